Context: an optimization exercise on an open-source flow, tuned for small area, a short achievable clock period and few clock cycles per item. The choices shown serve that exercise and are no tape-out recipe. At most, simulation tests tie the RTL to the original design; equivalence was not proved. The runs stand in the order in which they began. Some may have run side by side, so a run need not build on the results above it, and the first need not be the original design. The series may have gaps, and a smaller design here may also do less where the tests do not look. Only the layout flow was run in runs 4 to 8; the RTL was not checked for function there. Power and IR drop assume default switching activity.

--- design/flow/design.v ---
module axi_4_vlsu_req_sequencer_burst_calc
#(
    parameter int unsigned CNT_W      = 16,
    parameter int unsigned BURST_MAX  = 8,
    parameter int unsigned PAGE_BYTES = 4096,
    parameter int unsigned BEAT_BYTES = 8,
    parameter int unsigned N_W       = $clog2(BURST_MAX + 1)
) (
    input  logic [$clog2(PAGE_BYTES)-1:0] page_off,
    input  logic [CNT_W-1:0]              remaining,
    output logic [N_W-1:0]                n
);
    localparam int unsigned OffW      = $clog2(PAGE_BYTES);
    localparam int unsigned BeatShift = $clog2(BEAT_BYTES);
    logic [OffW:0] page_room;
    logic [31:0]   page_beats;
    logic [31:0]   lim;
    assign page_room  = (OffW + 1)'(PAGE_BYTES) - {1'b0, page_off};
    assign page_beats = 32'(page_room) >> BeatShift;
    always_comb begin
        lim = BURST_MAX;
        if (page_beats < lim) lim = page_beats;
        if (32'(remaining) < lim) lim = 32'(remaining);
    end
    assign n = N_W'(lim);
endmodule
module axi_4_vlsu_req_sequencer
#(
    parameter int unsigned ADDR_W    = 32,
    parameter int unsigned DATA_W    = 64,
    parameter int unsigned BURST_MAX = 8,
    parameter int unsigned CNT_W     = 16
) (
    input  logic                          clk,
    input  logic                          reset,
    input  logic                          req_valid,
    output logic                          req_ready,
    input  logic                          req_we,
    input  logic [ADDR_W-1:0]             req_addr,
    input  logic [CNT_W-1:0]              req_beats,
    input  logic                          wdata_valid,
    output logic                          wdata_ready,
    input  logic [DATA_W-1:0]             wdata,
    output logic                          rdata_valid,
    input  logic                          rdata_ready,
    output logic [DATA_W-1:0]             rdata,
    output logic                          done,
    output logic                          err,
    output logic                          ld_req,
    output logic                          st_req,
    output logic [ADDR_W-1:0]             base_addr,
    output logic [7:0]                    burst_len,
    output logic [2:0]                    burst_size,
    output logic [1:0]                    burst_type,
    output logic [DATA_W*BURST_MAX-1:0]   vlsu_wdata,
    output logic [(DATA_W/8)*BURST_MAX-1:0] write_strobe,
    input  logic [DATA_W*BURST_MAX-1:0]   burst_rdata_array,
    input  logic                          burst_valid_data,
    input  logic                          burst_wr_valid
);
    localparam int unsigned BEAT_BYTES    = 8;
    localparam int unsigned PAGE_BYTES    = 4096;
    localparam logic [2:0]  BURST_SIZE_8B = 3'd3;
    localparam logic [1:0]  BURST_INCR    = 2'b01;
    typedef enum logic [3:0] {
        StIdle,
        StCalc,
        StWfill,
        StWissue,
        StWwait,
        StRissue,
        StRwait,
        StRdrain,
        StFin
    } seq_state_e;
    localparam int unsigned N_W       = $clog2(BURST_MAX + 1);
    localparam int unsigned StrbW     = DATA_W / 8;
    localparam int unsigned WBufW     = DATA_W * BURST_MAX;
    localparam int unsigned SBufW     = StrbW * BURST_MAX;
    localparam int unsigned WOffW     = $clog2(WBufW);
    localparam int unsigned SOffW     = $clog2(SBufW);
    localparam int unsigned OffW      = $clog2(PAGE_BYTES);
    localparam int unsigned AlignW    = $clog2(BEAT_BYTES);
    seq_state_e          state_q;
    logic [ADDR_W-1:0]   addr_q;
    logic [CNT_W-1:0]    remaining_q;
    logic                we_q;
    logic                err_lat_q;
    logic [N_W-1:0]      burst_n_q;
    logic [N_W-1:0]      beat_idx_q;
    logic [WBufW-1:0]    rbuf_q;
    logic                req_ready_q;
    logic                wdata_ready_q;
    logic                rdata_valid_q;
    logic [DATA_W-1:0]   rdata_q;
    logic                done_q;
    logic                err_q;
    logic                ld_req_q;
    logic                st_req_q;
    logic [ADDR_W-1:0]   base_addr_q;
    logic [7:0]          burst_len_q;
    logic [WBufW-1:0]    vlsu_wdata_q;
    logic [SBufW-1:0]    write_strobe_q;
    logic [N_W-1:0]      calc_n;
    logic [N_W-1:0]      last_idx;
    logic [N_W-1:0]      next_idx;
    logic [WOffW-1:0]    wr_off;
    logic [WOffW-1:0]    rd_off;
    logic [SOffW-1:0]    st_off;
    logic [ADDR_W-1:0]   next_addr;
    logic                last_burst;
    axi_4_vlsu_req_sequencer_burst_calc #(
        .CNT_W     (CNT_W),
        .BURST_MAX (BURST_MAX),
        .PAGE_BYTES(PAGE_BYTES),
        .BEAT_BYTES(BEAT_BYTES),
        .N_W       (N_W)
    ) u_burst_calc (
        .page_off  (addr_q[OffW-1:0]),
        .remaining (remaining_q),
        .n         (calc_n)
    );
    assign last_idx   = burst_n_q - N_W'(1);
    assign next_idx   = beat_idx_q + N_W'(1);
    assign wr_off     = WOffW'(beat_idx_q) * WOffW'(DATA_W);
    assign rd_off     = WOffW'(next_idx) * WOffW'(DATA_W);
    assign st_off     = SOffW'(beat_idx_q) * SOffW'(StrbW);
    assign next_addr  = addr_q + (ADDR_W'(burst_n_q) << AlignW);
    assign last_burst = (remaining_q == CNT_W'(burst_n_q));
    always_ff @(posedge clk) begin
        if (reset) begin
            state_q        <= StIdle;
            addr_q         <= '0;
            remaining_q    <= '0;
            we_q           <= 1'b0;
            err_lat_q      <= 1'b0;
            burst_n_q      <= '0;
            beat_idx_q     <= '0;
            rbuf_q         <= '0;
            req_ready_q    <= 1'b1;
            wdata_ready_q  <= 1'b0;
            rdata_valid_q  <= 1'b0;
            rdata_q        <= '0;
            done_q         <= 1'b0;
            err_q          <= 1'b0;
            ld_req_q       <= 1'b0;
            st_req_q       <= 1'b0;
            base_addr_q    <= '0;
            burst_len_q    <= '0;
            vlsu_wdata_q   <= '0;
            write_strobe_q <= '0;
        end else begin
            case (state_q)
                StIdle: begin
                    done_q      <= 1'b0;
                    err_q       <= 1'b0;
                    req_ready_q <= 1'b1;
                    if (req_valid && req_ready_q) begin
                        req_ready_q <= 1'b0;
                        addr_q      <= req_addr;
                        remaining_q <= req_beats;
                        we_q        <= req_we;
                        err_lat_q   <= 1'b0;
                        if (req_addr[AlignW-1:0] != '0) begin
                            err_lat_q <= 1'b1;
                            state_q   <= StFin;
                        end else if (req_beats == '0) begin
                            state_q <= StFin;
                        end else begin
                            state_q <= StCalc;
                        end
                    end
                end
                StCalc: begin
                    burst_n_q   <= calc_n;
                    base_addr_q <= addr_q;
                    burst_len_q <= 8'(calc_n - N_W'(1));
                    beat_idx_q  <= '0;
                    if (we_q) begin
                        vlsu_wdata_q   <= '0;
                        write_strobe_q <= '0;
                        wdata_ready_q  <= 1'b1;
                        state_q        <= StWfill;
                    end else begin
                        ld_req_q <= 1'b1;
                        state_q  <= StRissue;
                    end
                end
                StWfill: begin
                    if (wdata_valid && wdata_ready_q) begin
                        vlsu_wdata_q[wr_off +: DATA_W]  <= wdata;
                        write_strobe_q[st_off +: StrbW] <= '1;
                        if (beat_idx_q == last_idx) begin
                            wdata_ready_q <= 1'b0;
                            st_req_q      <= 1'b1;
                            state_q       <= StWissue;
                        end else begin
                            beat_idx_q <= next_idx;
                        end
                    end
                end
                StWissue: begin
                    st_req_q <= 1'b0;
                    state_q  <= StWwait;
                end
                StWwait: begin
                    if (burst_wr_valid) begin
                        addr_q      <= next_addr;
                        remaining_q <= remaining_q - CNT_W'(burst_n_q);
                        state_q     <= last_burst ? StFin : StCalc;
                    end
                end
                StRissue: begin
                    ld_req_q <= 1'b0;
                    state_q  <= StRwait;
                end
                StRwait: begin
                    if (burst_valid_data) begin
                        rbuf_q        <= burst_rdata_array;
                        rdata_q       <= burst_rdata_array[DATA_W-1:0];
                        rdata_valid_q <= 1'b1;
                        beat_idx_q    <= '0;
                        state_q       <= StRdrain;
                    end
                end
                StRdrain: begin
                    if (rdata_ready) begin
                        if (beat_idx_q == last_idx) begin
                            rdata_valid_q <= 1'b0;
                            addr_q        <= next_addr;
                            remaining_q   <= remaining_q - CNT_W'(burst_n_q);
                            state_q       <= last_burst ? StFin : StCalc;
                        end else begin
                            beat_idx_q <= next_idx;
                            rdata_q    <= rbuf_q[rd_off +: DATA_W];
                        end
                    end
                end
                StFin: begin
                    done_q  <= 1'b1;
                    err_q   <= err_lat_q;
                    state_q <= StIdle;
                end
                default: state_q <= StIdle;
            endcase
        end
    end
    assign req_ready    = req_ready_q;
    assign wdata_ready  = wdata_ready_q;
    assign rdata_valid  = rdata_valid_q;
    assign rdata        = rdata_q;
    assign done         = done_q;
    assign err          = err_q;
    assign ld_req       = ld_req_q;
    assign st_req       = st_req_q;
    assign base_addr    = base_addr_q;
    assign burst_len    = burst_len_q;
    assign burst_size   = BURST_SIZE_8B;
    assign burst_type   = BURST_INCR;
    assign vlsu_wdata   = vlsu_wdata_q;
    assign write_strobe = write_strobe_q;
endmodule
--- design/flow/run.sh ---
#!/bin/bash
# synth_recipe.tcl (not shown) runs the flow's synth.tcl, then flattens the netlist and writes it again
# the make line also repeats each setting of config.mk as NAME=value (left out here)
make -C /OpenROAD-flow-scripts/flow DESIGN_CONFIG=/design/flow/config.mk WORK_HOME=/design/flow/orfs CLKGATE_MAP_FILE= SYNTH_SCRIPT=/design/flow/synth_recipe.tcl finish
--- design/flow/config.mk ---
export PLATFORM = sky130hd
export DESIGN_NAME = axi_4_vlsu_req_sequencer
export DESIGN_NICKNAME = axi_4_vlsu_req_sequencer
export VERILOG_FILES = /design/flow/design.v
export SDC_FILE = /design/flow/constraint.sdc
export NUM_CORES = 4
export LEC_CHECK = 0
export CAP_MARGIN = 20
export CORE_AREA = 10 10 510 510
export DIE_AREA = 0 0 520 520
export SLEW_MARGIN = 20
--- design/flow/constraint.sdc ---
create_clock -name core_clock -period 5.0 [get_ports {clk}]
set_input_delay 1.0000 -clock core_clock [delete_from_list [all_inputs] [get_ports {clk}]]
set_output_delay 1.0000 -clock core_clock [all_outputs]
set_load 0.01 [all_outputs]
==> flow_metrics.py, run 1 <==
metrics = {
    "timing": {
        "skew_ns": 0.0568,
        "timing.fmax_mhz": 252,
        "finalCritPeriodShare_pct": 79.3,
        "setup_viol": 0,
        "worst_slew_pin_slew_ns": 1.18,
        "slew_viol_final": 0,
        "period_needed_ns": 3.97,
        "fin_setup_tns_ns": 0,
        "rsz0062_at_grt": "false",
        "hold_viol": 0,
        "relSlewSlack_pct": 21.5,
    },
    "pwr": {
        "p_per_area_mw_per_mm2": 380,
        "ir_worst_vdd_v": 0.000285,
        "power.leakage_nw": 23.1,
    },
    "clocking": {
        "post_cts_buffers": 0,
        "cts-resized-gates": 0,
        "clk_latency_ns": 0.79,
        "clock-sinks": 1258,
        "cts.clk_slew.worst_paths_ns": 0.06,
        "cts_root_buffer": "clkbuf_16",
        "htree_levels": 4,
        "cts_buffers": 146,
        "hold_buffers": 0,
        "cts_tree": "done",
        "cts_max_path_buffers": 3,
    },
    "logic_synthesis": {
        "synth_mux_area_share_pct": 7.28,
        "ys_seq_area_share_pct": 51.4,
        "avgSynthCellArea_um2": 8.73,
        "synth_comb_area_leader": "compound AO/OA/AOI/OAI gates",
        "synth_edf_count": 0,
        "synthArstFlopShare_pct": 0,
        "synth_seq_cells": 1258,
        "syn_area_mm2": 0.0490,
        "syn_inst": 5609,
        "yosys.area_share.simple_pct": 17.6,
        "synth_warnings": 2,
        "synth_fa_ha_area_share_pct": 0.695,
        "synth-compound-area-share_pct": 18.2,
        "synthXorXnorAreaFrac_pct": 0.263,
        "synth.distinct_cells": 71,
        "yosys_most_used_dff": "dfxtp_1",
    },
    "setup_path": {
        "r2r_start": "addr_q[3]",
        "startpoint_type": "flip-flop",
        "r2r_cells": 12,
        "worstPathRequired_ns": 5.66,
        "r2r_setup_slack_ns": 1.03,
        "cp-startpoint": "addr_q[3]",
        "reg2reg_to": "burst_len_q[2]",
        "crit_end": "burst_len_q[2]",
        "critPathArrivalTime_ns": 4.63,
        "worstSetupPathType": "reg -> reg",
        "cp-end-kind": "flip-flop",
        "cp_max_fo": 7,
    },
    "drt": {
        "viasPerCell": 4.68,
        "wl_per_cell_um": 25.0,
        "num_vias": 47488,
        "wl_mm": 254,
        "drtPass1Iterations": 8,
        "drc": 0,
        "first_iter_violations": 5062,
        "ant_nets": 0,
    },
    "floorplanning": {
        "row_count": 183,
        "fp.dieH_um": 520,
        "die-area_mm2": 0.270,
        "core-area_mm2": 0.249,
        "die_w_um": 520,
        "start_util_pct": 19.7,
        "io_pins": 1324,
    },
    "finish": {
        "synthToLayoutAreaGrowth_pct": 44.7,
        "seqCellArea_mm2": 0.0252,
        "drive_gt1_share_pct": 7.64,
        "layout_common_cells": "clkdlybuf4s50_1 (1317), dfxtp_1 (1258), nand2_1 (1212)",
        "n_fill_cell": 26345,
        "finalNonFillerCells": 10142,
        "final_util_pct": 28.5,
        "nNetsFinal": 7295,
        "finish.instance_area_mm2": 0.0709,
        "multi_input_area_mm2": 0.0218,
        "layout_commonest_cell": "clkdlybuf4s50_1",
    },
    "flow_run": {
        "drv_cap": 0,
    },
    "worst_hold_path": {
        "hp-class": "reg -> reg",
        "holdPathStages": 2,
    },
    "grt": {
        "grt_pass1_vias": 45540,
        "grt_max_degree": 184,
        "grt_pass1_wl_mm": 351,
        "antenna_found_initial": 100,
        "overflow": 0,
        "grt_use_total_pct": 17.6,
    },
    "place": {
        "portBuffers": 1318,
        "gp_congestion": 0.884,
        "place_area_mm2": 0.0655,
        "hpwlAfterDp_mm": 191,
        "dp_cells": 9819,
    },
    "run_status": {
        "outcome": "finished clean",
    },
}
## routing by layer
layer | wire [µm] | track usage, %
met4 | 9550 | 6.51
met2 | 115000 | 28.0
met1 | 104000 | 21.8
met5 | 383 | 0
met3 | 24800 | 6.13
## per-stage QoR
stage / hold slack (ns) / total power, mW / setup WS [ns]
after global routing: 0.463 / 28.0 / 0.768
after floorplan: 0.433 / 13.2 / 1.38
after CTS: 0.451 / 27.2 / 1.07
final: 0.450 / 26.9 / 1.03
after global placement: 0.433 / 15.5 / 0.986
after detailed placement: 0.441 / 15.6 / 0.910
## state kept, by name, indices dropped and copies added (netlist names), 4 cells and up
| name | count |
|---|---|
| rbuf_q | 512 |
| vlsu_wdata_q | 512 |
| rdata_q | 64 |
| write_strobe_q | 64 |
| addr_q | 32 |
| base_addr_q | 32 |
| remaining_q | 16 |
| burst_len_q | 5 |
| beat_idx_q | 4 |
| burst_n_q | 4 |
| state_q | 4 |
## where the power goes
group	internal [mW]	switching, mW
Clock	6.72	4.84
Sequential	10.4	0.405
Combinational	1.77	2.85
## worst min path at each step
stage                            startpoint           endpoint  slack, ns
after floorplan                 rbuf_q[256]        rbuf_q[256]       0.43
after global placement    write_strobe_q[6]  write_strobe_q[6]       0.43
after detailed placement  write_strobe_q[1]  write_strobe_q[1]       0.44
after CTS                 write_strobe_q[1]  write_strobe_q[1]       0.45
after global routing            rbuf_q[340]        rbuf_q[340]       0.46
final                           rbuf_q[427]        rbuf_q[427]       0.45
## critical path, stage by stage, from the launching register on
cell and delay (ns):
dfxtp_1 0.38, or4_1 0.63, or3_1 0.35, and2_1 0.19, ha_1 0.18, a211oi_1 0.21
o211ai_1 0.12, a211oi_1 0.63, or2_2 0.29, a21oi_1 0.13, ha_1 0.22, or3_1 0.36
o211ai_1 0.16
## cells in the mapped netlist (12+ instances only)
library cell / number / area share [%]
a211oi_1: 16 / 0.25
a21oi_1: 605 / 6.2
a22oi_1: 517 / 7.9
a31oi_1: 18 / 0.23
and2_1: 76 / 0.97
and3_1: 12 / 0.15
buf_1: 35 / 0.27
buf_2: 39 / 0.40
clkbuf_1: 453 / 3.5
dfxtp_1: 1258 / 51
ha_1: 24 / 0.61
inv_1: 33 / 0.25
mux2i_1: 68 / 1.4
mux4_2: 128 / 5.9
nand2_1: 1220 / 9.4
nand3_1: 26 / 0.27
nand4_1: 12 / 0.15
nor2_1: 682 / 5.2
nor3_1: 30 / 0.31
nor4_1: 15 / 0.19
o21ai_0: 111 / 1.1
o2bb2ai_1: 64 / 1.1
## cell type report
class / instances / share of cell area (%)
Sequential cell: 1258 / 35.5
Timing Repair Buffer: 1406 / 20.0
Tap cell: 3330 / 5.88
Multi-Input combinational cell: 3791 / 30.8
Clock inverter: 73 / 1.52
Clock buffer: 196 / 5.90
Inverter: 34 / 0.191
Antenna cell: 54 / 0.191
## cells by family (layout without fill, tap and decap cells)
group           after synthesis  after routing
xor+xnor                     13             13
simple gates               2137           2137
other cells                   2             65
compound gates             1408           1408
fa+ha+maj                    26             26
flops                      1258           1258
mux                         196            196
buf+inv                     569           1709
Testbench counts, summed over its fixed seeds: cycles 35,822, beats 17,486.
==> inputs of run 2 (changes only) <==
==> design/flow/design.v (replaced) <==
module axi_4_vlsu_req_sequencer_burst_calc
#(
    parameter int unsigned CNT_W      = 16,
    parameter int unsigned BURST_MAX  = 8,
    parameter int unsigned PAGE_BYTES = 4096,
    parameter int unsigned BEAT_BYTES = 8,
    parameter int unsigned N_W        = $clog2(BURST_MAX + 1)
) (
    input  logic [$clog2(PAGE_BYTES)-1:0] page_off,
    input  logic [CNT_W-1:0]              remaining,
    output logic [2:0]                    nm1,      
    output logic [7:0]                    nth,      
    output logic                          last      
);
    logic [3:0] cap;
    logic       rsmall;
    logic [3:0] n;
    assign cap   = (&page_off[11:6]) ? (4'd8 - {1'b0, page_off[5:3]}) : 4'd8;
    assign rsmall = (remaining[CNT_W-1:4] == '0);
    assign last  = rsmall && (remaining[3:0] <= cap);
    assign n     = (rsmall && (remaining[3:0] < cap)) ? remaining[3:0] : cap;
    assign nm1   = 3'(n - 4'd1);
    always_comb begin
        for (int i = 0; i < 8; i++) nth[i] = (4'(i) < n);
    end
endmodule
module axi_4_vlsu_req_sequencer
#(
    parameter int unsigned ADDR_W    = 32,
    parameter int unsigned DATA_W    = 64,
    parameter int unsigned BURST_MAX = 8,
    parameter int unsigned CNT_W     = 16
) (
    input  logic                          clk,
    input  logic                          reset,
    input  logic                          req_valid,
    output logic                          req_ready,
    input  logic                          req_we,
    input  logic [ADDR_W-1:0]             req_addr,
    input  logic [CNT_W-1:0]              req_beats,
    input  logic                          wdata_valid,
    output logic                          wdata_ready,
    input  logic [DATA_W-1:0]             wdata,
    output logic                          rdata_valid,
    input  logic                          rdata_ready,
    output logic [DATA_W-1:0]             rdata,
    output logic                          done,
    output logic                          err,
    output logic                          ld_req,
    output logic                          st_req,
    output logic [ADDR_W-1:0]             base_addr,
    output logic [7:0]                    burst_len,
    output logic [2:0]                    burst_size,
    output logic [1:0]                    burst_type,
    output logic [DATA_W*BURST_MAX-1:0]   vlsu_wdata,
    output logic [(DATA_W/8)*BURST_MAX-1:0] write_strobe,
    input  logic [DATA_W*BURST_MAX-1:0]   burst_rdata_array,
    input  logic                          burst_valid_data,
    input  logic                          burst_wr_valid
);
    localparam int unsigned AW = ADDR_W - 3;    
    logic              req_ready_q;
    logic              we_q;
    logic              err_q;
    logic              done_q;
    logic              calc_q;      
    logic              rc_q;        
    logic [AW-1:0]     a_q;         
    logic [CNT_W-1:0]  r_q;         
    logic [2:0]        nm1_q;       
    logic [7:0]        nth_q;       
    logic              last_q;      
    logic [7:0]        n2th_q;      
    logic [2:0]        n2m1_q;
    logic              l2_q;
    logic              st_req_q;
    logic              ld_req_q;
    logic              pend_q;      
    logic              plast_q;     
    logic [7:0]        pth_q;       
    logic              wact_q;      
    logic              rmore_q;     
    logic              wrdy_q;
    logic              rvld_q;
    logic [7:0]        cnt_q;       
    logic [7:0]        idx_q;       
    logic [DATA_W-1:0] slot_q [BURST_MAX];
    logic [2:0] c_nm1;
    logic [7:0] c_nth;
    logic       c_last;
    axi_4_vlsu_req_sequencer_burst_calc #(
        .CNT_W     (CNT_W),
        .BURST_MAX (BURST_MAX)
    ) u_burst_calc (
        .page_off  ({a_q[8:0], 3'b000}),
        .remaining (r_q),
        .nm1       (c_nm1),
        .nth       (c_nth),
        .last      (c_last)
    );
    logic [3:0]       n_cur;
    logic [CNT_W-1:0] r_nx;
    logic [3:0]       cap2;
    logic             small2;
    logic [3:0]       n2;
    assign n_cur  = {1'b0, nm1_q} + 4'd1;
    assign r_nx   = r_q - CNT_W'(n_cur);
    assign cap2   = (a_q[8:3] == 6'd62 && nm1_q == 3'd7) ? (4'd8 - {1'b0, a_q[2:0]}) : 4'd8;
    assign small2 = (r_nx[CNT_W-1:4] == '0);
    assign n2     = (small2 && (r_nx[3:0] < cap2)) ? r_nx[3:0] : cap2;
    always_ff @(posedge clk) begin
        n2m1_q <= 3'(n2 - 4'd1);
        l2_q   <= small2 && (r_nx[3:0] <= cap2);
        for (int i = 0; i < 8; i++) n2th_q[i] <= (4'(i) < n2);
    end
    logic       accept, misal, empty, issue, resp;
    logic       take, pop;
    logic       pend_d;
    logic [7:0] cnt_w, cnt_wa, cnt_ra;
    logic       st_d, ld_d, done_d;
    assign accept = req_valid && req_ready_q;
    assign misal  = (req_addr[2:0] != 3'b000);
    assign empty  = (req_beats == '0);
    assign issue  = st_req_q || ld_req_q;
    assign resp   = burst_wr_valid || burst_valid_data;
    assign take   = wdata_valid && wrdy_q;
    assign pop    = rvld_q && rdata_ready;
    assign pend_d = issue || (pend_q && !resp);
    assign cnt_w  = st_req_q ? (last_q ? 8'h00 : n2th_q) : cnt_q;
    assign cnt_wa = calc_q ? c_nth : (take ? (cnt_w >> 1) : cnt_w);
    assign cnt_ra = burst_valid_data ? pth_q : (pop ? (cnt_q >> 1) : cnt_q);
    assign st_d   = we_q && wact_q && !cnt_wa[0] && !pend_d && !st_req_q;
    assign ld_d   = !we_q && (rmore_q || calc_q) && !cnt_ra[0] && !pend_d && !ld_req_q;
    assign done_d = (accept && (misal || empty)) ||
                    (we_q && burst_wr_valid && pend_q && plast_q) ||
                    (!we_q && pop && !cnt_q[1] && plast_q);
    always_ff @(posedge clk) begin
        if (reset) begin
            req_ready_q <= 1'b1;
            done_q      <= 1'b0;
            calc_q      <= 1'b0;
            st_req_q    <= 1'b0;
            ld_req_q    <= 1'b0;
            pend_q      <= 1'b0;
            plast_q     <= 1'b0;
            wact_q      <= 1'b0;
            rmore_q     <= 1'b0;
            wrdy_q      <= 1'b0;
            rvld_q      <= 1'b0;
            cnt_q       <= '0;
            idx_q       <= 8'h01;
        end else begin
            req_ready_q <= done_d || (req_ready_q && !req_valid);
            done_q      <= done_d;
            calc_q      <= accept && !misal && !empty;
            st_req_q    <= st_d;
            ld_req_q    <= ld_d;
            pend_q      <= pend_d;
            if (issue) plast_q <= last_q;
            if (calc_q)        wact_q <= we_q;
            else if (st_req_q) wact_q <= !last_q;
            if (calc_q)        rmore_q <= !we_q;
            else if (ld_req_q) rmore_q <= !last_q;
            wrdy_q      <= we_q && (cnt_wa[0] || (st_d && !last_q));
            rvld_q      <= !we_q && cnt_ra[0];
            cnt_q       <= we_q ? cnt_wa : cnt_ra;
            if (we_q) begin
                if (calc_q || (take && !cnt_w[1])) idx_q <= 8'h01;
                else if (take)                     idx_q <= {idx_q[6:0], idx_q[7]};
            end else begin
                if (burst_valid_data)              idx_q <= 8'h01;
                else if (pop)                      idx_q <= {idx_q[6:0], idx_q[7]};
            end
        end
    end
    always_ff @(posedge clk) begin
        if (req_ready_q) begin
            we_q  <= req_we;
            err_q <= misal;
            a_q   <= req_addr[ADDR_W-1:3];
            r_q   <= req_beats;
        end else if (issue) begin
            a_q   <= a_q + AW'(n_cur);
            r_q   <= r_nx;
        end
        if (calc_q || rc_q) begin
            nm1_q  <= c_nm1;
            nth_q  <= c_nth;
            last_q <= c_last;
        end else if (st_req_q) begin
            nm1_q  <= n2m1_q;
            nth_q  <= n2th_q;
            last_q <= l2_q;
        end
        if (issue) pth_q <= nth_q;
        rc_q <= ld_req_q;
    end
    logic             cap_rd;
    logic [7:0]       sel_w;
    logic [7:0]       sel_h;
    assign cap_rd = !we_q && !rvld_q;    
    assign sel_w  = idx_q & {8{wrdy_q}};
    assign sel_h  = ~(sel_w | {8{cap_rd}});
    always_ff @(posedge clk) begin
        for (int i = 0; i < BURST_MAX; i++) begin
            slot_q[i] <= ({DATA_W{sel_w[i]}} & wdata) |
                         ({DATA_W{cap_rd}}   & burst_rdata_array[DATA_W*i +: DATA_W]) |
                         ({DATA_W{sel_h[i]}} & slot_q[i]);
        end
    end
    always_comb begin
        rdata = '0;
        for (int i = 0; i < BURST_MAX; i++)
            rdata = rdata | ({DATA_W{idx_q[i]}} & slot_q[i]);
    end
    assign req_ready   = req_ready_q;
    assign wdata_ready = wrdy_q;
    assign rdata_valid = rvld_q;
    assign done        = done_q;
    assign err         = err_q;
    assign ld_req      = ld_req_q;
    assign st_req      = st_req_q;
    assign base_addr   = {a_q, 3'b000};
    assign burst_len   = {5'b00000, nm1_q};
    assign burst_size  = 3'd3;
    assign burst_type  = 2'b01;
    always_comb begin
        for (int i = 0; i < BURST_MAX; i++) begin
            vlsu_wdata[DATA_W*i +: DATA_W] = slot_q[i];
            write_strobe[8*i +: 8]         = {8{nth_q[i]}};
        end
    end
endmodule
==> run 2 against run 1 <==
  * Clock skew fell by 0.016 ns
  * Maximum frequency fell by 5.6%
  * Count of clock-buffer cells in the layout fell by 71
  * Utilization fell by 9.3 points
  * Total power fell by 32%
  * Final area fell by 33%
  * Critical endpoint is now rdata[63]
  * Highest routed layer unchanged
  * Largest cell class is now buffers
==> flow_metrics.py, run 2 <==
metrics = {
    "run_status": {
        "outcome": "finished clean",
    },
    "timing": {
        "setup_viol": 0,
        "skew_ns": 0.0407,
        "timing.fmax_mhz": 238,
        "rsz0062_at_grt": "false",
        "fin_setup_tns_ns": 0,
        "finalCritPeriodShare_pct": 84.1,
        "slew_viol_final": 0,
        "relSlewSlack_pct": 29.9,
        "fin_ws_ns": 0.796,
        "hold_viol": 0,
        "worst_slew_pin_slew_ns": 1.05,
        "period_needed_ns": 4.20,
    },
    "pwr": {
        "ir_worst_vdd_v": 0.000242,
        "power.leakage_nw": 18.3,
        "p_per_area_mw_per_mm2": 385,
    },
    "worst_hold_path": {
        "hp-class": "reg -> reg",
    },
    "grt": {
        "grt_pass1_wl_mm": 363,
        "busiest_layer": "met2",
        "grtUsageMet1_pct": 23.2,
        "grt_pass1_vias": 33361,
        "grt_max_degree": 109,
        "antenna_found_initial": 89,
        "overflow": 0,
        "met3_usage_pct": 10.2,
        "use_met2_pct": 31.0,
        "grt_use_total_pct": 20.0,
    },
    "finish": {
        "nNetsFinal": 5150,
        "top_regs": "slot_q x512, a_q x29, r_q x16",
        "synthToLayoutAreaGrowth_pct": 69.8,
        "largest-register": "slot_q",
        "layout_common_cells": "clkdlybuf4s50_1 (1310), nand2_1 (1108), a22oi_1 (780)",
        "drive_gt1_share_pct": 5.75,
        "largest_reg_flops": 512,
        "seqCellArea_mm2": 0.0131,
        "layout_commonest_cell": "clkdlybuf4s50_1",
        "multi_input_area_mm2": 0.0133,
        "n_fill_cell": 27739,
    },
    "logic_synthesis": {
        "synthArstFlopShare_pct": 0,
        "synth_warnings": 3,
        "ys_seq_area_share_pct": 46.6,
        "yosys_most_used_dff": "dfxtp_1",
        "ys_top_cells_by_area": "dfxtp_1 (39%), a22oi_1 (21%), nand2_1 (15%)",
        "avgSynthCellArea_um2": 8.28,
        "syn_area_mm2": 0.0281,
        "yosysMostFrequentCell": "nand2_1",
        "synth_area_leader_cell": "dfxtp_1",
        "synth_edf_count": 67,
        "synth_seq_cells": 619,
        "syn_inst": 3389,
        "synth.distinct_cells": 60,
        "yosys-top-cells-count": "nand2_1 (1108), a22oi_1 (780), dfxtp_1 (552), clkbuf_1 (232), buf_1 (78)",
        "synth_top_area_share_pct": 39.4,
    },
    "flow_run": {
        "drv_cap": 0,
    },
    "drt": {
        "wl_mm": 288,
        "drc": 0,
        "wl_per_cell_um": 36.3,
        "first_iter_violations": 4034,
        "num_vias": 34287,
        "ant_nets": 0,
        "viasPerCell": 4.32,
        "drtPass1Iterations": 6,
    },
    "setup_path": {
        "cp-end-kind": "primary output",
        "cp_max_fo": 35,
        "critPathArrivalTime_ns": 3.20,
        "worstSetupPathType": "reg -> out",
        "startpoint_type": "flip-flop",
        "worstPathRequired_ns": 4.00,
    },
    "clocking": {
        "clock-sinks": 619,
        "cts_buffers": 87,
        "hold_buffers": 0,
        "cts_max_path_buffers": 3,
        "cts_root_buffer": "clkbuf_16",
        "cts_tree": "done",
        "clk_latency_ns": 0.74,
        "post_cts_buffers": 0,
        "htree_levels": 3,
        "cts.clk_slew.worst_paths_ns": 0.06,
        "cts-resized-gates": 0,
    },
    "floorplanning": {
        "core-area_mm2": 0.249,
        "row_count": 183,
        "die_w_um": 520,
        "fp.dieH_um": 520,
        "io_pins": 1324,
        "start_util_pct": 11.3,
        "die-area_mm2": 0.270,
    },
    "place": {
        "hpwlAfterDp_mm": 228,
        "portBuffers": 1310,
        "gp_congestion": 0.950,
        "dp_slack_ns": 1.25,
    },
}
==> run 2: cell count changes after synthesis, moves of 128 or more <==
cell,previous run,this run
clkbuf_1,453,232
mux4_2,128,0
a22oi_1,517,780
a21oi_1,605,32
dfxtp_1,1258,552
nor2_1,682,73
==> run 2: report_power, final <==
group | internal (mW) | switching [mW]
registers | 5.71 | 0.968
clock network | 3.79 | 2.83
logic | 2.20 | 2.83
total | 11.7 | 6.63
==> run 2: metal layers <==
layer,part of all wire [%],wire length (µm)
met5,0.043,124
met4,4.6,13300
met3,13,37200
met2,44,126000
met1,39,111000
==> run 2: path summary, 6_finish.rpt <==
kind              startpoint  depth (start not counted)  slack, ns         to
setup / recovery    idx_q[1]                          3       0.80  rdata[63]
hold / removal      ld_req_q                          0       0.44       rc_q
setup reg to reg      a_q[0]                         12       1.20   nm1_q[2]
hold reg to reg     ld_req_q                          0       0.44       rc_q
==> run 2: layout make-up <==
cell class                 instances  share of cell area (%)
antenna                           43                   0.226
clock buffer                     125                    5.36
clock inverter                    29                   0.817
inverter                          32                   0.252
multi-input combinational       2369                    27.9
sequential                       619                    27.5
tap                             3330                    8.75
timing repair buffer            1385                    29.2
==> run 2: stage by stage <==
stage | instances | area [µm²] | util (%) | hold WS (ns) | total power [mW]
global placement | 7734 | 44600 | 17.9 | 0.429 | 11.8
floorplan | 3400 | 28100 | - | 0.415 | 7.84
global route | 7919 | 47600 | 19.1 | 0.465 | 19.0
CTS | 7889 | 47500 | 19.1 | 0.435 | 18.6
finish | 7932 | 47600 | 19.2 | 0.437 | 18.3
detailed placement | 7735 | 44600 | 17.9 | 0.427 | 11.8
==> run 2: kinds of logic after synthesis <==
kind of cell | after synthesis | share of synthesized area [%]
xor gates and xnor gates | 46 | 1.44
and+or+nand+nor | 1361 | 19.9
muxes | 26 | 0.977
other | 2 | 0.0268
buffers and inverters | 412 | 6.46
adders and majority gates | 24 | 1.12
DFF | 619 | 46.6
AOI/OAI and AO/OA | 899 | 23.5
==> run 2: critical path, cell delays in order (launching register included) <==
cell	delay, ns
dfxtp_4	0.91
a22oi_1	0.21
nand4_1	0.59
clkdlybuf4s50_1	0.68
Testbench counts for the RTL of run 2, summed over its fixed seeds: cycles 28,551, beats 17,486.
==> inputs of run 3 (changes only) <==
==> design/flow/flow/run.sh (new file) <==
#!/bin/bash
# Standard ORFS layout, with small buffers on the ports instead of the
# default delay-cell port buffers.
cp standard.sh standard.sh.txt
cp config.mk config.mk.txt
export BUFFER_PORTS_ARGS="-buffer_cell sky130_fd_sc_hd__buf_1"
bash standard.sh > standard.log 2>&1
==> design/flow/standard.sh (new file) <==
#!/bin/bash
# synth_recipe.tcl (not shown) runs the flow's synth.tcl, then flattens the netlist and writes it again
# the make line also repeats each setting of config.mk as NAME=value (left out here)
make -C /OpenROAD-flow-scripts/flow DESIGN_CONFIG=/design/flow/config.mk WORK_HOME=/design/flow/orfs CLKGATE_MAP_FILE= SYNTH_SCRIPT=/design/flow/synth_recipe.tcl "${@:-finish}"
removed: design/flow/run.sh
==> run 3 against run 2 <==
  * Critical path type unchanged
  * Wire length decreased by 4.8%
  * Largest power group unchanged
  * Synthesized area unchanged
  * Utilization is 3.4 points lower
  * Count of clock-buffer cells in the layout decreased by 13
==> flow_metrics.py, run 3 <==
metrics = {
    "finish": {
        "final_util_pct": 15.8,
        "largest-register": "slot_q",
        "drive_gt1_share_pct": 5.46,
        "layout_common_cells": "buf_1 (1308), nand2_1 (1108), a22oi_1 (780)",
        "nNetsFinal": 5134,
        "layout_commonest_cell": "buf_1",
        "top_regs": "slot_q x512, a_q x29, r_q x16",
        "finish.instance_area_mm2": 0.0392,
        "synthToLayoutAreaGrowth_pct": 39.7,
        "largest_reg_flops": 512,
    },
    "setup_path": {
        "r2r_setup_slack_ns": 1.36,
        "worstPathRequired_ns": 4.00,
        "cp-startpoint": "idx_q[2]",
        "cp_max_fo": 35,
        "r2r_cells": 12,
        "startpoint_type": "flip-flop",
        "r2r_start": "a_q[0]",
        "reg2reg_to": "nm1_q[2]",
        "worstSetupPathType": "reg -> out",
        "critPathArrivalTime_ns": 2.93,
        "cp-end-kind": "primary output",
    },
    "grt": {
        "grt_pass1_vias": 32007,
        "overflow": 0,
        "grt_max_degree": 146,
        "antenna_found_initial": 114,
        "grt_use_total_pct": 19.0,
        "grt_pass1_wl_mm": 344,
    },
    "place": {
        "place_area_mm2": 0.0362,
        "gp_congestion": 0.937,
        "hpwlAfterDp_mm": 223,
        "portBuffers": 1310,
        "dp_slack_ns": 1.41,
    },
    "flow_run": {
        "drv_cap": 0,
    },
    "pwr": {
        "p_comb_share_pct": 22.7,
        "swShare_pct": 37.9,
        "ir_worst_vdd_v": 0.000247,
        "p_int_mw": 10.4,
        "power_frac_seq_pct": 39.0,
        "power.leakage_nw": 14.6,
        "clock_power_share_pct": 38.3,
        "power_switching_mw": 6.35,
        "p_per_area_mw_per_mm2": 428,
    },
    "logic_synthesis": {
        "synth_top_area_share_pct": 39.4,
        "syn_area_mm2": 0.0281,
        "synth_warnings": 3,
        "avgSynthCellArea_um2": 8.28,
        "synth_seq_cells": 619,
        "yosys-top-cells-count": "nand2_1 (1108), a22oi_1 (780), dfxtp_1 (552), clkbuf_1 (232), buf_1 (78)",
        "synthArstFlopShare_pct": 0,
        "ys_seq_area_share_pct": 46.6,
        "synth_area_leader_cell": "dfxtp_1",
        "ys_top_cells_by_area": "dfxtp_1 (39%), a22oi_1 (21%), nand2_1 (15%)",
        "synth.distinct_cells": 60,
        "yosysMostFrequentCell": "nand2_1",
        "syn_inst": 3389,
        "synth_edf_count": 67,
        "yosys_most_used_dff": "dfxtp_1",
    },
    "clocking": {
        "htree_levels": 3,
        "hold_buffers": 0,
        "cts_max_path_buffers": 3,
        "cts.clk_slew.worst_paths_ns": 0.05,
        "clk_latency_ns": 0.74,
        "post_cts_buffers": 0,
        "cts_root_buffer": "clkbuf_16",
        "cts_buffers": 82,
        "cts-resized-gates": 0,
        "cts_tree": "done",
        "clock-sinks": 619,
    },
    "drt": {
        "num_vias": 33780,
        "wl_mm": 274,
        "drtPass1Iterations": 7,
        "wl_per_cell_um": 34.6,
        "first_iter_violations": 4410,
        "drc": 0,
        "ant_nets": 0,
        "viasPerCell": 4.28,
    },
    "timing": {
        "rsz0062_at_grt": "false",
        "setup_viol": 0,
        "hold_viol": 0,
        "skew_ns": 0.0876,
        "relSlewSlack_pct": 25.0,
        "finalCritPeriodShare_pct": 78.6,
        "slew_viol_final": 0,
        "timing.fmax_mhz": 254,
        "period_needed_ns": 3.93,
        "worst_slew_pin_slew_ns": 1.12,
        "fin_ws_ns": 1.07,
        "fin_setup_tns_ns": 0,
    },
    "floorplanning": {
        "core-area_mm2": 0.249,
        "row_count": 183,
        "io_pins": 1324,
        "fp.dieH_um": 520,
        "die-area_mm2": 0.270,
        "start_util_pct": 11.3,
        "die_w_um": 520,
    },
    "run_status": {
        "outcome": "finished clean",
    },
    "worst_hold_path": {
        "hold_end": "we_q",
        "holdPathStages": 1,
        "hp-class": "in -> reg",
        "hp-start": "req_we",
    },
}
[run 3: changes by cell type in the layout (fill, tap and decap cells not counted), moves of 2 or more]
cell | before | now
clkbuf_1 | 19 | 17
diode_2 | 43 | 29
clkbuf_8 | 15 | 12
clkinv_16 | 3 | 7
inv_6 | 8 | 4
bufinv_16 | 4 | 8
clkbuf_16 | 91 | 83
buf_12 | 18 | 9
buf_1 | 0 | 1308
clkdlybuf4s50_1 | 1310 | 0
[run 3: how the worst max path moves through the flow]
stage / slack [ns] / endpoint
finish: 1.07 / rdata[4]
global route: 0.94 / rdata[4]
CTS: 0.91 / rdata[12]
detailed placement: 1.41 / n2th_q[3]
global placement: 1.42 / n2th_q[3]
floorplan: 1.69 / nth_q[4]
[run 3: critical path, stage by stage (launching register included)]
cell,delay (ns)
dfxtp_4,0.89
buf_4,0.51
a22oi_1,0.30
nand4_1,0.18
buf_1,0.26
[run 3: final cells by class]
type | count | area (µm²)
Timing Repair Buffer | 1374 | 5520
Clock buffer | 112 | 2310
Inverter | 32 | 120
Sequential cell | 619 | 13100
Fill cell | 28674 | 209000
Multi-Input combinational cell | 2369 | 13300
Antenna cell | 29 | 72.6
Clock inverter | 36 | 592
Tap cell | 3330 | 4170
[run 3: power groups by stage]
| stage | sequential, mW | clock (mW) | combinational (mW) |
|---|---|---|---|
| 6_report | 6.53 | 6.42 | 3.80 |
| 3_3_place_gp | 6.59 | 0 | 3.87 |
| 4_1_cts | 6.51 | 6.58 | 3.88 |
| 3_5_place_dp | 6.60 | 0 | 3.87 |
| 5_1_grt | 6.58 | 6.74 | 4.16 |
| 2_1_floorplan | 6.57 | 0 | 1.27 |
[run 3: logic make-up (layout without fill, tap and decap cells)]
| group | Yosys count | in the layout | share of synthesized area (%) |
|---|---|---|---|
| and+or+nand+nor | 1361 | 1361 | 19.9 |
| AOI/OAI and AO/OA | 899 | 899 | 23.5 |
| DFF | 619 | 619 | 46.6 |
| buffers and inverters | 412 | 1554 | 6.46 |
| xor gates and xnor gates | 46 | 46 | 1.44 |
| muxes | 26 | 26 | 0.977 |
| adders and majority gates | 24 | 24 | 1.12 |
| other | 2 | 42 | 0.0268 |
[run 3: metal layers]
metal	track usage, %	up-vias	wire (µm)
met5	0	-	200
met1	21.0	16310	99400
li1	-	14220	-
met3	11.2	582	40700
met2	29.9	2638	120000
met4	7.52	30	13000
[run 3: metrics by stage]
| step | power [mW] | cells | hold slack [ns] |
|---|---|---|---|
| 2_1_floorplan | 7.84 | 3400 | 0.415 |
| 3_3_place_gp | 10.5 | 7724 | 0.446 |
| 3_5_place_dp | 10.5 | 7724 | 0.450 |
| 4_1_cts | 17.0 | 7872 | 0.317 |
| 5_1_grt | 17.5 | 7892 | 0.375 |
| 6_report | 16.8 | 7901 | 0.428 |
==> inputs of run 4 (changes only) <==
==> design/flow/design.v (replaced) <==
module axi_4_vlsu_req_sequencer_burst_calc
#(
    parameter int unsigned CNT_W      = 16,
    parameter int unsigned BURST_MAX  = 8,
    parameter int unsigned PAGE_BYTES = 4096,
    parameter int unsigned BEAT_BYTES = 8,
    parameter int unsigned N_W        = $clog2(BURST_MAX + 1)
) (
    input  logic [$clog2(PAGE_BYTES)-1:0] page_off,
    input  logic [CNT_W-1:0]              remaining,
    output logic [2:0]                    nm1,      
    output logic [7:0]                    nth,      
    output logic                          last      
);
    logic [3:0] cap;
    logic       rsmall;
    logic [3:0] n;
    assign cap   = (&page_off[11:6]) ? (4'd8 - {1'b0, page_off[5:3]}) : 4'd8;
    assign rsmall = (remaining[CNT_W-1:4] == '0);
    assign last  = rsmall && (remaining[3:0] <= cap);
    assign n     = (rsmall && (remaining[3:0] < cap)) ? remaining[3:0] : cap;
    assign nm1   = 3'(n - 4'd1);
    always_comb begin
        for (int i = 0; i < 8; i++) nth[i] = (4'(i) < n);
    end
endmodule
module axi_4_vlsu_req_sequencer
#(
    parameter int unsigned ADDR_W    = 32,
    parameter int unsigned DATA_W    = 64,
    parameter int unsigned BURST_MAX = 8,
    parameter int unsigned CNT_W     = 16
) (
    input  logic                          clk,
    input  logic                          reset,
    input  logic                          req_valid,
    output logic                          req_ready,
    input  logic                          req_we,
    input  logic [ADDR_W-1:0]             req_addr,
    input  logic [CNT_W-1:0]              req_beats,
    input  logic                          wdata_valid,
    output logic                          wdata_ready,
    input  logic [DATA_W-1:0]             wdata,
    output logic                          rdata_valid,
    input  logic                          rdata_ready,
    output logic [DATA_W-1:0]             rdata,
    output logic                          done,
    output logic                          err,
    output logic                          ld_req,
    output logic                          st_req,
    output logic [ADDR_W-1:0]             base_addr,
    output logic [7:0]                    burst_len,
    output logic [2:0]                    burst_size,
    output logic [1:0]                    burst_type,
    output logic [DATA_W*BURST_MAX-1:0]   vlsu_wdata,
    output logic [(DATA_W/8)*BURST_MAX-1:0] write_strobe,
    input  logic [DATA_W*BURST_MAX-1:0]   burst_rdata_array,
    input  logic                          burst_valid_data,
    input  logic                          burst_wr_valid
);
    localparam int unsigned AW = ADDR_W - 3;    
    logic              req_ready_q;   
    logic              we_q;
    logic              err_q;
    logic              done_q;
    logic [AW-1:0]     a_q;           
    logic [CNT_W-1:0]  r_q;           
    logic [2:0]        nm1_q;         
    logic [7:0]        nth_q;         
    logic              last_q;        
    logic [2:0]        n2m1_q;        
    logic [7:0]        n2th_q;
    logic              l2_q;
    logic              st_req_q;
    logic              ld_req_q;
    logic              rc_q;          
    logic              pend_q;        
    logic [7:0]        pth_q;         
    logic              wact_q;        
    logic              rmore_q;       
    logic              wrdy_q;
    logic              rvld_q;
    logic [7:0]        cnt_q;         
    logic [7:0]        idx_q;         
    logic [DATA_W-1:0] slot_q [BURST_MAX];
    logic [DATA_W-1:0] rdq;
    logic [2:0] c_nm1;
    logic [7:0] c_nth;
    logic       c_last;
    axi_4_vlsu_req_sequencer_burst_calc #(
        .CNT_W     (CNT_W),
        .BURST_MAX (BURST_MAX)
    ) u_burst_calc (
        .page_off  (req_addr[11:0]),
        .remaining (req_beats),
        .nm1       (c_nm1),
        .nth       (c_nth),
        .last      (c_last)
    );
    logic [3:0]       n_cur;
    logic [CNT_W-1:0] r_nx;
    logic [4:0]       r_lo;
    logic             small2;
    logic [3:0]       cap2;
    logic [3:0]       n2;
    assign n_cur  = {1'b0, nm1_q} + 4'd1;
    assign r_nx   = r_q - CNT_W'(n_cur);
    assign r_lo   = {1'b0, r_q[3:0]} - {1'b0, n_cur};
    assign small2 = r_lo[4] ? (r_q[CNT_W-1:4] == 12'd1) : (r_q[CNT_W-1:4] == '0);
    assign cap2   = (a_q[8:3] == 6'd62 && nm1_q == 3'd7) ? (4'd8 - {1'b0, a_q[2:0]}) : 4'd8;
    assign n2     = (small2 && (r_lo[3:0] < cap2)) ? r_lo[3:0] : cap2;
    always_ff @(posedge clk) begin
        n2m1_q <= 3'(n2 - 4'd1);
        l2_q   <= small2 && (r_lo[3:0] <= cap2);
        for (int i = 0; i < 8; i++) n2th_q[i] <= (4'(i) < n2);
    end
    logic       misal, empty, go, issue;
    logic       take, rfree;
    logic       pend_d;
    logic [7:0] cnt_w, cnt_wa, cnt_ra;
    logic [7:0] idx_ra;
    logic       st_d, ld_d;
    assign misal  = (req_addr[2:0] != 3'b000);
    assign empty  = (req_beats == '0);
    assign go     = req_valid && !misal && !empty;
    assign issue  = st_req_q || ld_req_q;
    assign pend_d = issue || (pend_q && !(burst_wr_valid || burst_valid_data));
    assign take   = wdata_valid && wrdy_q;
    assign cnt_w  = st_req_q ? (last_q ? 8'h00 : n2th_q) : cnt_q;
    assign cnt_wa = take ? (cnt_w >> 1) : cnt_w;
    assign st_d   = wact_q && !cnt_wa[0] && !pend_d && !st_req_q;
    assign rfree  = !rvld_q || rdata_ready;
    always_comb begin
        cnt_ra = cnt_q;
        idx_ra = idx_q;
        if (burst_valid_data) begin
            cnt_ra = rfree ? (pth_q >> 1) : pth_q;
            idx_ra = rfree ? 8'h02 : 8'h01;
        end else if (rfree && cnt_q[0]) begin
            cnt_ra = cnt_q >> 1;
            idx_ra = {idx_q[6:0], idx_q[7]};
        end
    end
    assign ld_d   = rmore_q && !cnt_ra[0] && !pend_d && !ld_req_q;
    always_ff @(posedge clk) begin
        if (reset) begin
            req_ready_q <= 1'b1;
            done_q      <= 1'b0;
            st_req_q    <= 1'b0;
            ld_req_q    <= 1'b0;
            rc_q        <= 1'b0;
            pend_q      <= 1'b0;
            wact_q      <= 1'b0;
            rmore_q     <= 1'b0;
            wrdy_q      <= 1'b0;
            rvld_q      <= 1'b0;
            cnt_q       <= '0;
            idx_q       <= 8'h01;
        end else if (req_ready_q) begin
            req_ready_q <= !go;
            done_q      <= req_valid && (misal || empty);
            st_req_q    <= 1'b0;
            ld_req_q    <= go && !req_we;
            rc_q        <= 1'b0;
            pend_q      <= 1'b0;
            wact_q      <= go && req_we;
            rmore_q     <= go && !req_we;
            wrdy_q      <= go && req_we;
            rvld_q      <= 1'b0;
            cnt_q       <= req_we ? c_nth : 8'h00;
            idx_q       <= 8'h01;
        end else if (we_q) begin
            req_ready_q <= burst_wr_valid && !wact_q;
            done_q      <= burst_wr_valid && !wact_q;
            st_req_q    <= st_d;
            pend_q      <= pend_d;
            if (st_req_q) wact_q <= !last_q;
            wrdy_q      <= cnt_wa[0] || (st_d && !last_q);
            cnt_q       <= cnt_wa;
            if (take) idx_q <= cnt_w[1] ? {idx_q[6:0], idx_q[7]} : 8'h01;
        end else begin
            req_ready_q <= rvld_q && rdata_ready && !cnt_q[0] && !pend_q && !rmore_q;
            done_q      <= rvld_q && rdata_ready && !cnt_q[0] && !pend_q && !rmore_q;
            ld_req_q    <= ld_d;
            rc_q        <= ld_req_q;
            pend_q      <= pend_d;
            if (ld_req_q) rmore_q <= !last_q;
            rvld_q      <= burst_valid_data || !rfree || cnt_q[0];
            cnt_q       <= cnt_ra;
            idx_q       <= idx_ra;
        end
    end
    always_ff @(posedge clk) begin
        if (req_ready_q) begin
            we_q   <= req_we;
            err_q  <= misal;
            a_q    <= req_addr[ADDR_W-1:3];
            r_q    <= req_beats;
            nm1_q  <= c_nm1;
            nth_q  <= c_nth;
            last_q <= c_last;
        end else begin
            if (issue) begin
                a_q <= a_q + AW'(n_cur);
                r_q <= r_nx;
            end
            if (st_req_q || rc_q) begin
                nm1_q  <= n2m1_q;
                nth_q  <= n2th_q;
                last_q <= l2_q;
            end
        end
        if (issue) pth_q <= nth_q;
    end
    logic       cap_rd;
    logic [7:0] sel_w;
    logic [7:0] sel_h;
    assign cap_rd = !we_q && !cnt_q[0];    
    assign sel_w  = idx_q & {8{wrdy_q}};
    assign sel_h  = ~(sel_w | {8{cap_rd}});
    always_ff @(posedge clk) begin
        for (int i = 0; i < BURST_MAX; i++) begin
            slot_q[i] <= ({DATA_W{sel_w[i]}} & wdata) |
                         ({DATA_W{cap_rd}}   & burst_rdata_array[DATA_W*i +: DATA_W]) |
                         ({DATA_W{sel_h[i]}} & slot_q[i]);
        end
    end
    logic              rd_hold, rd_arr, rd_buf;
    logic [DATA_W-1:0] buf_beat;
    assign rd_hold = rvld_q && !rdata_ready;
    assign rd_arr  = !rd_hold && burst_valid_data;
    assign rd_buf  = !rd_hold && !burst_valid_data;
    always_comb begin
        buf_beat = '0;
        for (int i = 0; i < BURST_MAX; i++)
            buf_beat = buf_beat | ({DATA_W{idx_q[i]}} & slot_q[i]);
    end
    always_ff @(posedge clk) begin
        rdq <= ({DATA_W{rd_hold}} & rdq) |
               ({DATA_W{rd_arr}}  & burst_rdata_array[DATA_W-1:0]) |
               ({DATA_W{rd_buf}}  & buf_beat);
    end
    assign req_ready   = req_ready_q;
    assign wdata_ready = wrdy_q;
    assign rdata_valid = rvld_q;
    assign rdata       = rdq;
    assign done        = done_q;
    assign err         = err_q;
    assign ld_req      = ld_req_q;
    assign st_req      = st_req_q;
    assign base_addr   = {a_q, 3'b000};
    assign burst_len   = {5'b00000, nm1_q};
    assign burst_size  = 3'd3;
    assign burst_type  = 2'b01;
    always_comb begin
        for (int i = 0; i < BURST_MAX; i++) begin
            vlsu_wdata[DATA_W*i +: DATA_W] = slot_q[i];
            write_strobe[8*i +: 8]         = {8{nth_q[i]}};
        end
    end
endmodule
--- a/design/flow/config.mk
+++ b/design/flow/config.mk
@@ -8,4 +8,5 @@
 export CAP_MARGIN = 20
 export CORE_AREA = 10 10 510 510
 export DIE_AREA = 0 0 520 520
+export SETUP_SLACK_MARGIN = 3.0
 export SLEW_MARGIN = 20
==> run 4 against run 3 <==
  * Critical path type is now reg -> reg
  * Maximum frequency rose by 17%
  * Sequential share of layout area fell by 9.2 points
  * Final area rose by 64%
  * Still clean on timing, DRC and antenna
  * Highest routed layer unchanged
==> flow_metrics.py, run 4 <==
metrics = {
    "logic_synthesis": {
        "synth_area_leader_cell": "dfxtp_1",
        "syn_inst": 3668,
        "ys_top_cells_by_area": "dfxtp_1 (40%), a22oi_1 (19%), nand2_1 (14%)",
        "synth.distinct_cells": 72,
        "synth_edf_count": 67,
        "yosys-top-cells-count": "nand2_1 (1108), a22oi_1 (779), dfxtp_1 (614), clkbuf_1 (198), nor2_1 (129)",
        "yosysMostFrequentCell": "nand2_1",
        "synth_warnings": 3,
        "syn_area_mm2": 0.0307,
        "avgSynthCellArea_um2": 8.37,
        "ys_seq_area_share_pct": 46.6,
        "synth_top_area_share_pct": 40.0,
        "synthArstFlopShare_pct": 0,
        "yosys_most_used_dff": "dfxtp_1",
        "synth_seq_cells": 681,
    },
    "finish": {
        "synthToLayoutAreaGrowth_pct": 109,
        "n_fill_cell": 25763,
        "layout_commonest_cell": "nand2_1",
        "nNetsFinal": 6347,
        "drive_gt1_share_pct": 56.0,
        "largest_reg_flops": 512,
        "top_regs": "slot_q x512, rdq x64, a_q x29",
        "largest-register": "slot_q",
        "layout_common_cells": "nand2_1 (781), buf_1 (661), buf_4 (639)",
    },
    "timing": {
        "rsz0062_at_grt": "true",
        "hold_viol": 0,
        "finalCritPeriodShare_pct": 67.0,
        "fin_ws_ns": 1.65,
        "timing.fmax_mhz": 298,
        "relSlewSlack_pct": 24.6,
        "skew_ns": 0.0505,
        "worst_slew_pin_slew_ns": 1.13,
        "period_needed_ns": 3.35,
        "fin_setup_tns_ns": 0,
        "slew_viol_final": 0,
        "setup_viol": 0,
    },
    "drt": {
        "wl_per_cell_um": 39.0,
        "viasPerCell": 4.80,
        "ant_nets": 0,
        "wl_mm": 356,
        "drc": 0,
        "first_iter_violations": 5909,
        "num_vias": 43796,
        "drtPass1Iterations": 10,
    },
    "setup_path": {
        "worstSetupPathType": "reg -> reg",
        "cp_max_fo": 4,
        "crit_family": "simple AND/OR/NAND/NOR gates",
        "crit_end": "n2m1_q[1]",
        "cp-end-kind": "flip-flop",
        "cp-startpoint": "nm1_q[1]",
        "path_buf_inv": 2,
        "r2r_cells": 15,
        "crit_path_top_delay_cell": "edfxtp_1",
        "r2r_setup_slack_ns": 1.65,
        "critPathArrivalTime_ns": 3.95,
        "slowest_delay_ns": 0.45,
        "reg2reg_to": "n2m1_q[1]",
        "r2r_start": "nm1_q[1]",
        "crit_cells": 15,
        "worstPathRequired_ns": 5.59,
        "cp_common_cell": "ha_4",
        "cp_cell_sequence": "ha_4 -> inv_4 -> ha_4 -> nor2b_4 -> o21a_1 -> or3_4 -> and2_4 -> ha_4 -> a21oi_2 -> o21ai_2 -> or4_4 -> nor2_4 -> a21oi_2 -> ha_2 -> inv_1",
        "startpoint_type": "flip-flop",
    },
    "clocking": {
        "cts_tree": "done",
        "clk_latency_ns": 0.74,
        "cts.clk_slew.worst_paths_ns": 0.06,
        "cts_buffers": 86,
        "htree_levels": 3,
        "cts_max_path_buffers": 3,
        "hold_buffers": 0,
        "clock-sinks": 681,
        "cts_root_buffer": "clkbuf_16",
    },
    "pwr": {
        "swShare_pct": 36.0,
        "power_frac_seq_pct": 32.8,
        "p_per_area_mw_per_mm2": 346,
        "ir_worst_vdd_v": 0.000269,
        "power.leakage_nw": 26.6,
        "clock_power_share_pct": 30.0,
        "power_switching_mw": 7.99,
        "p_comb_share_pct": 37.2,
        "p_int_mw": 14.2,
    },
    "grt": {
        "antenna_found_initial": 80,
        "overflow": 0,
        "grt_pass1_wl_mm": 428,
        "grt_pass1_vias": 41540,
        "grt_use_total_pct": 23.6,
        "grt_max_degree": 67,
    },
    "worst_hold_path": {
        "hp-class": "reg -> reg",
    },
    "floorplanning": {
        "die_w_um": 520,
        "core-area_mm2": 0.249,
        "io_pins": 1324,
        "start_util_pct": 12.3,
        "die-area_mm2": 0.270,
        "fp.dieH_um": 520,
        "row_count": 183,
    },
    "flow_run": {
        "drv_cap": 0,
    },
    "place": {
        "portBuffers": 1310,
        "hpwlAfterDp_mm": 223,
        "gp_congestion": 0.939,
        "dp_slack_ns": 0.985,
    },
    "run_status": {
        "outcome": "finished clean",
    },
}
[run 4: cell types whose count changed after synthesis, sizes merged, moves of 10 or more]
cell,change
a21oi,+60
clkbuf,-34
nor2,+56
mux2i,+57
dfxtp,+62
nand3,+10
buf,+53
nor3,-14
[run 4: routing by layer]
layer,up-vias,part of all wire (%),GRT usage (%),wire (µm)
met5,-,0.091,0,324
met4,38,7.3,12.5,26000
met3,1304,16,14.1,56500
met2,4154,41,34.4,145000
met1,21105,36,26.8,127000
li1,17195,-,-,-
[run 4: cells by family (layout without fill, tap and decap cells)]
logic type	after synthesis	count (layout)	synth area share [%]
adder cells (fa/ha/maj)	26	26	1.11
other	2	55	0.0245
flip-flops	681	681	46.6
AO/OA/AOI/OAI	979	979	22.9
multiplexers	86	86	2.89
buffers and inverters	434	2505	6.32
AND/OR/NAND/NOR	1418	1427	19.0
XOR/XNOR	42	42	1.20
[run 4: worst min-delay path by stage]
stage	start	end	cells after the start	slack, ns
after floorplan	rc_q	rc_q	2	0.43
after global placement	rc_q	rc_q	2	0.44
after detailed placement	rc_q	rc_q	2	0.44
after CTS	burst_rdata_array[148]	slot_q[2][20]	3	0.39
after global routing	burst_rdata_array[481]	slot_q[7][33]	3	0.43
final	rc_q	rc_q	2	0.45
[run 4: power by group through the flow]
| stage | clock, mW | sequential, mW | combinational (mW) |
|---|---|---|---|
| floorplan | 0 | 7.19 | 1.22 |
| CTS | 6.71 | 7.20 | 7.36 |
| detailed placement | 0 | 7.20 | 3.83 |
| global route | 6.91 | 7.33 | 8.55 |
| global placement | 0 | 7.18 | 3.83 |
| finish | 6.67 | 7.29 | 8.25 |
[run 4: final cells by class]
class / instances / area, µm² / share of cell area, %
clock buffers: 126 / 2520 / 3.94
flip-flops and latches: 681 / 15600 / 24.3
clock inverters: 32 / 363 / 0.566
diodes: 42 / 105 / 0.164
repair buffers: 2312 / 22700 / 35.4
inverters: 35 / 134 / 0.209
well taps: 3330 / 4170 / 6.50
multi-input cells: 2573 / 18600 / 29.0
[run 4: what timing repair did]
action / 4_1_cts / 5_1_grt
cloned: 105 / 43
setup buffers: 702 / 102
setup endpoints to repair: 1327 / 1297
resized for setup: 3223 / 680
pin swaps: 459 / 449
[run 4: worst min-delay path, delay by kind of cell, from the launching register on]
| kind | cells | cell delay [ns] |
|---|---|---|
| AO/OA/AOI/OAI | 1 | 0.05 |
| flip-flops | 1 | 0.30 |
| AND/OR/NAND/NOR | 1 | 0.05 |
[run 4: stage by stage]
stage	power, mW	util (%)	cells	hold slack (ns)	area, µm²
floorplan	8.41	-	3679	0.429	31100
global placement	11.0	15.7	7979	0.439	39100
detailed placement	11.0	15.7	7979	0.444	39100
CTS	21.3	24.0	8944	0.385	59600
global route	22.8	25.8	9109	0.435	64000
finish	22.2	25.8	9131	0.453	64100
==> inputs of run 5 (changes only) <==
==> design/flow/flow/run.sh (replaced) <==
#!/bin/bash
cp standard.sh standard.sh.txt
export BUFFER_PORTS_ARGS="-buffer_cell sky130_fd_sc_hd__buf_1"
export PLACE_PINS_ARGS="-min_distance 1 -min_distance_in_tracks"
bash standard.sh > standard.log 2>&1
--- a/design/flow/config.mk
+++ b/design/flow/config.mk
@@ -6,7 +6,6 @@
 export NUM_CORES = 4
 export LEC_CHECK = 0
 export CAP_MARGIN = 20
-export CORE_AREA = 10 10 510 510
-export DIE_AREA = 0 0 520 520
-export SETUP_SLACK_MARGIN = 3.0
+export CORE_AREA = 2 2 278 278
+export DIE_AREA = 0 0 280 280
 export SLEW_MARGIN = 20
==> run 5 against run 4 <==
  * The flow now stops in global routing
  * Synthesized area unchanged
  * Synthesized cell count unchanged
==> flow_metrics.py, run 5 <==
metrics = {
    "run_status": {
        "outcome": "did not finish",
        "stop_stage": "global routing",
        "error": "[ERROR GRT-0116] Global routing finished with congestion. Check the congestion regions in the DRC Viewer.",
    },
    "floorplanning": {
        "row_count": 101,
        "die_w_um": 280,
        "start_util_pct": 40.6,
        "fp.dieH_um": 280,
        "io_pins": 1324,
    },
    "logic_synthesis": {
        "ys_top_cells_by_area": "dfxtp_1 (40%), a22oi_1 (19%), nand2_1 (14%)",
        "yosys-top-cells-count": "nand2_1 (1108), a22oi_1 (779), dfxtp_1 (614), clkbuf_1 (198), nor2_1 (129)",
        "synth_area_leader_cell": "dfxtp_1",
        "yosys.area_share.simple_pct": 19.0,
        "synth.distinct_cells": 72,
        "synthXorXnorAreaFrac_pct": 1.20,
        "syn_area_mm2": 0.0307,
        "synth-compound-area-share_pct": 22.9,
        "yosys_most_used_dff": "dfxtp_1",
        "synth_comb_area_leader": "compound AO/OA/AOI/OAI gates",
        "syn_inst": 3668,
        "synth_mux_area_share_pct": 2.89,
        "avgSynthCellArea_um2": 8.37,
        "synth_fa_ha_area_share_pct": 1.11,
        "synth_seq_cells": 681,
        "ys_seq_area_share_pct": 46.6,
        "synth_top_area_share_pct": 40.0,
        "yosysMostFrequentCell": "nand2_1",
        "synth_edf_count": 67,
        "synth_warnings": 3,
        "synthArstFlopShare_pct": 0,
    },
    "grt": {
        "overflow": 9,
        "grt_use_total_pct": 43.0,
        "grt_pass1_vias": 33721,
        "grt_max_degree": 138,
        "grt_pass1_wl_mm": 244,
    },
    "place": {
        "dp_slack_ns": 1.01,
        "portBuffers": 1310,
        "place_area_mm2": 0.0356,
        "hpwlAfterDp_mm": 115,
        "dp_cells": 5607,
        "gp_congestion": 1.00,
    },
    "clocking": {
        "cts-resized-gates": 0,
        "hold_buffers": 0,
        "cts_root_buffer": "clkbuf_16",
        "post_cts_buffers": 0,
        "cts_buffers": 78,
        "clock-sinks": 681,
        "htree_levels": 3,
        "cts_max_path_buffers": 3,
    },
}
## run 5: layer usage
metal	global-route usage, %	overflow
met1	49.4	0
met2	61.5	7
met3	23.8	0
met4	27.1	2
met5	2.56	0
## run 5: cells by family after synthesis
kind of cell | count (synthesis)
flip-flops | 681
AND/OR/NAND/NOR | 1418
buffers and inverters | 434
XOR/XNOR | 42
multiplexers | 86
AO/OA/AOI/OAI | 979
other | 2
adder cells (fa/ha/maj) | 26
## run 5: worst max-delay path by stage
stage	slack, ns	endpoint	depth (start not counted)
2_1_floorplan	1.41	n2m1_q[2]	15
3_3_place_gp	1.03	nth_q[6]	14
3_5_place_dp	1.01	n2th_q[4]	14
4_1_cts	0.92	n2th_q[4]	14
## run 5: per-stage QoR
step           power (mW)  hold slack (ns)
4_1_cts              15.7            0.456
2_1_floorplan        8.38            0.429
3_3_place_gp         9.89            0.444
3_5_place_dp         9.92            0.446
## run 5: power groups by stage
stage                     logic (mW)  registers, mW  clock network [mW]
after detailed placement        2.91           7.01                   0
after floorplan                 1.19           7.19                   0
after CTS                       2.92           6.89                5.85
after global placement          2.91           6.98                   0
==> inputs of run 6 (changes only) <==
--- a/design/flow/design.v
+++ b/design/flow/design.v
@@ -1,28 +1,29 @@
 module axi_4_vlsu_req_sequencer_burst_calc
 #(
-    parameter int unsigned CNT_W      = 16,
-    parameter int unsigned BURST_MAX  = 8,
-    parameter int unsigned PAGE_BYTES = 4096,
-    parameter int unsigned BEAT_BYTES = 8,
-    parameter int unsigned N_W        = $clog2(BURST_MAX + 1)
+    parameter int unsigned CNT_W = 16
 ) (
-    input  logic [$clog2(PAGE_BYTES)-1:0] page_off,
-    input  logic [CNT_W-1:0]              remaining,
-    output logic [2:0]                    nm1,      
-    output logic [7:0]                    nth,      
-    output logic                          last      
+    input  logic             first,
+    input  logic [8:0]       a,        
+    input  logic [2:0]       nm1,      
+    input  logic [CNT_W-1:0] rem,
+    output logic [7:0]       th,       
+    output logic [2:0]       thm1,     
+    output logic             last
 );
+    logic       cut;      
+    logic       big;      
     logic [3:0] cap;
-    logic       rsmall;
-    logic [3:0] n;
-    assign cap   = (&page_off[11:6]) ? (4'd8 - {1'b0, page_off[5:3]}) : 4'd8;
-    assign rsmall = (remaining[CNT_W-1:4] == '0);
-    assign last  = rsmall && (remaining[3:0] <= cap);
-    assign n     = (rsmall && (remaining[3:0] < cap)) ? remaining[3:0] : cap;
-    assign nm1   = 3'(n - 4'd1);
-    always_comb begin
-        for (int i = 0; i < 8; i++) nth[i] = (4'(i) < n);
-    end
+    assign cut = first ? (a[8:3] == 6'd63) : (a[8:3] == 6'd62 && nm1 == 3'd7);
+    assign big = (rem[CNT_W-1:3] != '0);
+    assign cap = cut ? (4'd8 - {1'b0, a[2:0]}) : 4'd8;
+    always_comb begin
+        for (int i = 0; i < 8; i++)
+            th[i] = (!cut || (a[2:0] <= 3'(7 - i))) && (big || (rem[2:0] > 3'(i)));
+    end
+    assign thm1[2] = th[4];
+    assign thm1[1] = (th[2] && !th[4]) || th[6];
+    assign thm1[0] = (th[1] && !th[2]) || (th[3] && !th[4]) || (th[5] && !th[6]) || th[7];
+    assign last    = (rem[CNT_W-1:4] == '0) && (rem[3:0] <= cap);
 endmodule
 module axi_4_vlsu_req_sequencer
 #(
@@ -59,12 +60,13 @@
     input  logic                          burst_wr_valid
 );
     localparam int unsigned AW = ADDR_W - 3;    
+    localparam int unsigned HW = AW - 3;        
     logic              req_ready_q;   
     logic              we_q;
     logic              err_q;
     logic              done_q;
     logic [AW-1:0]     a_q;           
-    logic [CNT_W-1:0]  r_q;           
+    logic [CNT_W-1:0]  rn_q;          
     logic [2:0]        nm1_q;         
     logic [7:0]        nth_q;         
     logic              last_q;        
@@ -84,36 +86,55 @@
     logic [7:0]        idx_q;         
     logic [DATA_W-1:0] slot_q [BURST_MAX];
     logic [DATA_W-1:0] rdq;
-    logic [2:0] c_nm1;
-    logic [7:0] c_nth;
-    logic       c_last;
-    axi_4_vlsu_req_sequencer_burst_calc #(
-        .CNT_W     (CNT_W),
-        .BURST_MAX (BURST_MAX)
-    ) u_burst_calc (
-        .page_off  (req_addr[11:0]),
-        .remaining (req_beats),
-        .nm1       (c_nm1),
-        .nth       (c_nth),
-        .last      (c_last)
+    logic [7:0]       c_th;      
+    logic [2:0]       c_m1;
+    logic             c_last;
+    logic [7:0]       n2_th;     
+    logic [2:0]       n2_m1;
+    logic             n2_last;
+    axi_4_vlsu_req_sequencer_burst_calc #(.CNT_W(CNT_W)) u_first (
+        .first (1'b1),
+        .a     (req_addr[11:3]),
+        .nm1   (3'd0),
+        .rem   (req_beats),
+        .th    (c_th),
+        .thm1  (c_m1),
+        .last  (c_last)
     );
-    logic [3:0]       n_cur;
-    logic [CNT_W-1:0] r_nx;
-    logic [4:0]       r_lo;
-    logic             small2;
-    logic [3:0]       cap2;
-    logic [3:0]       n2;
-    assign n_cur  = {1'b0, nm1_q} + 4'd1;
-    assign r_nx   = r_q - CNT_W'(n_cur);
-    assign r_lo   = {1'b0, r_q[3:0]} - {1'b0, n_cur};
-    assign small2 = r_lo[4] ? (r_q[CNT_W-1:4] == 12'd1) : (r_q[CNT_W-1:4] == '0);
-    assign cap2   = (a_q[8:3] == 6'd62 && nm1_q == 3'd7) ? (4'd8 - {1'b0, a_q[2:0]}) : 4'd8;
-    assign n2     = (small2 && (r_lo[3:0] < cap2)) ? r_lo[3:0] : cap2;
-    always_ff @(posedge clk) begin
-        n2m1_q <= 3'(n2 - 4'd1);
-        l2_q   <= small2 && (r_lo[3:0] <= cap2);
-        for (int i = 0; i < 8; i++) n2th_q[i] <= (4'(i) < n2);
-    end
+    axi_4_vlsu_req_sequencer_burst_calc #(.CNT_W(CNT_W)) u_next (
+        .first (1'b0),
+        .a     (a_q[8:0]),
+        .nm1   (nm1_q),
+        .rem   (rn_q),
+        .th    (n2_th),
+        .thm1  (n2_m1),
+        .last  (n2_last)
+    );
+    always_ff @(posedge clk) begin
+        n2th_q <= n2_th;
+        n2m1_q <= n2_m1;
+        l2_q   <= n2_last;
+    end
+    logic [3:0]       f_lo;
+    logic [CNT_W-1:0] rn_first;
+    logic [CNT_W-4:0] f_hi_m1;
+    assign f_lo     = {1'b0, req_beats[2:0]} + {1'b0, req_addr[5:3] & {3{&req_addr[11:6]}}};
+    assign f_hi_m1  = req_beats[CNT_W-1:3] - 1'b1;
+    assign rn_first = {({(CNT_W-3){f_lo[3]}} & req_beats[CNT_W-1:3]) |
+                       ({(CNT_W-3){!f_lo[3]}} & f_hi_m1), f_lo[2:0]};
+    logic [3:0]       r_lo;
+    logic [CNT_W-1:0] rn_next;
+    logic [CNT_W-4:0] r_hi_m1;
+    assign r_lo    = {1'b0, rn_q[2:0]} + {1'b0, ~n2m1_q};
+    assign r_hi_m1 = rn_q[CNT_W-1:3] - 1'b1;
+    assign rn_next = {({(CNT_W-3){r_lo[3]}} & rn_q[CNT_W-1:3]) |
+                      ({(CNT_W-3){!r_lo[3]}} & r_hi_m1), r_lo[2:0]};
+    logic [3:0]    a_lo;
+    logic [AW-1:0] a_next;
+    logic [HW-1:0] a_hi_p1;
+    assign a_lo    = {1'b0, a_q[2:0]} + {1'b0, nm1_q} + 4'd1;
+    assign a_hi_p1 = a_q[AW-1:3] + 1'b1;
+    assign a_next  = {({HW{a_lo[3]}} & a_hi_p1) | ({HW{!a_lo[3]}} & a_q[AW-1:3]), a_lo[2:0]};
     logic       misal, empty, go, issue;
     logic       take, rfree;
     logic       pend_d;
@@ -167,7 +188,7 @@
             rmore_q     <= go && !req_we;
             wrdy_q      <= go && req_we;
             rvld_q      <= 1'b0;
-            cnt_q       <= req_we ? c_nth : 8'h00;
+            cnt_q       <= req_we ? c_th : 8'h00;
             idx_q       <= 8'h01;
         end else if (we_q) begin
             req_ready_q <= burst_wr_valid && !wact_q;
@@ -190,26 +211,22 @@
             idx_q       <= idx_ra;
         end
     end
-    always_ff @(posedge clk) begin
-        if (req_ready_q) begin
-            we_q   <= req_we;
-            err_q  <= misal;
-            a_q    <= req_addr[ADDR_W-1:3];
-            r_q    <= req_beats;
-            nm1_q  <= c_nm1;
-            nth_q  <= c_nth;
-            last_q <= c_last;
-        end else begin
-            if (issue) begin
-                a_q <= a_q + AW'(n_cur);
-                r_q <= r_nx;
-            end
-            if (st_req_q || rc_q) begin
-                nm1_q  <= n2m1_q;
-                nth_q  <= n2th_q;
-                last_q <= l2_q;
-            end
-        end
+    logic ld_new, ld_a, keep_a, ld_n, keep_n;
+    assign ld_new = req_ready_q;
+    assign ld_a   = !req_ready_q && issue;
+    assign keep_a = !req_ready_q && !issue;
+    assign ld_n   = !req_ready_q && (st_req_q || rc_q);
+    assign keep_n = !req_ready_q && !(st_req_q || rc_q);
+    always_ff @(posedge clk) begin
+        a_q    <= ({AW{ld_new}} & req_addr[ADDR_W-1:3]) |
+                  ({AW{ld_a}}   & a_next) |
+                  ({AW{keep_a}} & a_q);
+        nm1_q  <= ({3{ld_new}} & c_m1)  | ({3{ld_n}} & n2m1_q) | ({3{keep_n}} & nm1_q);
+        nth_q  <= ({8{ld_new}} & c_th)  | ({8{ld_n}} & n2th_q) | ({8{keep_n}} & nth_q);
+        last_q <= (ld_new & c_last) | (ld_n & l2_q) | (keep_n & last_q);
+        err_q  <= (ld_new & misal) | (!ld_new & err_q);
+        rn_q   <= ({CNT_W{ld_new}} & rn_first) | ({CNT_W{ld_n}} & rn_next) | ({CNT_W{keep_n}} & rn_q);
+        if (req_ready_q) we_q <= req_we;
         if (issue) pth_q <= nth_q;
     end
     logic       cap_rd;
==> design/flow/flow/run.sh (replaced) <==
#!/bin/bash
# Standard ORFS layout, with small buffers on the ports instead of the
# default delay-cell port buffers.
cp standard.sh standard.sh.txt
cp config.mk config.mk.txt
export BUFFER_PORTS_ARGS="-buffer_cell sky130_fd_sc_hd__buf_1"
bash standard.sh > standard.log 2>&1
--- a/design/flow/config.mk
+++ b/design/flow/config.mk
@@ -6,6 +6,7 @@
 export NUM_CORES = 4
 export LEC_CHECK = 0
 export CAP_MARGIN = 20
-export CORE_AREA = 2 2 278 278
-export DIE_AREA = 0 0 280 280
+export CORE_AREA = 10 10 510 510
+export DIE_AREA = 0 0 520 520
+export SETUP_SLACK_MARGIN = 2.7
 export SLEW_MARGIN = 20
==> run 6 against run 5 <==
  * Now clean on timing, DRC and antenna
  * Synthesized area rose by 0.35%
  * Synthesized cell count is 2.9% higher
==> flow_metrics.py, run 6 <==
metrics = {
    "logic_synthesis": {
        "synth_top_area_share_pct": 43.5,
        "synthArstFlopShare_pct": 0,
        "ys_top_cells_by_area": "dfxtp_1 (44%), a22oi_1 (16%), nand2_1 (13%)",
        "avgSynthCellArea_um2": 8.16,
        "yosys-top-cells-count": "nand2_1 (1105), dfxtp_1 (670), a22oi_1 (648), clkbuf_1 (232), nor2_1 (130)",
        "yosys_most_used_dff": "dfxtp_1",
        "yosysMostFrequentCell": "nand2_1",
        "syn_inst": 3776,
        "synth.distinct_cells": 76,
        "syn_area_mm2": 0.0308,
        "synth_area_leader_cell": "dfxtp_1",
        "synth_edf_count": 10,
        "synth_seq_cells": 680,
        "ys_seq_area_share_pct": 44.5,
        "synth_warnings": 3,
    },
    "run_status": {
        "outcome": "finished clean",
    },
    "finish": {
        "top_regs": "slot_q x512, rdq x64, a_q x29",
        "layout_common_cells": "nand2_1 (1103), a22oi_1 (648), buf_1 (630)",
        "largest_reg_flops": 512,
        "layout_commonest_cell": "nand2_1",
        "n_fill_cell": 27432,
        "drive_gt1_share_pct": 37.8,
        "multi_input_area_mm2": 0.0155,
        "nNetsFinal": 5958,
        "seqCellArea_mm2": 0.0150,
        "synthToLayoutAreaGrowth_pct": 70.2,
        "largest-register": "slot_q",
    },
    "drt": {
        "wl_mm": 306,
        "drtPass1Iterations": 8,
        "num_vias": 39632,
        "first_iter_violations": 5355,
        "viasPerCell": 4.54,
        "drc": 0,
        "ant_nets": 0,
        "wl_per_cell_um": 35.0,
    },
    "timing": {
        "period_needed_ns": 2.41,
        "fin_setup_tns_ns": 0,
        "rsz0062_at_grt": "true",
        "timing.fmax_mhz": 416,
        "relSlewSlack_pct": 18.6,
        "worst_slew_pin_slew_ns": 1.22,
        "finalCritPeriodShare_pct": 48.1,
        "skew_ns": 0.0694,
        "slew_viol_final": 0,
        "hold_viol": 0,
        "setup_viol": 0,
    },
    "setup_path": {
        "r2r_start": "idx_q[4]",
        "cp-end-kind": "primary output",
        "r2r_setup_slack_ns": 2.70,
        "worstSetupPathType": "reg -> out",
        "worstPathRequired_ns": 4.00,
        "cp_max_fo": 5,
        "cp-startpoint": "nth_q[0]",
        "critPathArrivalTime_ns": 1.41,
        "startpoint_type": "flip-flop",
    },
    "pwr": {
        "swShare_pct": 35.3,
        "p_comb_share_pct": 29.6,
        "power_frac_seq_pct": 36.3,
        "p_per_area_mw_per_mm2": 372,
        "power.leakage_nw": 21.6,
        "clock_power_share_pct": 34.1,
        "p_total_mw": 19.5,
        "power_switching_mw": 6.90,
        "ir_worst_vdd_v": 0.000315,
        "p_int_mw": 12.6,
    },
    "grt": {
        "grt_max_degree": 159,
        "antenna_found_initial": 96,
        "grt_pass1_vias": 37596,
        "grt_pass1_wl_mm": 380,
        "grt_use_total_pct": 20.7,
        "overflow": 0,
    },
    "clocking": {
        "hold_buffers": 0,
        "cts_tree": "done",
        "cts_buffers": 86,
        "cts.clk_slew.worst_paths_ns": 0.06,
        "cts_max_path_buffers": 3,
        "cts_root_buffer": "clkbuf_16",
        "htree_levels": 3,
        "clk_latency_ns": 0.77,
        "clock-sinks": 680,
    },
    "floorplanning": {
        "fp.dieH_um": 520,
        "core-area_mm2": 0.249,
        "die-area_mm2": 0.270,
        "row_count": 183,
        "start_util_pct": 12.4,
        "io_pins": 1324,
        "die_w_um": 520,
    },
    "flow_run": {
        "drv_cap": 0,
    },
    "worst_hold_path": {
        "hp-start": "req_addr[9]",
        "hp-class": "in -> reg",
    },
    "place": {
        "hpwlAfterDp_mm": 228,
        "portBuffers": 1310,
        "gp_congestion": 0.945,
    },
}
run 6: cell count changes after synthesis, moves of 11 or more:
| cell | change |
|---|---|
| clkbuf_1 | +34 |
| buf_1 | -22 |
| mux2_2 | -11 |
| a211oi_1 | +26 |
| o21ai_0 | +71 |
| dfxtp_1 | +56 |
| a22o_1 | +65 |
| edfxtp_1 | -57 |
| a22oi_1 | -131 |
| mux2i_1 | -50 |
| a221oi_1 | +70 |
run 6: metal layers:
| metal | wire length (µm) | global-route usage (%) | vias to the layer above |
|---|---|---|---|
| met5 | 195 | 0 | - |
| met4 | 18100 | 9.29 | 30 |
| met3 | 40300 | 9.99 | 674 |
| met2 | 134000 | 33.0 | 3119 |
| met1 | 113000 | 23.4 | 19266 |
| li1 | - | - | 16543 |
run 6: critical path, stage by stage, from the launching register on:
cell and delay (ns):
dfxtp_4 0.36, buf_12 0.14, buf_2 0.14
run 6: final cells by class:
type	instances	share of cell area [%]
inverter	43	0.344
sequential	680	28.7
clock buffer	128	4.83
timing repair inverter	1	0.0143
multi-input combinational	2655	29.5
timing repair buffer	1824	27.8
antenna	41	0.196
tap	3330	7.95
clock inverter	26	0.761
run 6: repair_timing:
action                     4_1_cts  5_1_grt
gates cloned                     6        8
pin swaps                       13       17
resized for setup             2670      195
setup buffers                  409       36
setup endpoints to repair     1289      547
run 6: power groups by stage:
stage / Sequential [mW] / Combinational (mW) / Clock, mW
global placement: 7.07 / 3.75 / 0
detailed placement: 7.09 / 3.75 / 0
finish: 7.09 / 5.78 / 6.66
global route: 7.15 / 6.14 / 6.97
floorplan: 7.06 / 1.16 / 0
CTS: 7.05 / 5.74 / 6.81
run 6: metrics by stage:
stage	std cells	instance area, µm²	util (%)	setup slack [ns]	hold WS (ns)
2_1_floorplan	3787	30900	-	2.07	0.448
3_3_place_gp	8074	38800	15.6	1.32	0.446
3_5_place_dp	8074	38800	15.6	1.31	0.447
4_1_cts	8643	51400	20.7	2.50	0.355
5_1_grt	8712	52400	21.1	2.53	0.409
6_report	8728	52400	21.1	2.59	0.446
run 6: cell families after synthesis:
family	after synthesis	share of synthesized area, %
XOR/XNOR	51	1.45
multiplexers	23	0.755
flip-flops	680	44.5
AO/OA/AOI/OAI	1102	26.1
other	2	0.0244
AND/OR/NAND/NOR	1421	18.9
adder cells (fa/ha/maj)	35	1.49
buffers and inverters	462	6.70
run 6: worst paths after layout:
path | to | cells after the start
min | a_q[6] | 3
max reg2reg | slot_q[4][40] | 6
min reg2reg | slot_q[3][29] | 2
max | write_strobe[0] | 2
==> inputs of run 7 (changes only) <==
--- a/design/flow/design.v
+++ b/design/flow/design.v
@@ -75,9 +75,7 @@
     logic              l2_q;
     logic              st_req_q;
     logic              ld_req_q;
-    logic              rc_q;          
     logic              pend_q;        
-    logic [7:0]        pth_q;         
     logic              wact_q;        
     logic              rmore_q;       
     logic              wrdy_q;
@@ -155,7 +153,7 @@
         cnt_ra = cnt_q;
         idx_ra = idx_q;
         if (burst_valid_data) begin
-            cnt_ra = rfree ? (pth_q >> 1) : pth_q;
+            cnt_ra = rfree ? (nth_q >> 1) : nth_q;
             idx_ra = rfree ? 8'h02 : 8'h01;
         end else if (rfree && cnt_q[0]) begin
             cnt_ra = cnt_q >> 1;
@@ -169,7 +167,6 @@
             done_q      <= 1'b0;
             st_req_q    <= 1'b0;
             ld_req_q    <= 1'b0;
-            rc_q        <= 1'b0;
             pend_q      <= 1'b0;
             wact_q      <= 1'b0;
             rmore_q     <= 1'b0;
@@ -182,7 +179,6 @@
             done_q      <= req_valid && (misal || empty);
             st_req_q    <= 1'b0;
             ld_req_q    <= go && !req_we;
-            rc_q        <= 1'b0;
             pend_q      <= 1'b0;
             wact_q      <= go && req_we;
             rmore_q     <= go && !req_we;
@@ -203,7 +199,6 @@
             req_ready_q <= rvld_q && rdata_ready && !cnt_q[0] && !pend_q && !rmore_q;
             done_q      <= rvld_q && rdata_ready && !cnt_q[0] && !pend_q && !rmore_q;
             ld_req_q    <= ld_d;
-            rc_q        <= ld_req_q;
             pend_q      <= pend_d;
             if (ld_req_q) rmore_q <= !last_q;
             rvld_q      <= burst_valid_data || !rfree || cnt_q[0];
@@ -211,23 +206,20 @@
             idx_q       <= idx_ra;
         end
     end
-    logic ld_new, ld_a, keep_a, ld_n, keep_n;
+    logic ld_new, ld_n, keep_n;
     assign ld_new = req_ready_q;
-    assign ld_a   = !req_ready_q && issue;
-    assign keep_a = !req_ready_q && !issue;
-    assign ld_n   = !req_ready_q && (st_req_q || rc_q);
-    assign keep_n = !req_ready_q && !(st_req_q || rc_q);
+    assign ld_n   = !req_ready_q && (st_req_q || (!we_q && burst_valid_data));
+    assign keep_n = !req_ready_q && !(st_req_q || (!we_q && burst_valid_data));
     always_ff @(posedge clk) begin
         a_q    <= ({AW{ld_new}} & req_addr[ADDR_W-1:3]) |
-                  ({AW{ld_a}}   & a_next) |
-                  ({AW{keep_a}} & a_q);
+                  ({AW{ld_n}}   & a_next) |
+                  ({AW{keep_n}} & a_q);
         nm1_q  <= ({3{ld_new}} & c_m1)  | ({3{ld_n}} & n2m1_q) | ({3{keep_n}} & nm1_q);
         nth_q  <= ({8{ld_new}} & c_th)  | ({8{ld_n}} & n2th_q) | ({8{keep_n}} & nth_q);
         last_q <= (ld_new & c_last) | (ld_n & l2_q) | (keep_n & last_q);
         err_q  <= (ld_new & misal) | (!ld_new & err_q);
         rn_q   <= ({CNT_W{ld_new}} & rn_first) | ({CNT_W{ld_n}} & rn_next) | ({CNT_W{keep_n}} & rn_q);
         if (req_ready_q) we_q <= req_we;
-        if (issue) pth_q <= nth_q;
     end
     logic       cap_rd;
     logic [7:0] sel_w;
--- a/design/flow/config.mk
+++ b/design/flow/config.mk
@@ -8,5 +8,4 @@
 export CAP_MARGIN = 20
 export CORE_AREA = 10 10 510 510
 export DIE_AREA = 0 0 520 520
-export SETUP_SLACK_MARGIN = 2.7
 export SLEW_MARGIN = 20
==> run 7 against run 6 <==
  * Combinational power shrank 28%
  * Via count shrank 6.2%
  * Clock skew shrank 0.014 ns
  * Die area is the same
  * Utilization shrank 4.4 points
  * Synthesized cell count shrank 0.48%
  * Final area shrank 21%
  * Highest routed layer unchanged
==> flow_metrics.py, run 7 <==
metrics = {
    "drt": {
        "wl_per_cell_um": 35.9,
        "viasPerCell": 4.50,
        "drc": 0,
        "ant_nets": 0,
        "first_iter_violations": 5315,
        "num_vias": 37179,
        "wl_mm": 297,
        "drtPass1Iterations": 7,
    },
    "place": {
        "hpwlAfterDp_mm": 239,
        "dp_slack_ns": 1.31,
        "gp_congestion": 0.941,
        "portBuffers": 1310,
    },
    "clocking": {
        "cts_max_path_buffers": 3,
        "clk_latency_ns": 0.74,
        "htree_levels": 3,
        "post_cts_buffers": 0,
        "cts_root_buffer": "clkbuf_16",
        "cts_buffers": 88,
        "cts_tree": "done",
        "cts.clk_slew.worst_paths_ns": 0.06,
        "clock-sinks": 671,
        "hold_buffers": 0,
        "cts-resized-gates": 0,
    },
    "finish": {
        "synthToLayoutAreaGrowth_pct": 35.9,
        "n_fill_cell": 28626,
        "layout_common_cells": "buf_1 (1309), nand2_1 (1101), a22oi_1 (778)",
        "multi_input_area_mm2": 0.0153,
        "largest-register": "slot_q",
        "layout_commonest_cell": "buf_1",
        "largest_reg_flops": 512,
        "nNetsFinal": 5489,
        "seqCellArea_mm2": 0.0135,
        "top_regs": "slot_q x512, rdq x64, a_q x29",
        "drive_gt1_share_pct": 5.15,
    },
    "floorplanning": {
        "die-area_mm2": 0.270,
        "fp.dieH_um": 520,
        "die_w_um": 520,
        "row_count": 183,
        "core-area_mm2": 0.249,
        "start_util_pct": 12.3,
        "io_pins": 1324,
    },
    "setup_path": {
        "critPathArrivalTime_ns": 3.80,
        "cp-end-kind": "flip-flop",
        "worstPathRequired_ns": 5.63,
        "startpoint_type": "flip-flop",
        "cp_max_fo": 42,
        "worstSetupPathType": "reg -> reg",
    },
    "timing": {
        "skew_ns": 0.0555,
        "slew_viol_final": 0,
        "period_needed_ns": 3.17,
        "relSlewSlack_pct": 23.1,
        "worst_slew_pin_slew_ns": 1.15,
        "setup_viol": 0,
        "rsz0062_at_grt": "false",
        "hold_viol": 0,
        "fin_ws_ns": 1.83,
        "fin_setup_tns_ns": 0,
        "finalCritPeriodShare_pct": 63.4,
        "timing.fmax_mhz": 315,
    },
    "logic_synthesis": {
        "ys_top_cells_by_area": "dfxtp_1 (44%), a22oi_1 (19%), nand2_1 (14%)",
        "yosys_most_used_dff": "dfxtp_1",
        "avgSynthCellArea_um2": 8.13,
        "synth_warnings": 3,
        "synth_edf_count": 2,
        "yosys-top-cells-count": "nand2_1 (1101), a22oi_1 (778), dfxtp_1 (669), clkbuf_1 (238), nor2_1 (127)",
        "synth.distinct_cells": 74,
        "yosysMostFrequentCell": "nand2_1",
        "syn_inst": 3758,
        "syn_area_mm2": 0.0306,
        "synth_area_leader_cell": "dfxtp_1",
        "ys_seq_area_share_pct": 44.0,
        "synth_top_area_share_pct": 43.8,
        "synthArstFlopShare_pct": 0,
        "synth_seq_cells": 671,
    },
    "pwr": {
        "power.leakage_nw": 15.8,
        "ir_worst_vdd_v": 0.000277,
        "p_per_area_mw_per_mm2": 425,
    },
    "flow_run": {
        "drv_cap": 0,
    },
    "grt": {
        "grt_max_degree": 143,
        "grt_use_total_pct": 20.6,
        "antenna_found_initial": 86,
        "grt_pass1_wl_mm": 374,
        "overflow": 0,
        "grt_pass1_vias": 34626,
    },
    "worst_hold_path": {
        "hp-class": "reg -> reg",
    },
    "run_status": {
        "outcome": "finished clean",
    },
}
==> run 7: changes by cell type after synthesis, sizes merged, moves of 10 or more <==
cell     delta
mux2       +10
nor3       +12
a22o       -67
a211oi     -15
a2111oi    -10
buf        -15
a22oi     +131
o21ai      -62
mux2i      +62
a221oi     -64
==> run 7: path summary, 6_finish.rpt <==
kind / from / endpoint / slack [ns] / cells after the start
setup / recovery: wrdy_q / slot_q[0][6] / 1.83 / 6
setup reg to reg: wrdy_q / slot_q[0][6] / 1.83 / 6
hold reg to reg: slot_q[5][25] / slot_q[5][25] / 0.46 / 2
hold / removal: slot_q[5][25] / slot_q[5][25] / 0.46 / 2
==> run 7: power breakdown <==
group | leakage, nW | total [mW] | internal [mW] | switching (mW)
sequential | 5.64 | 6.96 | 6.13 | 0.832
combinational | 8.72 | 4.16 | 1.01 | 3.14
clock | 1.41 | 6.51 | 3.64 | 2.88
==> run 7: area by class of cell <==
class	count	share of cell area, %
well taps	3330	10.0
clock buffers	125	6.15
flip-flops and latches	671	32.5
inverters	37	0.334
diodes	37	0.223
repair buffers	1374	13.2
multi-input cells	2652	36.9
clock inverters	32	0.723
==> run 7: kinds of logic (layout without fill, tap and decap cells) <==
kind of cell | Yosys count | after routing | synth area share, %
AND/OR/NAND/NOR | 1434 | 1434 | 19.3
multiplexers | 95 | 95 | 3.16
adder cells (fa/ha/maj) | 33 | 33 | 1.42
buffers and inverters | 446 | 1568 | 6.35
other | 2 | 50 | 0.0246
flip-flops | 671 | 671 | 44.0
XOR/XNOR | 48 | 48 | 1.38
AO/OA/AOI/OAI | 1029 | 1029 | 24.3
==> run 7: critical path, stage by stage (launching register included) <==
cell and delay, ns:
dfxtp_1 0.31, buf_4 0.16, and2_4 0.31, nor2_4 0.88
buf_4 0.96, nand2_1 0.11, nand2_1 0.10
==> run 7: per-stage QoR <==
step	util, %	std cells	area (µm²)	total power [mW]	hold WS [ns]
global route	16.7	8241	41500	18.3	0.444
global placement	15.5	8062	38600	11.2	0.447
detailed placement	15.5	8062	38600	11.3	0.450
floorplan	-	3769	30600	8.35	0.455
CTS	16.7	8219	41400	17.8	0.392
finish	16.7	8258	41500	17.6	0.458
==> run 7: routing by layer <==
metal  share of wire [%]  track usage (%)  up-vias
li1                    -                -    15534
met1                  36             23.0    18099
met2                  42             30.9     3015
met3                  17             12.9      505
met4                 5.5             9.16       26
met5               0.063                0        -
==> inputs of run 8 (changes only) <==
--- a/design/flow/config.mk
+++ b/design/flow/config.mk
@@ -8,4 +8,5 @@
 export CAP_MARGIN = 20
 export CORE_AREA = 10 10 510 510
 export DIE_AREA = 0 0 520 520
+export SETUP_SLACK_MARGIN = 2.2
 export SLEW_MARGIN = 20
==> run 8 against run 7 <==
  * Sequential share of layout area shrank 0.36 points
  * Clock skew shrank 0.0069 ns
  * Total power rose by 1.7%
  * Critical endpoint is now rdq[6]
  * Largest power group unchanged
==> flow_metrics.py, run 8 <==
metrics = {
    "floorplanning": {
        "die_w_um": 520,
        "die-area_mm2": 0.270,
        "core-area_mm2": 0.249,
        "row_count": 183,
        "io_pins": 1324,
        "fp.dieH_um": 520,
        "start_util_pct": 12.3,
    },
    "finish": {
        "nNetsFinal": 5492,
        "top_regs": "slot_q x512, rdq x64, a_q x29",
        "n_fill_cell": 28533,
        "layout_commonest_cell": "buf_1",
        "finalNonFillerCells": 8262,
        "multi_input_area_mm2": 0.0154,
        "synthToLayoutAreaGrowth_pct": 37.5,
        "largest-register": "slot_q",
        "drive_gt1_share_pct": 6.46,
        "largest_reg_flops": 512,
        "layout_common_cells": "buf_1 (1259), nand2_1 (1101), a22oi_1 (778)",
        "seqCellArea_mm2": 0.0135,
    },
    "setup_path": {
        "critPathArrivalTime_ns": 3.43,
        "worstSetupPathType": "reg -> reg",
        "startpoint_type": "flip-flop",
        "r2r_start": "idx_q[1]",
        "worstPathRequired_ns": 5.63,
        "cp_max_fo": 25,
        "cp-end-kind": "flip-flop",
        "cp-startpoint": "idx_q[1]",
    },
    "pwr": {
        "swShare_pct": 38.3,
        "p_comb_share_pct": 23.3,
        "ir_worst_vdd_v": 0.000255,
        "power.leakage_nw": 16.0,
        "p_total_mw": 17.9,
        "p_int_mw": 11.1,
        "clock_power_share_pct": 37.7,
        "power_switching_mw": 6.86,
        "power_frac_seq_pct": 39.1,
        "p_per_area_mw_per_mm2": 427,
    },
    "timing": {
        "period_needed_ns": 2.81,
        "fin_setup_tns_ns": 0,
        "hold_viol": 0,
        "worst_slew_pin_slew_ns": 1.20,
        "timing.fmax_mhz": 356,
        "skew_ns": 0.0486,
        "relSlewSlack_pct": 19.7,
        "setup_viol": 0,
        "rsz0062_at_grt": "false",
        "finalCritPeriodShare_pct": 56.1,
        "slew_viol_final": 0,
    },
    "place": {
        "dp_cells": 8059,
        "hpwlAfterDp_mm": 238,
        "gp_congestion": 0.930,
        "portBuffers": 1310,
    },
    "drt": {
        "drc": 0,
        "first_iter_violations": 5508,
        "wl_per_cell_um": 35.9,
        "wl_mm": 297,
        "drtPass1Iterations": 7,
        "ant_nets": 0,
        "viasPerCell": 4.48,
        "num_vias": 37007,
    },
    "logic_synthesis": {
        "synth_seq_cells": 671,
        "synth_warnings": 3,
        "yosysMostFrequentCell": "nand2_1",
        "syn_inst": 3758,
        "syn_area_mm2": 0.0306,
        "yosys_most_used_dff": "dfxtp_1",
        "synth_edf_count": 2,
        "synth.distinct_cells": 74,
        "ys_top_cells_by_area": "dfxtp_1 (44%), a22oi_1 (19%), nand2_1 (14%)",
        "avgSynthCellArea_um2": 8.13,
        "synthArstFlopShare_pct": 0,
        "synth_area_leader_cell": "dfxtp_1",
        "ys_seq_area_share_pct": 44.0,
        "yosys-top-cells-count": "nand2_1 (1101), a22oi_1 (778), dfxtp_1 (669), clkbuf_1 (238), nor2_1 (127)",
        "synth_top_area_share_pct": 43.8,
    },
    "grt": {
        "overflow": 0,
        "antenna_found_initial": 106,
        "grt_max_degree": 178,
        "grt_use_total_pct": 20.6,
        "grt_pass1_wl_mm": 374,
        "grt_pass1_vias": 34538,
    },
    "clocking": {
        "htree_levels": 3,
        "cts_root_buffer": "clkbuf_16",
        "cts_tree": "done",
        "clock-sinks": 671,
        "cts_max_path_buffers": 3,
        "cts.clk_slew.worst_paths_ns": 0.07,
        "clk_latency_ns": 0.73,
        "cts_buffers": 87,
    },
    "worst_hold_path": {
        "hp-start": "slot_q[3][8]",
        "hp-class": "reg -> reg",
    },
    "flow_run": {
        "drv_cap": 0,
    },
    "run_status": {
        "outcome": "finished clean",
    },
}
==> run 8: logic make-up after synthesis <==
| group | count (synthesis) | synth area share [%] |
|---|---|---|
| AO/OA/AOI/OAI | 1029 | 24.3 |
| XOR/XNOR | 48 | 1.38 |
| adder cells (fa/ha/maj) | 33 | 1.42 |
| buffers and inverters | 446 | 6.35 |
| flip-flops | 671 | 44.0 |
| multiplexers | 95 | 3.16 |
| other | 2 | 0.0246 |
| AND/OR/NAND/NOR | 1434 | 19.3 |
==> run 8: cell type report <==
| class | instances | area share (%) |
|---|---|---|
| Tap cell | 3330 | 9.91 |
| Sequential cell | 671 | 32.1 |
| Clock inverter | 28 | 0.860 |
| Antenna cell | 39 | 0.232 |
| Clock buffer | 127 | 6.17 |
| Multi-Input combinational cell | 2653 | 36.6 |
| Timing Repair Buffer | 1377 | 13.8 |
| Inverter | 37 | 0.330 |
==> run 8: worst paths after layout <==
kind	to	slack, ns	cells past startpoint
worst max register to register	rdq[6]	2.19	6
worst min-delay path	slot_q[3][8]	0.46	2
worst max-delay path	rdq[6]	2.19	6
worst min register to register	slot_q[3][8]	0.46	2
==> run 8: layer usage <==
metal | routed length, µm | GRT usage, % | part of all wire [%]
met4 | 17000 | 9.07 | 5.7
met1 | 110000 | 23.3 | 37
met5 | 263 | 0 | 0.089
met3 | 46900 | 13.0 | 16
met2 | 123000 | 30.7 | 41
==> run 8: timing repair <==
action / in CTS / in global routing
hold buffers: 0 / 0
gates cloned: 1 / 0
pin swaps: 3 / 2
resized for setup: 77 / 8
setup buffers: 7 / 0
setup endpoints to repair: 509 / 10
==> run 8: power by group through the flow <==
stage	logic, mW	clock network (mW)	registers (mW)
floorplan	1.25	0	7.10
global placement	4.18	0	7.06
detailed placement	4.18	0	7.08
CTS	4.24	6.87	6.97
global route	4.54	7.04	7.07
finish	4.17	6.75	7.00
==> run 8: per-stage QoR <==
stage / util, % / hold WS [ns] / area, µm² / worst slack (ns)
global placement: 15.5 / 0.446 / 38600 / 1.58
detailed placement: 15.5 / 0.450 / 38700 / 1.62
global route: 16.9 / 0.429 / 42000 / 2.20
CTS: 16.9 / 0.382 / 41900 / 2.20
finish: 16.9 / 0.459 / 42000 / 2.19
floorplan: - / 0.455 / 30700 / 2.18
==> run 8: worst max-delay path, cell delays in order, from the launching register on <==
cell     delay [ns]
dfxtp_4        0.60
buf_4          0.60
buf_4          0.62
a22oi_1        0.19
nand4_1        0.36
mux2i_1        0.12
a21oi_1        0.17
==> inputs of run 9 (changes only) <==
--- a/design/flow/design.v
+++ b/design/flow/design.v
@@ -1,8 +1,8 @@
 module axi_4_vlsu_req_sequencer_burst_calc
 #(
-    parameter int unsigned CNT_W = 16
+    parameter int unsigned CNT_W = 16,
+    parameter bit          FIRST = 1'b0
 ) (
-    input  logic             first,
     input  logic [8:0]       a,        
     input  logic [2:0]       nm1,      
     input  logic [CNT_W-1:0] rem,
@@ -11,19 +11,34 @@
     output logic             last
 );
     logic       cut;      
-    logic       big;      
-    logic [3:0] cap;
-    assign cut = first ? (a[8:3] == 6'd63) : (a[8:3] == 6'd62 && nm1 == 3'd7);
-    assign big = (rem[CNT_W-1:3] != '0);
-    assign cap = cut ? (4'd8 - {1'b0, a[2:0]}) : 4'd8;
-    always_comb begin
+    logic       hi;       
+    logic [16:0] gt;      
+    logic [8:0] fits;     
+    logic [8:1] capis;    
+    assign cut = FIRST ? (a[8:3] == 6'd63) : (a[8:3] == 6'd62 && nm1 == 3'd7);
+    assign hi  = (rem[CNT_W-1:5] != '0);
+    always_comb begin
+        for (int t = 0; t <= 16; t++) gt[t] = hi || (rem[4:0] > 5'(t));
+        for (int k = 0; k <= 8; k++) begin
+            if (FIRST) begin
+                fits[k] = gt[k];
+            end else begin
+                fits[k] = 1'b0;
+                for (int m = 0; m < 8; m++)
+                    fits[k] = fits[k] || ((nm1 == 3'(m)) && gt[m + 1 + k]);
+            end
+        end
+        for (int k = 1; k < 8; k++) capis[k] = cut && (a[2:0] == 3'(8 - k));
+        capis[8] = !cut || (a[2:0] == 3'd0);
         for (int i = 0; i < 8; i++)
-            th[i] = (!cut || (a[2:0] <= 3'(7 - i))) && (big || (rem[2:0] > 3'(i)));
+            th[i] = (!cut || (a[2:0] <= 3'(7 - i))) && fits[i];
+        last = 1'b1;
+        for (int k = 1; k <= 8; k++)
+            if (capis[k] && fits[k]) last = 1'b0;
     end
     assign thm1[2] = th[4];
     assign thm1[1] = (th[2] && !th[4]) || th[6];
     assign thm1[0] = (th[1] && !th[2]) || (th[3] && !th[4]) || (th[5] && !th[6]) || th[7];
-    assign last    = (rem[CNT_W-1:4] == '0) && (rem[3:0] <= cap);
 endmodule
 module axi_4_vlsu_req_sequencer
 #(
@@ -66,7 +81,7 @@
     logic              err_q;
     logic              done_q;
     logic [AW-1:0]     a_q;           
-    logic [CNT_W-1:0]  rn_q;          
+    logic [CNT_W-1:0]  r_q;           
     logic [2:0]        nm1_q;         
     logic [7:0]        nth_q;         
     logic              last_q;        
@@ -90,8 +105,7 @@
     logic [7:0]       n2_th;     
     logic [2:0]       n2_m1;
     logic             n2_last;
-    axi_4_vlsu_req_sequencer_burst_calc #(.CNT_W(CNT_W)) u_first (
-        .first (1'b1),
+    axi_4_vlsu_req_sequencer_burst_calc #(.CNT_W(CNT_W), .FIRST(1'b1)) u_first (
         .a     (req_addr[11:3]),
         .nm1   (3'd0),
         .rem   (req_beats),
@@ -99,11 +113,10 @@
         .thm1  (c_m1),
         .last  (c_last)
     );
-    axi_4_vlsu_req_sequencer_burst_calc #(.CNT_W(CNT_W)) u_next (
-        .first (1'b0),
+    axi_4_vlsu_req_sequencer_burst_calc #(.CNT_W(CNT_W), .FIRST(1'b0)) u_next (
         .a     (a_q[8:0]),
         .nm1   (nm1_q),
-        .rem   (rn_q),
+        .rem   (r_q),
         .th    (n2_th),
         .thm1  (n2_m1),
         .last  (n2_last)
@@ -113,19 +126,12 @@
         n2m1_q <= n2_m1;
         l2_q   <= n2_last;
     end
-    logic [3:0]       f_lo;
-    logic [CNT_W-1:0] rn_first;
-    logic [CNT_W-4:0] f_hi_m1;
-    assign f_lo     = {1'b0, req_beats[2:0]} + {1'b0, req_addr[5:3] & {3{&req_addr[11:6]}}};
-    assign f_hi_m1  = req_beats[CNT_W-1:3] - 1'b1;
-    assign rn_first = {({(CNT_W-3){f_lo[3]}} & req_beats[CNT_W-1:3]) |
-                       ({(CNT_W-3){!f_lo[3]}} & f_hi_m1), f_lo[2:0]};
     logic [3:0]       r_lo;
-    logic [CNT_W-1:0] rn_next;
+    logic [CNT_W-1:0] r_next;
     logic [CNT_W-4:0] r_hi_m1;
-    assign r_lo    = {1'b0, rn_q[2:0]} + {1'b0, ~n2m1_q};
-    assign r_hi_m1 = rn_q[CNT_W-1:3] - 1'b1;
-    assign rn_next = {({(CNT_W-3){r_lo[3]}} & rn_q[CNT_W-1:3]) |
+    assign r_lo    = {1'b0, r_q[2:0]} + {1'b0, ~nm1_q};
+    assign r_hi_m1 = r_q[CNT_W-1:3] - 1'b1;
+    assign r_next  = {({(CNT_W-3){r_lo[3]}} & r_q[CNT_W-1:3]) |
                       ({(CNT_W-3){!r_lo[3]}} & r_hi_m1), r_lo[2:0]};
     logic [3:0]    a_lo;
     logic [AW-1:0] a_next;
@@ -218,7 +224,7 @@
         nth_q  <= ({8{ld_new}} & c_th)  | ({8{ld_n}} & n2th_q) | ({8{keep_n}} & nth_q);
         last_q <= (ld_new & c_last) | (ld_n & l2_q) | (keep_n & last_q);
         err_q  <= (ld_new & misal) | (!ld_new & err_q);
-        rn_q   <= ({CNT_W{ld_new}} & rn_first) | ({CNT_W{ld_n}} & rn_next) | ({CNT_W{keep_n}} & rn_q);
+        r_q    <= ({CNT_W{ld_new}} & req_beats) | ({CNT_W{ld_n}} & r_next) | ({CNT_W{keep_n}} & r_q);
         if (req_ready_q) we_q <= req_we;
     end
     logic       cap_rd;
--- a/design/flow/config.mk
+++ b/design/flow/config.mk
@@ -7,6 +7,8 @@
 export LEC_CHECK = 0
 export CAP_MARGIN = 20
 export CORE_AREA = 10 10 510 510
+export CTS_CLUSTER_DIAMETER = 150
+export CTS_CLUSTER_SIZE = 20
 export DIE_AREA = 0 0 520 520
-export SETUP_SLACK_MARGIN = 2.2
+export SETUP_SLACK_MARGIN = 2.6
 export SLEW_MARGIN = 20
==> run 9 against run 8 <==
  * Final area up 4.4%
  * Combinational power up 13%
  * Global-route usage up 1.6 points
  * Setup slack better by 0.12 ns
  * Worst hold slack better by 0.0043 ns
  * Synthesized cell count up 2.8%
==> flow_metrics.py, run 9 <==
metrics = {
    "logic_synthesis": {
        "synth_warnings": 4,
        "ys_seq_area_share_pct": 43.8,
        "synth_area_leader_cell": "dfxtp_1",
        "syn_inst": 3864,
        "ys_top_cells_by_area": "dfxtp_1 (44%), a22oi_1 (19%), nand2_1 (14%)",
        "synth_edf_count": 2,
        "yosys_most_used_dff": "dfxtp_1",
        "syn_area_mm2": 0.0307,
        "synth_top_area_share_pct": 43.6,
        "synth_seq_cells": 671,
        "yosys-top-cells-count": "nand2_1 (1152), a22oi_1 (779), dfxtp_1 (669), clkbuf_1 (255), nor2_1 (163)",
        "avgSynthCellArea_um2": 7.94,
        "synth.distinct_cells": 78,
        "synthArstFlopShare_pct": 0,
        "yosysMostFrequentCell": "nand2_1",
    },
    "clocking": {
        "cts_tree": "done",
        "cts_root_buffer": "clkbuf_16",
        "cts_max_path_buffers": 3,
        "htree_levels": 2,
        "hold_buffers": 0,
        "cts_buffers": 44,
        "cts.clk_slew.worst_paths_ns": 0.10,
        "clock-sinks": 671,
        "clk_latency_ns": 0.73,
    },
    "finish": {
        "drive_gt1_share_pct": 19.5,
        "layout_common_cells": "nand2_1 (1152), buf_1 (838), a22oi_1 (778)",
        "layout_commonest_cell": "nand2_1",
        "synthToLayoutAreaGrowth_pct": 43.0,
        "largest_reg_flops": 512,
        "finish.instance_area_mm2": 0.0439,
        "final_util_pct": 17.7,
        "largest-register": "slot_q",
        "top_regs": "slot_q x512, rdq x64, a_q x29",
        "nNetsFinal": 5604,
        "n_fill_cell": 28482,
    },
    "place": {
        "place_area_mm2": 0.0388,
        "dp_slack_ns": 1.71,
        "portBuffers": 1310,
        "gp_congestion": 0.977,
        "hpwlAfterDp_mm": 249,
    },
    "setup_path": {
        "cp_max_fo": 5,
        "cp-end-kind": "flip-flop",
        "worstSetupPathType": "reg -> reg",
        "critPathArrivalTime_ns": 3.31,
        "cp_cell_sequence": "or4_4 -> or3b_4 -> buf_6 -> or2_4 -> a32oi_1 -> nand4b_1 -> nand3_1 -> a31oi_1 -> a311oi_2",
        "slowest_delay_ns": 0.53,
        "worstPathRequired_ns": 5.62,
        "startpoint_type": "flip-flop",
        "crit_path_top_delay_cell": "or4_4",
    },
    "drt": {
        "wl_per_cell_um": 38.4,
        "viasPerCell": 4.63,
        "num_vias": 38751,
        "drc": 0,
        "drtPass1Iterations": 8,
        "first_iter_violations": 5104,
        "ant_nets": 0,
        "wl_mm": 321,
    },
    "timing": {
        "timing.fmax_mhz": 373,
        "hold_ws_ns": 0.463,
        "fin_ws_ns": 2.32,
        "finalCritPeriodShare_pct": 53.6,
        "period_needed_ns": 2.68,
        "worst_slew_pin_slew_ns": 1.15,
        "relSlewSlack_pct": 23.1,
        "slew_viol_final": 0,
        "fin_setup_tns_ns": 0,
        "hold_viol": 0,
        "skew_ns": 0.0691,
        "setup_viol": 0,
        "rsz0062_at_grt": "true",
    },
    "flow_run": {
        "drv_cap": 0,
    },
    "pwr": {
        "p_per_area_mw_per_mm2": 363,
        "ir_worst_vdd_v": 0.000286,
        "p_comb_share_pct": 29.5,
        "clock_power_share_pct": 26.3,
        "power_switching_mw": 6.52,
        "power_frac_seq_pct": 44.2,
        "power.leakage_nw": 17.5,
        "swShare_pct": 40.9,
        "p_int_mw": 9.40,
    },
    "floorplanning": {
        "fp.dieH_um": 520,
        "die-area_mm2": 0.270,
        "io_pins": 1324,
        "row_count": 183,
        "start_util_pct": 12.3,
        "core-area_mm2": 0.249,
        "die_w_um": 520,
    },
    "grt": {
        "grt_max_degree": 141,
        "antenna_found_initial": 139,
        "overflow": 0,
        "grt_pass1_vias": 35580,
        "grt_pass1_wl_mm": 401,
        "grt_use_total_pct": 22.3,
    },
    "run_status": {
        "outcome": "finished clean",
    },
    "worst_hold_path": {
        "hp-class": "reg -> reg",
    },
}
==> run 9: layout make-up <==
class / count / area (µm²) / share of cell area [%]
Antenna cell: 66 / 165 / 0.376
Tap cell: 3330 / 4170 / 9.49
Clock buffer: 48 / 1130 / 2.57
Clock inverter: 12 / 219 / 0.499
Inverter: 25 / 106 / 0.242
Sequential cell: 671 / 13800 / 31.4
Multi-Input combinational cell: 2758 / 15900 / 36.2
Timing Repair Buffer: 1460 / 8430 / 19.2
==> run 9: power by group through the flow <==
stage	Sequential, mW	Combinational (mW)	Clock, mW
4_1_cts	6.98	4.69	4.28
6_report	7.03	4.70	4.19
3_5_place_dp	7.05	4.17	0
3_3_place_gp	7.02	4.19	0
5_1_grt	7.09	5.02	4.40
2_1_floorplan	7.07	1.26	0
==> run 9: per-stage QoR <==
stage          std cells  power (mW)
2_1_floorplan       3875        8.32
3_3_place_gp        8142        11.2
3_5_place_dp        8142        11.2
4_1_cts             8281        16.0
5_1_grt             8342        16.5
6_report            8370        15.9
==> run 9: path summary, 6_finish.rpt <==
kind	depth (start not counted)	slack [ns]	startpoint	end
max	9	2.32	r_q[15]	l2_q
min	2	0.46	slot_q[7][34]	slot_q[7][34]
max reg2reg	9	2.32	r_q[15]	l2_q
min reg2reg	2	0.46	slot_q[7][34]	slot_q[7][34]
==> run 9: worst max-delay path, delay by kind of cell, from the launching register on <==
family          cells  cell delay (ns)
simple gates        5             1.62
compound gates      3             0.51
flops               1             0.33
buf+inv             1             0.15
==> run 9: cell families after synthesis <==
| logic type | count (synthesis) | synth area share, % |
|---|---|---|
| buf+inv | 455 | 6.46 |
| xor+xnor | 39 | 1.11 |
| compound gates | 1085 | 25.2 |
| simple gates | 1523 | 20.3 |
| flops | 671 | 43.8 |
| other cells | 2 | 0.0245 |
| mux | 75 | 2.46 |
| fa+ha+maj | 14 | 0.603 |
==> run 9: timing repair <==
| action | in CTS | in global routing |
|---|---|---|
| setup buffers | 68 | 23 |
| gates cloned | 11 | 0 |
| setup endpoints to repair | 1063 | 213 |
| hold endpoints to repair | 0 | 0 |
| resized for setup | 1174 | 93 |
| pin swaps | 20 | 27 |
==> run 9: per-layer routing <==
metal | wire length, µm | part of all wire (%) | GRT usage (%) | up-vias
met5 | 264 | 0.082 | 0 | -
met3 | 51700 | 16 | 13.2 | 539
li1 | - | - | - | 15923
met1 | 119000 | 37 | 25.9 | 19076
met4 | 16300 | 5.1 | 9.55 | 36
met2 | 134000 | 42 | 32.8 | 3177
Testbench counts for the RTL of run 9, summed over its fixed seeds: cycles 27,065, beats 17,486.
==> inputs of run 10 (changes only) <==
--- a/design/flow/config.mk
+++ b/design/flow/config.mk
@@ -10,5 +10,5 @@
 export CTS_CLUSTER_DIAMETER = 150
 export CTS_CLUSTER_SIZE = 20
 export DIE_AREA = 0 0 520 520
-export SETUP_SLACK_MARGIN = 2.6
+export SETUP_SLACK_MARGIN = 2.4
 export SLEW_MARGIN = 20
==> run 10 against run 9 <==
  * Setup slack got worse by 0.072 ns
  * First-iteration DRC count grew 3.0%
  * Combinational power fell by 8.7%
  * Final area decreased by 6.1%
  * Synthesized cell count stayed put
  * Critical endpoint unchanged
  * Highest routed layer unchanged
  * Largest cell class unchanged
  * Largest power group unchanged
  * Via count shrank 2.7%
  * Critical path type unchanged
==> flow_metrics.py, run 10 <==
metrics = {
    "clocking": {
        "cts_root_buffer": "clkbuf_16",
        "cts_buffers": 45,
        "clock-sinks": 671,
        "clk_latency_ns": 0.75,
        "cts.clk_slew.worst_paths_ns": 0.09,
        "cts_tree": "done",
        "hold_buffers": 0,
        "htree_levels": 2,
        "cts_max_path_buffers": 3,
    },
    "flow_run": {
        "drv_cap": 0,
    },
    "grt": {
        "grt_use_total_pct": 21.3,
        "overflow": 0,
        "antenna_found_initial": 132,
        "grt_pass1_wl_mm": 386,
        "grt_pass1_vias": 34589,
        "grt_max_degree": 115,
    },
    "timing": {
        "slew_viol_final": 0,
        "skew_ns": 0.0601,
        "rsz0062_at_grt": "true",
        "relSlewSlack_pct": 23.3,
        "hold_viol": 0,
        "worst_slew_pin_slew_ns": 1.15,
        "timing.fmax_mhz": 363,
        "fin_setup_tns_ns": 0,
        "setup_viol": 0,
        "fin_ws_ns": 2.25,
        "period_needed_ns": 2.75,
        "finalCritPeriodShare_pct": 55.1,
    },
    "logic_synthesis": {
        "yosys-top-cells-count": "nand2_1 (1152), a22oi_1 (779), dfxtp_1 (669), clkbuf_1 (255), nor2_1 (163)",
        "synth_top_area_share_pct": 43.6,
        "yosys_most_used_dff": "dfxtp_1",
        "ys_seq_area_share_pct": 43.8,
        "synth_warnings": 4,
        "synth_edf_count": 2,
        "ys_top_cells_by_area": "dfxtp_1 (44%), a22oi_1 (19%), nand2_1 (14%)",
        "yosysMostFrequentCell": "nand2_1",
        "syn_inst": 3864,
        "avgSynthCellArea_um2": 7.94,
        "synthArstFlopShare_pct": 0,
        "synth_seq_cells": 671,
        "synth.distinct_cells": 78,
        "syn_area_mm2": 0.0307,
        "synth_area_leader_cell": "dfxtp_1",
    },
    "drt": {
        "wl_mm": 309,
        "viasPerCell": 4.54,
        "first_iter_violations": 5255,
        "highest_layer": "met5",
        "drc": 0,
        "wl_per_cell_um": 37.2,
        "wl_met3_mm": 48.0,
        "dr_wl_met2_mm": 132,
        "ant_nets": 0,
        "drtPass1Iterations": 9,
        "num_vias": 37700,
        "route.layer.met1.wl_mm": 114,
    },
    "finish": {
        "drive_gt1_share_pct": 10.6,
        "largest-register": "slot_q",
        "largest_reg_flops": 512,
        "final_util_pct": 16.6,
        "layout_common_cells": "nand2_1 (1152), buf_1 (1070), a22oi_1 (779)",
        "synthToLayoutAreaGrowth_pct": 34.2,
        "nNetsFinal": 5546,
        "n_fill_cell": 28724,
        "top_regs": "slot_q x512, rdq x64, a_q x29",
        "finish.instance_area_mm2": 0.0412,
        "layout_commonest_cell": "nand2_1",
    },
    "floorplanning": {
        "io_pins": 1324,
        "fp.dieH_um": 520,
        "die_w_um": 520,
        "start_util_pct": 12.3,
        "core-area_mm2": 0.249,
        "die-area_mm2": 0.270,
        "row_count": 183,
    },
    "run_status": {
        "outcome": "finished clean",
    },
    "place": {
        "place_area_mm2": 0.0388,
        "gp_congestion": 0.953,
        "dp_slack_ns": 1.57,
        "hpwlAfterDp_mm": 253,
        "portBuffers": 1310,
    },
    "setup_path": {
        "reg2reg_to": "l2_q",
        "worstPathRequired_ns": 5.62,
        "r2r_cells": 7,
        "worstSetupPathType": "reg -> reg",
        "startpoint_type": "flip-flop",
        "r2r_start": "r_q[7]",
        "cp-end-kind": "flip-flop",
        "cp_max_fo": 11,
        "r2r_setup_slack_ns": 2.25,
        "critPathArrivalTime_ns": 3.37,
    },
    "pwr": {
        "power.leakage_nw": 16.0,
        "p_per_area_mw_per_mm2": 376,
        "ir_worst_vdd_v": 0.000270,
    },
    "worst_hold_path": {
        "hp-start": "burst_rdata_array[493]",
        "hold_end": "slot_q[7][45]",
        "hp-class": "in -> reg",
        "holdPathStages": 3,
    },
}
-- run 10: power by group --
group,leakage [nW],switching [mW],internal [mW]
Clock,0.675,2.40,1.81
Combinational,9.70,3.17,1.11
Sequential,5.64,0.875,6.11
Total,16.0,6.45,9.03
-- run 10: how the worst max path moves through the flow --
stage	startpoint	end	slack [ns]	cells after the start
2_1_floorplan	nm1_q[0]	a_q[28]	2.35	12
3_3_place_gp	nm1_q[1]	r_q[13]	1.50	9
3_5_place_dp	nm1_q[1]	r_q[11]	1.57	9
4_1_cts	r_q[15]	l2_q	2.30	8
5_1_grt	r_q[7]	l2_q	2.21	9
6_report	r_q[7]	l2_q	2.25	7
-- run 10: what timing repair did --
item,CTS,global route
setup buffers,16,8
setup endpoints to repair,570,54
gates resized for setup,335,40
pin swaps,21,14
cloned,2,0
endpoints found under the hold margin,0,0
-- run 10: per-stage QoR --
stage,hold WS [ns],std cells,total power [mW]
after floorplan,0.449,3875,8.31
after global placement,0.447,8159,11.2
after detailed placement,0.448,8159,11.3
after CTS,0.394,8240,15.5
after global routing,0.446,8281,16.1
final,0.447,8306,15.5
-- run 10: cell type report --
class	instances	area [µm²]	share of cell area [%]
multi-input cells	2751	15700	38.1
flip-flops and latches	671	13500	32.9
repair buffers	1408	6150	14.9
well taps	3330	4170	10.1
clock buffers	51	1190	2.89
clock inverters	12	196	0.477
diodes	58	145	0.352
inverters	25	108	0.261
-- run 10: logic make-up after synthesis --
logic type | synth area share [%]
other | 0.0245
buffers and inverters | 6.46
AO/OA/AOI/OAI | 25.2
AND/OR/NAND/NOR | 20.3
flip-flops | 43.8
XOR/XNOR | 1.11
adder cells (fa/ha/maj) | 0.603
multiplexers | 2.46
-- run 10: layer usage --
layer | vias to the layer above | track usage (%)
met2 | 3045 | 32.4
met4 | 38 | 8.84
met3 | 523 | 12.4
li1 | 15771 | -
met1 | 18323 | 24.4
met5 | - | 0
-- run 10: worst max-delay path, cell delays in order (launching register included) --
cell and delay (ns):
dfxtp_2 0.34, or4_4 0.59, or3b_2 0.66, a21oi_1 0.19, nand2_1 0.07, a21oi_1 0.38
o22ai_2 0.17, a311oi_2 0.28
==> inputs of run 11 (changes only) <==
--- a/design/flow/design.v
+++ b/design/flow/design.v
@@ -4,20 +4,24 @@
     parameter bit          FIRST = 1'b0
 ) (
     input  logic [8:0]       a,        
-    input  logic [2:0]       nm1,      
+    input  logic [7:0]       pth,      
     input  logic [CNT_W-1:0] rem,
+    input  logic             rem_hi,   
     output logic [7:0]       th,       
     output logic [2:0]       thm1,     
     output logic             last
 );
-    logic       cut;      
-    logic       hi;       
+    logic        cut;     
+    logic        hi;
+    logic [7:0]  pn;      
     logic [16:0] gt;      
-    logic [8:0] fits;     
-    logic [8:1] capis;    
-    assign cut = FIRST ? (a[8:3] == 6'd63) : (a[8:3] == 6'd62 && nm1 == 3'd7);
-    assign hi  = (rem[CNT_W-1:5] != '0);
-    always_comb begin
+    logic [8:0]  fits;    
+    logic [8:1]  capis;   
+    assign hi  = FIRST ? (rem[CNT_W-1:5] != '0) : rem_hi;
+    assign cut = FIRST ? (a[8:3] == 6'd63) : (a[8:3] == 6'd62 && pth[7]);
+    always_comb begin
+        for (int i = 0; i < 7; i++) pn[i] = pth[i] && !pth[i + 1];
+        pn[7] = pth[7];
         for (int t = 0; t <= 16; t++) gt[t] = hi || (rem[4:0] > 5'(t));
         for (int k = 0; k <= 8; k++) begin
             if (FIRST) begin
@@ -25,7 +29,7 @@
             end else begin
                 fits[k] = 1'b0;
                 for (int m = 0; m < 8; m++)
-                    fits[k] = fits[k] || ((nm1 == 3'(m)) && gt[m + 1 + k]);
+                    fits[k] = fits[k] || (pn[m] && gt[m + 1 + k]);
             end
         end
         for (int k = 1; k < 8; k++) capis[k] = cut && (a[2:0] == 3'(8 - k));
@@ -82,6 +86,7 @@
     logic              done_q;
     logic [AW-1:0]     a_q;           
     logic [CNT_W-1:0]  r_q;           
+    logic              r_hi_q;        
     logic [2:0]        nm1_q;         
     logic [7:0]        nth_q;         
     logic              last_q;        
@@ -106,17 +111,19 @@
     logic [2:0]       n2_m1;
     logic             n2_last;
     axi_4_vlsu_req_sequencer_burst_calc #(.CNT_W(CNT_W), .FIRST(1'b1)) u_first (
-        .a     (req_addr[11:3]),
-        .nm1   (3'd0),
-        .rem   (req_beats),
+        .a      (req_addr[11:3]),
+        .pth    (8'h00),
+        .rem    (req_beats),
+        .rem_hi (1'b0),
         .th    (c_th),
         .thm1  (c_m1),
         .last  (c_last)
     );
     axi_4_vlsu_req_sequencer_burst_calc #(.CNT_W(CNT_W), .FIRST(1'b0)) u_next (
-        .a     (a_q[8:0]),
-        .nm1   (nm1_q),
-        .rem   (r_q),
+        .a      (a_q[8:0]),
+        .pth    (nth_q),
+        .rem    (r_q),
+        .rem_hi (r_hi_q),
         .th    (n2_th),
         .thm1  (n2_m1),
         .last  (n2_last)
@@ -135,10 +142,10 @@
                       ({(CNT_W-3){!r_lo[3]}} & r_hi_m1), r_lo[2:0]};
     logic [3:0]    a_lo;
     logic [AW-1:0] a_next;
-    logic [HW-1:0] a_hi_p1;
+    logic [HW-1:0] a_hi_p1_q;
+    always_ff @(posedge clk) a_hi_p1_q <= a_q[AW-1:3] + 1'b1;
     assign a_lo    = {1'b0, a_q[2:0]} + {1'b0, nm1_q} + 4'd1;
-    assign a_hi_p1 = a_q[AW-1:3] + 1'b1;
-    assign a_next  = {({HW{a_lo[3]}} & a_hi_p1) | ({HW{!a_lo[3]}} & a_q[AW-1:3]), a_lo[2:0]};
+    assign a_next  = {({HW{a_lo[3]}} & a_hi_p1_q) | ({HW{!a_lo[3]}} & a_q[AW-1:3]), a_lo[2:0]};
     logic       misal, empty, go, issue;
     logic       take, rfree;
     logic       pend_d;
@@ -225,6 +232,8 @@
         last_q <= (ld_new & c_last) | (ld_n & l2_q) | (keep_n & last_q);
         err_q  <= (ld_new & misal) | (!ld_new & err_q);
         r_q    <= ({CNT_W{ld_new}} & req_beats) | ({CNT_W{ld_n}} & r_next) | ({CNT_W{keep_n}} & r_q);
+        r_hi_q <= (ld_new & (req_beats[CNT_W-1:5] != '0)) | (ld_n & (r_next[CNT_W-1:5] != '0)) |
+                  (keep_n & r_hi_q);
         if (req_ready_q) we_q <= req_we;
     end
     logic       cap_rd;
--- a/design/flow/config.mk
+++ b/design/flow/config.mk
@@ -10,5 +10,5 @@
 export CTS_CLUSTER_DIAMETER = 150
 export CTS_CLUSTER_SIZE = 20
 export DIE_AREA = 0 0 520 520
-export SETUP_SLACK_MARGIN = 2.4
+export SETUP_SLACK_MARGIN = 2.7
 export SLEW_MARGIN = 20
==> run 11 against run 10 <==
  * Global-route usage is 0.23 points higher
  * Clock skew up 0.015 ns
  * Non-clock buffer count up 210
  * Still clean
  * Largest cell class unchanged
  * Wire length increased by 1.2%
  * First-iteration DRC count grew 13%
  * Critical path depth up 3
==> flow_metrics.py, run 11 <==
metrics = {
    "drt": {
        "route.layer.met1.wl_mm": 114,
        "highest_layer": "met5",
        "wl_per_cell_um": 36.6,
        "ant_nets": 0,
        "num_vias": 39467,
        "first_iter_violations": 5961,
        "wl_mm": 313,
        "viasPerCell": 4.62,
        "dr_wl_met2_mm": 132,
        "drtPass1Iterations": 7,
        "drc": 0,
        "wl_met3_mm": 50.9,
    },
    "setup_path": {
        "r2r_cells": 10,
        "critPathArrivalTime_ns": 2.98,
        "r2r_setup_slack_ns": 2.59,
        "startpoint_type": "flip-flop",
        "worstSetupPathType": "reg -> reg",
        "cp-end-kind": "flip-flop",
        "reg2reg_to": "n2m1_q[0]",
        "r2r_start": "nth_q[1]",
        "worstPathRequired_ns": 5.57,
        "cp_max_fo": 9,
    },
    "timing": {
        "fin_setup_tns_ns": 0,
        "slew_viol_final": 0,
        "skew_ns": 0.0754,
        "worst_slew_pin_slew_ns": 1.11,
        "relSlewSlack_pct": 25.8,
        "period_needed_ns": 2.41,
        "rsz0062_at_grt": "true",
        "timing.fmax_mhz": 415,
        "finalCritPeriodShare_pct": 48.2,
        "hold_ws_ns": 0.454,
        "hold_viol": 0,
        "setup_viol": 0,
    },
    "floorplanning": {
        "io_pins": 1324,
        "fp.dieH_um": 520,
        "die_w_um": 520,
        "start_util_pct": 12.7,
        "row_count": 183,
        "die-area_mm2": 0.270,
        "core-area_mm2": 0.249,
    },
    "logic_synthesis": {
        "synth_warnings": 4,
        "synth.distinct_cells": 87,
        "yosys-top-cells-count": "nand2_1 (1150), a22oi_1 (783), dfxtp_1 (696), clkbuf_1 (258), nor2_1 (131)",
        "yosys_most_used_dff": "dfxtp_1",
        "syn_area_mm2": 0.0316,
        "syn_inst": 3882,
        "synth_top_area_share_pct": 44.1,
        "ys_seq_area_share_pct": 44.3,
        "synthArstFlopShare_pct": 0,
        "yosysMostFrequentCell": "nand2_1",
        "avgSynthCellArea_um2": 8.13,
        "ys_top_cells_by_area": "dfxtp_1 (44%), a22oi_1 (19%), nand2_1 (14%)",
        "synth_edf_count": 2,
        "synth_seq_cells": 698,
        "synth_area_leader_cell": "dfxtp_1",
    },
    "finish": {
        "finalNonFillerCells": 8544,
        "synthToLayoutAreaGrowth_pct": 53.4,
        "finish.instance_area_mm2": 0.0484,
        "largest-register": "slot_q",
        "nNetsFinal": 5780,
        "layout_common_cells": "nand2_1 (1147), a22oi_1 (781), buf_1 (641)",
        "largest_reg_flops": 512,
        "top_regs": "slot_q x512, rdq x64, a_q x29",
        "n_fill_cell": 28033,
        "layout_commonest_cell": "nand2_1",
        "drive_gt1_share_pct": 32.7,
    },
    "pwr": {
        "p_per_area_mw_per_mm2": 349,
        "power.leakage_nw": 19.9,
        "ir_worst_vdd_v": 0.000245,
    },
    "clocking": {
        "clk_latency_ns": 0.70,
        "cts_tree": "done",
        "htree_levels": 2,
        "hold_buffers": 0,
        "cts_max_path_buffers": 3,
        "cts.clk_slew.worst_paths_ns": 0.09,
        "clock-sinks": 698,
        "cts_root_buffer": "clkbuf_16",
        "cts_buffers": 44,
    },
    "grt": {
        "grt_pass1_wl_mm": 394,
        "antenna_found_initial": 99,
        "grt_pass1_vias": 36823,
        "grt_use_total_pct": 21.6,
        "grt_max_degree": 138,
        "overflow": 0,
    },
    "place": {
        "gp_congestion": 0.965,
        "portBuffers": 1310,
        "place_area_mm2": 0.0395,
        "dp_cells": 8171,
        "hpwlAfterDp_mm": 245,
    },
    "worst_hold_path": {
        "holdPathStages": 2,
        "hold_end": "slot_q[6][29]",
        "hp-start": "slot_q[6][29]",
        "hp-class": "reg -> reg",
    },
    "run_status": {
        "outcome": "finished clean",
    },
    "flow_run": {
        "drv_cap": 0,
    },
}
[run 11: cell types whose count changed after synthesis, moves of 8 or more]
cell     before  now
dfxtp_1     669  696
nand3_1      32   24
buf_1        99   73
o21ai_1       1   10
mux2i_1      71   97
nor2_1      163  131
[run 11: how the worst max path moves through the flow]
stage,cells past startpoint,startpoint,slack [ns],to
after floorplan,7,req_beats[6],2.35,ld_req_q
after global placement,8,burst_valid_data,1.79,a_q[28]
after detailed placement,9,burst_valid_data,1.74,r_q[10]
after CTS,2,nth_q[3],2.51,write_strobe[31]
after global routing,8,r_q[3],2.51,n2m1_q[0]
final,10,nth_q[1],2.59,n2m1_q[0]
[run 11: through the flow]
step	setup slack, ns	utilization (%)	power [mW]
floorplan	2.35	-	8.52
global placement	1.79	15.9	11.3
detailed placement	1.74	15.9	11.3
CTS	2.51	19.2	16.9
global route	2.51	19.5	17.5
finish	2.59	19.5	16.9
[run 11: final cells by class]
| type | instances | area, µm² | share of cell area [%] |
|---|---|---|---|
| multi-input combinational | 2746 | 15900 | 32.9 |
| sequential | 698 | 15000 | 31.0 |
| timing repair buffer | 1618 | 11700 | 24.1 |
| tap | 3330 | 4170 | 8.60 |
| clock buffer | 50 | 1140 | 2.36 |
| clock inverter | 9 | 213 | 0.439 |
| antenna | 65 | 163 | 0.336 |
| inverter | 28 | 113 | 0.232 |
[run 11: timing repair]
action                      CTS  global route
setup buffers               216            24
cloned                        8             1
gates resized for setup    2255           140
pin swaps                     8            15
setup endpoints to repair  1247           190
[run 11: kinds of logic (layout without fill, tap and decap cells)]
| logic type | after synthesis | in the layout | synth area share [%] |
|---|---|---|---|
| AND/OR/NAND/NOR | 1491 | 1496 | 19.7 |
| AO/OA/AOI/OAI | 1085 | 1085 | 24.6 |
| flip-flops | 698 | 698 | 44.3 |
| buffers and inverters | 454 | 1705 | 6.58 |
| multiplexers | 101 | 101 | 3.22 |
| XOR/XNOR | 39 | 39 | 1.08 |
| adder cells (fa/ha/maj) | 12 | 12 | 0.523 |
| other | 2 | 78 | 0.0238 |
[run 11: routing by layer]
metal	track usage (%)	up-vias
met5	0	-
met4	9.02	32
met3	13.3	558
met2	32.4	3192
met1	24.5	19389
li1	-	16296
[run 11: where the power goes]
| part | internal [mW] | switching [mW] | total (mW) | leakage (nW) |
|---|---|---|---|---|
| Sequential | 6.45 | 0.874 | 7.32 | 5.97 |
| Combinational | 2.12 | 3.28 | 5.40 | 13.3 |
| Clock | 1.83 | 2.35 | 4.19 | 0.659 |
[run 11: worst max-delay path, cell delays in order, from the launching register on]
cell      delay (ns)
dfxtp_4         0.37
buf_12          0.14
buf_4           0.12
buf_8           0.13
and4b_1         0.21
o22ai_2         0.13
a32oi_1         0.07
a221o_1         0.30
o32a_1          0.38
a222oi_1        0.30
o21ai_1         0.12
Testbench counts for the RTL of run 11, summed over its fixed seeds: cycles 27,065, beats 17,486.
==> inputs of run 12 (changes only) <==
--- a/design/flow/config.mk
+++ b/design/flow/config.mk
@@ -6,9 +6,9 @@
 export NUM_CORES = 4
 export LEC_CHECK = 0
 export CAP_MARGIN = 20
-export CORE_AREA = 10 10 510 510
+export CORE_AREA = 4 4 436 436
 export CTS_CLUSTER_DIAMETER = 150
 export CTS_CLUSTER_SIZE = 20
-export DIE_AREA = 0 0 520 520
-export SETUP_SLACK_MARGIN = 2.7
+export DIE_AREA = 0 0 440 440
+export SETUP_SLACK_MARGIN = 2.5
 export SLEW_MARGIN = 20
==> run 12 against run 11 <==
  * Highest routed layer unchanged
  * Setup slack worse by 0.12 ns
  * Register-to-register slack worse by 0.12 ns
  * Synthesized cell count unchanged
  * Critical endpoint is now rdq[21]
  * Sequential share of layout area up 3.4 points
  * Non-clock buffer count down 209
  * Critical path depth down 5
  * Still clean on timing, DRC and antenna
  * Via count down 2.6%
  * Sequential power down 0.7%
  * Worst hold slack better by 0.0078 ns
  * Critical path type unchanged
  * Utilization up 2.7 points
  * Count of clock-buffer cells in the layout down 2
==> flow_metrics.py, run 12 <==
metrics = {
    "run_status": {
        "outcome": "finished clean",
    },
    "clocking": {
        "cts_tree": "done",
        "cts_buffers": 45,
        "htree_levels": 2,
        "cts_max_path_buffers": 3,
        "clk_latency_ns": 0.72,
        "hold_buffers": 0,
        "cts_root_buffer": "clkbuf_16",
        "clock-sinks": 698,
        "cts.clk_slew.worst_paths_ns": 0.09,
    },
    "finish": {
        "n_fill_cell": 20980,
        "layout_commonest_cell": "nand2_1",
        "layout_common_cells": "nand2_1 (1149), buf_1 (1129), a22oi_1 (783)",
        "largest_reg_flops": 512,
        "nNetsFinal": 5573,
        "top_regs": "slot_q x512, rdq x64, a_q x29",
        "finalNonFillerCells": 7479,
        "drive_gt1_share_pct": 9.94,
        "synthToLayoutAreaGrowth_pct": 30.1,
        "finish.instance_area_mm2": 0.0411,
        "largest-register": "slot_q",
    },
    "floorplanning": {
        "row_count": 158,
        "core-area_mm2": 0.185,
        "die_w_um": 440,
        "start_util_pct": 17.0,
        "die-area_mm2": 0.194,
        "fp.dieH_um": 440,
        "io_pins": 1324,
    },
    "logic_synthesis": {
        "ys_seq_area_share_pct": 44.3,
        "synth_area_leader_cell": "dfxtp_1",
        "syn_area_mm2": 0.0316,
        "yosys_most_used_dff": "dfxtp_1",
        "synth_warnings": 4,
        "yosysMostFrequentCell": "nand2_1",
        "synth_top_area_share_pct": 44.1,
        "avgSynthCellArea_um2": 8.13,
        "synth_seq_cells": 698,
        "syn_inst": 3882,
        "yosys-top-cells-count": "nand2_1 (1150), a22oi_1 (783), dfxtp_1 (696), clkbuf_1 (258), nor2_1 (131)",
        "ys_top_cells_by_area": "dfxtp_1 (44%), a22oi_1 (19%), nand2_1 (14%)",
        "synth_edf_count": 2,
        "synth.distinct_cells": 87,
        "synthArstFlopShare_pct": 0,
    },
    "drt": {
        "wl_per_cell_um": 36.8,
        "viasPerCell": 5.14,
        "ant_nets": 0,
        "wl_mm": 275,
        "first_iter_violations": 5312,
        "drtPass1Iterations": 7,
        "drc": 0,
        "num_vias": 38445,
    },
    "setup_path": {
        "critPathArrivalTime_ns": 3.15,
        "worstSetupPathType": "reg -> reg",
        "r2r_start": "idx_q[3]",
        "cp-startpoint": "idx_q[3]",
        "cp-end-kind": "flip-flop",
        "startpoint_type": "flip-flop",
        "worstPathRequired_ns": 5.62,
        "cp_max_fo": 34,
    },
    "timing": {
        "timing.fmax_mhz": 395,
        "finalCritPeriodShare_pct": 50.6,
        "period_needed_ns": 2.53,
        "slew_viol_final": 0,
        "fin_ws_ns": 2.47,
        "skew_ns": 0.0554,
        "hold_viol": 0,
        "rsz0062_at_grt": "true",
        "worst_slew_pin_slew_ns": 1.22,
        "relSlewSlack_pct": 18.4,
        "fin_setup_tns_ns": 0,
        "setup_viol": 0,
    },
    "place": {
        "gp_congestion": 0.999,
        "dp_cells": 7317,
        "place_area_mm2": 0.0384,
        "hpwlAfterDp_mm": 209,
        "portBuffers": 1310,
        "dp_slack_ns": 1.57,
    },
    "grt": {
        "grt_pass1_wl_mm": 347,
        "grt_max_degree": 125,
        "overflow": 0,
        "grt_pass1_vias": 34886,
        "grt_use_total_pct": 26.5,
        "antenna_found_initial": 103,
    },
    "pwr": {
        "power.leakage_nw": 16.4,
        "ir_worst_vdd_v": 0.000258,
        "p_per_area_mw_per_mm2": 370,
    },
    "worst_hold_path": {
        "hp-class": "reg -> reg",
        "hp-start": "slot_q[4][51]",
    },
    "flow_run": {
        "drv_cap": 0,
    },
}
run 12: cell counts after synthesis:
Identical to the previous run, type by type.
run 12: layer usage:
metal | vias up | share of wire, % | global-route usage (%)
li1 | 15887 | - | -
met1 | 18975 | 38 | 32.4
met2 | 2951 | 42 | 39.1
met3 | 600 | 13 | 10.6
met4 | 32 | 6.7 | 15.4
met5 | - | 0.24 | 1.81
run 12: logic make-up (layout without fill, tap and decap cells):
kind of cell / Yosys count / in the layout / synth area share, %
flip-flops: 698 / 698 / 44.3
AND/OR/NAND/NOR: 1491 / 1496 / 19.7
AO/OA/AOI/OAI: 1085 / 1086 / 24.6
multiplexers: 101 / 101 / 3.22
adder cells (fa/ha/maj): 12 / 12 / 0.523
buffers and inverters: 454 / 1497 / 6.58
other: 2 / 70 / 0.0238
XOR/XNOR: 39 / 39 / 1.08
run 12: what timing repair did:
action	in CTS	in global routing
endpoints found under the hold margin	0	0
pin swaps	7	3
gates cloned	7	1
setup buffers	21	16
setup endpoints to repair	722	228
gates resized for setup	311	34
run 12: cell type report:
type	count	area (µm²)	share of cell area, %
Antenna cell	57	143	0.347
Clock buffer	48	1160	2.82
Clock inverter	12	189	0.460
Inverter	28	105	0.256
Multi-Input combinational cell	2747	15900	38.7
Sequential cell	698	14100	34.4
Tap cell	2480	3100	7.56
Timing Repair Buffer	1409	6320	15.4
run 12: where the power goes:
group	internal [mW]	switching (mW)	total [mW]
registers	6.32	0.948	7.27
clock network	1.73	2.43	4.16
logic	1.12	2.66	3.78
run 12: final timing paths:
| check | to | slack, ns | cells after the start |
|---|---|---|---|
| max | rdq[21] | 2.47 | 5 |
| min | slot_q[4][51] | 0.46 | 2 |
| max reg2reg | rdq[21] | 2.47 | 5 |
| min reg2reg | slot_q[4][51] | 0.46 | 2 |
run 12: per-stage QoR:
| step | util (%) | power (mW) | hold WS, ns |
|---|---|---|---|
| 5_1_grt | 22.1 | 15.7 | 0.467 |
| 3_5_place_dp | 20.7 | 10.9 | 0.449 |
| 2_1_floorplan | - | 8.52 | 0.471 |
| 3_3_place_gp | 20.7 | 10.9 | 0.445 |
| 6_report | 22.1 | 15.2 | 0.462 |
| 4_1_cts | 21.9 | 15.2 | 0.406 |
run 12: critical path: stages (launching register included):
cell and delay (ns):
dfxtp_4 0.80, buf_4 0.69, a22oi_1 0.24, nand4_1 0.15, mux2i_1 0.27, a21oi_1 0.24
==> inputs of run 13 (changes only) <==
--- a/design/flow/config.mk
+++ b/design/flow/config.mk
@@ -6,9 +6,9 @@
 export NUM_CORES = 4
 export LEC_CHECK = 0
 export CAP_MARGIN = 20
-export CORE_AREA = 4 4 436 436
+export CORE_AREA = 10 10 510 510
 export CTS_CLUSTER_DIAMETER = 150
 export CTS_CLUSTER_SIZE = 20
-export DIE_AREA = 0 0 440 440
+export DIE_AREA = 0 0 520 520
 export SETUP_SLACK_MARGIN = 2.5
 export SLEW_MARGIN = 20
==> run 13 against run 12 <==
  * Global-route usage fell by 5.6 points
  * Final area rose by 2.3%
  * Synthesized cell count did not move
  * Still clean
  * Highest routed layer unchanged
  * Setup slack got worse by 0.023 ns
  * Synthesized area did not move
  * Via count fell by 1.8%
  * Combinational power rose by 11%
  * Critical path type unchanged
  * Non-clock buffer count fell by 17
==> flow_metrics.py, run 13 <==
metrics = {
    "run_status": {
        "outcome": "finished clean",
    },
    "grt": {
        "overflow": 0,
        "antenna_found_initial": 114,
        "grt_use_total_pct": 20.9,
        "grt_max_degree": 160,
        "grt_pass1_vias": 34704,
        "grt_pass1_wl_mm": 381,
    },
    "setup_path": {
        "worstPathRequired_ns": 5.57,
        "cp_cell_sequence": "buf_12 -> buf_4 -> nor2b_1 -> a22oi_1 -> o221ai_1 -> o21ai_0 -> a222oi_1 -> o21ai_1",
        "worstSetupPathType": "reg -> reg",
        "slowest_delay_ns": 0.65,
        "crit_path_top_delay_cell": "nor2b_1",
        "startpoint_type": "flip-flop",
        "critPathArrivalTime_ns": 3.12,
        "cp_max_fo": 9,
        "cp-end-kind": "flip-flop",
    },
    "finish": {
        "largest_reg_flops": 512,
        "top_regs": "slot_q x512, rdq x64, a_q x29",
        "nNetsFinal": 5552,
        "layout_common_cells": "nand2_1 (1148), buf_1 (942), a22oi_1 (782)",
        "drive_gt1_share_pct": 12.8,
        "synthToLayoutAreaGrowth_pct": 33.0,
        "largest-register": "slot_q",
        "finish.instance_area_mm2": 0.0420,
        "layout_commonest_cell": "nand2_1",
    },
    "logic_synthesis": {
        "avgSynthCellArea_um2": 8.13,
        "yosys.area_share.simple_pct": 19.7,
        "synth_fa_ha_area_share_pct": 0.523,
        "synth_seq_cells": 698,
        "synth.distinct_cells": 87,
        "synth_edf_count": 2,
        "synth-compound-area-share_pct": 24.6,
        "yosys_most_used_dff": "dfxtp_1",
        "yosysMostFrequentCell": "nand2_1",
        "syn_inst": 3882,
        "ys_top_cells_by_area": "dfxtp_1 (44%), a22oi_1 (19%), nand2_1 (14%)",
        "synth_top_area_share_pct": 44.1,
        "synthXorXnorAreaFrac_pct": 1.08,
        "yosys-top-cells-count": "nand2_1 (1150), a22oi_1 (783), dfxtp_1 (696), clkbuf_1 (258), nor2_1 (131)",
        "synthArstFlopShare_pct": 0,
        "synth_warnings": 4,
        "synth_mux_area_share_pct": 3.22,
        "synth_comb_area_leader": "compound AO/OA/AOI/OAI gates",
        "syn_area_mm2": 0.0316,
        "synth_area_leader_cell": "dfxtp_1",
        "ys_seq_area_share_pct": 44.3,
    },
    "floorplanning": {
        "row_count": 183,
        "core-area_mm2": 0.249,
        "fp.dieH_um": 520,
        "die_w_um": 520,
        "io_pins": 1324,
        "start_util_pct": 12.7,
        "die-area_mm2": 0.270,
    },
    "timing": {
        "period_needed_ns": 2.55,
        "hold_viol": 0,
        "slew_viol_final": 0,
        "setup_viol": 0,
        "fin_setup_tns_ns": 0,
        "worst_slew_pin_slew_ns": 1.11,
        "relSlewSlack_pct": 26.2,
        "timing.fmax_mhz": 391,
        "rsz0062_at_grt": "true",
        "skew_ns": 0.0686,
        "hold_ws_ns": 0.462,
        "finalCritPeriodShare_pct": 51.1,
    },
    "clocking": {
        "cts_buffers": 45,
        "cts_max_path_buffers": 3,
        "cts.clk_slew.worst_paths_ns": 0.10,
        "htree_levels": 2,
        "hold_buffers": 0,
        "clock-sinks": 698,
        "cts_tree": "done",
        "cts_root_buffer": "clkbuf_16",
        "clk_latency_ns": 0.70,
    },
    "pwr": {
        "p_per_area_mw_per_mm2": 370,
        "power.leakage_nw": 16.8,
        "ir_worst_vdd_v": 0.000305,
        "p_total_mw": 15.5,
    },
    "drt": {
        "drc": 0,
        "ant_nets": 0,
        "drtPass1Iterations": 8,
        "num_vias": 37762,
        "first_iter_violations": 5201,
        "wl_per_cell_um": 36.4,
        "wl_mm": 302,
        "viasPerCell": 4.54,
    },
    "worst_hold_path": {
        "hp-class": "reg -> reg",
    },
    "place": {
        "place_area_mm2": 0.0394,
        "hpwlAfterDp_mm": 244,
        "gp_congestion": 0.943,
        "portBuffers": 1310,
    },
    "flow_run": {
        "drv_cap": 0,
    },
}
==> run 13: cell count changes in the layout (fill, tap and decap cells not counted), moves of 11 or more <==
cell / before / now
buf_1: 1129 / 942
buf_2: 150 / 305
dfxtp_1: 623 / 645
dfxtp_2: 49 / 29
clkbuf_2: 9 / 28
buf_12: 18 / 7
==> run 13: per-stage QoR <==
step           std cells  util, %  setup slack (ns)
3_5_place_dp        8172     15.9              1.85
6_report            8315     16.9              2.45
5_1_grt             8296     16.9              2.34
3_3_place_gp        8172     15.9              1.85
4_1_cts             8249     16.8              2.33
2_1_floorplan       3893        -              2.35
==> run 13: timing repair <==
item / CTS / global route
pin swaps: 4 / 0
endpoints found under the setup margin: 890 / 133
setup buffers: 11 / 4
hold endpoints to repair: 0 / 0
cloned: 3 / 1
resized for setup: 465 / 58
==> run 13: worst paths after layout <==
kind	slack, ns	cells past startpoint	to	from
worst max-delay path	2.45	8	n2m1_q[0]	nth_q[3]
worst min-delay path	0.46	2	slot_q[7][47]	slot_q[7][47]
worst max register to register	2.45	8	n2m1_q[0]	nth_q[3]
worst min register to register	0.46	2	slot_q[7][47]	slot_q[7][47]
==> run 13: layout make-up <==
class	instances	area, µm²
Antenna cell	61	153
Clock buffer	52	1180
Clock inverter	11	186
Fill cell	28608	207000
Inverter	28	105
Multi-Input combinational cell	2743	15800
Sequential cell	698	14100
Tap cell	3330	4170
Timing Repair Buffer	1392	6290
==> run 13: logic make-up (layout without fill, tap and decap cells) <==
| family | Yosys count | after routing |
|---|---|---|
| buffers and inverters | 454 | 1483 |
| adder cells (fa/ha/maj) | 12 | 12 |
| other | 2 | 74 |
| XOR/XNOR | 39 | 39 |
| AO/OA/AOI/OAI | 1085 | 1085 |
| multiplexers | 101 | 101 |
| flip-flops | 698 | 698 |
| AND/OR/NAND/NOR | 1491 | 1493 |
==> run 13: routing by layer <==
metal / vias to the layer above / wire [µm] / global-route usage [%]
met5: - / 204 / 0
met4: 32 / 13900 / 8.43
li1: 15837 / - / -
met2: 2898 / 127000 / 31.1
met1: 18510 / 113000 / 24.3
met3: 485 / 48100 / 12.4
==> run 13: power by group <==
group	leakage (nW)	switching (mW)	total (mW)	internal, mW
logic	10.2	3.05	4.20	1.15
registers	5.88	0.859	7.17	6.31
clock network	0.663	2.39	4.18	1.79
total	16.8	6.29	15.5	9.25
==> run 13: critical path: cells and delay by family, from the launching register on <==
family	cells	cell delay [ns]
AND/OR/NAND/NOR	1	0.65
buffers and inverters	2	0.34
flip-flops	1	0.41
AO/OA/AOI/OAI	5	1.01
==> inputs of run 14 (changes only) <==
--- a/design/flow/design.v
+++ b/design/flow/design.v
@@ -103,7 +103,6 @@
     logic [7:0]        cnt_q;         
     logic [7:0]        idx_q;         
     logic [DATA_W-1:0] slot_q [BURST_MAX];
-    logic [DATA_W-1:0] rdq;
     logic [7:0]       c_th;      
     logic [2:0]       c_m1;
     logic             c_last;
@@ -147,10 +146,9 @@
     assign a_lo    = {1'b0, a_q[2:0]} + {1'b0, nm1_q} + 4'd1;
     assign a_next  = {({HW{a_lo[3]}} & a_hi_p1_q) | ({HW{!a_lo[3]}} & a_q[AW-1:3]), a_lo[2:0]};
     logic       misal, empty, go, issue;
-    logic       take, rfree;
+    logic       take, pop;
     logic       pend_d;
     logic [7:0] cnt_w, cnt_wa, cnt_ra;
-    logic [7:0] idx_ra;
     logic       st_d, ld_d;
     assign misal  = (req_addr[2:0] != 3'b000);
     assign empty  = (req_beats == '0);
@@ -161,18 +159,8 @@
     assign cnt_w  = st_req_q ? (last_q ? 8'h00 : n2th_q) : cnt_q;
     assign cnt_wa = take ? (cnt_w >> 1) : cnt_w;
     assign st_d   = wact_q && !cnt_wa[0] && !pend_d && !st_req_q;
-    assign rfree  = !rvld_q || rdata_ready;
-    always_comb begin
-        cnt_ra = cnt_q;
-        idx_ra = idx_q;
-        if (burst_valid_data) begin
-            cnt_ra = rfree ? (nth_q >> 1) : nth_q;
-            idx_ra = rfree ? 8'h02 : 8'h01;
-        end else if (rfree && cnt_q[0]) begin
-            cnt_ra = cnt_q >> 1;
-            idx_ra = {idx_q[6:0], idx_q[7]};
-        end
-    end
+    assign pop    = rvld_q && rdata_ready;
+    assign cnt_ra = burst_valid_data ? nth_q : (pop ? (cnt_q >> 1) : cnt_q);
     assign ld_d   = rmore_q && !cnt_ra[0] && !pend_d && !ld_req_q;
     always_ff @(posedge clk) begin
         if (reset) begin
@@ -209,14 +197,13 @@
             cnt_q       <= cnt_wa;
             if (take) idx_q <= cnt_w[1] ? {idx_q[6:0], idx_q[7]} : 8'h01;
         end else begin
-            req_ready_q <= rvld_q && rdata_ready && !cnt_q[0] && !pend_q && !rmore_q;
-            done_q      <= rvld_q && rdata_ready && !cnt_q[0] && !pend_q && !rmore_q;
+            req_ready_q <= pop && !cnt_q[1] && !pend_q && !rmore_q;
+            done_q      <= pop && !cnt_q[1] && !pend_q && !rmore_q;
             ld_req_q    <= ld_d;
             pend_q      <= pend_d;
             if (ld_req_q) rmore_q <= !last_q;
-            rvld_q      <= burst_valid_data || !rfree || cnt_q[0];
+            rvld_q      <= cnt_ra[0];
             cnt_q       <= cnt_ra;
-            idx_q       <= idx_ra;
         end
     end
     logic ld_new, ld_n, keep_n;
@@ -236,38 +223,30 @@
                   (keep_n & r_hi_q);
         if (req_ready_q) we_q <= req_we;
     end
-    logic       cap_rd;
-    logic [7:0] sel_w;
-    logic [7:0] sel_h;
+    logic                            cap_rd, shift;
+    logic [7:0]                      sel_w;
+    logic [7:0]                      sel_h;
+    logic [DATA_W*(BURST_MAX+1)-1:0] above;
     assign cap_rd = !we_q && !cnt_q[0];    
+    assign shift  = !we_q && pop;
     assign sel_w  = idx_q & {8{wrdy_q}};
-    assign sel_h  = ~(sel_w | {8{cap_rd}});
+    assign sel_h  = ~(sel_w | {8{cap_rd || shift}});
+    always_comb begin
+        above = '0;
+        for (int i = 1; i < BURST_MAX; i++) above[DATA_W*(i-1) +: DATA_W] = slot_q[i];
+    end
     always_ff @(posedge clk) begin
         for (int i = 0; i < BURST_MAX; i++) begin
             slot_q[i] <= ({DATA_W{sel_w[i]}} & wdata) |
                          ({DATA_W{cap_rd}}   & burst_rdata_array[DATA_W*i +: DATA_W]) |
+                         ({DATA_W{shift}}    & above[DATA_W*i +: DATA_W]) |
                          ({DATA_W{sel_h[i]}} & slot_q[i]);
         end
-    end
-    logic              rd_hold, rd_arr, rd_buf;
-    logic [DATA_W-1:0] buf_beat;
-    assign rd_hold = rvld_q && !rdata_ready;
-    assign rd_arr  = !rd_hold && burst_valid_data;
-    assign rd_buf  = !rd_hold && !burst_valid_data;
-    always_comb begin
-        buf_beat = '0;
-        for (int i = 0; i < BURST_MAX; i++)
-            buf_beat = buf_beat | ({DATA_W{idx_q[i]}} & slot_q[i]);
-    end
-    always_ff @(posedge clk) begin
-        rdq <= ({DATA_W{rd_hold}} & rdq) |
-               ({DATA_W{rd_arr}}  & burst_rdata_array[DATA_W-1:0]) |
-               ({DATA_W{rd_buf}}  & buf_beat);
     end
     assign req_ready   = req_ready_q;
     assign wdata_ready = wrdy_q;
     assign rdata_valid = rvld_q;
-    assign rdata       = rdq;
+    assign rdata       = slot_q[0];
     assign done        = done_q;
     assign err         = err_q;
     assign ld_req      = ld_req_q;
==> run 14 against run 13 <==
  * Still clean on timing, DRC and antenna
  * Sequential power is 7.5% lower
  * Sequential share of layout area about the same
  * Clock power down 5%
  * Register-to-register slack improved by 0.04 ns
  * Combinational power fell by about 10%
  * Die area unchanged
  * Final cell count fell by 7.2%
  * Final area is 8.8% lower
  * Non-clock buffer count is 19 higher
  * Highest routed layer unchanged
==> flow_metrics.py, run 14 <==
metrics = {
    "logic_synthesis": {
        "synth_area_leader_cell": "dfxtp_1",
        "synth.distinct_cells": 87,
        "yosys-top-cells-count": "nand2_1 (1009), dfxtp_1 (632), a222oi_1 (513), clkbuf_1 (226), buf_4 (134)",
        "ys_top_cells_by_area": "dfxtp_1 (45%), a222oi_1 (18%), nand2_1 (14%)",
        "synth_top_area_share_pct": 45.1,
        "synth_warnings": 4,
        "yosysMostFrequentCell": "nand2_1",
        "synth_seq_cells": 634,
        "avgSynthCellArea_um2": 8.52,
        "syn_inst": 3291,
        "yosys_most_used_dff": "dfxtp_1",
        "synth_edf_count": 2,
        "synthArstFlopShare_pct": 0,
        "syn_area_mm2": 0.0280,
        "ys_seq_area_share_pct": 45.3,
    },
    "grt": {
        "grt_max_degree": 117,
        "overflow": 0,
        "grt_use_total_pct": 18.6,
        "grt_pass1_wl_mm": 337,
        "antenna_found_initial": 146,
        "grt_pass1_vias": 30443,
    },
    "floorplanning": {
        "row_count": 183,
        "core-area_mm2": 0.249,
        "die-area_mm2": 0.270,
        "fp.dieH_um": 520,
        "die_w_um": 520,
        "start_util_pct": 11.3,
        "io_pins": 1324,
    },
    "finish": {
        "largest_reg_flops": 512,
        "synthToLayoutAreaGrowth_pct": 36.5,
        "drive_gt1_share_pct": 13.1,
        "layout_common_cells": "buf_1 (1055), nand2_1 (1009), dfxtp_1 (552)",
        "top_regs": "slot_q x512, a_q x29, a_hi_p1_q x26",
        "largest-register": "slot_q",
        "finish.instance_area_mm2": 0.0383,
        "nNetsFinal": 4941,
        "layout_commonest_cell": "buf_1",
    },
    "place": {
        "gp_congestion": 0.980,
        "portBuffers": 1310,
        "hpwlAfterDp_mm": 223,
        "place_area_mm2": 0.0356,
    },
    "clocking": {
        "clk_latency_ns": 0.72,
        "cts_max_path_buffers": 3,
        "clock-sinks": 634,
        "cts_tree": "done",
        "cts_root_buffer": "clkbuf_16",
        "htree_levels": 2,
        "cts.clk_slew.worst_paths_ns": 0.09,
        "cts_buffers": 44,
    },
    "drt": {
        "ant_nets": 0,
        "first_iter_violations": 7381,
        "viasPerCell": 4.45,
        "wl_per_cell_um": 35.1,
        "num_vias": 34304,
        "drtPass1Iterations": 16,
        "drc": 0,
        "wl_mm": 271,
    },
    "timing": {
        "hold_ws_ns": 0.461,
        "setup_viol": 0,
        "skew_ns": 0.0449,
        "finalCritPeriodShare_pct": 50.3,
        "worst_slew_pin_slew_ns": 1.20,
        "timing.fmax_mhz": 398,
        "rsz0062_at_grt": "true",
        "hold_viol": 0,
        "relSlewSlack_pct": 20.1,
        "fin_setup_tns_ns": 0,
        "slew_viol_final": 0,
        "period_needed_ns": 2.51,
    },
    "setup_path": {
        "crit_path_top_delay_cell": "and2_4",
        "worstPathRequired_ns": 5.66,
        "cp-end-kind": "flip-flop",
        "startpoint_type": "flip-flop",
        "critPathArrivalTime_ns": 3.17,
        "cp_cell_sequence": "and2_4 -> buf_4 -> a222oi_1 -> nand2_1",
        "worstSetupPathType": "reg -> reg",
        "cp_max_fo": 36,
        "slowest_delay_ns": 0.75,
    },
    "run_status": {
        "outcome": "finished clean",
    },
    "flow_run": {
        "drv_cap": 0,
    },
    "pwr": {
        "power.leakage_nw": 15.0,
        "ir_worst_vdd_v": 0.000261,
        "p_per_area_mw_per_mm2": 375,
        "p_total_mw": 14.4,
    },
    "worst_hold_path": {
        "hp-class": "reg -> reg",
    },
}
==> run 14: per-layer routing <==
metal	up-vias	GRT usage [%]	share of wire [%]	wire length (µm)
met4	38	8.77	6.0	16200
met2	2911	29.1	44	118000
li1	14180	-	-	-
met5	-	0	0.099	268
met3	550	10.1	16	41900
met1	16625	20.5	35	94100
==> run 14: area by class of cell <==
| cell class | count | area, µm² |
|---|---|---|
| Antenna cell | 74 | 185 |
| Clock buffer | 46 | 1110 |
| Clock inverter | 16 | 218 |
| Fill cell | 28663 | 210000 |
| Inverter | 94 | 358 |
| Multi-Input combinational cell | 2112 | 13100 |
| Sequential cell | 634 | 12900 |
| Tap cell | 3330 | 4170 |
| Timing Repair Buffer | 1411 | 6330 |
==> run 14: through the flow <==
stage	setup WS, ns	util, %	cells
after floorplan	2.45	-	3302
after global placement	1.72	14.3	7536
after detailed placement	1.76	14.3	7536
after CTS	2.46	15.2	7623
after global routing	2.43	15.4	7693
final	2.49	15.4	7717
==> run 14: what timing repair did <==
item | 4_1_cts | 5_1_grt
endpoints found under the setup margin | 821 | 74
pin swaps | 4 | 12
cloned | 1 | 0
hold buffers | 0 | 0
setup buffers | 24 | 20
resized for setup | 407 | 34
==> run 14: cells by family after synthesis <==
family,synth area share (%)
buffers and inverters,9.36
multiplexers,1.36
AND/OR/NAND/NOR,18.2
other,0.0268
XOR/XNOR,1.25
flip-flops,45.3
AO/OA/AOI/OAI,23.9
adder cells (fa/ha/maj),0.589
==> run 14: worst max-delay path: cells and delay by family (launching register included) <==
kind	cells	cell delay (ns)
DFF	1	0.47
and+or+nand+nor	2	0.86
buffers and inverters	1	0.73
AOI/OAI and AO/OA	1	0.28
==> run 14: final timing paths <==
kind / slack [ns] / cells past startpoint / to / from
max: 2.49 / 4 / slot_q[0][54] / wrdy_q
min: 0.46 / 2 / slot_q[0][18] / slot_q[0][18]
max reg2reg: 2.49 / 4 / slot_q[0][54] / wrdy_q
min reg2reg: 0.46 / 2 / slot_q[0][18] / slot_q[0][18]
==> run 14: power breakdown <==
| group | internal, mW | switching (mW) |
|---|---|---|
| logic | 1.06 | 2.70 |
| clock network | 1.67 | 2.31 |
| registers | 5.77 | 0.858 |
| total | 8.50 | 5.87 |
Testbench counts for the RTL of run 14, summed over its fixed seeds: cycles 28,167, beats 17,486.
==> inputs of run 15 (changes only) <==
--- a/design/flow/config.mk
+++ b/design/flow/config.mk
@@ -10,5 +10,6 @@
 export CTS_CLUSTER_DIAMETER = 150
 export CTS_CLUSTER_SIZE = 20
 export DIE_AREA = 0 0 520 520
+export PLACE_DENSITY = 0.45
 export SETUP_SLACK_MARGIN = 2.5
 export SLEW_MARGIN = 20
==> run 15 against run 14 <==
  * Final cell count decreased by 0.22%
  * Count of clock-buffer cells in the layout increased by 2
  * Total power decreased by 1.6%
  * Via count decreased by 2.4%
  * Worst hold slack got worse by 0.0039 ns
  * Clock power decreased by 1%
  * Utilization about the same
  * Non-clock buffer count increased by 21
  * Still clean
  * Flip-flop and latch count unchanged
  * Register-to-register slack improved by 0.05 ns
  * Clock skew increased by 0.0055 ns
  * Sequential share of layout area about the same
==> flow_metrics.py, run 15 <==
metrics = {
    "floorplanning": {
        "core-area_mm2": 0.249,
        "die_w_um": 520,
        "io_pins": 1324,
        "die-area_mm2": 0.270,
        "start_util_pct": 11.3,
        "fp.dieH_um": 520,
        "row_count": 183,
    },
    "pwr": {
        "p_int_mw": 8.50,
        "swShare_pct": 39.9,
        "ir_worst_vdd_v": 0.000249,
        "power.leakage_nw": 14.9,
        "clock_power_share_pct": 27.9,
        "power_frac_seq_pct": 46.8,
        "p_comb_share_pct": 25.3,
        "power_switching_mw": 5.64,
        "p_per_area_mw_per_mm2": 370,
    },
    "logic_synthesis": {
        "synth_fa_ha_area_share_pct": 0.589,
        "yosys_most_used_dff": "dfxtp_1",
        "yosys.area_share.simple_pct": 18.2,
        "avgSynthCellArea_um2": 8.52,
        "syn_area_mm2": 0.0280,
        "synth_area_leader_cell": "dfxtp_1",
        "synth.distinct_cells": 87,
        "yosysMostFrequentCell": "nand2_1",
        "ys_top_cells_by_area": "dfxtp_1 (45%), a222oi_1 (18%), nand2_1 (14%)",
        "synth_warnings": 4,
        "syn_inst": 3291,
        "synth_mux_area_share_pct": 1.36,
        "yosys-top-cells-count": "nand2_1 (1009), dfxtp_1 (632), a222oi_1 (513), clkbuf_1 (226), buf_4 (134)",
        "synthArstFlopShare_pct": 0,
        "synth-compound-area-share_pct": 23.9,
        "synth_seq_cells": 634,
        "synth_comb_area_leader": "compound AO/OA/AOI/OAI gates",
        "synth_edf_count": 2,
        "ys_seq_area_share_pct": 45.3,
        "synthXorXnorAreaFrac_pct": 1.25,
        "synth_top_area_share_pct": 45.1,
    },
    "setup_path": {
        "r2r_setup_slack_ns": 2.54,
        "worstSetupPathType": "in -> reg",
        "startpoint_type": "input pin",
        "cp_common_cell": "buf_4",
        "crit_end": "r_q[11]",
        "critPathArrivalTime_ns": 3.05,
        "cp-end-kind": "flip-flop",
        "crit_family": "simple AND/OR/NAND/NOR gates",
        "crit_cells": 9,
        "reg2reg_to": "r_q[11]",
        "slowest_delay_ns": 0.49,
        "crit_path_top_delay_cell": "or4_4",
        "path_buf_inv": 3,
        "cp_cell_sequence": "buf_1 -> buf_4 -> nor2b_2 -> nor2_1 -> buf_4 -> or4_4 -> nor4_4 -> xnor2_1 -> o21ai_1",
        "cp_max_fo": 17,
        "cp-startpoint": "burst_valid_data",
        "r2r_cells": 8,
        "worstPathRequired_ns": 5.56,
        "r2r_start": "we_q",
    },
    "grt": {
        "grt_pass1_vias": 31273,
        "antenna_found_initial": 89,
        "overflow": 0,
        "grt_use_total_pct": 17.4,
        "grt_pass1_wl_mm": 323,
        "grt_max_degree": 155,
    },
    "finish": {
        "layout_commonest_cell": "buf_1",
        "largest-register": "slot_q",
        "layout_common_cells": "buf_1 (1127), nand2_1 (1009), dfxtp_1 (559)",
        "drive_gt1_share_pct": 11.9,
        "final_util_pct": 15.4,
        "top_regs": "slot_q x512, a_q x29, a_hi_p1_q x26",
        "nNetsFinal": 4963,
        "synthToLayoutAreaGrowth_pct": 36.3,
        "largest_reg_flops": 512,
    },
    "timing": {
        "fin_setup_tns_ns": 0,
        "relSlewSlack_pct": 26.2,
        "setup_viol": 0,
        "slew_viol_final": 0,
        "timing.fmax_mhz": 402,
        "skew_ns": 0.0504,
        "finalCritPeriodShare_pct": 49.8,
        "hold_viol": 0,
        "worst_slew_pin_slew_ns": 1.11,
        "period_needed_ns": 2.49,
        "rsz0062_at_grt": "true",
    },
    "drt": {
        "ant_nets": 0,
        "viasPerCell": 4.35,
        "wl_mm": 253,
        "wl_per_cell_um": 32.8,
        "drc": 0,
        "num_vias": 33485,
        "first_iter_violations": 6886,
        "drtPass1Iterations": 13,
    },
    "clocking": {
        "hold_buffers": 0,
        "clock-sinks": 634,
        "htree_levels": 2,
        "cts_root_buffer": "clkbuf_16",
        "clk_latency_ns": 0.69,
        "cts_tree": "done",
        "cts_max_path_buffers": 3,
        "cts.clk_slew.worst_paths_ns": 0.09,
        "cts_buffers": 43,
    },
    "place": {
        "hpwlAfterDp_mm": 206,
        "portBuffers": 1310,
        "gp_congestion": 1.00,
    },
    "run_status": {
        "outcome": "finished clean",
    },
    "flow_run": {
        "drv_cap": 0,
    },
    "worst_hold_path": {
        "hp-class": "reg -> reg",
    },
}
-- run 15: layout make-up --
class	count	area, µm²
antenna	35	87.6
timing repair buffer	1432	6370
inverter	94	362
clock buffer	48	1140
clock inverter	13	168
sequential	634	12900
tap	3330	4170
multi-input combinational	2114	13100
fill	28701	210000
-- run 15: how the worst min path moves through the flow --
stage                           start            end  depth (start not counted)
6_report                slot_q[0][14]  slot_q[0][14]                          2
5_1_grt        burst_rdata_array[441]  slot_q[6][57]                          3
4_1_cts                  req_addr[22]        a_q[19]                          3
3_5_place_dp            slot_q[0][14]  slot_q[0][14]                          2
3_3_place_gp            slot_q[6][46]  slot_q[6][46]                          2
2_1_floorplan                idx_q[1]       idx_q[1]                          2
-- run 15: layer usage --
metal	wire length (µm)	GRT usage, %
met1	97900	20.8
met2	115000	28.2
met3	29900	6.95
met4	9730	6.00
met5	164	0
-- run 15: logic make-up after synthesis --
| group | after synthesis |
|---|---|
| AO/OA/AOI/OAI | 760 |
| XOR/XNOR | 40 |
| adder cells (fa/ha/maj) | 12 |
| buffers and inverters | 557 |
| flip-flops | 634 |
| multiplexers | 38 |
| other | 2 |
| AND/OR/NAND/NOR | 1248 |
-- run 15: stage by stage --
step | power, mW | hold WS (ns) | instance area (µm²) | setup WS [ns] | instances
finish | 14.1 | 0.457 | 38200 | 2.51 | 7700
global route | 14.8 | 0.455 | 38200 | 2.42 | 7690
CTS | 14.3 | 0.409 | 37700 | 2.50 | 7631
detailed placement | 10.2 | 0.448 | 35600 | 1.59 | 7541
global placement | 10.2 | 0.443 | 35600 | 1.64 | 7540
floorplan | 7.90 | 0.441 | 28100 | 2.45 | 3302
-- run 15: power groups by stage --
| stage | Combinational, mW | Clock (mW) | Sequential (mW) |
|---|---|---|---|
| final | 3.57 | 3.95 | 6.62 |
| after global routing | 3.86 | 4.25 | 6.69 |
| after CTS | 3.60 | 4.13 | 6.60 |
| after detailed placement | 3.47 | 0 | 6.71 |
| after global placement | 3.47 | 0 | 6.69 |
| after floorplan | 1.27 | 0 | 6.63 |
-- run 15: tightest hold or removal path: cells and delay by family, from the launching register on --
family	cells	cell delay [ns]
flip-flops	1	0.32
AND/OR/NAND/NOR	2	0.10
-- run 15: timing repair --
action / 4_1_cts / 5_1_grt
gates cloned: 4 / 0
setup buffers: 25 / 34
endpoints found under the setup margin: 778 / 166
resized for setup: 337 / 33
pin swaps: 6 / 21
==> inputs of run 16 (changes only) <==
--- a/design/flow/design.v
+++ b/design/flow/design.v
@@ -141,10 +141,10 @@
                       ({(CNT_W-3){!r_lo[3]}} & r_hi_m1), r_lo[2:0]};
     logic [3:0]    a_lo;
     logic [AW-1:0] a_next;
-    logic [HW-1:0] a_hi_p1_q;
-    always_ff @(posedge clk) a_hi_p1_q <= a_q[AW-1:3] + 1'b1;
+    logic [HW-1:0] a_hi_p1;
     assign a_lo    = {1'b0, a_q[2:0]} + {1'b0, nm1_q} + 4'd1;
-    assign a_next  = {({HW{a_lo[3]}} & a_hi_p1_q) | ({HW{!a_lo[3]}} & a_q[AW-1:3]), a_lo[2:0]};
+    assign a_hi_p1 = a_q[AW-1:3] + 1'b1;
+    assign a_next  = {({HW{a_lo[3]}} & a_hi_p1) | ({HW{!a_lo[3]}} & a_q[AW-1:3]), a_lo[2:0]};
     logic       misal, empty, go, issue;
     logic       take, pop;
     logic       pend_d;
--- a/design/flow/config.mk
+++ b/design/flow/config.mk
@@ -10,6 +10,5 @@
 export CTS_CLUSTER_DIAMETER = 150
 export CTS_CLUSTER_SIZE = 20
 export DIE_AREA = 0 0 520 520
-export PLACE_DENSITY = 0.45
 export SETUP_SLACK_MARGIN = 2.5
 export SLEW_MARGIN = 20
==> run 16 against run 15 <==
  * Sequential share of layout area fell by 0.63 points
  * Setup slack lost 0.00067 ns
  * Final area fell by 2.4%
  * Final cell count fell by 0.51%
  * Combinational power is 1% higher
  * Largest power group unchanged
==> flow_metrics.py, run 16 <==
metrics = {
    "run_status": {
        "outcome": "finished clean",
    },
    "floorplanning": {
        "core-area_mm2": 0.249,
        "fp.dieH_um": 520,
        "io_pins": 1324,
        "die-area_mm2": 0.270,
        "start_util_pct": 11.0,
        "row_count": 183,
        "die_w_um": 520,
    },
    "logic_synthesis": {
        "synth_top_area_share_pct": 44.6,
        "synth.distinct_cells": 86,
        "yosys-top-cells-count": "nand2_1 (1003), dfxtp_1 (606), a222oi_1 (513), clkbuf_1 (222), buf_4 (136)",
        "synth_warnings": 4,
        "synth_area_leader_cell": "dfxtp_1",
        "synth_edf_count": 2,
        "syn_area_mm2": 0.0272,
        "synth_seq_cells": 608,
        "avgSynthCellArea_um2": 8.44,
        "ys_top_cells_by_area": "dfxtp_1 (45%), a222oi_1 (19%), nand2_1 (14%)",
        "ys_seq_area_share_pct": 44.8,
        "synthArstFlopShare_pct": 0,
        "yosysMostFrequentCell": "nand2_1",
        "yosys_most_used_dff": "dfxtp_1",
        "syn_inst": 3226,
    },
    "timing": {
        "hold_viol": 0,
        "slew_viol_final": 0,
        "timing.fmax_mhz": 402,
        "period_needed_ns": 2.49,
        "skew_ns": 0.0479,
        "setup_viol": 0,
        "rsz0062_at_grt": "false",
        "relSlewSlack_pct": 20.6,
        "worst_slew_pin_slew_ns": 1.19,
        "fin_setup_tns_ns": 0,
        "finalCritPeriodShare_pct": 49.8,
    },
    "finish": {
        "largest-register": "slot_q",
        "layout_commonest_cell": "buf_1",
        "synthToLayoutAreaGrowth_pct": 37.1,
        "finalNonFillerCells": 7661,
        "layout_common_cells": "buf_1 (1103), nand2_1 (1001), dfxtp_1 (540)",
        "seqCellArea_mm2": 0.0123,
        "multi_input_area_mm2": 0.0128,
        "n_fill_cell": 28719,
        "nNetsFinal": 4876,
        "drive_gt1_share_pct": 11.8,
        "top_regs": "slot_q x512, a_q x29, r_q x16",
        "finish.instance_area_mm2": 0.0373,
        "largest_reg_flops": 512,
    },
    "clocking": {
        "cts_buffers": 43,
        "clk_latency_ns": 0.70,
        "cts_max_path_buffers": 3,
        "cts_root_buffer": "clkbuf_16",
        "hold_buffers": 0,
        "cts_tree": "done",
        "cts.clk_slew.worst_paths_ns": 0.10,
        "htree_levels": 2,
        "clock-sinks": 608,
    },
    "drt": {
        "wl_mm": 258,
        "wl_per_cell_um": 33.6,
        "viasPerCell": 4.37,
        "drtPass1Iterations": 17,
        "first_iter_violations": 7801,
        "drc": 0,
        "num_vias": 33466,
        "ant_nets": 0,
    },
    "grt": {
        "grt_max_degree": 126,
        "grt_pass1_vias": 30498,
        "overflow": 0,
        "antenna_found_initial": 102,
        "grt_use_total_pct": 17.7,
        "grt_pass1_wl_mm": 323,
    },
    "setup_path": {
        "r2r_start": "we_q",
        "r2r_setup_slack_ns": 2.51,
        "reg2reg_to": "slot_q[2][23]",
        "cp_max_fo": 125,
        "startpoint_type": "flip-flop",
        "cp-end-kind": "flip-flop",
        "worstSetupPathType": "reg -> reg",
        "worstPathRequired_ns": 5.63,
        "r2r_cells": 6,
        "critPathArrivalTime_ns": 3.12,
    },
    "flow_run": {
        "drv_cap": 0,
    },
    "pwr": {
        "power.leakage_nw": 14.5,
        "p_per_area_mw_per_mm2": 374,
        "p_total_mw": 13.9,
        "ir_worst_vdd_v": 0.000269,
    },
    "worst_hold_path": {
        "holdPathStages": 2,
        "hold_end": "slot_q[3][63]",
        "hp-start": "slot_q[3][63]",
        "hp-class": "reg -> reg",
    },
    "place": {
        "place_area_mm2": 0.0350,
        "dp_cells": 7491,
        "hpwlAfterDp_mm": 213,
        "gp_congestion": 0.964,
        "portBuffers": 1310,
    },
}
[run 16: changes by cell type after synthesis, moves of 6 or more]
cell,previous run,this run
nand2_1,1009,1003
o21ai_1,9,2
a211oi_1,16,10
mux2i_1,36,5
xnor2_1,28,21
xor2_1,12,21
dfxtp_1,632,606
nand3_1,31,38
nor2_1,83,75
[run 16: worst max path at each step]
stage                 startpoint            end  slack, ns  depth (start not counted)
detailed placement   rdata_ready  slot_q[6][41]       1.40                          7
floorplan           req_beats[7]       ld_req_q       2.42                          7
finish                      we_q  slot_q[2][23]       2.51                          6
global route              r_q[4]           l2_q       2.49                          9
CTS                  req_ready_q      req_ready       2.50                          1
global placement     rdata_ready  slot_q[6][32]       1.46                          7
[run 16: area by class of cell]
| type | instances | share of cell area, % |
|---|---|---|
| clock inverter | 13 | 0.546 |
| clock buffer | 48 | 3.05 |
| timing repair buffer | 1407 | 16.5 |
| multi-input combinational | 2081 | 34.3 |
| inverter | 91 | 0.925 |
| antenna | 83 | 0.556 |
| tap | 3330 | 11.2 |
| sequential | 608 | 33.0 |
[run 16: cell families (layout without fill, tap and decap cells)]
logic type | Yosys count | in the layout | share of synthesized area, %
and+or+nand+nor | 1247 | 1250 | 18.7
AOI/OAI and AO/OA | 756 | 756 | 24.7
DFF | 608 | 608 | 44.8
buffers and inverters | 551 | 1559 | 9.55
xor gates and xnor gates | 42 | 42 | 1.35
adders and majority gates | 12 | 12 | 0.607
muxes | 8 | 8 | 0.308
other | 2 | 96 | 0.0276
[run 16: metrics by stage]
stage	util (%)	worst slack [ns]	hold WS (ns)
5_1_grt	15.0	2.49	0.455
4_1_cts	14.8	2.50	0.394
3_5_place_dp	14.1	1.40	0.448
2_1_floorplan	-	2.42	0.441
6_report	15.0	2.51	0.459
3_3_place_gp	14.1	1.46	0.443
[run 16: routing by layer]
layer | GRT usage, % | part of all wire, %
met3 | 9.00 | 15
met5 | 0 | 0.098
met4 | 8.05 | 4.7
met1 | 20.5 | 37
met2 | 27.1 | 44
[run 16: worst max-delay path, cell delays in order, from the launching register on]
cell and delay (ns):
edfxtp_1 0.37, buf_4 0.20, nor2_4 0.36, buf_12 0.29, buf_12 0.38, a222oi_1 0.31, nand2_1 0.12
[run 16: power breakdown]
part	leakage, nW	internal [mW]	switching, mW
clock network	0.655	1.74	2.23
logic	8.69	1.01	2.62
registers	5.11	5.54	0.820
total	14.5	8.29	5.66
[run 16: what timing repair did]
action                     4_1_cts  5_1_grt
setup buffers                    9       14
pin swaps                        4       10
resized for setup              337       35
setup endpoints to repair      760      199
cloned                           2        1
Testbench counts for the RTL of run 16, summed over its fixed seeds: cycles 28,167, beats 17,486.
==> inputs of run 17 (changes only) <==
--- a/design/flow/config.mk
+++ b/design/flow/config.mk
@@ -10,5 +10,6 @@
 export CTS_CLUSTER_DIAMETER = 150
 export CTS_CLUSTER_SIZE = 20
 export DIE_AREA = 0 0 520 520
+export PLACE_DENSITY = 0.7
 export SETUP_SLACK_MARGIN = 2.5
 export SLEW_MARGIN = 20
==> run 17 against run 16 <==
  * Synthesized cell count stayed put
  * Final area is 1.0% higher
  * Clock skew is 0.0087 ns higher
  * Critical path type is now reg -> out
  * Critical endpoint is now write_strobe[27]
  * Highest routed layer unchanged
==> flow_metrics.py, run 17 <==
metrics = {
    "floorplanning": {
        "core-area_mm2": 0.249,
        "die-area_mm2": 0.270,
        "fp.dieH_um": 520,
        "start_util_pct": 11.0,
        "row_count": 183,
        "io_pins": 1324,
        "die_w_um": 520,
    },
    "grt": {
        "antenna_found_initial": 165,
        "grt_pass1_wl_mm": 328,
        "grt_pass1_vias": 30610,
        "grt_max_degree": 95,
        "grt_use_total_pct": 18.0,
        "overflow": 0,
    },
    "pwr": {
        "ir_worst_vdd_v": 0.000264,
        "power.leakage_nw": 14.7,
        "p_per_area_mw_per_mm2": 369,
    },
    "clocking": {
        "clk_latency_ns": 0.70,
        "cts_tree": "done",
        "cts_root_buffer": "clkbuf_16",
        "cts_buffers": 43,
        "cts.clk_slew.worst_paths_ns": 0.08,
        "cts_max_path_buffers": 3,
        "hold_buffers": 0,
        "clock-sinks": 608,
        "htree_levels": 2,
    },
    "setup_path": {
        "cp-end-kind": "primary output",
        "startpoint_type": "flip-flop",
        "critPathArrivalTime_ns": 1.48,
        "cp_max_fo": 5,
        "crit_family": "flip-flops",
        "slowest_delay_ns": 0.42,
        "crit_path_top_delay_cell": "dfxtp_4",
        "worstSetupPathType": "reg -> out",
        "path_buf_inv": 2,
        "worstPathRequired_ns": 4.00,
        "cp_cell_sequence": "buf_12 -> buf_6",
    },
    "logic_synthesis": {
        "synthXorXnorAreaFrac_pct": 1.35,
        "synth_fa_ha_area_share_pct": 0.607,
        "yosys_most_used_dff": "dfxtp_1",
        "synth-compound-area-share_pct": 24.7,
        "syn_area_mm2": 0.0272,
        "synth_top_area_share_pct": 44.6,
        "avgSynthCellArea_um2": 8.44,
        "syn_inst": 3226,
        "synth.distinct_cells": 86,
        "synth_comb_area_leader": "compound AO/OA/AOI/OAI gates",
        "ys_seq_area_share_pct": 44.8,
        "synthArstFlopShare_pct": 0,
        "synth_edf_count": 2,
        "synth_seq_cells": 608,
        "yosys.area_share.simple_pct": 18.7,
        "synth_warnings": 4,
        "ys_top_cells_by_area": "dfxtp_1 (45%), a222oi_1 (19%), nand2_1 (14%)",
        "synth_mux_area_share_pct": 0.308,
        "yosys-top-cells-count": "nand2_1 (1003), dfxtp_1 (606), a222oi_1 (513), clkbuf_1 (222), buf_4 (136)",
        "synth_area_leader_cell": "dfxtp_1",
        "yosysMostFrequentCell": "nand2_1",
    },
    "finish": {
        "top_regs": "slot_q x512, a_q x29, r_q x16",
        "layout_commonest_cell": "buf_1",
        "largest-register": "slot_q",
        "largest_reg_flops": 512,
        "final_util_pct": 15.2,
        "synthToLayoutAreaGrowth_pct": 38.5,
        "nNetsFinal": 4883,
        "layout_common_cells": "buf_1 (1059), nand2_1 (1002), dfxtp_1 (528)",
        "finalNonFillerCells": 7675,
        "drive_gt1_share_pct": 13.4,
    },
    "timing": {
        "rsz0062_at_grt": "true",
        "slew_viol_final": 0,
        "finalCritPeriodShare_pct": 49.6,
        "hold_ws_ns": 0.461,
        "period_needed_ns": 2.48,
        "setup_viol": 0,
        "fin_setup_tns_ns": 0,
        "fin_ws_ns": 2.52,
        "hold_viol": 0,
        "timing.fmax_mhz": 403,
        "worst_slew_pin_slew_ns": 1.22,
        "relSlewSlack_pct": 19.0,
        "skew_ns": 0.0566,
    },
    "place": {
        "dp_cells": 7480,
        "hpwlAfterDp_mm": 217,
        "dp_slack_ns": 1.38,
        "portBuffers": 1310,
        "gp_congestion": 0.979,
    },
    "run_status": {
        "outcome": "finished clean",
    },
    "worst_hold_path": {
        "hp-class": "reg -> reg",
    },
    "drt": {
        "wl_mm": 261,
        "wl_per_cell_um": 34.0,
        "viasPerCell": 4.41,
        "drtPass1Iterations": 15,
        "first_iter_violations": 6686,
        "num_vias": 33860,
        "ant_nets": 0,
        "drc": 0,
    },
    "flow_run": {
        "drv_cap": 0,
    },
}
-- run 17: final cells by class --
type / count / area, µm²
diodes: 90 / 225
clock buffers: 45 / 1100
clock inverters: 16 / 240
fillers: 28583 / 211000
inverters: 91 / 342
multi-input cells: 2078 / 12800
flip-flops and latches: 608 / 12300
well taps: 3330 / 4170
repair buffers: 1417 / 6480
-- run 17: stage by stage --
| step | cell area [µm²] | power (mW) |
|---|---|---|
| floorplan | 27300 | 7.60 |
| global placement | 34900 | 9.90 |
| detailed placement | 34900 | 9.92 |
| CTS | 37300 | 14.0 |
| global route | 37600 | 14.5 |
| finish | 37700 | 13.9 |
-- run 17: cell families (layout without fill, tap and decap cells) --
group	after synthesis	count (layout)
fa+ha+maj	12	12
simple gates	1247	1247
mux	8	8
buf+inv	551	1569
flops	608	608
other cells	2	103
compound gates	756	756
xor+xnor	42	42
-- run 17: path summary, 6_finish.rpt --
path	from	to	slack, ns	cells after the start
worst max-delay path	nth_q[3]	write_strobe[27]	2.52	2
worst min-delay path	slot_q[0][56]	slot_q[0][56]	0.46	2
worst max register to register	wrdy_q	slot_q[7][35]	2.53	6
worst min register to register	slot_q[0][56]	slot_q[0][56]	0.46	2
-- run 17: what timing repair did --
action / CTS / global route
cloned: 1 / 0
gates resized for setup: 400 / 42
setup buffers: 36 / 7
pin swaps: 7 / 4
hold endpoints to repair: 0 / 0
setup endpoints to repair: 827 / 50
-- run 17: routing by layer --
layer	global-route usage, %	part of all wire, %	vias up
li1	-	-	13973
met1	20.1	36	16356
met2	27.7	43	2933
met3	10.2	15	542
met4	8.53	5.4	56
met5	0	0.14	-
-- run 17: worst register-to-register path, cell delays in order (launching register included) --
cell and delay, ns:
dfxtp_4 0.40, buf_12 0.13, and2_4 0.66, nor3_2 0.15, buf_4 0.29, a222oi_1 0.64
inv_1 0.08
-- run 17: report_power, final --
| group | leakage (nW) | internal [mW] | switching, mW |
|---|---|---|---|
| Combinational | 8.94 | 1.03 | 2.60 |
| Clock | 0.652 | 1.71 | 2.22 |
| Sequential | 5.11 | 5.54 | 0.828 |
==> inputs of run 18 (changes only) <==
--- a/design/flow/config.mk
+++ b/design/flow/config.mk
@@ -8,8 +8,7 @@
 export CAP_MARGIN = 20
 export CORE_AREA = 10 10 510 510
 export CTS_CLUSTER_DIAMETER = 150
-export CTS_CLUSTER_SIZE = 20
+export CTS_CLUSTER_SIZE = 22
 export DIE_AREA = 0 0 520 520
-export PLACE_DENSITY = 0.7
-export SETUP_SLACK_MARGIN = 2.5
+export SETUP_SLACK_MARGIN = 2.45
 export SLEW_MARGIN = 20
==> run 18 against run 17 <==
  * Count of clock-buffer cells in the layout rose by 1
  * Synthesized area did not move
  * Worst hold slack got worse by 0.0034 ns
  * Sequential share of layout area rose by 0.65 points
  * Still clean on timing, DRC and antenna
  * Critical endpoint is now vlsu_wdata[303]
  * Largest power group unchanged
==> flow_metrics.py, run 18 <==
metrics = {
    "setup_path": {
        "r2r_setup_slack_ns": 2.56,
        "crit_path_top_delay_cell": "dfxtp_1",
        "cp-end-kind": "primary output",
        "reg2reg_to": "n2m1_q[0]",
        "startpoint_type": "flip-flop",
        "cp_cell_sequence": "buf_1",
        "critPathArrivalTime_ns": 1.55,
        "crit_family": "flip-flops",
        "r2r_cells": 9,
        "path_buf_inv": 1,
        "worstPathRequired_ns": 4.00,
        "worstSetupPathType": "reg -> out",
        "r2r_start": "r_q[3]",
        "cp-startpoint": "slot_q[4][47]",
        "slowest_delay_ns": 0.59,
        "cp_max_fo": 3,
    },
    "timing": {
        "period_needed_ns": 2.55,
        "rsz0062_at_grt": "true",
        "slew_viol_final": 0,
        "fin_setup_tns_ns": 0,
        "finalCritPeriodShare_pct": 51.0,
        "relSlewSlack_pct": 18.7,
        "hold_viol": 0,
        "worst_slew_pin_slew_ns": 1.22,
        "setup_viol": 0,
        "skew_ns": 0.0512,
        "timing.fmax_mhz": 392,
    },
    "drt": {
        "ant_nets": 0,
        "wl_per_cell_um": 33.3,
        "viasPerCell": 4.35,
        "drtPass1Iterations": 17,
        "drc": 0,
        "wl_mm": 253,
        "first_iter_violations": 7221,
        "num_vias": 33074,
    },
    "floorplanning": {
        "row_count": 183,
        "io_pins": 1324,
        "fp.dieH_um": 520,
        "die-area_mm2": 0.270,
        "start_util_pct": 11.0,
        "die_w_um": 520,
        "core-area_mm2": 0.249,
    },
    "finish": {
        "nNetsFinal": 4839,
        "final_util_pct": 14.8,
        "multi_input_area_mm2": 0.0128,
        "top_regs": "slot_q x512, a_q x29, r_q x16",
        "largest_reg_flops": 512,
        "largest-register": "slot_q",
        "drive_gt1_share_pct": 9.52,
        "synthToLayoutAreaGrowth_pct": 35.2,
        "layout_common_cells": "buf_1 (1140), nand2_1 (1003), dfxtp_1 (561)",
        "n_fill_cell": 28689,
        "seqCellArea_mm2": 0.0123,
        "layout_commonest_cell": "buf_1",
    },
    "grt": {
        "antenna_found_initial": 134,
        "grt_use_total_pct": 17.4,
        "grt_max_degree": 122,
        "overflow": 0,
        "grt_pass1_wl_mm": 319,
        "grt_pass1_vias": 30146,
    },
    "clocking": {
        "cts_tree": "done",
        "htree_levels": 2,
        "hold_buffers": 0,
        "clk_latency_ns": 0.69,
        "cts_buffers": 39,
        "cts.clk_slew.worst_paths_ns": 0.10,
        "cts_root_buffer": "clkbuf_16",
        "clock-sinks": 608,
        "cts_max_path_buffers": 3,
    },
    "pwr": {
        "power_switching_mw": 5.54,
        "p_per_area_mw_per_mm2": 371,
        "p_comb_share_pct": 25.9,
        "power.leakage_nw": 14.2,
        "power_frac_seq_pct": 46.4,
        "ir_worst_vdd_v": 0.000270,
        "clock_power_share_pct": 27.7,
        "p_int_mw": 8.13,
        "swShare_pct": 40.5,
    },
    "logic_synthesis": {
        "synth.distinct_cells": 86,
        "syn_area_mm2": 0.0272,
        "syn_inst": 3226,
        "synth_top_area_share_pct": 44.6,
        "yosysMostFrequentCell": "nand2_1",
        "synth_area_leader_cell": "dfxtp_1",
        "yosys_most_used_dff": "dfxtp_1",
        "ys_top_cells_by_area": "dfxtp_1 (45%), a222oi_1 (19%), nand2_1 (14%)",
        "synth_seq_cells": 608,
        "synthArstFlopShare_pct": 0,
        "ys_seq_area_share_pct": 44.8,
        "yosys-top-cells-count": "nand2_1 (1003), dfxtp_1 (606), a222oi_1 (513), clkbuf_1 (222), buf_4 (136)",
        "avgSynthCellArea_um2": 8.44,
        "synth_edf_count": 2,
        "synth_warnings": 4,
    },
    "place": {
        "gp_congestion": 0.973,
        "portBuffers": 1310,
        "hpwlAfterDp_mm": 210,
    },
    "worst_hold_path": {
        "holdPathStages": 2,
        "hp-class": "reg -> reg",
        "hold_end": "slot_q[0][51]",
        "hp-start": "slot_q[0][51]",
    },
    "flow_run": {
        "drv_cap": 0,
    },
    "run_status": {
        "outcome": "finished clean",
    },
}
run 18: timing repair:
action                                  4_1_cts  5_1_grt
pin swaps                                     2        3
resized for setup                           258       34
endpoints found under the setup margin      633       75
hold endpoints to repair                      0        0
setup buffers                                 5        4
run 18: worst max-delay path by stage:
stage	endpoint	slack [ns]	cells after the start
floorplan	ld_req_q	2.42	7
detailed placement	slot_q[5][10]	1.78	7
global route	n2m1_q[0]	2.40	9
finish	vlsu_wdata[303]	2.45	1
global placement	slot_q[5][40]	1.85	6
CTS	st_req	2.28	1
run 18: tightest hold or removal path, cell delays in order (launching register included):
cell	delay, ns
dfxtp_1	0.32
nand2_1	0.05
nand2_1	0.04
run 18: power by group through the flow:
stage	Combinational (mW)	Clock [mW]	Sequential [mW]
finish	3.54	3.78	6.35
global route	3.84	4.03	6.41
CTS	3.58	3.92	6.32
detailed placement	3.51	0	6.43
global placement	3.51	0	6.41
floorplan	1.21	0	6.39
run 18: routing by layer:
metal | GRT usage [%] | routed length, µm | vias to the layer above
li1 | - | - | 13847
met1 | 19.5 | 90700 | 15957
met2 | 27.0 | 109000 | 2728
met3 | 9.91 | 39700 | 484
met4 | 7.53 | 13700 | 58
met5 | 0 | 392 | -
run 18: logic make-up after synthesis:
| group | after synthesis | share of synthesized area (%) |
|---|---|---|
| AO/OA/AOI/OAI | 756 | 24.7 |
| XOR/XNOR | 42 | 1.35 |
| adder cells (fa/ha/maj) | 12 | 0.607 |
| buffers and inverters | 551 | 9.55 |
| flip-flops | 608 | 44.8 |
| multiplexers | 8 | 0.308 |
| other | 2 | 0.0276 |
| AND/OR/NAND/NOR | 1247 | 18.7 |
run 18: cell type report:
cell class	count	share of cell area, %
multi-input combinational	2078	34.7
tap	3330	11.3
inverter	91	0.928
antenna	60	0.408
clock buffer	46	2.87
timing repair buffer	1377	16.0
clock inverter	11	0.496
sequential	608	33.4
run 18: stage by stage:
step                      power (mW)  setup WS, ns  hold slack, ns  instance area (µm²)  instances
final                           13.7          2.45           0.458                36800       7601
after global routing            14.3          2.40           0.467                36700       7577
after CTS                       13.8          2.28           0.421                36500       7537
after detailed placement        9.93          1.78           0.447                34900       7475
after global placement          9.93          1.85           0.443                34900       7475
after floorplan                 7.60          2.42           0.441                27300       3237
==> inputs of run 19 (changes only) <==
--- a/design/flow/config.mk
+++ b/design/flow/config.mk
@@ -10,5 +10,5 @@
 export CTS_CLUSTER_DIAMETER = 150
 export CTS_CLUSTER_SIZE = 22
 export DIE_AREA = 0 0 520 520
-export SETUP_SLACK_MARGIN = 2.45
+export SETUP_SLACK_MARGIN = 2.4
 export SLEW_MARGIN = 20
==> run 19 against run 18 <==
  * Still clean on timing, DRC and antenna
  * Final cell count is essentially flat
  * Global-route usage grew 0.19 points
  * Maximum frequency shrank 1.5%
  * Flip-flop and latch count is the same
  * Final area shrank 0.55%
  * Synthesized area is the same
  * Critical path depth is the same
  * Via count shrank 0.33%
  * Count of clock-buffer cells in the layout shrank 5
  * Wire length grew 1.1%
  * Worst hold slack is essentially flat
  * Clock skew shrank 0.010 ns
  * Critical path type unchanged
  * Critical endpoint is now vlsu_wdata[160]
==> flow_metrics.py, run 19 <==
metrics = {
    "drt": {
        "first_iter_violations": 6933,
        "drtPass1Iterations": 15,
        "ant_nets": 0,
        "highest_layer": "met5",
        "wl_mm": 256,
        "wl_per_cell_um": 33.7,
        "drc": 0,
        "route.layer.met1.wl_mm": 92.7,
        "dr_wl_met2_mm": 113,
        "wl_met3_mm": 38.2,
        "viasPerCell": 4.34,
        "num_vias": 32966,
    },
    "setup_path": {
        "cp-startpoint": "slot_q[2][32]",
        "crit_family": "flip-flops",
        "worstPathRequired_ns": 4.00,
        "r2r_setup_slack_ns": 2.47,
        "r2r_start": "rvld_q",
        "cp_max_fo": 3,
        "cp_cell_sequence": "buf_1",
        "slowest_delay_ns": 0.58,
        "path_buf_inv": 1,
        "startpoint_type": "flip-flop",
        "r2r_cells": 6,
        "cp-end-kind": "primary output",
        "worstSetupPathType": "reg -> out",
        "reg2reg_to": "slot_q[6][28]",
        "crit_path_top_delay_cell": "dfxtp_1",
        "critPathArrivalTime_ns": 1.59,
    },
    "logic_synthesis": {
        "yosys-top-cells-count": "nand2_1 (1003), dfxtp_1 (606), a222oi_1 (513), clkbuf_1 (222), buf_4 (136)",
        "synth_warnings": 4,
        "yosys_most_used_dff": "dfxtp_1",
        "syn_area_mm2": 0.0272,
        "avgSynthCellArea_um2": 8.44,
        "synthArstFlopShare_pct": 0,
        "synth_seq_cells": 608,
        "synth_area_leader_cell": "dfxtp_1",
        "synth_top_area_share_pct": 44.6,
        "ys_seq_area_share_pct": 44.8,
        "syn_inst": 3226,
        "yosysMostFrequentCell": "nand2_1",
        "ys_top_cells_by_area": "dfxtp_1 (45%), a222oi_1 (19%), nand2_1 (14%)",
        "synth_edf_count": 2,
        "synth.distinct_cells": 86,
    },
    "floorplanning": {
        "row_count": 183,
        "die_w_um": 520,
        "core-area_mm2": 0.249,
        "fp.dieH_um": 520,
        "io_pins": 1324,
        "start_util_pct": 11.0,
        "die-area_mm2": 0.270,
    },
    "worst_hold_path": {
        "holdPathStages": 2,
        "hp-start": "slot_q[0][50]",
        "hold_end": "slot_q[0][50]",
        "hp-class": "reg -> reg",
    },
    "run_status": {
        "outcome": "finished clean",
    },
    "finish": {
        "final_util_pct": 14.7,
        "synthToLayoutAreaGrowth_pct": 34.4,
        "drive_gt1_share_pct": 7.99,
        "top_regs": "slot_q x512, a_q x29, r_q x16",
        "layout_commonest_cell": "buf_1",
        "largest_reg_flops": 512,
        "largest-register": "slot_q",
        "layout_common_cells": "buf_1 (1191), nand2_1 (1003), dfxtp_1 (577)",
        "finalNonFillerCells": 7599,
        "finish.instance_area_mm2": 0.0366,
        "nNetsFinal": 4848,
    },
    "timing": {
        "fin_ws_ns": 2.41,
        "hold_viol": 0,
        "slew_viol_final": 0,
        "finalCritPeriodShare_pct": 51.7,
        "rsz0062_at_grt": "true",
        "worst_slew_pin_slew_ns": 1.13,
        "timing.fmax_mhz": 387,
        "period_needed_ns": 2.59,
        "setup_viol": 0,
        "hold_ws_ns": 0.458,
        "skew_ns": 0.0411,
        "relSlewSlack_pct": 24.8,
        "fin_setup_tns_ns": 0,
    },
    "grt": {
        "grt_max_degree": 123,
        "overflow": 0,
        "grt_pass1_wl_mm": 322,
        "grt_use_total_pct": 17.6,
        "antenna_found_initial": 105,
        "grt_pass1_vias": 30281,
    },
    "pwr": {
        "ir_worst_vdd_v": 0.000277,
        "p_total_mw": 13.6,
        "power.leakage_nw": 14.0,
        "p_per_area_mw_per_mm2": 372,
    },
    "clocking": {
        "cts_buffers": 39,
        "htree_levels": 2,
        "cts_root_buffer": "clkbuf_16",
        "clock-sinks": 608,
        "cts_tree": "done",
        "clk_latency_ns": 0.67,
        "hold_buffers": 0,
        "cts.clk_slew.worst_paths_ns": 0.10,
        "cts_max_path_buffers": 3,
    },
    "place": {
        "gp_congestion": 0.973,
        "portBuffers": 1310,
        "place_area_mm2": 0.0349,
        "dp_slack_ns": 1.48,
        "dp_cells": 7481,
        "hpwlAfterDp_mm": 212,
    },
    "flow_run": {
        "drv_cap": 0,
    },
}
-- run 19: how the worst max path moves through the flow --
stage,end,cells past startpoint,slack (ns)
after detailed placement,a_q[23],9,1.48
after global routing,a_q[25],9,2.34
after CTS,slot_q[3][17],7,2.40
after floorplan,ld_req_q,7,2.40
final,vlsu_wdata[160],1,2.41
after global placement,a_q[23],9,1.40
-- run 19: what timing repair did --
action | CTS | global route
hold endpoints to repair | 0 | 0
gates resized for setup | 155 | 34
pin swaps | 0 | 6
setup endpoints to repair | 276 | 164
setup buffers | 0 | 10
gates cloned | 0 | 2
-- run 19: layout make-up --
type / count / area, µm²
fillers: 28809 / 212000
multi-input cells: 2080 / 12700
well taps: 3330 / 4170
inverters: 91 / 342
clock buffers: 41 / 993
clock inverters: 13 / 199
flip-flops and latches: 608 / 12200
diodes: 52 / 130
repair buffers: 1384 / 5830
-- run 19: power breakdown --
| part | switching (mW) | internal, mW | leakage, nW | total (mW) |
|---|---|---|---|---|
| sequential | 0.832 | 5.53 | 5.10 | 6.36 |
| clock | 2.14 | 1.55 | 0.587 | 3.69 |
| combinational | 2.58 | 0.963 | 8.29 | 3.54 |
| total | 5.55 | 8.04 | 14.0 | 13.6 |
-- run 19: layer usage --
layer,vias to the layer above,global-route usage (%)
li1,13848,-
met1,15903,20.2
met2,2765,27.8
met3,404,8.93
met4,46,6.75
met5,-,0
-- run 19: tightest hold or removal path, delay by kind of cell, from the launching register on --
kind / cells / cell delay, ns
AND/OR/NAND/NOR: 2 / 0.09
flip-flops: 1 / 0.32
-- run 19: kinds of logic after synthesis --
kind of cell / Yosys count / synth area share [%]
flip-flops: 608 / 44.8
multiplexers: 8 / 0.308
AND/OR/NAND/NOR: 1247 / 18.7
AO/OA/AOI/OAI: 756 / 24.7
XOR/XNOR: 42 / 1.35
buffers and inverters: 551 / 9.55
other: 2 / 0.0276
adder cells (fa/ha/maj): 12 / 0.607

## port drivers added, routing unchanged
In the flow no input, the clock included, has a driving cell. The finished layouts below were timed again as built, in two steps.
Step 1 sets driving cells, clkbuf_16 on the clock port and buf_2 on the other inputs (assumed; they add their load-dependent delay and slew).
Step 2, shift: input delay + t, output delay - t, t = (earliest + latest rising clock arrival at the registers) / 2. This alone moves slack from input paths to output paths.
a / b / c = no drivers / after step 1 / after step 2; a / b = the first two.
run	shift t [ns]	slack for setup (ns)	worst setup path at the end	worst slew at a driven data input, ns
run 1	0.843	1.033 / 1.033 / 0.768	input to register	0.33
run 2	0.827	0.796 / 0.700 / 1.197	register to register	0.35
run 3	0.802	1.069 / 0.969 / 1.359	register to register	0.37
run 4	0.806	1.649 / 1.649 / 1.199	input to register	0.35
run 6	0.808	2.594 / 2.521 / 1.769	input to register	0.32
run 7	0.790	1.829 / 1.829 / 1.274	input to register	0.37
run 8	0.784	2.195 / 2.184 / 1.690	input to register	0.32
run 9	0.776	2.319 / 2.319 / 1.912	input to register	0.34
run 10	0.803	2.247 / 2.247 / 1.826	input to register	0.34
run 11	0.773	2.588 / 2.516 / 1.916	input to register	0.34
run 12	0.781	2.469 / 2.427 / 1.826	input to register	0.37
run 13	0.767	2.446 / 2.391 / 1.796	input to register	0.39
run 14	0.777	2.487 / 2.437 / 1.867	input to register	0.45
run 15	0.758	2.511 / 2.458 / 1.772	input to register	0.41
run 16	0.759	2.511 / 2.442 / 1.787	input to register	0.47
run 17	0.754	2.520 / 2.442 / 1.864	input to register	0.40
run 18	0.744	2.452 / 2.376 / 1.839	input to register	0.40
run 19	0.738	2.413 / 2.332 / 1.819	input to register	0.39
After both steps setup and hold are still met in every run listed. For run 6, which loses most, drivers alone change the setup slack by -0.073 ns; drivers and shift together by -0.825 ns.
